Context: an optimization exercise on an open-source flow, tuned for small area, a short achievable clock period and few clock cycles. The choices shown serve that exercise and are no tape-out recipe. RTL that was checked went through simulation tests only; none was proved equivalent to the original. Order is by start time. A run may have started before the one above it ended, and the first run may already hold edits. The series may have gaps, and a smaller design here may also do less where the tests do not look. For runs 2 to 5, only the layout was checked, not whether the RTL still works.

==> flow/constraint.sdc <==
create_clock -name core_clock -period 7.5 [get_ports {axi_clk}]
set_input_delay 1.5000 -clock core_clock [delete_from_list [all_inputs] [get_ports {axi_clk}]]
set_output_delay 1.5000 -clock core_clock [all_outputs]
set_load 0.01 [all_outputs]
==> flow/design.v <==
`timescale 1ns/1ps
module axi_fifo_sync #(
    parameter int width = 8,
    parameter int aw    = 1         
) (
    input  logic             axi_clk,
    input  logic             reset,
    input  logic             wr_valid,
    output logic             wr_ready,
    input  logic [width-1:0] wr_data,
    output logic             rd_valid,
    input  logic             rd_ready,
    output logic [width-1:0] rd_data
);
    localparam int depth = 1 << aw;
    logic [width-1:0] mem [0:depth-1];
    logic [aw-1:0]    wr_ptr;
    logic [aw-1:0]    rd_ptr;
    logic [aw:0]      count;        
    logic             push;
    logic             pop;
    assign wr_ready = !count[aw] || rd_ready;
    assign rd_valid = (count != '0);
    assign rd_data  = mem[rd_ptr];
    assign push = wr_valid && wr_ready;
    assign pop  = rd_valid && rd_ready;
    always_ff @(posedge axi_clk) begin
        if (reset) begin
            wr_ptr <= '0;
            rd_ptr <= '0;
            count  <= '0;
        end else begin
            if (push)
                wr_ptr <= wr_ptr + 1'b1;
            if (pop)
                rd_ptr <= rd_ptr + 1'b1;
            case ({push, pop})
                2'b10:   count <= count + 1'b1;
                2'b01:   count <= count - 1'b1;
                default: count <= count;         
            endcase
        end
    end
    always_ff @(posedge axi_clk) begin
        if (push)
            mem[wr_ptr] <= wr_data;
    end
endmodule
`timescale 1ns/1ps
module ar_arbiter #(
    parameter int num_masters = 3,
    parameter int mtag_w      = 2,
    parameter int req_w       = 49,
    parameter int id_w        = 4
) (
    input  logic                          axi_clk,
    input  logic                          reset,
    input  logic [num_masters*req_w-1:0]  req,
    input  logic [num_masters-1:0]        req_valid,
    output logic [num_masters-1:0]        req_pop,
    output logic [mtag_w+req_w-1:0]       s_ar,
    output logic                          s_arvalid,
    input  logic                          s_arready
);
    logic [mtag_w-1:0]      last_q;          
    logic                   locked_q;        
    logic [mtag_w-1:0]      locked_idx_q;
    logic [mtag_w-1:0]      pick;
    logic                   pick_valid;
    logic [mtag_w-1:0]      win;
    logic [num_masters-1:0] grant;
    logic                   s_hs;
    logic [req_w-1:0]       win_req;
    integer                 idx;
    always_comb begin
        pick       = last_q;
        pick_valid = 1'b0;
        for (int k = num_masters; k >= 1; k--) begin
            idx = (32'(last_q) + k) % num_masters;
            if (req_valid[idx]) begin
                pick       = idx[mtag_w-1:0];
                pick_valid = 1'b1;
            end
        end
    end
    assign win       = locked_q ? locked_idx_q : pick;
    assign s_arvalid = locked_q || pick_valid;
    assign s_hs      = s_arvalid && s_arready;
    always_comb begin
        for (int m = 0; m < num_masters; m++) begin
            grant[m]   = s_arvalid && (32'(win) == m);
            req_pop[m] = grant[m] && s_arready;
        end
    end
    assign win_req = req[32'(win)*req_w +: req_w];
    assign s_ar    = {win, win_req};         
    always_ff @(posedge axi_clk) begin
        if (reset) begin
            last_q       <= mtag_w'(num_masters - 1);    
            locked_q     <= 1'b0;
            locked_idx_q <= '0;
        end else if (s_hs) begin
            last_q   <= win;
            locked_q <= 1'b0;
        end else if (s_arvalid) begin
            locked_q     <= 1'b1;
            locked_idx_q <= win;
        end
    end
endmodule
`timescale 1ns/1ps
module r_return_arbiter #(
    parameter int master_idx = 0,
    parameter int num_slaves = 3,
    parameter int sidx_w     = 2,
    parameter int mtag_w     = 2,
    parameter int beat_w     = 39        
) (
    input  logic                               axi_clk,
    input  logic                               reset,
    input  logic [num_slaves*(mtag_w+beat_w)-1:0] s_r,
    input  logic [num_slaves-1:0]              s_rvalid,
    output logic [num_slaves-1:0]              s_rready,
    output logic [beat_w-1:0]                  m_r,
    output logic                               m_rvalid,
    input  logic                               m_rready
);
    localparam int sbeat_w = mtag_w + beat_w;
    logic [num_slaves-1:0] hit;          
    logic [sidx_w-1:0]     last_q;       
    logic                  locked_q;
    logic [sidx_w-1:0]     lock_idx_q;
    logic [sidx_w-1:0]     pick;
    logic                  pick_valid;
    logic [sidx_w-1:0]     sel;
    logic                  m_hs;
    logic [sbeat_w-1:0]    sel_r;
    integer                idx;
    always_comb begin
        for (int s = 0; s < num_slaves; s++) begin
            hit[s] = s_rvalid[s] &&
                     (s_r[s*sbeat_w + beat_w +: mtag_w] == mtag_w'(master_idx));
        end
    end
    always_comb begin
        pick       = last_q;
        pick_valid = 1'b0;
        for (int k = num_slaves; k >= 1; k--) begin
            idx = (32'(last_q) + k) % num_slaves;
            if (hit[idx]) begin
                pick       = idx[sidx_w-1:0];
                pick_valid = 1'b1;
            end
        end
    end
    assign sel      = locked_q ? lock_idx_q : pick;
    assign m_rvalid = locked_q ? hit[lock_idx_q] : pick_valid;
    assign m_hs     = m_rvalid && m_rready;
    assign sel_r = s_r[32'(sel)*sbeat_w +: sbeat_w];
    assign m_r   = sel_r[beat_w-1:0];        
    always_comb begin
        for (int s = 0; s < num_slaves; s++) begin
            s_rready[s] = m_rready && m_rvalid && (32'(sel) == s);
        end
    end
    always_ff @(posedge axi_clk) begin
        if (reset) begin
            last_q     <= sidx_w'(num_slaves - 1);
            locked_q   <= 1'b0;
            lock_idx_q <= '0;
        end else if (m_rvalid) begin
            lock_idx_q <= sel;
            locked_q   <= !(m_hs && m_r[0]);
            if (m_hs && m_r[0])
                last_q <= sel;                   
        end
    end
endmodule
`timescale 1ns/1ps
module axi_xbar (
    input  logic        axi_clk,
    input  logic        reset,
    input  logic [11:0] m_ar_id,
    input  logic [95:0] m_ar_addr,
    input  logic [23:0] m_ar_len,
    input  logic [8:0]  m_ar_size,
    input  logic [5:0]  m_ar_burst,
    input  logic [2:0]  m_arvalid,
    output logic [2:0]  m_arready,
    output logic [11:0] m_r_id,
    output logic [95:0] m_r_data,
    output logic [5:0]  m_r_resp,
    output logic [2:0]  m_r_last,
    output logic [2:0]  m_rvalid,
    input  logic [2:0]  m_rready,
    output logic [17:0] s_ar_id,
    output logic [95:0] s_ar_addr,
    output logic [23:0] s_ar_len,
    output logic [8:0]  s_ar_size,
    output logic [5:0]  s_ar_burst,
    output logic [2:0]  s_arvalid,
    input  logic [2:0]  s_arready,
    input  logic [17:0] s_r_id,
    input  logic [95:0] s_r_data,
    input  logic [5:0]  s_r_resp,
    input  logic [2:0]  s_r_last,
    input  logic [2:0]  s_rvalid,
    output logic [2:0]  s_rready
);
    localparam int num_masters = 3;
    localparam int num_slaves  = 3;
    localparam int mtag_w      = 2;              
    localparam int id_w        = 4;
    localparam int sel_lsb     = 28;             
    localparam int sidx_w      = 2;
    localparam int fifo_aw     = 1;              
    localparam int req_w       = 49;             
    localparam int sreq_w      = req_w + mtag_w;
    localparam int beat_w      = 39;             
    localparam int sbeat_w     = beat_w + mtag_w;
    logic [num_masters*req_w-1:0]           ar_head;         
    logic [num_masters-1:0]                 ar_head_valid;
    logic [num_masters-1:0]                 ar_pop;
    logic [num_slaves-1:0][num_masters-1:0] slv_req_valid;   
    logic [num_slaves-1:0][num_masters-1:0] slv_pop;
    logic [num_masters*beat_w-1:0]          r_push;
    logic [num_masters-1:0]                 r_push_valid;
    logic [num_masters-1:0]                 r_push_ready;
    logic [num_masters-1:0][num_slaves-1:0] mst_rready;
    logic [num_slaves*sbeat_w-1:0]          s_r_all;
    for (genvar s = 0; s < num_slaves; s++) begin : g_s_r
        assign s_r_all[s*sbeat_w +: sbeat_w] =
            {s_r_id[6*s +: 6], s_r_data[32*s +: 32], s_r_resp[2*s +: 2], s_r_last[s]};
    end
    always_comb begin
        for (int s = 0; s < num_slaves; s++) begin
            for (int m = 0; m < num_masters; m++) begin
                slv_req_valid[s][m] = ar_head_valid[m] &&
                    (ar_head[m*req_w + 13 + sel_lsb +: sidx_w] == sidx_w'(s));
            end
        end
    end
    always_comb begin
        ar_pop = '0;
        for (int s = 0; s < num_slaves; s++)
            ar_pop = ar_pop | slv_pop[s];
    end
    always_comb begin
        s_rready = '0;
        for (int m = 0; m < num_masters; m++)
            s_rready = s_rready | mst_rready[m];
    end
    for (genvar m = 0; m < num_masters; m++) begin : g_master
        logic [beat_w-1:0] m_r;
        axi_fifo_sync #(.width(req_w), .aw(fifo_aw)) u_ar_fifo (
            .axi_clk  (axi_clk),
            .reset    (reset),
            .wr_valid (m_arvalid[m]),
            .wr_ready (m_arready[m]),
            .wr_data  ({m_ar_id[4*m +: 4], m_ar_addr[32*m +: 32], m_ar_len[8*m +: 8],
                        m_ar_size[3*m +: 3], m_ar_burst[2*m +: 2]}),
            .rd_valid (ar_head_valid[m]),
            .rd_ready (ar_pop[m]),
            .rd_data  (ar_head[m*req_w +: req_w])
        );
        r_return_arbiter #(.master_idx(m), .num_slaves(num_slaves), .sidx_w(sidx_w),
                           .mtag_w(mtag_w), .beat_w(beat_w)) u_r_arb (
            .axi_clk  (axi_clk),
            .reset    (reset),
            .s_r      (s_r_all),
            .s_rvalid (s_rvalid),
            .s_rready (mst_rready[m]),
            .m_r      (r_push[m*beat_w +: beat_w]),
            .m_rvalid (r_push_valid[m]),
            .m_rready (r_push_ready[m])
        );
        axi_fifo_sync #(.width(beat_w), .aw(fifo_aw)) u_r_fifo (
            .axi_clk  (axi_clk),
            .reset    (reset),
            .wr_valid (r_push_valid[m]),
            .wr_ready (r_push_ready[m]),
            .wr_data  (r_push[m*beat_w +: beat_w]),
            .rd_valid (m_rvalid[m]),
            .rd_ready (m_rready[m]),
            .rd_data  (m_r)
        );
        assign m_r_id[4*m +: 4]     = m_r[38:35];
        assign m_r_data[32*m +: 32] = m_r[34:3];
        assign m_r_resp[2*m +: 2]   = m_r[2:1];
        assign m_r_last[m]          = m_r[0];
    end
    for (genvar s = 0; s < num_slaves; s++) begin : g_slave
        logic [sreq_w-1:0] s_ar;
        ar_arbiter #(.num_masters(num_masters), .mtag_w(mtag_w), .req_w(req_w),
                     .id_w(id_w)) u_ar_arb (
            .axi_clk   (axi_clk),
            .reset     (reset),
            .req       (ar_head),
            .req_valid (slv_req_valid[s]),
            .req_pop   (slv_pop[s]),
            .s_ar      (s_ar),
            .s_arvalid (s_arvalid[s]),
            .s_arready (s_arready[s])
        );
        assign s_ar_id[6*s +: 6]     = s_ar[50:45];
        assign s_ar_addr[32*s +: 32] = s_ar[44:13];
        assign s_ar_len[8*s +: 8]    = s_ar[12:5];
        assign s_ar_size[3*s +: 3]   = s_ar[4:2];
        assign s_ar_burst[2*s +: 2]  = s_ar[1:0];
    end
endmodule
==> flow/run.sh <==
#!/bin/bash
# synth_recipe.tcl (not shown) runs the flow's synth.tcl, then flattens the netlist and writes it again
# the make line also repeats each setting of config.mk as NAME=value (left out here)
make -C /OpenROAD-flow-scripts/flow DESIGN_CONFIG=/design/flow/config.mk WORK_HOME=/design/flow/orfs CLKGATE_MAP_FILE= SYNTH_SCRIPT=/design/flow/synth_recipe.tcl finish
==> flow/config.mk <==
export PLATFORM = sky130hd
export DESIGN_NAME = axi_xbar
export DESIGN_NICKNAME = axi_xbar
export VERILOG_FILES = /design/flow/design.v
export SDC_FILE = /design/flow/constraint.sdc
export NUM_CORES = 4
export LEC_CHECK = 0
export CAP_MARGIN = 20
export CORE_MARGIN = 2
export CORE_UTILIZATION = 40
export SLEW_MARGIN = 20
==> impl_metrics.json, run 1 <==
{
  "run_status": "timing/DRC/antenna clean",
  "grtUsageMet1": 0.297,
  "maxCapViolations": 0,
  "fp.dieW_um": 275,
  "timing.fmax_mhz": 146,
  "dieArea_um2": 75800,
  "fin_nets": 3253,
  "synth_top_flop_cell": "sky130_fd_sc_hd__edfxtp_1",
  "synth_top_area_frac": 0.539,
  "routed_wire_length_per_instance_um": 25.0,
  "unrepaired_setup_endpoints_after_global_routing": "no",
  "synth_seq_area_share": 0.580,
  "fin_tns_setup_ns": 0,
  "drt_pass_1_iters": 5,
  "gr-max-usage-layer": "met2",
  "globalRoute.totalOverflow": 0,
  "grt_pass1_vias": 22900,
  "ys_warn_count": 7,
  "drt_drc_violations_left": 0,
  "synth_edf_count": 528,
  "hold_path_depth": 2,
  "cts.root.buffer_cell": "sky130_fd_sc_hd__clkbuf_16",
  "post_drt_via_cell_ratio": 5.77,
  "max_slew_margin": 0.248,
  "placement.cell_area_um2": 36000,
  "crit_arrival_ns": 5.33,
  "mostFrequentLayoutCells": "sky130_fd_sc_hd__clkdlybuf4s50_1, sky130_fd_sc_hd__edfxtp_1, sky130_fd_sc_hd__mux2i_1, sky130_fd_sc_hd__nand2_1, sky130_fd_sc_hd__o21ai_0",
  "htree_levels": 3,
  "synth_seq_cells": 588,
  "groute.layer.met3.usage": 0.0652,
  "core-area_um2": 73000,
  "routed-via-count": 22700,
  "synth_top_cells_by_area": "sky130_fd_sc_hd__edfxtp_1, sky130_fd_sc_hd__mux2i_1, sky130_fd_sc_hd__mux2_2, sky130_fd_sc_hd__dfxtp_1, sky130_fd_sc_hd__o21ai_0",
  "clock-skew-final_ns": 0.0183,
  "drtAntennaViolNets": 0,
  "worstReg2RegStart": "g_slave[0].u_ar_arb.last_q[1]",
  "cp_num_buf_inv": 4,
  "cts.repair_timing.setup_buffer_count": 0,
  "syn_area_um2": 29400,
  "clock_tree_from_tritoncts": "done",
  "timing.reg2reg.worst_path_depth": 13,
  "final_design_area_no_fill_um2": 38100,
  "holdCritPathClass": "flip-flop to flip-flop",
  "clock_path_buffers": 3,
  "post_synth.cell_area_avg_um2": 12.3,
  "drive_above_1_share": 0.125,
  "syn2layout_area_growth_pct": 29.5,
  "worst_slew_pin_slew_ns": 1.13,
  "setup_violations": 0,
  "n_fill_cell": 6131,
  "worst-path-max-fanout": 68,
  "min_period_ns": 6.83,
  "global_placer_s_final_weighted_congestion": 0.941,
  "port_buffers": 565,
  "worstSetupPathDepth": 12,
  "antenna_found_initial": 18,
  "critical_path_required_ns": 6.00,
  "numClockSinks": 588,
  "synth_top_area_cell": "sky130_fd_sc_hd__edfxtp_1",
  "critPathMostFrequentCell": "sky130_fd_sc_hd__or3_1",
  "cp_cell_sequence": "inv_1 -> ha_1 -> nand2_1 -> or4_1 -> a32oi_2 -> a2111oi_0 -> or3_1 -> inv_4 -> buf_4 -> a32o_2 -> or3_1 -> clkdlybuf4s50_1",
  "first_pass_grt_wire_length_um": 143000,
  "boundaryPins": 566,
  "initialDrtViolationCount": 1870,
  "yosys.cell_types.count": 88,
  "cts_inserted_buffers": 67,
  "path_class": "flip-flop to output pin",
  "finalMaxSlewViolations": 0,
  "floorplan.initialDensity": 0.403,
  "place.detailed.hpwl_um": 65500,
  "grt_use_total": 0.250,
  "mostFrequentLayoutCell": "sky130_fd_sc_hd__clkdlybuf4s50_1",
  "gate_count_after_technology_mapping": 2402,
  "final_hold_viol_count": 0,
  "cp_top_family": "buffers and inverters",
  "finalWirelength_um": 98300,
  "cpPeakStageDelay_ns": 0.64,
  "placementRows": 99,
  "die_height_um": 275,
  "min-delay-start": "g_slave[0].u_ar_arb.locked_idx_q[1]",
  "cts.reportedPaths.clkPinSlew_ns": 0.06,
  "postSynth.asyncResetShare": 0,
  "grt.met2_usage": 0.432,
  "crit_start": "g_slave[0].u_ar_arb.last_q[1]",
  "post_cts_hold_buffer_count": 0,
  "cts_resized": 0,
  "startpoint_type": "flip-flop",
  "min_period_over_period": 0.910,
  "clk-insertion-delay-late_ns": 0.59,
  "grt_start_max_net_pins": 69,
  "worst_path_max_delay_cell": "sky130_fd_sc_hd__clkdlybuf4s50_1",
  "setup.worst_path.end_class": "output pin"
}
## metrics by stage
step	util	worst slack (ns)	hold WS, ns	instances
2_1_floorplan	-	1.92	0.451	2402
3_3_place_gp	0.494	0.857	0.469	3805
3_5_place_dp	0.494	0.853	0.492	3805
4_1_cts	0.522	0.716	0.504	3921
5_1_grt	0.522	0.433	0.528	3925
6_report	0.522	0.673	0.511	3927
## registers in the layout, summed over array words and instances, names as in the netlist, 6 cells and up, named ones only
register                       count
g_master.u_ar_fifo.mem           294
g_master.u_r_fifo.count            6
g_slave.u_ar_arb.locked_idx_q      6
g_master.u_r_arb.last_q            6
g_master.u_r_arb.lock_idx_q        6
g_master.u_r_fifo.mem            234
g_master.u_ar_fifo.count           6
g_slave.u_ar_arb.last_q            6
## logic make-up after synthesis
group / synth area share
simple gates: 0.0817
flops: 0.580
buf+inv: 0.0308
mux: 0.147
xor+xnor: 0.00565
compound gates: 0.132
fa+ha+maj: 0.0230
## cell type report
| type | instances | area [um2] | area share |
|---|---|---|---|
| flip-flops and latches | 588 | 17100 | 0.448 |
| multi-input cells | 1598 | 11600 | 0.304 |
| repair buffers | 609 | 5990 | 0.157 |
| clock buffers | 93 | 1900 | 0.0498 |
| well taps | 959 | 1200 | 0.0315 |
| inverters | 51 | 194 | 0.00509 |
| clock inverters | 23 | 169 | 0.00443 |
| diodes | 6 | 15.0 | 0.000394 |
## worst paths after layout
kind	to	slack, ns
worst max-delay path	m_arready[1]	0.67
worst min-delay path	g_slave[0].u_ar_arb.locked_idx_q[1]	0.51
worst min register to register	g_slave[0].u_ar_arb.locked_idx_q[1]	0.51
worst max register to register	g_master[1].u_ar_fifo.mem[0][9]	1.74
## synth_stat cells (5+ instances only)
library cell	number
sky130_fd_sc_hd__a211oi_1	14
sky130_fd_sc_hd__nor3b_1	7
sky130_fd_sc_hd__ha_1	54
sky130_fd_sc_hd__buf_1	14
sky130_fd_sc_hd__nor4_1	13
sky130_fd_sc_hd__a21o_1	56
sky130_fd_sc_hd__nor3_1	22
sky130_fd_sc_hd__or3_1	10
sky130_fd_sc_hd__nor2_1	132
sky130_fd_sc_hd__a31oi_1	8
sky130_fd_sc_hd__a21oi_1	37
sky130_fd_sc_hd__a311o_1	5
sky130_fd_sc_hd__inv_1	47
sky130_fd_sc_hd__o2bb2ai_1	39
sky130_fd_sc_hd__dfxtp_1	60
sky130_fd_sc_hd__nand2_1	221
sky130_fd_sc_hd__clkbuf_1	114
sky130_fd_sc_hd__buf_2	20
sky130_fd_sc_hd__mux2_2	176
sky130_fd_sc_hd__and2_1	14
sky130_fd_sc_hd__o22ai_1	149
sky130_fd_sc_hd__xnor2_1	13
sky130_fd_sc_hd__edfxtp_1	528
sky130_fd_sc_hd__buf_4	14
sky130_fd_sc_hd__a31o_2	6
sky130_fd_sc_hd__o211ai_1	5
sky130_fd_sc_hd__and3_1	8
sky130_fd_sc_hd__xor2_1	6
sky130_fd_sc_hd__or2_2	7
sky130_fd_sc_hd__nor2b_1	13
sky130_fd_sc_hd__nand3b_1	10
sky130_fd_sc_hd__a211o_1	6
sky130_fd_sc_hd__nand2b_1	7
sky130_fd_sc_hd__a32oi_1	6
sky130_fd_sc_hd__nand4_1	9
sky130_fd_sc_hd__o21ai_0	204
sky130_fd_sc_hd__nand3_1	15
sky130_fd_sc_hd__mux2i_1	231
sky130_fd_sc_hd__a21boi_0	5
sky130_fd_sc_hd__o31ai_1	5
## metal layers
metal | share of wire | wire length, um | vias up
met5 | 0.0017 | 164 | -
met4 | 0.037 | 3670 | 24
met3 | 0.087 | 8550 | 229
met2 | 0.49 | 48000 | 999
met1 | 0.39 | 38000 | 11200
li1 | - | - | 10200
## worst register-to-register path, stage by stage (launching register included)
cell and delay [ns]:
sky130_fd_sc_hd__dfxtp_1 0.53, sky130_fd_sc_hd__inv_1 0.15, sky130_fd_sc_hd__ha_1 0.51, sky130_fd_sc_hd__nand2_1 0.08, sky130_fd_sc_hd__or4_1 0.44, sky130_fd_sc_hd__a32oi_2 0.33, sky130_fd_sc_hd__a2111oi_0 0.10, sky130_fd_sc_hd__or3_1 0.59
sky130_fd_sc_hd__inv_4 0.59, sky130_fd_sc_hd__buf_4 0.42, sky130_fd_sc_hd__a32o_2 0.22, sky130_fd_sc_hd__o31ai_1 0.20, sky130_fd_sc_hd__nor2_4 0.61, sky130_fd_sc_hd__buf_4 0.58
Testbench counts, summed over its fixed seeds: cycles 13,187.
Power of run 1 is not shown: the default activity estimate is doubtful for this run.
==> run 2, diff against run 1 <==
==> flow/design.v (replaced) <==
`timescale 1ns/1ps
module axi_xbar (
    input  logic        axi_clk,
    input  logic        reset,
    input  logic [11:0] m_ar_id,
    input  logic [95:0] m_ar_addr,
    input  logic [23:0] m_ar_len,
    input  logic [8:0]  m_ar_size,
    input  logic [5:0]  m_ar_burst,
    input  logic [2:0]  m_arvalid,
    output logic [2:0]  m_arready,
    output logic [11:0] m_r_id,
    output logic [95:0] m_r_data,
    output logic [5:0]  m_r_resp,
    output logic [2:0]  m_r_last,
    output logic [2:0]  m_rvalid,
    input  logic [2:0]  m_rready,
    output logic [17:0] s_ar_id,
    output logic [95:0] s_ar_addr,
    output logic [23:0] s_ar_len,
    output logic [8:0]  s_ar_size,
    output logic [5:0]  s_ar_burst,
    output logic [2:0]  s_arvalid,
    input  logic [2:0]  s_arready,
    input  logic [17:0] s_r_id,
    input  logic [95:0] s_r_data,
    input  logic [5:0]  s_r_resp,
    input  logic [2:0]  s_r_last,
    input  logic [2:0]  s_rvalid,
    output logic [2:0]  s_rready
);
    logic [2:0][2:0] ar_gnt;     
    logic [2:0][2:0] r_gnt;      
    for (genvar s = 0; s < 3; s++) begin : g_slave
        logic [2:0] req;
        for (genvar m = 0; m < 3; m++) begin : g_req
            assign req[m] = m_arvalid[m] && (m_ar_addr[32*m + 28 +: 2] == 2'(s));
        end
        rr_arb u_arb (
            .axi_clk (axi_clk),
            .reset   (reset),
            .req     (req),
            .ready   (s_arready[s]),
            .last    (1'b1),
            .gnt     (ar_gnt[s])
        );
        assign s_arvalid[s] = |req;
        always_comb begin
            s_ar_id[6*s +: 6]     = '0;
            s_ar_addr[32*s +: 32] = '0;
            s_ar_len[8*s +: 8]    = '0;
            s_ar_size[3*s +: 3]   = '0;
            s_ar_burst[2*s +: 2]  = '0;
            for (int m = 0; m < 3; m++) begin
                if (ar_gnt[s][m]) begin
                    s_ar_id[6*s +: 6]     = {2'(m), m_ar_id[4*m +: 4]};
                    s_ar_addr[32*s +: 32] = m_ar_addr[32*m +: 32];
                    s_ar_len[8*s +: 8]    = m_ar_len[8*m +: 8];
                    s_ar_size[3*s +: 3]   = m_ar_size[3*m +: 3];
                    s_ar_burst[2*s +: 2]  = m_ar_burst[2*m +: 2];
                end
            end
        end
    end
    for (genvar m = 0; m < 3; m++) begin : g_master
        logic [2:0] hit;
        for (genvar s = 0; s < 3; s++) begin : g_hit
            assign hit[s] = s_rvalid[s] && (s_r_id[6*s + 4 +: 2] == 2'(m));
        end
        logic sel_last;
        rr_arb u_arb (
            .axi_clk (axi_clk),
            .reset   (reset),
            .req     (hit),
            .ready   (m_rready[m]),
            .last    (sel_last),
            .gnt     (r_gnt[m])
        );
        assign m_rvalid[m] = |hit;
        always_comb begin
            m_r_id[4*m +: 4]     = '0;
            m_r_data[32*m +: 32] = '0;
            m_r_resp[2*m +: 2]   = '0;
            m_r_last[m]          = 1'b0;
            for (int s = 0; s < 3; s++) begin
                if (r_gnt[m][s]) begin
                    m_r_id[4*m +: 4]     = s_r_id[6*s +: 4];
                    m_r_data[32*m +: 32] = s_r_data[32*s +: 32];
                    m_r_resp[2*m +: 2]   = s_r_resp[2*s +: 2];
                    m_r_last[m]          = s_r_last[s];
                end
            end
        end
        assign sel_last = m_r_last[m];
    end
    always_comb begin
        for (int m = 0; m < 3; m++) begin
            m_arready[m] = 1'b0;
            for (int s = 0; s < 3; s++)
                if (ar_gnt[s][m]) m_arready[m] = s_arready[s];
        end
        for (int s = 0; s < 3; s++) begin
            s_rready[s] = 1'b0;
            for (int m = 0; m < 3; m++)
                if (r_gnt[m][s]) s_rready[s] = m_rready[m];
        end
    end
endmodule
module rr_arb (
    input  logic       axi_clk,
    input  logic       reset,
    input  logic [2:0] req,
    input  logic       ready,
    input  logic       last,
    output logic [2:0] gnt
);
    logic [2:0] pri_q;       
    always_comb begin
        case (1'b1)
            pri_q[0]: gnt = req[0] ? 3'b001 : req[1] ? 3'b010 : req[2] ? 3'b100 : 3'b000;
            pri_q[1]: gnt = req[1] ? 3'b010 : req[2] ? 3'b100 : req[0] ? 3'b001 : 3'b000;
            default:  gnt = req[2] ? 3'b100 : req[0] ? 3'b001 : req[1] ? 3'b010 : 3'b000;
        endcase
    end
    always_ff @(posedge axi_clk) begin
        if (reset)
            pri_q <= 3'b001;
        else if (gnt != '0)
            pri_q <= (ready && last) ? {gnt[1:0], gnt[2]} : gnt;
    end
endmodule
==> run 2 against run 1 <==
Compared with the run above: the run now fails in 3_2_place_iop; area after synthesis is 80% lower; synthesized cell count fell by 62%.
==> impl_metrics.json, run 2 <==
{
  "failed_stage": "3_2_place_iop",
  "syn_area_um2": 5850,
  "synth_top_cells_by_area": "sky130_fd_sc_hd__a222oi_1, sky130_fd_sc_hd__a221o_1, sky130_fd_sc_hd__inv_1, sky130_fd_sc_hd__nand2_1, sky130_fd_sc_hd__nor2_1",
  "gate_count_after_technology_mapping": 903,
  "fp.dieW_um": 125,
  "placementRows": 44,
  "synth_seq_cells": 12,
  "run_status": "stopped before the end",
  "synth_top_area_frac": 0.279,
  "synth_edf_count": 0,
  "ys_top_cells_by_count": "sky130_fd_sc_hd__inv_1, sky130_fd_sc_hd__a222oi_1, sky130_fd_sc_hd__nand2_1, sky130_fd_sc_hd__nor2_1, sky130_fd_sc_hd__a221o_1",
  "floorplan.initialDensity": 0.406,
  "postSynth.asyncResetShare": 0,
  "post_synth.cell_area_avg_um2": 6.48,
  "synth_top_area_cell": "sky130_fd_sc_hd__a222oi_1",
  "ys_warn_count": 2,
  "synth_seq_area_share": 0.0411,
  "synth_top_flop_cell": "sky130_fd_sc_hd__dfxtp_1",
  "yosys.cell_types.count": 61,
  "die_height_um": 125,
  "yosysMostFrequentCell": "sky130_fd_sc_hd__inv_1",
  "error_line": "[ERROR PPL-0024] Number of IO pins (566) exceeds maximum number of available positions (444). Increase the die perimeter from 499.70um to 769.76um."
}
[run 2: cell count changes after synthesis, sizes merged, moves of 54 or more]
cell    previous run  this run
clkbuf           115        59
o21ai            206         8
o22ai            149         5
mux2i            231         2
a222oi             1       163
a221o              2        96
ha                54         0
inv               51       176
nand2            221       110
a21o              56         1
mux2             179         0
edfxtp           528         0
[run 2: logic make-up after synthesis]
group                  Yosys count  synth area share
buffers and inverters          285             0.205
flip-flops                      12            0.0411
other                            1          0.000641
AO/OA/AOI/OAI                  323             0.524
multiplexers                     2           0.00342
AND/OR/NAND/NOR                280             0.226
==> run 3, diff against run 2 <==
--- a/flow/config.mk
+++ b/flow/config.mk
@@ -8,4 +8,4 @@
 export CAP_MARGIN = 20
-export CORE_MARGIN = 2
-export CORE_UTILIZATION = 40
+export CORE_AREA = 3 3 197 197
+export DIE_AREA = 0 0 200 200
 export SLEW_MARGIN = 20
==> run 3 against run 2 <==
Compared with the run above: now clean on timing, DRC and antenna; area after synthesis unchanged; synthesized cell count unchanged.
==> impl_metrics.json, run 3 <==
{
  "boundaryPins": 566,
  "fin_tns_setup_ns": 0,
  "final_hold_viol_count": 0,
  "setup.worst_path.end_class": "output pin",
  "clock-skew-final_ns": 0.000531,
  "clock_tree_from_tritoncts": "done",
  "cts.reportedPaths.clkPinSlew_ns": 0.05,
  "syn_area_um2": 5850,
  "global_placer_s_final_weighted_congestion": 0.852,
  "critical_path_required_ns": 6.00,
  "drive_above_1_share": 0.0371,
  "fin_nets": 1661,
  "min-delay-start": "g_slave[0].u_arb.pri_q[1]",
  "syn2layout_area_growth_pct": 103,
  "maxCapViolations": 0,
  "path_class": "input port to output pin",
  "cts.root.buffer_cell": "sky130_fd_sc_hd__clkbuf_16",
  "placementRows": 70,
  "drtAntennaViolNets": 0,
  "synth_top_cells_by_area": "sky130_fd_sc_hd__a222oi_1, sky130_fd_sc_hd__a221o_1, sky130_fd_sc_hd__inv_1, sky130_fd_sc_hd__nand2_1, sky130_fd_sc_hd__nor2_1",
  "biggestRegsByFlops": "g_master.u_arb.pri_q: 6 flops, g_slave.u_arb.pri_q: 6 flops",
  "cts_resized": 0,
  "grtUsageMet1": 0.222,
  "worst-path-max-fanout": 43,
  "core-area_um2": 36900,
  "synth_top_area_cell": "sky130_fd_sc_hd__a222oi_1",
  "post_synth.cell_area_avg_um2": 6.48,
  "synth_edf_count": 0,
  "cts_inserted_buffers": 3,
  "grt.met2_usage": 0.383,
  "grt_start_max_net_pins": 101,
  "first_pass_grt_wire_length_um": 63400,
  "synth_seq_cells": 12,
  "die_height_um": 200,
  "n_fill_cell": 4017,
  "port_buffers": 561,
  "groute.layer.met3.usage": 0.0603,
  "cp_cell_sequence": "clkdlybuf4s50_1 -> and3b_1 -> nor2_1 -> o21a_2 -> a222oi_1 -> inv_1 -> clkdlybuf4s50_1",
  "numClockSinks": 12,
  "synth_top_area_frac": 0.279,
  "gr-max-usage-layer": "met2",
  "grt_pass1_vias": 9632,
  "drt_pass_1_iters": 14,
  "fp.dieW_um": 200,
  "crit_arrival_ns": 4.57,
  "max_slew_margin": 0.243,
  "setup_violations": 0,
  "dieArea_um2": 40000,
  "worst_slew_pin_slew_ns": 1.13,
  "min_period_over_period": 0.810,
  "crit_start": "s_r_id[10]",
  "gate_count_after_technology_mapping": 903,
  "ys_warn_count": 2,
  "run_status": "timing/DRC/antenna clean",
  "ys_top_cells_by_count": "sky130_fd_sc_hd__inv_1, sky130_fd_sc_hd__a222oi_1, sky130_fd_sc_hd__nand2_1, sky130_fd_sc_hd__nor2_1, sky130_fd_sc_hd__a221o_1",
  "antenna_found_initial": 17,
  "synth_seq_area_share": 0.0411,
  "clock_path_buffers": 2,
  "worstReg2RegStart": "g_slave[1].u_arb.pri_q[0]",
  "floorplan.initialDensity": 0.159,
  "globalRoute.totalOverflow": 0,
  "clk-insertion-delay-late_ns": 0.24,
  "post_drt_via_cell_ratio": 5.41,
  "finalMaxSlewViolations": 0,
  "routed_wire_length_per_instance_um": 23.8,
  "htree_levels": 1,
  "timing.fmax_mhz": 165,
  "min_period_ns": 6.07,
  "synth_top_flop_cell": "sky130_fd_sc_hd__dfxtp_1",
  "hold_path_depth": 2,
  "startpoint_type": "input port",
  "worst_path_max_delay_cell": "sky130_fd_sc_hd__o21a_2",
  "mostFrequentLayoutCells": "sky130_fd_sc_hd__clkdlybuf4s50_1, sky130_fd_sc_hd__inv_1, sky130_fd_sc_hd__a222oi_1, sky130_fd_sc_hd__nand2_1, sky130_fd_sc_hd__nor2_1",
  "yosys.cell_types.count": 61,
  "routed-via-count": 10200,
  "place.detailed.hpwl_um": 34900,
  "cpPeakStageDelay_ns": 0.86,
  "timing.reg2reg.worst_path_depth": 5,
  "postSynth.asyncResetShare": 0,
  "grt_use_total": 0.205,
  "initialDrtViolationCount": 1518,
  "critPathMostFrequentCell": "sky130_fd_sc_hd__clkdlybuf4s50_1",
  "cts.repair_timing.setup_buffer_count": 0,
  "mostFrequentLayoutCell": "sky130_fd_sc_hd__clkdlybuf4s50_1",
  "finalWirelength_um": 44900,
  "post_cts_hold_buffer_count": 0,
  "unrepaired_setup_endpoints_after_global_routing": "no",
  "holdCritPathClass": "flip-flop to flip-flop",
  "drt_drc_violations_left": 0,
  "yosysMostFrequentCell": "sky130_fd_sc_hd__inv_1"
}
==> run 3: layout make-up <==
type / instances / area (um2) / area share
Antenna cell: 8 / 20.0 / 0.00168
Clock buffer: 4 / 88.8 / 0.00748
Inverter: 176 / 661 / 0.0556
Multi-Input combinational cell: 609 / 4490 / 0.378
Sequential cell: 12 / 240 / 0.0202
Tap cell: 504 / 631 / 0.0531
Timing Repair Buffer: 575 / 5750 / 0.484
==> run 3: final timing paths <==
path	to	slack, ns
max reg2reg	g_slave[1].u_arb.pri_q[1]	5.38
min	g_slave[0].u_arb.pri_q[1]	0.52
min reg2reg	g_slave[0].u_arb.pri_q[1]	0.52
max	m_r_id[9]	1.43
==> run 3: stage by stage <==
stage          hold WS, ns  cells  setup WS, ns  utilization  area (um2)
2_1_floorplan        0.477    906          3.14            -        5860
3_3_place_gp         0.494   1875          1.57        0.319       11700
3_5_place_dp         0.510   1876          1.50        0.319       11800
4_1_cts              0.517   1880          1.51        0.322       11900
5_1_grt              0.540   1887          1.25        0.322       11900
6_report             0.518   1888          1.43        0.322       11900
==> run 3: worst max-delay path, delay by kind of cell <==
family | cells | cell delay (ns)
buf+inv | 3 | 1.31
compound gates | 2 | 1.15
simple gates | 2 | 0.57
==> run 3: logic make-up after synthesis <==
| kind of cell | synth area share |
|---|---|
| AOI/OAI and AO/OA | 0.524 |
| buffers and inverters | 0.205 |
| DFF | 0.0411 |
| muxes | 0.00342 |
| other | 0.000641 |
| and+or+nand+nor | 0.226 |
==> run 3: per-layer routing <==
| metal | part of all wire | up-vias | wire length [um] |
|---|---|---|---|
| li1 | - | 4497 | - |
| met1 | 0.34 | 4932 | 15300 |
| met2 | 0.53 | 693 | 23900 |
| met3 | 0.10 | 77 | 4630 |
| met4 | 0.023 | 8 | 1050 |
| met5 | 0.0010 | - | 45 |
Power of run 3 is not shown: the default activity estimate is doubtful for this run.
==> run 4, diff against run 3 <==
--- a/flow/design.v
+++ b/flow/design.v
@@ -33,16 +33,23 @@
     logic [2:0][2:0] r_gnt;      
+    logic [2:0][2:0] ar_req;     
+    logic [2:0][2:0] r_hit;      
+    logic [2:0]      ar_hs, r_hs, r_done;
+    always_comb begin
+        for (int s = 0; s < 3; s++)
+            for (int m = 0; m < 3; m++) begin
+                ar_req[s][m] = m_arvalid[m] && (m_ar_addr[32*m + 28 +: 2] == 2'(s));
+                r_hit[m][s]  = s_rvalid[s] && (s_r_id[6*s + 4 +: 2] == 2'(m));
+            end
+    end
     for (genvar s = 0; s < 3; s++) begin : g_slave
-        logic [2:0] req;
-        for (genvar m = 0; m < 3; m++) begin : g_req
-            assign req[m] = m_arvalid[m] && (m_ar_addr[32*m + 28 +: 2] == 2'(s));
-        end
-        rr_arb u_arb (
+        assign s_arvalid[s] = |ar_gnt[s];
+        assign ar_hs[s] = s_arvalid[s] && s_arready[s];
+        rr_reg u_arb (
             .axi_clk (axi_clk),
             .reset   (reset),
-            .req     (req),
-            .ready   (s_arready[s]),
-            .last    (1'b1),
-            .gnt     (ar_gnt[s])
+            .req     (ar_req[s]),
+            .done    (ar_hs[s]),
+            .hold    (!s_arready[s]),
+            .gnt_q   (ar_gnt[s])
         );
-        assign s_arvalid[s] = |req;
         always_comb begin
@@ -55,7 +62,7 @@
                 if (ar_gnt[s][m]) begin
-                    s_ar_id[6*s +: 6]     = {2'(m), m_ar_id[4*m +: 4]};
-                    s_ar_addr[32*s +: 32] = m_ar_addr[32*m +: 32];
-                    s_ar_len[8*s +: 8]    = m_ar_len[8*m +: 8];
-                    s_ar_size[3*s +: 3]   = m_ar_size[3*m +: 3];
-                    s_ar_burst[2*s +: 2]  = m_ar_burst[2*m +: 2];
+                    s_ar_id[6*s +: 6]     = s_ar_id[6*s +: 6] | {2'(m), m_ar_id[4*m +: 4]};
+                    s_ar_addr[32*s +: 32] = s_ar_addr[32*s +: 32] | m_ar_addr[32*m +: 32];
+                    s_ar_len[8*s +: 8]    = s_ar_len[8*s +: 8] | m_ar_len[8*m +: 8];
+                    s_ar_size[3*s +: 3]   = s_ar_size[3*s +: 3] | m_ar_size[3*m +: 3];
+                    s_ar_burst[2*s +: 2]  = s_ar_burst[2*s +: 2] | m_ar_burst[2*m +: 2];
                 end
@@ -65,7 +72,4 @@
     for (genvar m = 0; m < 3; m++) begin : g_master
-        logic [2:0] hit;
-        for (genvar s = 0; s < 3; s++) begin : g_hit
-            assign hit[s] = s_rvalid[s] && (s_r_id[6*s + 4 +: 2] == 2'(m));
-        end
-        logic sel_last;
+        assign m_rvalid[m] = |r_hit[m];
+        assign r_hs[m]  = m_rvalid[m] && m_rready[m];
         rr_arb u_arb (
@@ -73,8 +77,7 @@
             .reset   (reset),
-            .req     (hit),
+            .req     (r_hit[m]),
             .ready   (m_rready[m]),
-            .last    (sel_last),
+            .last    (m_r_last[m]),
             .gnt     (r_gnt[m])
         );
-        assign m_rvalid[m] = |hit;
         always_comb begin
@@ -86,6 +89,6 @@
                 if (r_gnt[m][s]) begin
-                    m_r_id[4*m +: 4]     = s_r_id[6*s +: 4];
-                    m_r_data[32*m +: 32] = s_r_data[32*s +: 32];
-                    m_r_resp[2*m +: 2]   = s_r_resp[2*s +: 2];
-                    m_r_last[m]          = s_r_last[s];
+                    m_r_id[4*m +: 4]     = m_r_id[4*m +: 4] | s_r_id[6*s +: 4];
+                    m_r_data[32*m +: 32] = m_r_data[32*m +: 32] | s_r_data[32*s +: 32];
+                    m_r_resp[2*m +: 2]   = m_r_resp[2*m +: 2] | s_r_resp[2*s +: 2];
+                    m_r_last[m]          = m_r_last[m] | s_r_last[s];
                 end
@@ -93,3 +96,2 @@
         end
-        assign sel_last = m_r_last[m];
     end
@@ -99,3 +101,3 @@
             for (int s = 0; s < 3; s++)
-                if (ar_gnt[s][m]) m_arready[m] = s_arready[s];
+                m_arready[m] = m_arready[m] | (ar_gnt[s][m] && s_arready[s]);
         end
@@ -104,3 +106,31 @@
             for (int m = 0; m < 3; m++)
-                if (r_gnt[m][s]) s_rready[s] = m_rready[m];
+                s_rready[s] = s_rready[s] | (r_gnt[m][s] && m_rready[m]);
+        end
+    end
+endmodule
+module rr_reg (
+    input  logic       axi_clk,
+    input  logic       reset,
+    input  logic [2:0] req,
+    input  logic       done,
+    input  logic       hold,
+    output logic [2:0] gnt_q
+);
+    logic [2:0] pri_q;       
+    logic [2:0] cand, gnt;
+    assign cand = done ? (req & ~gnt_q) : req;
+    always_comb begin
+        case (1'b1)
+            pri_q[0]: gnt = cand[0] ? 3'b001 : cand[1] ? 3'b010 : cand[2] ? 3'b100 : 3'b000;
+            pri_q[1]: gnt = cand[1] ? 3'b010 : cand[2] ? 3'b100 : cand[0] ? 3'b001 : 3'b000;
+            default:  gnt = cand[2] ? 3'b100 : cand[0] ? 3'b001 : cand[1] ? 3'b010 : 3'b000;
+        endcase
+    end
+    always_ff @(posedge axi_clk) begin
+        if (reset) begin
+            pri_q <= 3'b001;
+            gnt_q <= '0;
+        end else if (gnt_q == '0 || done) begin
+            gnt_q <= gnt;
+            if (done) pri_q <= {gnt_q[1:0], gnt_q[2]};
         end
==> flow/flow/run.sh (new file) <==
#!/bin/bash
cp standard.sh standard_sh_copy.log
export BUFFER_PORTS_ARGS="-buffer_cell sky130_fd_sc_hd__buf_1"
export PRE_IO_PLACEMENT_TCL=$PWD/flow/io.tcl
bash standard.sh > standard.log 2>&1
==> flow/flow/io.tcl (new file) <==
set_io_pin_constraint -region top:* -group -order -pin_names {m_ar_id[0] m_ar_id[4] m_ar_id[8] s_ar_id[0] s_ar_id[6] s_ar_id[12] m_ar_id[1] m_ar_id[5] m_ar_id[9] s_ar_id[1] s_ar_id[7] s_ar_id[13] m_ar_id[2] m_ar_id[6] m_ar_id[10] s_ar_id[2] s_ar_id[8] s_ar_id[14] m_ar_id[3] m_ar_id[7] m_ar_id[11] s_ar_id[3] s_ar_id[9] s_ar_id[15] m_ar_addr[0] m_ar_addr[32] m_ar_addr[64] s_ar_addr[0] s_ar_addr[32] s_ar_addr[64] m_ar_addr[1] m_ar_addr[33] m_ar_addr[65] s_ar_addr[1] s_ar_addr[33] s_ar_addr[65] m_ar_addr[2] m_ar_addr[34] m_ar_addr[66] s_ar_addr[2] s_ar_addr[34] s_ar_addr[66] m_ar_addr[3] m_ar_addr[35] m_ar_addr[67] s_ar_addr[3] s_ar_addr[35] s_ar_addr[67] m_ar_addr[4] m_ar_addr[36] m_ar_addr[68] s_ar_addr[4] s_ar_addr[36] s_ar_addr[68] m_ar_addr[5] m_ar_addr[37] m_ar_addr[69] s_ar_addr[5] s_ar_addr[37] s_ar_addr[69] m_ar_addr[6] m_ar_addr[38] m_ar_addr[70] s_ar_addr[6] s_ar_addr[38] s_ar_addr[70] m_ar_addr[7] m_ar_addr[39] m_ar_addr[71] s_ar_addr[7] s_ar_addr[39] s_ar_addr[71] m_ar_addr[8] m_ar_addr[40] m_ar_addr[72] s_ar_addr[8] s_ar_addr[40] s_ar_addr[72] m_ar_addr[9] m_ar_addr[41] m_ar_addr[73] s_ar_addr[9] s_ar_addr[41] s_ar_addr[73] m_ar_addr[10] m_ar_addr[42] m_ar_addr[74] s_ar_addr[10] s_ar_addr[42] s_ar_addr[74] m_ar_addr[11] m_ar_addr[43] m_ar_addr[75] s_ar_addr[11] s_ar_addr[43] s_ar_addr[75] m_ar_addr[12] m_ar_addr[44] m_ar_addr[76] s_ar_addr[12] s_ar_addr[44] s_ar_addr[76] m_ar_addr[13] m_ar_addr[45] m_ar_addr[77] s_ar_addr[13] s_ar_addr[45] s_ar_addr[77] m_ar_addr[14] m_ar_addr[46] m_ar_addr[78] s_ar_addr[14] s_ar_addr[46] s_ar_addr[78] m_ar_addr[15] m_ar_addr[47] m_ar_addr[79] s_ar_addr[15] s_ar_addr[47] s_ar_addr[79] m_ar_addr[16] m_ar_addr[48] m_ar_addr[80] s_ar_addr[16] s_ar_addr[48] s_ar_addr[80] m_ar_addr[17] m_ar_addr[49] m_ar_addr[81] s_ar_addr[17] s_ar_addr[49] s_ar_addr[81] m_ar_addr[18] m_ar_addr[50] m_ar_addr[82] s_ar_addr[18] s_ar_addr[50] s_ar_addr[82] m_ar_addr[19] m_ar_addr[51] m_ar_addr[83] s_ar_addr[19] s_ar_addr[51] s_ar_addr[83] m_ar_addr[20] m_ar_addr[52] m_ar_addr[84] s_ar_addr[20] s_ar_addr[52] s_ar_addr[84]}
set_io_pin_constraint -region right:* -group -order -pin_names {m_ar_addr[21] m_ar_addr[53] m_ar_addr[85] s_ar_addr[21] s_ar_addr[53] s_ar_addr[85] m_ar_addr[22] m_ar_addr[54] m_ar_addr[86] s_ar_addr[22] s_ar_addr[54] s_ar_addr[86] m_ar_addr[23] m_ar_addr[55] m_ar_addr[87] s_ar_addr[23] s_ar_addr[55] s_ar_addr[87] m_ar_addr[24] m_ar_addr[56] m_ar_addr[88] s_ar_addr[24] s_ar_addr[56] s_ar_addr[88] m_ar_addr[25] m_ar_addr[57] m_ar_addr[89] s_ar_addr[25] s_ar_addr[57] s_ar_addr[89] m_ar_addr[26] m_ar_addr[58] m_ar_addr[90] s_ar_addr[26] s_ar_addr[58] s_ar_addr[90] m_ar_addr[27] m_ar_addr[59] m_ar_addr[91] s_ar_addr[27] s_ar_addr[59] s_ar_addr[91] m_ar_addr[28] m_ar_addr[60] m_ar_addr[92] s_ar_addr[28] s_ar_addr[60] s_ar_addr[92] m_ar_addr[29] m_ar_addr[61] m_ar_addr[93] s_ar_addr[29] s_ar_addr[61] s_ar_addr[93] m_ar_addr[30] m_ar_addr[62] m_ar_addr[94] s_ar_addr[30] s_ar_addr[62] s_ar_addr[94] m_ar_addr[31] m_ar_addr[63] m_ar_addr[95] s_ar_addr[31] s_ar_addr[63] s_ar_addr[95] m_ar_len[0] m_ar_len[8] m_ar_len[16] s_ar_len[0] s_ar_len[8] s_ar_len[16] m_ar_len[1] m_ar_len[9] m_ar_len[17] s_ar_len[1] s_ar_len[9] s_ar_len[17] m_ar_len[2] m_ar_len[10] m_ar_len[18] s_ar_len[2] s_ar_len[10] s_ar_len[18] m_ar_len[3] m_ar_len[11] m_ar_len[19] s_ar_len[3] s_ar_len[11] s_ar_len[19] m_ar_len[4] m_ar_len[12] m_ar_len[20] s_ar_len[4] s_ar_len[12] s_ar_len[20] m_ar_len[5] m_ar_len[13] m_ar_len[21] s_ar_len[5] s_ar_len[13] s_ar_len[21] m_ar_len[6] m_ar_len[14] m_ar_len[22] s_ar_len[6] s_ar_len[14] s_ar_len[22] m_ar_len[7] m_ar_len[15] m_ar_len[23] s_ar_len[7] s_ar_len[15] s_ar_len[23] m_ar_size[0] m_ar_size[3] m_ar_size[6] s_ar_size[0] s_ar_size[3] s_ar_size[6] m_ar_size[1] m_ar_size[4] m_ar_size[7] s_ar_size[1] s_ar_size[4] s_ar_size[7] m_ar_size[2] m_ar_size[5] m_ar_size[8] s_ar_size[2] s_ar_size[5] s_ar_size[8] m_ar_burst[0] m_ar_burst[2] m_ar_burst[4] s_ar_burst[0] s_ar_burst[2] s_ar_burst[4] m_ar_burst[1] m_ar_burst[3] m_ar_burst[5] s_ar_burst[1] s_ar_burst[3] s_ar_burst[5] s_ar_id[4] s_ar_id[5] s_ar_id[10] s_ar_id[11] s_ar_id[16] s_ar_id[17]}
set_io_pin_constraint -region bottom:* -group -order -pin_names {s_r_id[0] s_r_id[6] s_r_id[12] m_r_id[0] m_r_id[4] m_r_id[8] s_r_id[1] s_r_id[7] s_r_id[13] m_r_id[1] m_r_id[5] m_r_id[9] s_r_id[2] s_r_id[8] s_r_id[14] m_r_id[2] m_r_id[6] m_r_id[10] s_r_id[3] s_r_id[9] s_r_id[15] m_r_id[3] m_r_id[7] m_r_id[11] s_r_data[0] s_r_data[32] s_r_data[64] m_r_data[0] m_r_data[32] m_r_data[64] s_r_data[1] s_r_data[33] s_r_data[65] m_r_data[1] m_r_data[33] m_r_data[65] s_r_data[2] s_r_data[34] s_r_data[66] m_r_data[2] m_r_data[34] m_r_data[66] s_r_data[3] s_r_data[35] s_r_data[67] m_r_data[3] m_r_data[35] m_r_data[67] s_r_data[4] s_r_data[36] s_r_data[68] m_r_data[4] m_r_data[36] m_r_data[68] s_r_data[5] s_r_data[37] s_r_data[69] m_r_data[5] m_r_data[37] m_r_data[69] s_r_data[6] s_r_data[38] s_r_data[70] m_r_data[6] m_r_data[38] m_r_data[70] s_r_data[7] s_r_data[39] s_r_data[71] m_r_data[7] m_r_data[39] m_r_data[71] s_r_data[8] s_r_data[40] s_r_data[72] m_r_data[8] m_r_data[40] m_r_data[72] s_r_data[9] s_r_data[41] s_r_data[73] m_r_data[9] m_r_data[41] m_r_data[73] s_r_data[10] s_r_data[42] s_r_data[74] m_r_data[10] m_r_data[42] m_r_data[74] s_r_data[11] s_r_data[43] s_r_data[75] m_r_data[11] m_r_data[43] m_r_data[75] s_r_data[12] s_r_data[44] s_r_data[76] m_r_data[12] m_r_data[44] m_r_data[76] s_r_data[13] s_r_data[45] s_r_data[77] m_r_data[13] m_r_data[45] m_r_data[77] s_r_data[14] s_r_data[46] s_r_data[78] m_r_data[14] m_r_data[46] m_r_data[78]}
set_io_pin_constraint -region left:* -group -order -pin_names {s_r_data[15] s_r_data[47] s_r_data[79] m_r_data[15] m_r_data[47] m_r_data[79] s_r_data[16] s_r_data[48] s_r_data[80] m_r_data[16] m_r_data[48] m_r_data[80] s_r_data[17] s_r_data[49] s_r_data[81] m_r_data[17] m_r_data[49] m_r_data[81] s_r_data[18] s_r_data[50] s_r_data[82] m_r_data[18] m_r_data[50] m_r_data[82] s_r_data[19] s_r_data[51] s_r_data[83] m_r_data[19] m_r_data[51] m_r_data[83] s_r_data[20] s_r_data[52] s_r_data[84] m_r_data[20] m_r_data[52] m_r_data[84] s_r_data[21] s_r_data[53] s_r_data[85] m_r_data[21] m_r_data[53] m_r_data[85] s_r_data[22] s_r_data[54] s_r_data[86] m_r_data[22] m_r_data[54] m_r_data[86] s_r_data[23] s_r_data[55] s_r_data[87] m_r_data[23] m_r_data[55] m_r_data[87] s_r_data[24] s_r_data[56] s_r_data[88] m_r_data[24] m_r_data[56] m_r_data[88] s_r_data[25] s_r_data[57] s_r_data[89] m_r_data[25] m_r_data[57] m_r_data[89] s_r_data[26] s_r_data[58] s_r_data[90] m_r_data[26] m_r_data[58] m_r_data[90] s_r_data[27] s_r_data[59] s_r_data[91] m_r_data[27] m_r_data[59] m_r_data[91] s_r_data[28] s_r_data[60] s_r_data[92] m_r_data[28] m_r_data[60] m_r_data[92] s_r_data[29] s_r_data[61] s_r_data[93] m_r_data[29] m_r_data[61] m_r_data[93] s_r_data[30] s_r_data[62] s_r_data[94] m_r_data[30] m_r_data[62] m_r_data[94] s_r_data[31] s_r_data[63] s_r_data[95] m_r_data[31] m_r_data[63] m_r_data[95] s_r_resp[0] s_r_resp[2] s_r_resp[4] m_r_resp[0] m_r_resp[2] m_r_resp[4] s_r_resp[1] s_r_resp[3] s_r_resp[5] m_r_resp[1] m_r_resp[3] m_r_resp[5] s_r_last[0] s_r_last[1] s_r_last[2] m_r_last[0] m_r_last[1] m_r_last[2] s_r_id[4] s_r_id[5] s_r_id[10] s_r_id[11] s_r_id[16] s_r_id[17] m_arvalid[0] m_arvalid[1] m_arvalid[2] m_arready[0] m_arready[1] m_arready[2] s_arvalid[0] s_arvalid[1] s_arvalid[2] s_arready[0] s_arready[1] s_arready[2] m_rvalid[0] m_rvalid[1] m_rvalid[2] m_rready[0] m_rready[1] m_rready[2] s_rvalid[0] s_rvalid[1] s_rvalid[2] s_rready[0] s_rready[1] s_rready[2] reset axi_clk}
==> flow/standard.sh (new file) <==
#!/bin/bash
# synth_recipe.tcl (not shown) runs the flow's synth.tcl, then flattens the netlist and writes it again
# the make line also repeats each setting of config.mk as NAME=value (left out here)
make -C /OpenROAD-flow-scripts/flow DESIGN_CONFIG=/design/flow/config.mk WORK_HOME=/design/flow/orfs CLKGATE_MAP_FILE= SYNTH_SCRIPT=/design/flow/synth_recipe.tcl "${@:-finish}"
--- a/flow/config.mk
+++ b/flow/config.mk
@@ -10,2 +10,3 @@
 export DIE_AREA = 0 0 200 200
+export SETUP_SLACK_MARGIN = 3.0
 export SLEW_MARGIN = 20
removed: flow/run.sh
==> run 4 against run 3 <==
Compared with the run above: the run now fails in 3_2_place_iop; synthesized cell count down 7.9%; area after synthesis down 3.1%.
==> impl_metrics.json, run 4 <==
{
  "synth_top_area_frac": 0.468,
  "post_synth.cell_area_avg_um2": 6.81,
  "ys_top_cells_by_count": "sky130_fd_sc_hd__inv_1, sky130_fd_sc_hd__a222oi_1, sky130_fd_sc_hd__clkbuf_1, sky130_fd_sc_hd__nand2_1, sky130_fd_sc_hd__a21oi_1",
  "placementRows": 70,
  "synth_edf_count": 0,
  "ys_warn_count": 3,
  "synth_seq_area_share": 0.0742,
  "run_status": "stopped before the end",
  "fp.dieW_um": 200,
  "synth_top_cells_by_area": "sky130_fd_sc_hd__a222oi_1, sky130_fd_sc_hd__inv_1, sky130_fd_sc_hd__dfxtp_1, sky130_fd_sc_hd__clkbuf_1, sky130_fd_sc_hd__a21oi_1",
  "failed_stage": "3_2_place_iop",
  "yosys.cell_types.count": 52,
  "gate_count_after_technology_mapping": 832,
  "error_line": "[ERROR PPL-0111] 2 constraint(s) does not have available slots for the pins.",
  "postSynth.asyncResetShare": 0,
  "die_height_um": 200,
  "synth_top_area_cell": "sky130_fd_sc_hd__a222oi_1",
  "syn_area_um2": 5670,
  "yosysMostFrequentCell": "sky130_fd_sc_hd__inv_1",
  "synth_seq_cells": 21,
  "synth_top_flop_cell": "sky130_fd_sc_hd__dfxtp_1",
  "floorplan.initialDensity": 0.154
}
run 4: cell families after synthesis:
logic type             share of synthesized area
DFF                                       0.0742
AOI/OAI and AO/OA                          0.541
buffers and inverters                      0.275
and+or+nand+nor                            0.108
muxes                                    0.00177
==> run 5, diff against run 4 <==
--- a/flow/design.v
+++ b/flow/design.v
@@ -72,5 +72,5 @@
     for (genvar m = 0; m < 3; m++) begin : g_master
-        assign m_rvalid[m] = |r_hit[m];
+        assign m_rvalid[m] = |(r_gnt[m] & s_rvalid);
         assign r_hs[m]  = m_rvalid[m] && m_rready[m];
-        rr_arb u_arb (
+        rr_reg u_arb (
             .axi_clk (axi_clk),
@@ -78,5 +78,5 @@
             .req     (r_hit[m]),
-            .ready   (m_rready[m]),
-            .last    (m_r_last[m]),
-            .gnt     (r_gnt[m])
+            .done    (r_hs[m] && m_r_last[m]),
+            .hold    (1'b0),
+            .gnt_q   (r_gnt[m])
         );
@@ -138,24 +138 @@
 endmodule
-module rr_arb (
-    input  logic       axi_clk,
-    input  logic       reset,
-    input  logic [2:0] req,
-    input  logic       ready,
-    input  logic       last,
-    output logic [2:0] gnt
-);
-    logic [2:0] pri_q;       
-    always_comb begin
-        case (1'b1)
-            pri_q[0]: gnt = req[0] ? 3'b001 : req[1] ? 3'b010 : req[2] ? 3'b100 : 3'b000;
-            pri_q[1]: gnt = req[1] ? 3'b010 : req[2] ? 3'b100 : req[0] ? 3'b001 : 3'b000;
-            default:  gnt = req[2] ? 3'b100 : req[0] ? 3'b001 : req[1] ? 3'b010 : 3'b000;
-        endcase
-    end
-    always_ff @(posedge axi_clk) begin
-        if (reset)
-            pri_q <= 3'b001;
-        else if (gnt != '0)
-            pri_q <= (ready && last) ? {gnt[1:0], gnt[2]} : gnt;
-    end
-endmodule
==> run 5 against run 4 <==
Compared with the run above: the run again fails in 3_2_place_iop; synthesized cell count rose by 5.4%; area after synthesis rose by 3.7%.
==> impl_metrics.json, run 5 <==
{
  "synth_edf_count": 0,
  "synth_seq_cells": 30,
  "floorplan.initialDensity": 0.159,
  "post_synth.cell_area_avg_um2": 6.70,
  "fp.dieW_um": 200,
  "ys_warn_count": 2,
  "placementRows": 70,
  "synth_top_cells_by_area": "sky130_fd_sc_hd__a222oi_1, sky130_fd_sc_hd__inv_1, sky130_fd_sc_hd__dfxtp_1, sky130_fd_sc_hd__clkbuf_1, sky130_fd_sc_hd__nand2_1",
  "failed_stage": "3_2_place_iop",
  "synth_top_area_cell": "sky130_fd_sc_hd__a222oi_1",
  "yosys.cell_types.count": 41,
  "synth_top_area_frac": 0.460,
  "gate_count_after_technology_mapping": 877,
  "synth_seq_area_share": 0.102,
  "yosysMostFrequentCell": "sky130_fd_sc_hd__inv_1",
  "run_status": "stopped before the end",
  "postSynth.asyncResetShare": 0,
  "die_height_um": 200,
  "synth_top_flop_cell": "sky130_fd_sc_hd__dfxtp_1",
  "syn_area_um2": 5880,
  "ys_top_cells_by_count": "sky130_fd_sc_hd__inv_1, sky130_fd_sc_hd__a222oi_1, sky130_fd_sc_hd__clkbuf_1, sky130_fd_sc_hd__nand2_1, sky130_fd_sc_hd__dfxtp_1",
  "error_line": "[ERROR PPL-0111] 2 constraint(s) does not have available slots for the pins."
}
-- run 5: cell types whose count changed after synthesis, sizes merged, moves of 4 or more --
| cell | change |
|---|---|
| dfxtp | +9 |
| nor2 | +9 |
| nor2b | +4 |
| clkbuf | +20 |
| nor3 | +7 |
| nand2 | +7 |
| o21ai | +10 |
| buf | -14 |
| or3 | +4 |
| a222oi | +5 |
-- run 5: logic make-up after synthesis --
| kind of cell | after synthesis | synth area share |
|---|---|---|
| buffers and inverters | 388 | 0.254 |
| AOI/OAI and AO/OA | 338 | 0.534 |
| and+or+nand+nor | 120 | 0.108 |
| DFF | 30 | 0.102 |
| muxes | 1 | 0.00170 |
==> run 6, diff against run 5 <==
==> flow/design.v (replaced) <==
`timescale 1ns/1ps
module ar_arbiter (
    input  logic       axi_clk,
    input  logic       reset,
    input  logic [2:0] req,          
    input  logic       s_arready,
    output logic [2:0] gnt_q         
);
    logic [2:0] cand, gnt;
    logic       done;
    assign done = s_arready && (gnt_q != '0);
    assign cand = done ? (req & ~gnt_q) : req;
    always_comb begin
        case (1'b1)
            gnt_q[0]: gnt = cand[1] ? 3'b010 : cand[2] ? 3'b100 : 3'b000;
            gnt_q[1]: gnt = cand[2] ? 3'b100 : cand[0] ? 3'b001 : 3'b000;
            gnt_q[2]: gnt = cand[0] ? 3'b001 : cand[1] ? 3'b010 : 3'b000;
            default:  gnt = cand[0] ? 3'b001 : cand[1] ? 3'b010 : cand[2] ? 3'b100 : 3'b000;
        endcase
    end
    always_ff @(posedge axi_clk) begin
        if (reset)
            gnt_q <= '0;
        else if (gnt_q == '0 || done)
            gnt_q <= gnt;
    end
endmodule
`timescale 1ns/1ps
module r_return_arbiter (
    input  logic       axi_clk,
    input  logic       reset,
    input  logic [2:0] hit,          
    input  logic [2:0] free,         
    input  logic       m_rvalid,
    input  logic       m_rready,
    input  logic       m_rlast,
    output logic [2:0] sel_q         
);
    logic       inb_q;               
    logic       keep;
    logic [2:0] cand, c, pick;
    assign keep = m_rvalid ? !(m_rready && m_rlast) : inb_q;
    assign cand = hit & ~(sel_q & {3{m_rvalid && m_rready}});
    assign c    = (cand != '0) ? cand : free;
    always_comb begin
        case (1'b1)
            sel_q[0]: pick = c[1] ? 3'b010 : c[2] ? 3'b100 : c[0] ? 3'b001 : 3'b000;
            sel_q[1]: pick = c[2] ? 3'b100 : c[0] ? 3'b001 : c[1] ? 3'b010 : 3'b000;
            default:  pick = c[0] ? 3'b001 : c[1] ? 3'b010 : c[2] ? 3'b100 : 3'b000;
        endcase
    end
    always_ff @(posedge axi_clk) begin
        if (reset) begin
            sel_q <= 3'b001;
            inb_q <= 1'b0;
        end else begin
            if (m_rvalid && m_rready)
                inb_q <= !m_rlast;
            if (!keep && pick != '0)
                sel_q <= pick;
        end
    end
endmodule
`timescale 1ns/1ps
module axi_xbar (
    input  logic        axi_clk,
    input  logic        reset,
    input  logic [11:0] m_ar_id,
    input  logic [95:0] m_ar_addr,
    input  logic [23:0] m_ar_len,
    input  logic [8:0]  m_ar_size,
    input  logic [5:0]  m_ar_burst,
    input  logic [2:0]  m_arvalid,
    output logic [2:0]  m_arready,
    output logic [11:0] m_r_id,
    output logic [95:0] m_r_data,
    output logic [5:0]  m_r_resp,
    output logic [2:0]  m_r_last,
    output logic [2:0]  m_rvalid,
    input  logic [2:0]  m_rready,
    output logic [17:0] s_ar_id,
    output logic [95:0] s_ar_addr,
    output logic [23:0] s_ar_len,
    output logic [8:0]  s_ar_size,
    output logic [5:0]  s_ar_burst,
    output logic [2:0]  s_arvalid,
    input  logic [2:0]  s_arready,
    input  logic [17:0] s_r_id,
    input  logic [95:0] s_r_data,
    input  logic [5:0]  s_r_resp,
    input  logic [2:0]  s_r_last,
    input  logic [2:0]  s_rvalid,
    output logic [2:0]  s_rready
);
    logic [2:0][2:0] ar_req;     
    logic [2:0][2:0] ar_gnt;     
    logic [2:0][2:0] r_hit;      
    logic [2:0][2:0] r_sel;      
    logic [2:0]      r_free;     
    logic [2:0]      mid_q;      
    always_comb begin
        for (int s = 0; s < 3; s++)
            for (int m = 0; m < 3; m++) begin
                ar_req[s][m] = m_arvalid[m] && (m_ar_addr[32*m + 28 +: 2] == 2'(s));
                r_hit[m][s]  = s_rvalid[s] && (s_r_id[6*s + 4 +: 2] == 2'(m));
            end
    end
    for (genvar s = 0; s < 3; s++) begin : g_slave
        ar_arbiter u_arb (
            .axi_clk   (axi_clk),
            .reset     (reset),
            .req       (ar_req[s]),
            .s_arready (s_arready[s]),
            .gnt_q     (ar_gnt[s])
        );
        assign s_arvalid[s] = |ar_gnt[s];
        always_comb begin
            s_ar_id[6*s +: 6]     = '0;
            s_ar_addr[32*s +: 32] = '0;
            s_ar_len[8*s +: 8]    = '0;
            s_ar_size[3*s +: 3]   = '0;
            s_ar_burst[2*s +: 2]  = '0;
            for (int m = 0; m < 3; m++) begin
                if (ar_gnt[s][m]) begin
                    s_ar_id[6*s +: 6]     = s_ar_id[6*s +: 6]     | {2'(m), m_ar_id[4*m +: 4]};
                    s_ar_addr[32*s +: 32] = s_ar_addr[32*s +: 32] | m_ar_addr[32*m +: 32];
                    s_ar_len[8*s +: 8]    = s_ar_len[8*s +: 8]    | m_ar_len[8*m +: 8];
                    s_ar_size[3*s +: 3]   = s_ar_size[3*s +: 3]   | m_ar_size[3*m +: 3];
                    s_ar_burst[2*s +: 2]  = s_ar_burst[2*s +: 2]  | m_ar_burst[2*m +: 2];
                end
            end
        end
    end
    always_comb begin
        for (int m = 0; m < 3; m++) begin
            m_arready[m] = 1'b0;
            for (int s = 0; s < 3; s++)
                m_arready[m] = m_arready[m] | (ar_gnt[s][m] && s_arready[s]);
        end
    end
    always_ff @(posedge axi_clk) begin
        for (int s = 0; s < 3; s++)
            if (reset)
                mid_q[s] <= 1'b0;
            else if (s_rvalid[s] && s_rready[s])
                mid_q[s] <= !s_r_last[s];
    end
    assign r_free = (s_rvalid & s_rready & s_r_last);
    for (genvar m = 0; m < 3; m++) begin : g_master
        r_return_arbiter u_arb (
            .axi_clk  (axi_clk),
            .reset    (reset),
            .hit      (r_hit[m]),
            .free     (r_free),
            .m_rvalid (m_rvalid[m]),
            .m_rready (m_rready[m]),
            .m_rlast  (m_r_last[m]),
            .sel_q    (r_sel[m])
        );
        assign m_rvalid[m] = |(r_sel[m] & r_hit[m]);
        always_comb begin
            m_r_id[4*m +: 4]     = '0;
            m_r_data[32*m +: 32] = '0;
            m_r_resp[2*m +: 2]   = '0;
            m_r_last[m]          = 1'b0;
            for (int s = 0; s < 3; s++) begin
                if (r_sel[m][s]) begin
                    m_r_id[4*m +: 4]     = m_r_id[4*m +: 4]     | s_r_id[6*s +: 4];
                    m_r_data[32*m +: 32] = m_r_data[32*m +: 32] | s_r_data[32*s +: 32];
                    m_r_resp[2*m +: 2]   = m_r_resp[2*m +: 2]   | s_r_resp[2*s +: 2];
                    m_r_last[m]          = m_r_last[m]          | s_r_last[s];
                end
            end
        end
    end
    always_comb begin
        for (int s = 0; s < 3; s++) begin
            s_rready[s] = 1'b0;
            for (int m = 0; m < 3; m++)
                if (s_r_id[6*s + 4 +: 2] == 2'(m))
                    s_rready[s] = r_sel[m][s] && m_rready[m];
        end
    end
endmodule
==> flow/flow/io.tcl (replaced) <==
set_io_pin_constraint -region top:* -group -order -pin_names {m_ar_id[0] m_ar_id[4] m_ar_id[8] s_ar_id[0] s_ar_id[6] s_ar_id[12] m_ar_id[1] m_ar_id[5] m_ar_id[9] s_ar_id[1] s_ar_id[7] s_ar_id[13] m_ar_id[2] m_ar_id[6] m_ar_id[10] s_ar_id[2] s_ar_id[8] s_ar_id[14] m_ar_id[3] m_ar_id[7] m_ar_id[11] s_ar_id[3] s_ar_id[9] s_ar_id[15] m_ar_addr[0] m_ar_addr[32] m_ar_addr[64] s_ar_addr[0] s_ar_addr[32] s_ar_addr[64] m_ar_addr[1] m_ar_addr[33] m_ar_addr[65] s_ar_addr[1] s_ar_addr[33] s_ar_addr[65] m_ar_addr[2] m_ar_addr[34] m_ar_addr[66] s_ar_addr[2] s_ar_addr[34] s_ar_addr[66] m_ar_addr[3] m_ar_addr[35] m_ar_addr[67] s_ar_addr[3] s_ar_addr[35] s_ar_addr[67] m_ar_addr[4] m_ar_addr[36] m_ar_addr[68] s_ar_addr[4] s_ar_addr[36] s_ar_addr[68] m_ar_addr[5] m_ar_addr[37] m_ar_addr[69] s_ar_addr[5] s_ar_addr[37] s_ar_addr[69] m_ar_addr[6] m_ar_addr[38] m_ar_addr[70] s_ar_addr[6] s_ar_addr[38] s_ar_addr[70] m_ar_addr[7] m_ar_addr[39] m_ar_addr[71] s_ar_addr[7] s_ar_addr[39] s_ar_addr[71] m_ar_addr[8] m_ar_addr[40] m_ar_addr[72] s_ar_addr[8] s_ar_addr[40] s_ar_addr[72] m_ar_addr[9] m_ar_addr[41] m_ar_addr[73] s_ar_addr[9] s_ar_addr[41] s_ar_addr[73] m_ar_addr[10] m_ar_addr[42] m_ar_addr[74] s_ar_addr[10] s_ar_addr[42] s_ar_addr[74] m_ar_addr[11] m_ar_addr[43] m_ar_addr[75] s_ar_addr[11] s_ar_addr[43] s_ar_addr[75] m_ar_addr[12] m_ar_addr[44] m_ar_addr[76] s_ar_addr[12] s_ar_addr[44] s_ar_addr[76] m_ar_addr[13] m_ar_addr[45] m_ar_addr[77] s_ar_addr[13] s_ar_addr[45] s_ar_addr[77] m_ar_addr[14] m_ar_addr[46] m_ar_addr[78] s_ar_addr[14] s_ar_addr[46] s_ar_addr[78] m_ar_addr[15] m_ar_addr[47] m_ar_addr[79] s_ar_addr[15] s_ar_addr[47] s_ar_addr[79] m_ar_addr[16] m_ar_addr[48] m_ar_addr[80] s_ar_addr[16] s_ar_addr[48] s_ar_addr[80] m_ar_addr[17] m_ar_addr[49] m_ar_addr[81] s_ar_addr[17] s_ar_addr[49] s_ar_addr[81] m_ar_addr[18] m_ar_addr[50] m_ar_addr[82] s_ar_addr[18] s_ar_addr[50] s_ar_addr[82] m_ar_addr[19] m_ar_addr[51] m_ar_addr[83] s_ar_addr[19] s_ar_addr[51] s_ar_addr[83] m_ar_addr[20] m_ar_addr[52] m_ar_addr[84] s_ar_addr[20] s_ar_addr[52] s_ar_addr[84] m_ar_addr[21] m_ar_addr[53] m_ar_addr[85] s_ar_addr[21] s_ar_addr[53] s_ar_addr[85] m_ar_addr[22] m_ar_addr[54] m_ar_addr[86] s_ar_addr[22] s_ar_addr[54] s_ar_addr[86] m_ar_addr[23] m_ar_addr[55] m_ar_addr[87] s_ar_addr[23] s_ar_addr[55] s_ar_addr[87] m_ar_addr[24] m_ar_addr[56] m_ar_addr[88] s_ar_addr[24] s_ar_addr[56] s_ar_addr[88]}
set_io_pin_constraint -region right:* -group -order -pin_names {m_ar_addr[25] m_ar_addr[57] m_ar_addr[89] s_ar_addr[25] s_ar_addr[57] s_ar_addr[89] m_ar_addr[26] m_ar_addr[58] m_ar_addr[90] s_ar_addr[26] s_ar_addr[58] s_ar_addr[90] m_ar_addr[27] m_ar_addr[59] m_ar_addr[91] s_ar_addr[27] s_ar_addr[59] s_ar_addr[91] m_ar_addr[28] m_ar_addr[60] m_ar_addr[92] s_ar_addr[28] s_ar_addr[60] s_ar_addr[92] m_ar_addr[29] m_ar_addr[61] m_ar_addr[93] s_ar_addr[29] s_ar_addr[61] s_ar_addr[93] m_ar_addr[30] m_ar_addr[62] m_ar_addr[94] s_ar_addr[30] s_ar_addr[62] s_ar_addr[94] m_ar_addr[31] m_ar_addr[63] m_ar_addr[95] s_ar_addr[31] s_ar_addr[63] s_ar_addr[95] m_ar_len[0] m_ar_len[8] m_ar_len[16] s_ar_len[0] s_ar_len[8] s_ar_len[16] m_ar_len[1] m_ar_len[9] m_ar_len[17] s_ar_len[1] s_ar_len[9] s_ar_len[17] m_ar_len[2] m_ar_len[10] m_ar_len[18] s_ar_len[2] s_ar_len[10] s_ar_len[18] m_ar_len[3] m_ar_len[11] m_ar_len[19] s_ar_len[3] s_ar_len[11] s_ar_len[19] m_ar_len[4] m_ar_len[12] m_ar_len[20] s_ar_len[4] s_ar_len[12] s_ar_len[20] m_ar_len[5] m_ar_len[13] m_ar_len[21] s_ar_len[5] s_ar_len[13] s_ar_len[21] m_ar_len[6] m_ar_len[14] m_ar_len[22] s_ar_len[6] s_ar_len[14] s_ar_len[22] m_ar_len[7] m_ar_len[15] m_ar_len[23] s_ar_len[7] s_ar_len[15] s_ar_len[23] m_ar_size[0] m_ar_size[3] m_ar_size[6] s_ar_size[0] s_ar_size[3] s_ar_size[6] m_ar_size[1] m_ar_size[4] m_ar_size[7] s_ar_size[1] s_ar_size[4] s_ar_size[7] m_ar_size[2] m_ar_size[5] m_ar_size[8] s_ar_size[2] s_ar_size[5] s_ar_size[8] m_ar_burst[0] m_ar_burst[2] m_ar_burst[4] s_ar_burst[0] s_ar_burst[2] s_ar_burst[4] m_ar_burst[1] m_ar_burst[3] m_ar_burst[5] s_ar_burst[1] s_ar_burst[3] s_ar_burst[5] s_ar_id[4] s_ar_id[5] s_ar_id[10] s_ar_id[11] s_ar_id[16] s_ar_id[17]}
set_io_pin_constraint -region bottom:* -group -order -pin_names {s_r_id[0] s_r_id[6] s_r_id[12] m_r_id[0] m_r_id[4] m_r_id[8] s_r_id[1] s_r_id[7] s_r_id[13] m_r_id[1] m_r_id[5] m_r_id[9] s_r_id[2] s_r_id[8] s_r_id[14] m_r_id[2] m_r_id[6] m_r_id[10] s_r_id[3] s_r_id[9] s_r_id[15] m_r_id[3] m_r_id[7] m_r_id[11] s_r_data[0] s_r_data[32] s_r_data[64] m_r_data[0] m_r_data[32] m_r_data[64] s_r_data[1] s_r_data[33] s_r_data[65] m_r_data[1] m_r_data[33] m_r_data[65] s_r_data[2] s_r_data[34] s_r_data[66] m_r_data[2] m_r_data[34] m_r_data[66] s_r_data[3] s_r_data[35] s_r_data[67] m_r_data[3] m_r_data[35] m_r_data[67] s_r_data[4] s_r_data[36] s_r_data[68] m_r_data[4] m_r_data[36] m_r_data[68] s_r_data[5] s_r_data[37] s_r_data[69] m_r_data[5] m_r_data[37] m_r_data[69] s_r_data[6] s_r_data[38] s_r_data[70] m_r_data[6] m_r_data[38] m_r_data[70] s_r_data[7] s_r_data[39] s_r_data[71] m_r_data[7] m_r_data[39] m_r_data[71] s_r_data[8] s_r_data[40] s_r_data[72] m_r_data[8] m_r_data[40] m_r_data[72] s_r_data[9] s_r_data[41] s_r_data[73] m_r_data[9] m_r_data[41] m_r_data[73] s_r_data[10] s_r_data[42] s_r_data[74] m_r_data[10] m_r_data[42] m_r_data[74] s_r_data[11] s_r_data[43] s_r_data[75] m_r_data[11] m_r_data[43] m_r_data[75] s_r_data[12] s_r_data[44] s_r_data[76] m_r_data[12] m_r_data[44] m_r_data[76] s_r_data[13] s_r_data[45] s_r_data[77] m_r_data[13] m_r_data[45] m_r_data[77] s_r_data[14] s_r_data[46] s_r_data[78] m_r_data[14] m_r_data[46] m_r_data[78] s_r_data[15] s_r_data[47] s_r_data[79] m_r_data[15] m_r_data[47] m_r_data[79] s_r_data[16] s_r_data[48] s_r_data[80] m_r_data[16] m_r_data[48] m_r_data[80] s_r_data[17] s_r_data[49] s_r_data[81] m_r_data[17] m_r_data[49] m_r_data[81] s_r_data[18] s_r_data[50] s_r_data[82] m_r_data[18] m_r_data[50] m_r_data[82] s_r_data[19] s_r_data[51] s_r_data[83] m_r_data[19] m_r_data[51] m_r_data[83] s_r_data[20] s_r_data[52] s_r_data[84] m_r_data[20] m_r_data[52] m_r_data[84] s_r_data[21] s_r_data[53] s_r_data[85] m_r_data[21] m_r_data[53] m_r_data[85] s_r_data[22] s_r_data[54] s_r_data[86] m_r_data[22] m_r_data[54] m_r_data[86] s_r_data[23] s_r_data[55] s_r_data[87] m_r_data[23] m_r_data[55] m_r_data[87] s_r_data[24] s_r_data[56] s_r_data[88] m_r_data[24] m_r_data[56] m_r_data[88]}
set_io_pin_constraint -region left:* -group -order -pin_names {s_r_data[25] s_r_data[57] s_r_data[89] m_r_data[25] m_r_data[57] m_r_data[89] s_r_data[26] s_r_data[58] s_r_data[90] m_r_data[26] m_r_data[58] m_r_data[90] s_r_data[27] s_r_data[59] s_r_data[91] m_r_data[27] m_r_data[59] m_r_data[91] s_r_data[28] s_r_data[60] s_r_data[92] m_r_data[28] m_r_data[60] m_r_data[92] s_r_data[29] s_r_data[61] s_r_data[93] m_r_data[29] m_r_data[61] m_r_data[93] s_r_data[30] s_r_data[62] s_r_data[94] m_r_data[30] m_r_data[62] m_r_data[94] s_r_data[31] s_r_data[63] s_r_data[95] m_r_data[31] m_r_data[63] m_r_data[95] s_r_resp[0] s_r_resp[2] s_r_resp[4] m_r_resp[0] m_r_resp[2] m_r_resp[4] s_r_resp[1] s_r_resp[3] s_r_resp[5] m_r_resp[1] m_r_resp[3] m_r_resp[5] s_r_last[0] s_r_last[1] s_r_last[2] m_r_last[0] m_r_last[1] m_r_last[2] s_r_id[4] s_r_id[5] s_r_id[10] s_r_id[11] s_r_id[16] s_r_id[17] m_arvalid[0] m_arvalid[1] m_arvalid[2] m_arready[0] m_arready[1] m_arready[2] s_arvalid[0] s_arvalid[1] s_arvalid[2] s_arready[0] s_arready[1] s_arready[2] m_rvalid[0] m_rvalid[1] m_rvalid[2] m_rready[0] m_rready[1] m_rready[2] s_rvalid[0] s_rvalid[1] s_rvalid[2] s_rready[0] s_rready[1] s_rready[2] reset axi_clk}
--- a/flow/config.mk
+++ b/flow/config.mk
@@ -10,3 +10,4 @@
 export DIE_AREA = 0 0 200 200
-export SETUP_SLACK_MARGIN = 3.0
+export PLACE_DENSITY = 0.35
+export SETUP_SLACK_MARGIN = 3.6
 export SLEW_MARGIN = 20
==> run 6 against run 5 <==
Compared with the run above: now clean on timing, DRC and antenna; synthesized cell count is 0.46% higher; area after synthesis grew 0.87%.
==> impl_metrics.json, run 6 <==
{
  "grt_use_total": 0.164,
  "worst_path_max_delay_cell": "sky130_fd_sc_hd__nor4bb_1",
  "fp.dieW_um": 200,
  "setup.worst_path.end_class": "output pin",
  "postSynth.asyncResetShare": 0,
  "path_class": "input port to output pin",
  "clock_path_buffers": 2,
  "final_hold_viol_count": 0,
  "numClockSinks": 21,
  "synth_top_cells_by_area": "sky130_fd_sc_hd__a222oi_1, sky130_fd_sc_hd__inv_1, sky130_fd_sc_hd__dfxtp_1, sky130_fd_sc_hd__clkbuf_1, sky130_fd_sc_hd__nand4b_1",
  "run_status": "timing/DRC/antenna clean",
  "n_fill_cell": 4298,
  "maxCapViolations": 0,
  "cts.root.buffer_cell": "sky130_fd_sc_hd__clkbuf_16",
  "synth_top_flop_cell": "sky130_fd_sc_hd__dfxtp_1",
  "synth_seq_area_share": 0.0709,
  "gate_count_after_technology_mapping": 881,
  "worst-path-max-fanout": 9,
  "clock-skew-final_ns": 0.00544,
  "dieArea_um2": 40000,
  "port_buffers": 565,
  "area_used_by_multi_input_combinational_logic_um2": 3980,
  "critical_path_required_ns": 6.00,
  "place.detailed.hpwl_um": 27700,
  "synth_seq_cells": 21,
  "global_placer_s_final_weighted_congestion": 0.823,
  "cts_inserted_buffers": 3,
  "routed-via-count": 10100,
  "antenna_found_initial": 0,
  "routed_wire_length_per_instance_um": 20.2,
  "min_period_ns": 3.86,
  "clk-insertion-delay-late_ns": 0.26,
  "finalWirelength_um": 37600,
  "initialDrtViolationCount": 1766,
  "cp_top_family": "buffers and inverters",
  "min_period_over_period": 0.515,
  "floorplan.initialDensity": 0.161,
  "timing.fmax_mhz": 259,
  "grt_start_max_net_pins": 58,
  "post_drt_via_cell_ratio": 5.45,
  "grt_pass1_vias": 9513,
  "drt_pass_1_iters": 14,
  "core-area_um2": 36900,
  "holdCritPathClass": "flip-flop to flip-flop",
  "max_slew_margin": 0.502,
  "clock_tree_from_tritoncts": "done",
  "cts.reportedPaths.clkPinSlew_ns": 0.07,
  "htree_levels": 1,
  "fin_nets": 1641,
  "drt_drc_violations_left": 0,
  "ys_top_cells_by_count": "sky130_fd_sc_hd__inv_1, sky130_fd_sc_hd__a222oi_1, sky130_fd_sc_hd__clkbuf_1, sky130_fd_sc_hd__nand2_1, sky130_fd_sc_hd__a21oi_1",
  "post_synth.cell_area_avg_um2": 6.73,
  "cpPeakStageDelay_ns": 0.30,
  "sequential_cell_area_um2": 434,
  "yosysMostFrequentCell": "sky130_fd_sc_hd__inv_1",
  "post_cts_hold_buffer_count": 0,
  "unrepaired_setup_endpoints_after_global_routing": "yes",
  "crit_arrival_ns": 2.36,
  "syn2layout_area_growth_pct": 43.3,
  "cp_num_buf_inv": 2,
  "biggestRegsByFlops": "g_master.u_arb.sel_q: 9 flops, g_slave.u_arb.gnt_q: 9 flops, g_master.u_arb.inb_q: 3 flops",
  "synth_top_area_cell": "sky130_fd_sc_hd__a222oi_1",
  "finalMaxSlewViolations": 0,
  "synth_edf_count": 0,
  "ys_warn_count": 3,
  "syn_area_um2": 5930,
  "die_height_um": 200,
  "first_pass_grt_wire_length_um": 53000,
  "placementRows": 70,
  "cp_cell_sequence": "clkbuf_2 -> nor4bb_1 -> a211o_1 -> buf_1",
  "boundaryPins": 566,
  "drtAntennaViolNets": 0,
  "post_layout_worst_setup_margin_ns": 3.64,
  "startpoint_type": "input port",
  "mostFrequentLayoutCell": "sky130_fd_sc_hd__buf_1",
  "drive_above_1_share": 0.0487,
  "synth_top_area_frac": 0.453,
  "worst_slew_pin_slew_ns": 0.745,
  "mostFrequentLayoutCells": "sky130_fd_sc_hd__buf_1, sky130_fd_sc_hd__inv_1, sky130_fd_sc_hd__a222oi_1, sky130_fd_sc_hd__nand2_1",
  "place_worst_setup_slack_ns": 3.41,
  "fin_tns_setup_ns": 0,
  "yosys.cell_types.count": 61,
  "setup_violations": 0,
  "globalRoute.totalOverflow": 0
}
-- run 6: cell type report --
class / instances / share of cell area
multi-input combinational: 463 / 0.468
timing repair buffer: 589 / 0.273
inverter: 279 / 0.123
tap: 504 / 0.0742
sequential: 21 / 0.0511
clock buffer: 4 / 0.00928
antenna: 1 / 0.000295
-- run 6: cells by family after synthesis --
logic type	after synthesis	synth area share
and+or+nand+nor	115	0.115
DFF	21	0.0709
muxes	2	0.00443
AOI/OAI and AO/OA	346	0.547
buffers and inverters	397	0.262
-- run 6: timing repair --
item                       4_1_cts  5_1_grt
setup buffers                    3        2
setup endpoints to repair       11        8
pin swaps                        6        5
resized for setup               13        9
-- run 6: worst min-delay path, stage by stage, from the launching register on --
cell	delay [ns]
sky130_fd_sc_hd__dfxtp_1	0.31
sky130_fd_sc_hd__nand2_1	0.05
sky130_fd_sc_hd__a21oi_1	0.05
-- run 6: path summary, 6_finish.rpt --
check | depth (start not counted) | endpoint | from | slack [ns]
worst max-delay path | 4 | m_rvalid[0] | s_r_id[10] | 3.64
worst min-delay path | 2 | g_master[2].u_arb.inb_q | g_master[2].u_arb.inb_q | 0.46
worst max register to register | 7 | g_master[1].u_arb.sel_q[0] | g_master[1].u_arb.sel_q[2] | 4.53
worst min register to register | 2 | g_master[2].u_arb.inb_q | g_master[2].u_arb.inb_q | 0.46
-- run 6: metrics by stage --
stage,hold slack [ns],area [um2],std cells,utilization
finish,0.455,8490,1861,0.230
floorplan,0.432,5930,881,-
CTS,0.458,8460,1858,0.229
global placement,0.456,8330,1851,0.226
detailed placement,0.448,8330,1851,0.226
global route,0.493,8490,1860,0.230
-- run 6: metal layers --
metal  vias to the layer above  routed length (um)  track usage
met5                         -                   0            0
met1                      4965               14100        0.199
li1                       4502                   -            -
met3                        48                2980       0.0186
met2                       620               19800        0.311
met4                         0                 641       0.0349
Testbench counts for the RTL of run 6, summed over its fixed seeds: cycles 14,277.
Power of run 6 is not shown: the default activity estimate is doubtful for this run.
==> run 7, diff against run 6 <==
--- a/flow/flow/run.sh
+++ b/flow/flow/run.sh
@@ -4,2 +4,2 @@
 export PRE_IO_PLACEMENT_TCL=$PWD/flow/io.tcl
-bash standard.sh > standard.log 2>&1
+bash standard.sh 'IO_PLACER_V=met2 met4' finish > standard.log 2>&1
==> flow/flow/io.tcl (replaced) <==
set_io_pin_constraint -region top:* -group -order -pin_names {m_ar_id[0] m_ar_id[4] m_ar_id[8] s_ar_id[0] s_ar_id[6] s_ar_id[12] m_ar_id[1] m_ar_id[5] m_ar_id[9] s_ar_id[1] s_ar_id[7] s_ar_id[13] m_ar_id[2] m_ar_id[6] m_ar_id[10] s_ar_id[2] s_ar_id[8] s_ar_id[14] m_ar_id[3] m_ar_id[7] m_ar_id[11] s_ar_id[3] s_ar_id[9] s_ar_id[15] m_ar_addr[0] m_ar_addr[32] m_ar_addr[64] s_ar_addr[0] s_ar_addr[32] s_ar_addr[64] m_ar_addr[1] m_ar_addr[33] m_ar_addr[65] s_ar_addr[1] s_ar_addr[33] s_ar_addr[65] m_ar_addr[2] m_ar_addr[34] m_ar_addr[66] s_ar_addr[2] s_ar_addr[34] s_ar_addr[66] m_ar_addr[3] m_ar_addr[35] m_ar_addr[67] s_ar_addr[3] s_ar_addr[35] s_ar_addr[67] m_ar_addr[4] m_ar_addr[36] m_ar_addr[68] s_ar_addr[4] s_ar_addr[36] s_ar_addr[68] m_ar_addr[5] m_ar_addr[37] m_ar_addr[69] s_ar_addr[5] s_ar_addr[37] s_ar_addr[69] m_ar_addr[6] m_ar_addr[38] m_ar_addr[70] s_ar_addr[6] s_ar_addr[38] s_ar_addr[70] m_ar_addr[7] m_ar_addr[39] m_ar_addr[71] s_ar_addr[7] s_ar_addr[39] s_ar_addr[71] m_ar_addr[8] m_ar_addr[40] m_ar_addr[72] s_ar_addr[8] s_ar_addr[40] s_ar_addr[72] m_ar_addr[9] m_ar_addr[41] m_ar_addr[73] s_ar_addr[9] s_ar_addr[41] s_ar_addr[73] m_ar_addr[10] m_ar_addr[42] m_ar_addr[74] s_ar_addr[10] s_ar_addr[42] s_ar_addr[74] m_ar_addr[11] m_ar_addr[43] m_ar_addr[75] s_ar_addr[11] s_ar_addr[43] s_ar_addr[75] m_ar_addr[12] m_ar_addr[44] m_ar_addr[76] s_ar_addr[12] s_ar_addr[44] s_ar_addr[76] m_ar_addr[13] m_ar_addr[45] m_ar_addr[77] s_ar_addr[13] s_ar_addr[45] s_ar_addr[77] m_ar_addr[14] m_ar_addr[46] m_ar_addr[78] s_ar_addr[14] s_ar_addr[46] s_ar_addr[78] m_ar_addr[15] m_ar_addr[47] m_ar_addr[79] s_ar_addr[15] s_ar_addr[47] s_ar_addr[79] m_ar_addr[16] m_ar_addr[48] m_ar_addr[80] s_ar_addr[16] s_ar_addr[48] s_ar_addr[80] m_ar_addr[17] m_ar_addr[49] m_ar_addr[81] s_ar_addr[17] s_ar_addr[49] s_ar_addr[81] m_ar_addr[18] m_ar_addr[50] m_ar_addr[82] s_ar_addr[18] s_ar_addr[50] s_ar_addr[82] m_ar_addr[19] m_ar_addr[51] m_ar_addr[83] s_ar_addr[19] s_ar_addr[51] s_ar_addr[83] m_ar_addr[20] m_ar_addr[52] m_ar_addr[84] s_ar_addr[20] s_ar_addr[52] s_ar_addr[84] m_ar_addr[21] m_ar_addr[53] m_ar_addr[85] s_ar_addr[21] s_ar_addr[53] s_ar_addr[85] m_ar_addr[22] m_ar_addr[54] m_ar_addr[86] s_ar_addr[22] s_ar_addr[54] s_ar_addr[86] m_ar_addr[23] m_ar_addr[55] m_ar_addr[87] s_ar_addr[23] s_ar_addr[55] s_ar_addr[87] m_ar_addr[24] m_ar_addr[56] m_ar_addr[88] s_ar_addr[24] s_ar_addr[56] s_ar_addr[88] m_ar_addr[25] m_ar_addr[57] m_ar_addr[89] s_ar_addr[25] s_ar_addr[57] s_ar_addr[89] m_ar_addr[26] m_ar_addr[58] m_ar_addr[90] s_ar_addr[26] s_ar_addr[58] s_ar_addr[90] m_ar_addr[27] m_ar_addr[59] m_ar_addr[91] s_ar_addr[27] s_ar_addr[59] s_ar_addr[91] m_ar_addr[28] m_ar_addr[60] m_ar_addr[92] s_ar_addr[28] s_ar_addr[60] s_ar_addr[92] m_ar_addr[29] m_ar_addr[61] m_ar_addr[93] s_ar_addr[29] s_ar_addr[61] s_ar_addr[93] m_ar_addr[30] m_ar_addr[62] m_ar_addr[94] s_ar_addr[30] s_ar_addr[62] s_ar_addr[94]}
set_io_pin_constraint -region right:* -group -order -pin_names {m_ar_addr[31] m_ar_addr[63] m_ar_addr[95] s_ar_addr[31] s_ar_addr[63] s_ar_addr[95] m_ar_len[0] m_ar_len[8] m_ar_len[16] s_ar_len[0] s_ar_len[8] s_ar_len[16] m_ar_len[1] m_ar_len[9] m_ar_len[17] s_ar_len[1] s_ar_len[9] s_ar_len[17] m_ar_len[2] m_ar_len[10] m_ar_len[18] s_ar_len[2] s_ar_len[10] s_ar_len[18] m_ar_len[3] m_ar_len[11] m_ar_len[19] s_ar_len[3] s_ar_len[11] s_ar_len[19] m_ar_len[4] m_ar_len[12] m_ar_len[20] s_ar_len[4] s_ar_len[12] s_ar_len[20] m_ar_len[5] m_ar_len[13] m_ar_len[21] s_ar_len[5] s_ar_len[13] s_ar_len[21] m_ar_len[6] m_ar_len[14] m_ar_len[22] s_ar_len[6] s_ar_len[14] s_ar_len[22] m_ar_len[7] m_ar_len[15] m_ar_len[23] s_ar_len[7] s_ar_len[15] s_ar_len[23] m_ar_size[0] m_ar_size[3] m_ar_size[6] s_ar_size[0] s_ar_size[3] s_ar_size[6] m_ar_size[1] m_ar_size[4] m_ar_size[7] s_ar_size[1] s_ar_size[4] s_ar_size[7] m_ar_size[2] m_ar_size[5] m_ar_size[8] s_ar_size[2] s_ar_size[5] s_ar_size[8] m_ar_burst[0] m_ar_burst[2] m_ar_burst[4] s_ar_burst[0] s_ar_burst[2] s_ar_burst[4] m_ar_burst[1] m_ar_burst[3] m_ar_burst[5] s_ar_burst[1] s_ar_burst[3] s_ar_burst[5] s_ar_id[4] s_ar_id[5] s_ar_id[10] s_ar_id[11] s_ar_id[16] s_ar_id[17]}
set_io_pin_constraint -region bottom:* -group -order -pin_names {s_r_id[0] s_r_id[6] s_r_id[12] m_r_id[0] m_r_id[4] m_r_id[8] s_r_id[1] s_r_id[7] s_r_id[13] m_r_id[1] m_r_id[5] m_r_id[9] s_r_id[2] s_r_id[8] s_r_id[14] m_r_id[2] m_r_id[6] m_r_id[10] s_r_id[3] s_r_id[9] s_r_id[15] m_r_id[3] m_r_id[7] m_r_id[11] s_r_data[0] s_r_data[32] s_r_data[64] m_r_data[0] m_r_data[32] m_r_data[64] s_r_data[1] s_r_data[33] s_r_data[65] m_r_data[1] m_r_data[33] m_r_data[65] s_r_data[2] s_r_data[34] s_r_data[66] m_r_data[2] m_r_data[34] m_r_data[66] s_r_data[3] s_r_data[35] s_r_data[67] m_r_data[3] m_r_data[35] m_r_data[67] s_r_data[4] s_r_data[36] s_r_data[68] m_r_data[4] m_r_data[36] m_r_data[68] s_r_data[5] s_r_data[37] s_r_data[69] m_r_data[5] m_r_data[37] m_r_data[69] s_r_data[6] s_r_data[38] s_r_data[70] m_r_data[6] m_r_data[38] m_r_data[70] s_r_data[7] s_r_data[39] s_r_data[71] m_r_data[7] m_r_data[39] m_r_data[71] s_r_data[8] s_r_data[40] s_r_data[72] m_r_data[8] m_r_data[40] m_r_data[72] s_r_data[9] s_r_data[41] s_r_data[73] m_r_data[9] m_r_data[41] m_r_data[73] s_r_data[10] s_r_data[42] s_r_data[74] m_r_data[10] m_r_data[42] m_r_data[74] s_r_data[11] s_r_data[43] s_r_data[75] m_r_data[11] m_r_data[43] m_r_data[75] s_r_data[12] s_r_data[44] s_r_data[76] m_r_data[12] m_r_data[44] m_r_data[76] s_r_data[13] s_r_data[45] s_r_data[77] m_r_data[13] m_r_data[45] m_r_data[77] s_r_data[14] s_r_data[46] s_r_data[78] m_r_data[14] m_r_data[46] m_r_data[78] s_r_data[15] s_r_data[47] s_r_data[79] m_r_data[15] m_r_data[47] m_r_data[79] s_r_data[16] s_r_data[48] s_r_data[80] m_r_data[16] m_r_data[48] m_r_data[80] s_r_data[17] s_r_data[49] s_r_data[81] m_r_data[17] m_r_data[49] m_r_data[81] s_r_data[18] s_r_data[50] s_r_data[82] m_r_data[18] m_r_data[50] m_r_data[82] s_r_data[19] s_r_data[51] s_r_data[83] m_r_data[19] m_r_data[51] m_r_data[83] s_r_data[20] s_r_data[52] s_r_data[84] m_r_data[20] m_r_data[52] m_r_data[84] s_r_data[21] s_r_data[53] s_r_data[85] m_r_data[21] m_r_data[53] m_r_data[85] s_r_data[22] s_r_data[54] s_r_data[86] m_r_data[22] m_r_data[54] m_r_data[86] s_r_data[23] s_r_data[55] s_r_data[87] m_r_data[23] m_r_data[55] m_r_data[87] s_r_data[24] s_r_data[56] s_r_data[88] m_r_data[24] m_r_data[56] m_r_data[88] s_r_data[25] s_r_data[57] s_r_data[89] m_r_data[25] m_r_data[57] m_r_data[89] s_r_data[26] s_r_data[58] s_r_data[90] m_r_data[26] m_r_data[58] m_r_data[90] s_r_data[27] s_r_data[59] s_r_data[91] m_r_data[27] m_r_data[59] m_r_data[91] s_r_data[28] s_r_data[60] s_r_data[92] m_r_data[28] m_r_data[60] m_r_data[92] s_r_data[29] s_r_data[61] s_r_data[93] m_r_data[29] m_r_data[61] m_r_data[93] s_r_data[30] s_r_data[62] s_r_data[94] m_r_data[30] m_r_data[62] m_r_data[94]}
set_io_pin_constraint -region left:* -group -order -pin_names {s_r_data[31] s_r_data[63] s_r_data[95] m_r_data[31] m_r_data[63] m_r_data[95] s_r_resp[0] s_r_resp[2] s_r_resp[4] m_r_resp[0] m_r_resp[2] m_r_resp[4] s_r_resp[1] s_r_resp[3] s_r_resp[5] m_r_resp[1] m_r_resp[3] m_r_resp[5] s_r_last[0] s_r_last[1] s_r_last[2] m_r_last[0] m_r_last[1] m_r_last[2] s_r_id[4] s_r_id[5] s_r_id[10] s_r_id[11] s_r_id[16] s_r_id[17] m_arvalid[0] m_arvalid[1] m_arvalid[2] m_arready[0] m_arready[1] m_arready[2] s_arvalid[0] s_arvalid[1] s_arvalid[2] s_arready[0] s_arready[1] s_arready[2] m_rvalid[0] m_rvalid[1] m_rvalid[2] m_rready[0] m_rready[1] m_rready[2] s_rvalid[0] s_rvalid[1] s_rvalid[2] s_rready[0] s_rready[1] s_rready[2] reset axi_clk}
--- a/flow/config.mk
+++ b/flow/config.mk
@@ -7,6 +7,7 @@
 export LEC_CHECK = 0
+export ABC_AREA = 1
 export CAP_MARGIN = 20
-export CORE_AREA = 3 3 197 197
-export DIE_AREA = 0 0 200 200
-export PLACE_DENSITY = 0.35
+export CORE_AREA = 3 3 147 147
+export DIE_AREA = 0 0 150 150
+export PLACE_DENSITY = 0.6
 export SETUP_SLACK_MARGIN = 3.6
==> run 7 against run 6 <==
Compared with the run above: register-to-register slack gained 0.83 ns; critical path type unchanged; sequential share of layout area up 0.28 points; cell count decreased by 4.6%; worst hold slack better by 0.041 ns.
==> impl_metrics.json, run 7 <==
{
  "syn2layout_area_growth_pct": 37.6,
  "post_layout_worst_setup_margin_ns": 3.71,
  "die_height_um": 150,
  "timing.fmax_mhz": 264,
  "drt_drc_violations_left": 0,
  "clock-skew-final_ns": 0.00249,
  "routed_wire_length_per_instance_um": 18.0,
  "numClockSinks": 21,
  "mostFrequentLayoutCells": "sky130_fd_sc_hd__buf_1, sky130_fd_sc_hd__o21ai_0, sky130_fd_sc_hd__a22oi_1, sky130_fd_sc_hd__inv_1, sky130_fd_sc_hd__nand2_1",
  "synth_top_area_cell": "sky130_fd_sc_hd__a22oi_1",
  "cts_inserted_buffers": 3,
  "biggestRegsByFlops": "g_master.u_arb.sel_q: 9 flops, g_slave.u_arb.gnt_q: 9 flops, g_master.u_arb.inb_q: 3 flops",
  "setup_violations": 0,
  "synth_seq_cells": 21,
  "cts.root.buffer_cell": "sky130_fd_sc_hd__clkbuf_16",
  "setup.worst_path.end_class": "output pin",
  "startpoint_type": "input port",
  "path_class": "input port to output pin",
  "gate_count_after_technology_mapping": 1024,
  "min_period_over_period": 0.505,
  "place.detailed.hpwl_um": 23900,
  "drtAntennaViolNets": 0,
  "worst-path-max-fanout": 4,
  "post_synth.cell_area_avg_um2": 5.74,
  "first_pass_grt_wire_length_um": 46200,
  "ys_top_cells_by_count": "sky130_fd_sc_hd__o21ai_0, sky130_fd_sc_hd__a22oi_1, sky130_fd_sc_hd__inv_1, sky130_fd_sc_hd__clkbuf_1, sky130_fd_sc_hd__nand2_1",
  "mostFrequentLayoutCell": "sky130_fd_sc_hd__buf_1",
  "synth_top_cells_by_area": "sky130_fd_sc_hd__a22oi_1, sky130_fd_sc_hd__o21ai_0, sky130_fd_sc_hd__inv_1, sky130_fd_sc_hd__dfxtp_1, sky130_fd_sc_hd__clkbuf_1",
  "fp.dieW_um": 150,
  "fin_worst_hold_slack_ns": 0.496,
  "max_slew_margin": 0.224,
  "floorplan.initialDensity": 0.289,
  "grt_pass1_vias": 9027,
  "global_placer_s_final_weighted_congestion": 0.945,
  "post_drt_via_cell_ratio": 5.80,
  "place_worst_setup_slack_ns": 3.53,
  "yosys.cell_types.count": 35,
  "dieArea_um2": 22500,
  "port_buffers": 565,
  "critical_path_required_ns": 6.00,
  "fin_nets": 1786,
  "synth_edf_count": 0,
  "crit_arrival_ns": 2.29,
  "globalRoute.totalOverflow": 0,
  "initialDrtViolationCount": 822,
  "clock_path_buffers": 2,
  "holdCritPathClass": "flip-flop to flip-flop",
  "htree_levels": 1,
  "drt_pass_1_iters": 5,
  "final_hold_viol_count": 0,
  "finalMaxSlewViolations": 0,
  "antenna_found_initial": 5,
  "clk-insertion-delay-late_ns": 0.26,
  "unrepaired_setup_endpoints_after_global_routing": "no",
  "routed-via-count": 10300,
  "postSynth.asyncResetShare": 0,
  "min_period_ns": 3.79,
  "synth_seq_area_share": 0.0716,
  "maxCapViolations": 0,
  "cts.repair_timing.setup_buffer_count": 0,
  "drive_above_1_share": 0.0366,
  "ys_warn_count": 3,
  "syn_area_um2": 5880,
  "clock_tree_from_tritoncts": "done",
  "synth_top_flop_cell": "sky130_fd_sc_hd__dfxtp_1",
  "fin_tns_setup_ns": 0,
  "finalWirelength_um": 32000,
  "synth_top_area_frac": 0.333,
  "grt_use_total": 0.247,
  "yosysMostFrequentCell": "sky130_fd_sc_hd__o21ai_0",
  "core-area_um2": 20300,
  "worst_slew_pin_slew_ns": 1.16,
  "cts.reportedPaths.clkPinSlew_ns": 0.06,
  "placementRows": 52,
  "boundaryPins": 566,
  "run_status": "timing/DRC/antenna clean",
  "grt_start_max_net_pins": 56
}
==> run 7: routing by layer <==
layer / vias up / global-route usage / wire length, um
met5: - / 0 / 19
met2: 602 / 0.414 / 14800
met1: 4757 / 0.284 / 11900
li1: 4755 / - / -
met3: 180 / 0.0660 / 2710
met4: 4 / 0.143 / 2590
==> run 7: cell type report <==
type,instances,area (um2)
Sequential cell,21,435
Multi-Input combinational cell,759,4470
Clock buffer,4,78.8
Inverter,137,514
Timing Repair Buffer,580,2240
Fill cell,2269,12200
Tap cell,270,338
Antenna cell,4,10.0
==> run 7: worst paths after layout <==
kind,startpoint,end,slack (ns),cells after the start
worst max register to register,g_master[1].u_arb.sel_q[1],g_master[1].u_arb.sel_q[1],5.36,10
worst max-delay path,s_arready[0],m_arready[1],3.71,4
worst min-delay path,g_master[0].u_arb.inb_q,g_master[0].u_arb.inb_q,0.50,2
worst min register to register,g_master[0].u_arb.inb_q,g_master[0].u_arb.inb_q,0.50,2
==> run 7: metrics by stage <==
| stage | util | instance area (um2) | std cells |
|---|---|---|---|
| final | 0.398 | 8080 | 1775 |
| after global routing | 0.398 | 8070 | 1771 |
| after CTS | 0.397 | 8060 | 1771 |
| after detailed placement | 0.393 | 7980 | 1767 |
| after global placement | 0.393 | 7980 | 1767 |
| after floorplan | - | 5880 | 1024 |
==> run 7: logic make-up (layout without fill, tap and decap cells) <==
group           after synthesis  in the layout  synth area share
compound gates              576            576             0.614
buf+inv                     244            721             0.169
simple gates                183            183             0.145
flops                        21             21            0.0715
other cells                   0              4                 0
==> run 7: what timing repair did <==
action,4_1_cts,5_1_grt
setup endpoints to repair,2,3
endpoints found under the hold margin,0,0
resized for setup,3,5
hold buffers,0,0
==> run 7: critical path, stage by stage <==
cell and delay [ns]:
sky130_fd_sc_hd__buf_1 0.22, sky130_fd_sc_hd__nand2_1 0.13, sky130_fd_sc_hd__nand3_1 0.13, sky130_fd_sc_hd__buf_1 0.30
Power of run 7 is not shown: the default activity estimate is doubtful for this run.
==> run 8, diff against run 7 <==
==> flow/flow/io.tcl (replaced) <==
set_io_pin_constraint -region top:* -group -order -pin_names {m_ar_id[0] m_ar_id[4] m_ar_id[8] s_ar_id[0] s_ar_id[6] s_ar_id[12] m_ar_id[1] m_ar_id[5] m_ar_id[9] s_ar_id[1] s_ar_id[7] s_ar_id[13] m_ar_id[2] m_ar_id[6] m_ar_id[10] s_ar_id[2] s_ar_id[8] s_ar_id[14] m_ar_id[3] m_ar_id[7] m_ar_id[11] s_ar_id[3] s_ar_id[9] s_ar_id[15] m_ar_addr[0] m_ar_addr[32] m_ar_addr[64] s_ar_addr[0] s_ar_addr[32] s_ar_addr[64] m_ar_addr[1] m_ar_addr[33] m_ar_addr[65] s_ar_addr[1] s_ar_addr[33] s_ar_addr[65] m_ar_addr[2] m_ar_addr[34] m_ar_addr[66] s_ar_addr[2] s_ar_addr[34] s_ar_addr[66] m_ar_addr[3] m_ar_addr[35] m_ar_addr[67] s_ar_addr[3] s_ar_addr[35] s_ar_addr[67] m_ar_addr[4] m_ar_addr[36] m_ar_addr[68] s_ar_addr[4] s_ar_addr[36] s_ar_addr[68] m_ar_addr[5] m_ar_addr[37] m_ar_addr[69] s_ar_addr[5] s_ar_addr[37] s_ar_addr[69] m_ar_addr[6] m_ar_addr[38] m_ar_addr[70] s_ar_addr[6] s_ar_addr[38] s_ar_addr[70] m_ar_addr[7] m_ar_addr[39] m_ar_addr[71] s_ar_addr[7] s_ar_addr[39] s_ar_addr[71] m_ar_addr[8] m_ar_addr[40] m_ar_addr[72] s_ar_addr[8] s_ar_addr[40] s_ar_addr[72] m_ar_addr[9] m_ar_addr[41] m_ar_addr[73] s_ar_addr[9] s_ar_addr[41] s_ar_addr[73] m_ar_addr[10] m_ar_addr[42] m_ar_addr[74] s_ar_addr[10] s_ar_addr[42] s_ar_addr[74] m_ar_addr[11] m_ar_addr[43] m_ar_addr[75] s_ar_addr[11] s_ar_addr[43] s_ar_addr[75] m_ar_addr[12] m_ar_addr[44] m_ar_addr[76] s_ar_addr[12] s_ar_addr[44] s_ar_addr[76] m_ar_addr[13] m_ar_addr[45] m_ar_addr[77] s_ar_addr[13] s_ar_addr[45] s_ar_addr[77] m_ar_addr[14] m_ar_addr[46] m_ar_addr[78] s_ar_addr[14] s_ar_addr[46] s_ar_addr[78] m_ar_addr[15] m_ar_addr[47] m_ar_addr[79] s_ar_addr[15] s_ar_addr[47] s_ar_addr[79] m_ar_addr[16] m_ar_addr[48] m_ar_addr[80] s_ar_addr[16] s_ar_addr[48] s_ar_addr[80] m_ar_addr[17] m_ar_addr[49] m_ar_addr[81] s_ar_addr[17] s_ar_addr[49] s_ar_addr[81] m_ar_addr[18] m_ar_addr[50] m_ar_addr[82] s_ar_addr[18] s_ar_addr[50] s_ar_addr[82] m_ar_addr[19] m_ar_addr[51] m_ar_addr[83] s_ar_addr[19] s_ar_addr[51] s_ar_addr[83] m_ar_addr[20] m_ar_addr[52] m_ar_addr[84] s_ar_addr[20] s_ar_addr[52] s_ar_addr[84] m_ar_addr[21] m_ar_addr[53] m_ar_addr[85] s_ar_addr[21] s_ar_addr[53] s_ar_addr[85] m_ar_addr[22] m_ar_addr[54] m_ar_addr[86] s_ar_addr[22] s_ar_addr[54] s_ar_addr[86] m_ar_addr[23] m_ar_addr[55] m_ar_addr[87] s_ar_addr[23] s_ar_addr[55] s_ar_addr[87] m_ar_addr[24] m_ar_addr[56] m_ar_addr[88] s_ar_addr[24] s_ar_addr[56] s_ar_addr[88] m_ar_addr[25] m_ar_addr[57] m_ar_addr[89] s_ar_addr[25] s_ar_addr[57] s_ar_addr[89] m_ar_addr[26] m_ar_addr[58] m_ar_addr[90] s_ar_addr[26] s_ar_addr[58] s_ar_addr[90] m_ar_addr[27] m_ar_addr[59] m_ar_addr[91] s_ar_addr[27] s_ar_addr[59] s_ar_addr[91] m_ar_addr[28] m_ar_addr[60] m_ar_addr[92] s_ar_addr[28] s_ar_addr[60] s_ar_addr[92] m_ar_addr[29] m_ar_addr[61] m_ar_addr[93] s_ar_addr[29] s_ar_addr[61] s_ar_addr[93]}
set_io_pin_constraint -region right:* -group -order -pin_names {m_ar_addr[30] m_ar_addr[62] m_ar_addr[94] s_ar_addr[30] s_ar_addr[62] s_ar_addr[94] m_ar_addr[31] m_ar_addr[63] m_ar_addr[95] s_ar_addr[31] s_ar_addr[63] s_ar_addr[95] m_ar_len[0] m_ar_len[8] m_ar_len[16] s_ar_len[0] s_ar_len[8] s_ar_len[16] m_ar_len[1] m_ar_len[9] m_ar_len[17] s_ar_len[1] s_ar_len[9] s_ar_len[17] m_ar_len[2] m_ar_len[10] m_ar_len[18] s_ar_len[2] s_ar_len[10] s_ar_len[18] m_ar_len[3] m_ar_len[11] m_ar_len[19] s_ar_len[3] s_ar_len[11] s_ar_len[19] m_ar_len[4] m_ar_len[12] m_ar_len[20] s_ar_len[4] s_ar_len[12] s_ar_len[20] m_ar_len[5] m_ar_len[13] m_ar_len[21] s_ar_len[5] s_ar_len[13] s_ar_len[21] m_ar_len[6] m_ar_len[14] m_ar_len[22] s_ar_len[6] s_ar_len[14] s_ar_len[22] m_ar_len[7] m_ar_len[15] m_ar_len[23] s_ar_len[7] s_ar_len[15] s_ar_len[23] m_ar_size[0] m_ar_size[3] m_ar_size[6] s_ar_size[0] s_ar_size[3] s_ar_size[6] m_ar_size[1] m_ar_size[4] m_ar_size[7] s_ar_size[1] s_ar_size[4] s_ar_size[7] m_ar_size[2] m_ar_size[5] m_ar_size[8] s_ar_size[2] s_ar_size[5] s_ar_size[8] m_ar_burst[0] m_ar_burst[2] m_ar_burst[4] s_ar_burst[0] s_ar_burst[2] s_ar_burst[4] m_ar_burst[1] m_ar_burst[3] m_ar_burst[5] s_ar_burst[1] s_ar_burst[3] s_ar_burst[5] s_ar_id[4] s_ar_id[5] s_ar_id[10] s_ar_id[11] s_ar_id[16] s_ar_id[17]}
set_io_pin_constraint -region bottom:* -group -order -pin_names {s_r_id[0] s_r_id[6] s_r_id[12] m_r_id[0] m_r_id[4] m_r_id[8] s_r_id[1] s_r_id[7] s_r_id[13] m_r_id[1] m_r_id[5] m_r_id[9] s_r_id[2] s_r_id[8] s_r_id[14] m_r_id[2] m_r_id[6] m_r_id[10] s_r_id[3] s_r_id[9] s_r_id[15] m_r_id[3] m_r_id[7] m_r_id[11] s_r_data[0] s_r_data[32] s_r_data[64] m_r_data[0] m_r_data[32] m_r_data[64] s_r_data[1] s_r_data[33] s_r_data[65] m_r_data[1] m_r_data[33] m_r_data[65] s_r_data[2] s_r_data[34] s_r_data[66] m_r_data[2] m_r_data[34] m_r_data[66] s_r_data[3] s_r_data[35] s_r_data[67] m_r_data[3] m_r_data[35] m_r_data[67] s_r_data[4] s_r_data[36] s_r_data[68] m_r_data[4] m_r_data[36] m_r_data[68] s_r_data[5] s_r_data[37] s_r_data[69] m_r_data[5] m_r_data[37] m_r_data[69] s_r_data[6] s_r_data[38] s_r_data[70] m_r_data[6] m_r_data[38] m_r_data[70] s_r_data[7] s_r_data[39] s_r_data[71] m_r_data[7] m_r_data[39] m_r_data[71] s_r_data[8] s_r_data[40] s_r_data[72] m_r_data[8] m_r_data[40] m_r_data[72] s_r_data[9] s_r_data[41] s_r_data[73] m_r_data[9] m_r_data[41] m_r_data[73] s_r_data[10] s_r_data[42] s_r_data[74] m_r_data[10] m_r_data[42] m_r_data[74] s_r_data[11] s_r_data[43] s_r_data[75] m_r_data[11] m_r_data[43] m_r_data[75] s_r_data[12] s_r_data[44] s_r_data[76] m_r_data[12] m_r_data[44] m_r_data[76] s_r_data[13] s_r_data[45] s_r_data[77] m_r_data[13] m_r_data[45] m_r_data[77] s_r_data[14] s_r_data[46] s_r_data[78] m_r_data[14] m_r_data[46] m_r_data[78] s_r_data[15] s_r_data[47] s_r_data[79] m_r_data[15] m_r_data[47] m_r_data[79] s_r_data[16] s_r_data[48] s_r_data[80] m_r_data[16] m_r_data[48] m_r_data[80] s_r_data[17] s_r_data[49] s_r_data[81] m_r_data[17] m_r_data[49] m_r_data[81] s_r_data[18] s_r_data[50] s_r_data[82] m_r_data[18] m_r_data[50] m_r_data[82] s_r_data[19] s_r_data[51] s_r_data[83] m_r_data[19] m_r_data[51] m_r_data[83] s_r_data[20] s_r_data[52] s_r_data[84] m_r_data[20] m_r_data[52] m_r_data[84] s_r_data[21] s_r_data[53] s_r_data[85] m_r_data[21] m_r_data[53] m_r_data[85] s_r_data[22] s_r_data[54] s_r_data[86] m_r_data[22] m_r_data[54] m_r_data[86] s_r_data[23] s_r_data[55] s_r_data[87] m_r_data[23] m_r_data[55] m_r_data[87] s_r_data[24] s_r_data[56] s_r_data[88] m_r_data[24] m_r_data[56] m_r_data[88] s_r_data[25] s_r_data[57] s_r_data[89] m_r_data[25] m_r_data[57] m_r_data[89] s_r_data[26] s_r_data[58] s_r_data[90] m_r_data[26] m_r_data[58] m_r_data[90] s_r_data[27] s_r_data[59] s_r_data[91] m_r_data[27] m_r_data[59] m_r_data[91] s_r_data[28] s_r_data[60] s_r_data[92] m_r_data[28] m_r_data[60] m_r_data[92] s_r_data[29] s_r_data[61] s_r_data[93] m_r_data[29] m_r_data[61] m_r_data[93]}
set_io_pin_constraint -region left:* -group -order -pin_names {s_r_data[30] s_r_data[62] s_r_data[94] m_r_data[30] m_r_data[62] m_r_data[94] s_r_data[31] s_r_data[63] s_r_data[95] m_r_data[31] m_r_data[63] m_r_data[95] s_r_resp[0] s_r_resp[2] s_r_resp[4] m_r_resp[0] m_r_resp[2] m_r_resp[4] s_r_resp[1] s_r_resp[3] s_r_resp[5] m_r_resp[1] m_r_resp[3] m_r_resp[5] s_r_last[0] s_r_last[1] s_r_last[2] m_r_last[0] m_r_last[1] m_r_last[2] s_r_id[4] s_r_id[5] s_r_id[10] s_r_id[11] s_r_id[16] s_r_id[17] m_arvalid[0] m_arvalid[1] m_arvalid[2] m_arready[0] m_arready[1] m_arready[2] s_arvalid[0] s_arvalid[1] s_arvalid[2] s_arready[0] s_arready[1] s_arready[2] m_rvalid[0] m_rvalid[1] m_rvalid[2] m_rready[0] m_rready[1] m_rready[2] s_rvalid[0] s_rvalid[1] s_rvalid[2] s_rready[0] s_rready[1] s_rready[2] reset axi_clk}
--- a/flow/config.mk
+++ b/flow/config.mk
@@ -9,5 +9,5 @@
 export CAP_MARGIN = 20
-export CORE_AREA = 3 3 147 147
-export DIE_AREA = 0 0 150 150
-export PLACE_DENSITY = 0.6
+export CORE_AREA = 3 3 133 133
+export DIE_AREA = 0 0 136 136
+export PLACE_DENSITY = 0.7
 export SETUP_SLACK_MARGIN = 3.6
==> run 8 against run 7 <==
Compared with the run above: non-clock buffer count decreased by 3; critical path depth is 2 higher; via count increased by 0.23%; sequential cell count unchanged; still clean; wire length is 3.4% lower; synthesized cell count stayed put; critical endpoint is now m_rvalid[2]; final area shrank 1.2%; sequential share of layout area is essentially flat.
==> impl_metrics.json, run 8 <==
{
  "run_status": "timing/DRC/antenna clean",
  "cts.reportedPaths.clkPinSlew_ns": 0.06,
  "boundaryPins": 566,
  "global_placer_s_final_weighted_congestion": 0.988,
  "drt_pass_1_iters": 7,
  "port_buffers": 565,
  "timing.fmax_mhz": 264,
  "cts.root.buffer_cell": "sky130_fd_sc_hd__clkbuf_16",
  "hold_path_depth": 2,
  "n_fill_cell": 1753,
  "grt_pass1_vias": 8987,
  "groute.layer.met3.usage": 0.0896,
  "synth_top_flop_cell": "sky130_fd_sc_hd__dfxtp_1",
  "final_hold_viol_count": 0,
  "post_drt_via_cell_ratio": 6.02,
  "syn2layout_area_growth_pct": 35.9,
  "setup_violations": 0,
  "postSynth.asyncResetShare": 0,
  "antenna_found_initial": 6,
  "drtAntennaViolNets": 0,
  "fin_nets": 1783,
  "dieArea_um2": 18500,
  "clock-skew-final_ns": 0.00462,
  "synth_top_area_cell": "sky130_fd_sc_hd__a22oi_1",
  "setup.worst_path.end_class": "output pin",
  "grt_use_total": 0.292,
  "timing.reg2reg.worst_path_depth": 8,
  "max_slew_margin": 0.219,
  "mostFrequentLayoutCell": "sky130_fd_sc_hd__buf_1",
  "cts.repair_timing.setup_buffer_count": 0,
  "synth_edf_count": 0,
  "post_cts_hold_buffer_count": 0,
  "grt.met2_usage": 0.470,
  "drive_above_1_share": 0.0354,
  "synth_seq_cells": 21,
  "worst_slew_pin_slew_ns": 1.17,
  "critical_path_required_ns": 6.00,
  "ys_warn_count": 3,
  "min_period_over_period": 0.506,
  "mostFrequentLayoutCells": "sky130_fd_sc_hd__buf_1, sky130_fd_sc_hd__o21ai_0, sky130_fd_sc_hd__a22oi_1, sky130_fd_sc_hd__inv_1, sky130_fd_sc_hd__nand2_1",
  "initialDrtViolationCount": 994,
  "gate_count_after_technology_mapping": 1024,
  "synth_seq_area_share": 0.0716,
  "min_period_ns": 3.79,
  "die_height_um": 136,
  "grtUsageMet1": 0.337,
  "grt_start_max_net_pins": 56,
  "fp.dieW_um": 136,
  "sequential_cell_area_um2": 430,
  "area_used_by_multi_input_combinational_logic_um2": 4470,
  "path_class": "input port to output pin",
  "gr-max-usage-layer": "met2",
  "synth_top_area_frac": 0.333,
  "biggestRegsByFlops": "g_master.u_arb.sel_q: 9 flops, g_slave.u_arb.gnt_q: 9 flops, g_master.u_arb.inb_q: 3 flops",
  "clock_path_buffers": 2,
  "unrepaired_setup_endpoints_after_global_routing": "no",
  "syn_area_um2": 5880,
  "synth_top_cells_by_area": "sky130_fd_sc_hd__a22oi_1, sky130_fd_sc_hd__o21ai_0, sky130_fd_sc_hd__inv_1, sky130_fd_sc_hd__dfxtp_1, sky130_fd_sc_hd__clkbuf_1",
  "clk-insertion-delay-late_ns": 0.25,
  "yosysMostFrequentCell": "sky130_fd_sc_hd__o21ai_0",
  "routed_wire_length_per_instance_um": 18.0,
  "post_synth.cell_area_avg_um2": 5.74,
  "holdCritPathClass": "flip-flop to flip-flop",
  "ys_top_cells_by_count": "sky130_fd_sc_hd__o21ai_0, sky130_fd_sc_hd__a22oi_1, sky130_fd_sc_hd__inv_1, sky130_fd_sc_hd__clkbuf_1, sky130_fd_sc_hd__nand2_1",
  "numClockSinks": 21,
  "crit_arrival_ns": 2.29,
  "fin_tns_setup_ns": 0,
  "globalRoute.totalOverflow": 0,
  "core-area_um2": 16200,
  "maxCapViolations": 0,
  "place.detailed.hpwl_um": 23100,
  "startpoint_type": "input port",
  "floorplan.initialDensity": 0.362,
  "clock_tree_from_tritoncts": "done",
  "cts_inserted_buffers": 3,
  "first_pass_grt_wire_length_um": 45400,
  "worst-path-max-fanout": 5,
  "placementRows": 46,
  "yosys.cell_types.count": 35,
  "drt_drc_violations_left": 0,
  "routed-via-count": 10300,
  "htree_levels": 1,
  "finalMaxSlewViolations": 0,
  "finalWirelength_um": 30900
}
-- run 8: cell counts after synthesis --
No cell type changed its count.
-- run 8: cells by family after synthesis --
group           count (synthesis)  share of synthesized area
flops                          21                     0.0715
compound gates                576                      0.614
buf+inv                       244                      0.169
simple gates                  183                      0.145
-- run 8: repair_timing --
action | CTS | global route
endpoints found under the setup margin | 1 | 6
endpoints found under the hold margin | 0 | 0
resized for setup | 1 | 6
-- run 8: per-stage QoR --
step | area, um2 | util | setup slack, ns | std cells | hold WS [ns]
finish | 7980 | 0.492 | 3.71 | 1715 | 0.468
global route | 7980 | 0.492 | 3.61 | 1715 | 0.502
CTS | 7970 | 0.491 | 3.62 | 1714 | 0.471
detailed placement | 7890 | 0.486 | 3.61 | 1710 | 0.461
global placement | 7890 | 0.486 | 3.61 | 1710 | 0.455
floorplan | 5880 | - | 3.97 | 1024 | 0.439
-- run 8: layout make-up --
cell class / count / share of cell area
well taps: 216 / 0.0339
multi-input cells: 759 / 0.559
repair buffers: 577 / 0.278
inverters: 137 / 0.0649
diodes: 1 / 0.000313
flip-flops and latches: 21 / 0.0539
clock inverters: 1 / 0.000627
clock buffers: 3 / 0.00940
-- run 8: worst max-delay path: stages --
cell	delay, ns
sky130_fd_sc_hd__buf_1	0.11
sky130_fd_sc_hd__inv_2	0.07
sky130_fd_sc_hd__nor2_1	0.16
sky130_fd_sc_hd__nand3_1	0.11
sky130_fd_sc_hd__nand3_2	0.15
sky130_fd_sc_hd__buf_1	0.19
-- run 8: path summary, 6_finish.rpt --
check                        startpoint                    endpoint  slack, ns
max                           s_r_id[5]                 m_rvalid[2]       3.71
min             g_master[0].u_arb.inb_q     g_master[0].u_arb.inb_q       0.47
max reg2reg  g_master[1].u_arb.sel_q[0]  g_master[1].u_arb.sel_q[2]       5.21
min reg2reg     g_master[0].u_arb.inb_q     g_master[0].u_arb.inb_q       0.47
-- run 8: routing by layer --
layer,share of wire,routed length (um)
met1,0.35,10800
met5,0.0016,50
met4,0.081,2510
met3,0.11,3350
met2,0.46,14200
Power of run 8 is not shown: the default activity estimate is doubtful for this run.
==> run 9, diff against run 8 <==
==> flow/flow/io.tcl: back to that of run 7 <==
--- a/flow/config.mk
+++ b/flow/config.mk
@@ -9,6 +9,6 @@
 export CAP_MARGIN = 20
-export CORE_AREA = 3 3 133 133
-export DIE_AREA = 0 0 136 136
-export PLACE_DENSITY = 0.7
-export SETUP_SLACK_MARGIN = 3.6
+export CORE_AREA = 3 3 147 147
+export DIE_AREA = 0 0 150 150
+export PLACE_DENSITY = 0.6
+export SETUP_SLACK_MARGIN = 3.8
 export SLEW_MARGIN = 20
==> run 9 against run 8 <==
Compared with the run above: die area up 22%; cell count up 3.8%; final area up 3.2%; worst hold slack better by 0.025 ns; setup slack better by 0.083 ns; via count down 0.30%; sequential cell count unchanged; non-clock buffer count up 9; register-to-register slack better by 0.14 ns; count of clock-buffer cells in the layout up 1; synthesized cell count unchanged; core utilization down 8.6 points; critical path type unchanged.
==> impl_metrics.json, run 9 <==
{
  "run_status": "timing/DRC/antenna clean",
  "final_hold_viol_count": 0,
  "drt_pass_1_iters": 6,
  "yosys.cell_types.count": 35,
  "dieArea_um2": 22500,
  "clk-insertion-delay-late_ns": 0.26,
  "cpPeakStageDelay_ns": 0.14,
  "cp_cell_sequence": "clkbuf_2 -> inv_4 -> nand2_2 -> nor2_4 -> nand2_1 -> nand3_2 -> buf_6",
  "mostFrequentLayoutCells": "sky130_fd_sc_hd__buf_1, sky130_fd_sc_hd__o21ai_0, sky130_fd_sc_hd__a22oi_1, sky130_fd_sc_hd__inv_1, sky130_fd_sc_hd__nand2_1",
  "cts.reportedPaths.clkPinSlew_ns": 0.06,
  "grt_pass1_vias": 9044,
  "startpoint_type": "input port",
  "max_slew_margin": 0.233,
  "gate_count_after_technology_mapping": 1024,
  "ys_warn_count": 3,
  "clock_path_buffers": 2,
  "final_core_utilization": 0.406,
  "holdCritPathClass": "flip-flop to flip-flop",
  "routed-via-count": 10300,
  "finalMaxSlewViolations": 0,
  "antenna_found_initial": 5,
  "critical_path_required_ns": 6.00,
  "drive_above_1_share": 0.0650,
  "post_synth.cell_area_avg_um2": 5.74,
  "fin_nets": 1792,
  "die_height_um": 150,
  "globalRoute.totalOverflow": 0,
  "numClockSinks": 21,
  "clock_tree_from_tritoncts": "done",
  "syn_area_um2": 5880,
  "unrepaired_setup_endpoints_after_global_routing": "yes",
  "maxCapViolations": 0,
  "worst_slew_pin_slew_ns": 1.15,
  "synth_top_area_frac": 0.333,
  "biggestRegsByFlops": "g_master.u_arb.sel_q: 9 flops, g_slave.u_arb.gnt_q: 9 flops, g_master.u_arb.inb_q: 3 flops",
  "syn2layout_area_growth_pct": 40.2,
  "min_period_over_period": 0.495,
  "clock-skew-final_ns": 0.00210,
  "boundaryPins": 566,
  "synth_seq_area_share": 0.0716,
  "synth_top_flop_cell": "sky130_fd_sc_hd__dfxtp_1",
  "routed_wire_length_per_instance_um": 18.0,
  "n_fill_cell": 2252,
  "first_pass_grt_wire_length_um": 46200,
  "cts.root.buffer_cell": "sky130_fd_sc_hd__clkbuf_16",
  "floorplan.initialDensity": 0.289,
  "core-area_um2": 20300,
  "stdcell_count": 1781,
  "synth_seq_cells": 21,
  "drtAntennaViolNets": 0,
  "timing.fmax_mhz": 269,
  "global_placer_s_final_weighted_congestion": 0.945,
  "place.detailed.hpwl_um": 23900,
  "setup.worst_path.end_class": "output pin",
  "synth_edf_count": 0,
  "min_period_ns": 3.71,
  "place_worst_setup_slack_ns": 3.53,
  "finalWirelength_um": 32100,
  "setup_violations": 0,
  "post_layout_worst_setup_margin_ns": 3.79,
  "ys_top_cells_by_count": "sky130_fd_sc_hd__o21ai_0, sky130_fd_sc_hd__a22oi_1, sky130_fd_sc_hd__inv_1, sky130_fd_sc_hd__clkbuf_1, sky130_fd_sc_hd__nand2_1",
  "synth_top_area_cell": "sky130_fd_sc_hd__a22oi_1",
  "port_buffers": 565,
  "worst-path-max-fanout": 5,
  "synth_top_cells_by_area": "sky130_fd_sc_hd__a22oi_1, sky130_fd_sc_hd__o21ai_0, sky130_fd_sc_hd__inv_1, sky130_fd_sc_hd__dfxtp_1, sky130_fd_sc_hd__clkbuf_1",
  "path_class": "input port to output pin",
  "grt_use_total": 0.247,
  "mostFrequentLayoutCell": "sky130_fd_sc_hd__buf_1",
  "postSynth.asyncResetShare": 0,
  "fin_tns_setup_ns": 0,
  "worst_path_max_delay_cell": "sky130_fd_sc_hd__nand3_2",
  "grt_start_max_net_pins": 56,
  "post_drt_via_cell_ratio": 5.78,
  "placementRows": 52,
  "post-place-cells": 1767,
  "cts_inserted_buffers": 3,
  "htree_levels": 1,
  "fp.dieW_um": 150,
  "yosysMostFrequentCell": "sky130_fd_sc_hd__o21ai_0",
  "drt_drc_violations_left": 0,
  "crit_arrival_ns": 2.21,
  "initialDrtViolationCount": 890
}
[run 9: cell counts after synthesis]
Identical to the previous run, type by type.
[run 9: timing repair]
item                                    4_1_cts  5_1_grt
endpoints found under the setup margin        8       16
setup buffers                                 1        5
hold buffers                                  0        0
resized for setup                            17       50
pin swaps                                     2       10
[run 9: routing by layer]
metal	GRT usage	wire length, um	vias up
met3	0.0660	3170	172
met5	0	19	-
li1	-	-	4765
met1	0.283	11400	4706
met4	0.141	2520	4
met2	0.415	15100	644
[run 9: logic make-up (layout without fill, tap and decap cells)]
group,count (synthesis),in the layout,synth area share
simple gates,183,183,0.145
compound gates,576,576,0.614
buf+inv,244,727,0.169
flops,21,21,0.0715
other cells,0,4,0
[run 9: worst max-delay path, delay by kind of cell]
kind | cells | cell delay [ns]
and+or+nand+nor | 4 | 0.39
buffers and inverters | 3 | 0.32
[run 9: worst paths after layout]
| kind | startpoint | end | slack, ns | cells past startpoint |
|---|---|---|---|---|
| max | s_r_id[5] | m_rvalid[1] | 3.79 | 7 |
| min reg2reg | g_master[0].u_arb.inb_q | g_master[0].u_arb.inb_q | 0.49 | 2 |
| min | g_master[0].u_arb.inb_q | g_master[0].u_arb.inb_q | 0.49 | 2 |
| max reg2reg | g_master[1].u_arb.sel_q[1] | g_master[1].u_arb.sel_q[1] | 5.35 | 10 |
[run 9: area by class of cell]
| class | count | area [um2] | area share |
|---|---|---|---|
| diodes | 4 | 10.0 | 0.00122 |
| clock buffers | 4 | 78.8 | 0.00957 |
| inverters | 137 | 519 | 0.0630 |
| multi-input cells | 759 | 4500 | 0.546 |
| flip-flops and latches | 21 | 435 | 0.0529 |
| well taps | 270 | 338 | 0.0410 |
| repair buffers | 586 | 2350 | 0.286 |
[run 9: per-stage QoR]
step / cell area, um2 / hold WS, ns
2_1_floorplan: 5880 / 0.439
3_3_place_gp: 7980 / 0.456
3_5_place_dp: 7980 / 0.476
4_1_cts: 8090 / 0.497
5_1_grt: 8230 / 0.498
6_report: 8240 / 0.493
Power of run 9 is not shown: the default activity estimate is doubtful for this run.
==> run 10, diff against run 9 <==
--- a/flow/flow/io.tcl
+++ b/flow/flow/io.tcl
@@ -3,2 +3,2 @@
 set_io_pin_constraint -region bottom:* -group -order -pin_names {s_r_id[0] s_r_id[6] s_r_id[12] m_r_id[0] m_r_id[4] m_r_id[8] s_r_id[1] s_r_id[7] s_r_id[13] m_r_id[1] m_r_id[5] m_r_id[9] s_r_id[2] s_r_id[8] s_r_id[14] m_r_id[2] m_r_id[6] m_r_id[10] s_r_id[3] s_r_id[9] s_r_id[15] m_r_id[3] m_r_id[7] m_r_id[11] s_r_data[0] s_r_data[32] s_r_data[64] m_r_data[0] m_r_data[32] m_r_data[64] s_r_data[1] s_r_data[33] s_r_data[65] m_r_data[1] m_r_data[33] m_r_data[65] s_r_data[2] s_r_data[34] s_r_data[66] m_r_data[2] m_r_data[34] m_r_data[66] s_r_data[3] s_r_data[35] s_r_data[67] m_r_data[3] m_r_data[35] m_r_data[67] s_r_data[4] s_r_data[36] s_r_data[68] m_r_data[4] m_r_data[36] m_r_data[68] s_r_data[5] s_r_data[37] s_r_data[69] m_r_data[5] m_r_data[37] m_r_data[69] s_r_data[6] s_r_data[38] s_r_data[70] m_r_data[6] m_r_data[38] m_r_data[70] s_r_data[7] s_r_data[39] s_r_data[71] m_r_data[7] m_r_data[39] m_r_data[71] s_r_data[8] s_r_data[40] s_r_data[72] m_r_data[8] m_r_data[40] m_r_data[72] s_r_data[9] s_r_data[41] s_r_data[73] m_r_data[9] m_r_data[41] m_r_data[73] s_r_data[10] s_r_data[42] s_r_data[74] m_r_data[10] m_r_data[42] m_r_data[74] s_r_data[11] s_r_data[43] s_r_data[75] m_r_data[11] m_r_data[43] m_r_data[75] s_r_data[12] s_r_data[44] s_r_data[76] m_r_data[12] m_r_data[44] m_r_data[76] s_r_data[13] s_r_data[45] s_r_data[77] m_r_data[13] m_r_data[45] m_r_data[77] s_r_data[14] s_r_data[46] s_r_data[78] m_r_data[14] m_r_data[46] m_r_data[78] s_r_data[15] s_r_data[47] s_r_data[79] m_r_data[15] m_r_data[47] m_r_data[79] s_r_data[16] s_r_data[48] s_r_data[80] m_r_data[16] m_r_data[48] m_r_data[80] s_r_data[17] s_r_data[49] s_r_data[81] m_r_data[17] m_r_data[49] m_r_data[81] s_r_data[18] s_r_data[50] s_r_data[82] m_r_data[18] m_r_data[50] m_r_data[82] s_r_data[19] s_r_data[51] s_r_data[83] m_r_data[19] m_r_data[51] m_r_data[83] s_r_data[20] s_r_data[52] s_r_data[84] m_r_data[20] m_r_data[52] m_r_data[84] s_r_data[21] s_r_data[53] s_r_data[85] m_r_data[21] m_r_data[53] m_r_data[85] s_r_data[22] s_r_data[54] s_r_data[86] m_r_data[22] m_r_data[54] m_r_data[86] s_r_data[23] s_r_data[55] s_r_data[87] m_r_data[23] m_r_data[55] m_r_data[87] s_r_data[24] s_r_data[56] s_r_data[88] m_r_data[24] m_r_data[56] m_r_data[88] s_r_data[25] s_r_data[57] s_r_data[89] m_r_data[25] m_r_data[57] m_r_data[89] s_r_data[26] s_r_data[58] s_r_data[90] m_r_data[26] m_r_data[58] m_r_data[90] s_r_data[27] s_r_data[59] s_r_data[91] m_r_data[27] m_r_data[59] m_r_data[91] s_r_data[28] s_r_data[60] s_r_data[92] m_r_data[28] m_r_data[60] m_r_data[92] s_r_data[29] s_r_data[61] s_r_data[93] m_r_data[29] m_r_data[61] m_r_data[93] s_r_data[30] s_r_data[62] s_r_data[94] m_r_data[30] m_r_data[62] m_r_data[94]}
-set_io_pin_constraint -region left:* -group -order -pin_names {s_r_data[31] s_r_data[63] s_r_data[95] m_r_data[31] m_r_data[63] m_r_data[95] s_r_resp[0] s_r_resp[2] s_r_resp[4] m_r_resp[0] m_r_resp[2] m_r_resp[4] s_r_resp[1] s_r_resp[3] s_r_resp[5] m_r_resp[1] m_r_resp[3] m_r_resp[5] s_r_last[0] s_r_last[1] s_r_last[2] m_r_last[0] m_r_last[1] m_r_last[2] s_r_id[4] s_r_id[5] s_r_id[10] s_r_id[11] s_r_id[16] s_r_id[17] m_arvalid[0] m_arvalid[1] m_arvalid[2] m_arready[0] m_arready[1] m_arready[2] s_arvalid[0] s_arvalid[1] s_arvalid[2] s_arready[0] s_arready[1] s_arready[2] m_rvalid[0] m_rvalid[1] m_rvalid[2] m_rready[0] m_rready[1] m_rready[2] s_rvalid[0] s_rvalid[1] s_rvalid[2] s_rready[0] s_rready[1] s_rready[2] reset axi_clk}
+set_io_pin_constraint -region left:* -group -order -pin_names {s_r_data[31] s_r_data[63] s_r_data[95] m_r_data[31] m_r_data[63] m_r_data[95] s_r_resp[0] s_r_resp[2] s_r_resp[4] m_r_resp[0] m_r_resp[2] m_r_resp[4] s_r_resp[1] s_r_resp[3] s_r_resp[5] m_r_resp[1] m_r_resp[3] m_r_resp[5] s_r_last[0] s_r_last[1] s_r_last[2] m_r_last[0] m_r_last[1] m_r_last[2]}
--- a/flow/config.mk
+++ b/flow/config.mk
@@ -12,3 +12,3 @@
 export PLACE_DENSITY = 0.6
-export SETUP_SLACK_MARGIN = 3.8
+export SETUP_SLACK_MARGIN = 3.6
 export SLEW_MARGIN = 20
==> run 10 against run 9 <==
Compared with the run above: still clean on timing, DRC and antenna; sequential cell count stayed put; cell count is 0.34% lower; die area stayed put; non-clock buffer count is 7 lower; critical endpoint is now m_rvalid[0]; largest cell class unchanged.
==> impl_metrics.json, run 10 <==
{
  "mostFrequentLayoutCell": "sky130_fd_sc_hd__buf_1",
  "setup.worst_path.end_class": "output pin",
  "grt_use_total": 0.262,
  "cp_top_family": "buffers and inverters",
  "synth-compound-area-share": 0.614,
  "worst_path_max_delay_cell": "sky130_fd_sc_hd__nand3_1",
  "synth_seq_area_share": 0.0716,
  "drive_above_1_share": 0.0440,
  "syn2layout_area_growth_pct": 38.0,
  "initialDrtViolationCount": 940,
  "ys_top_cells_by_count": "sky130_fd_sc_hd__o21ai_0, sky130_fd_sc_hd__a22oi_1, sky130_fd_sc_hd__inv_1, sky130_fd_sc_hd__clkbuf_1, sky130_fd_sc_hd__nand2_1",
  "drtAntennaViolNets": 0,
  "min_period_over_period": 0.514,
  "post_cts_hold_buffer_count": 0,
  "post_synth.cell_area_avg_um2": 5.74,
  "fin_tns_setup_ns": 0,
  "dieArea_um2": 22500,
  "cts.reportedPaths.clkPinSlew_ns": 0.06,
  "synth_seq_cells": 21,
  "post_synth_fa_ha_maj_area_fraction": 0,
  "synth_top_area_cell": "sky130_fd_sc_hd__a22oi_1",
  "synth_edf_count": 0,
  "floorplan.initialDensity": 0.289,
  "placement.cell_area_um2": 7950,
  "boundaryPins": 566,
  "min_period_ns": 3.86,
  "port_buffers": 565,
  "path_class": "input port to output pin",
  "setup_violations": 0,
  "global_placer_s_final_weighted_congestion": 0.974,
  "routed_wire_length_per_instance_um": 19.2,
  "synth_comb_area_leader": "compound AO/OA/AOI/OAI gates",
  "clock_path_buffers": 2,
  "worst-path-max-fanout": 5,
  "cts.root.buffer_cell": "sky130_fd_sc_hd__clkbuf_16",
  "globalRoute.totalOverflow": 0,
  "first_pass_grt_wire_length_um": 47900,
  "die_height_um": 150,
  "cpPeakStageDelay_ns": 0.27,
  "worst_slew_pin_slew_ns": 1.09,
  "final_hold_viol_count": 0,
  "grt_pass1_vias": 9040,
  "holdCritPathClass": "flip-flop to flip-flop",
  "muxShareOfSynthArea": 0,
  "place.detailed.hpwl_um": 25700,
  "gate_count_after_technology_mapping": 1024,
  "mostFrequentLayoutCells": "sky130_fd_sc_hd__buf_1, sky130_fd_sc_hd__o21ai_0, sky130_fd_sc_hd__a22oi_1, sky130_fd_sc_hd__inv_1, sky130_fd_sc_hd__nand2_1",
  "syn_area_um2": 5880,
  "crit_arrival_ns": 2.36,
  "unrepaired_setup_endpoints_after_global_routing": "yes",
  "yosysMostFrequentCell": "sky130_fd_sc_hd__o21ai_0",
  "clock-skew-final_ns": 0.00261,
  "yosys.cell_types.count": 35,
  "antenna_found_initial": 5,
  "clock_tree_from_tritoncts": "done",
  "htree_levels": 1,
  "finalMaxSlewViolations": 0,
  "fp.dieW_um": 150,
  "synth_top_cells_by_area": "sky130_fd_sc_hd__a22oi_1, sky130_fd_sc_hd__o21ai_0, sky130_fd_sc_hd__inv_1, sky130_fd_sc_hd__dfxtp_1, sky130_fd_sc_hd__clkbuf_1",
  "final_design_area_no_fill_um2": 8110,
  "cp_cell_sequence": "buf_1 -> inv_1 -> nand4_1 -> nand3_1 -> buf_1",
  "placementRows": 52,
  "core-area_um2": 20300,
  "synth_top_area_frac": 0.333,
  "fin_nets": 1785,
  "finalWirelength_um": 34100,
  "timing.fmax_mhz": 259,
  "critical_path_required_ns": 6.00,
  "synth_simple_gate_area_frac": 0.145,
  "postSynth.asyncResetShare": 0,
  "maxCapViolations": 0,
  "biggestRegsByFlops": "g_master.u_arb.sel_q: 9 flops, g_slave.u_arb.gnt_q: 9 flops, g_master.u_arb.inb_q: 3 flops",
  "clk-insertion-delay-late_ns": 0.25,
  "synth_top_flop_cell": "sky130_fd_sc_hd__dfxtp_1",
  "startpoint_type": "input port",
  "fin_worst_hold_slack_ns": 0.468,
  "ys_warn_count": 3,
  "fraction_of_synthesized_cell_area_in_xor_and_xnor_cells": 0,
  "post_drt_via_cell_ratio": 5.84,
  "cts_inserted_buffers": 3,
  "routed-via-count": 10400,
  "drt_pass_1_iters": 6,
  "grt_start_max_net_pins": 56,
  "numClockSinks": 21,
  "drt_drc_violations_left": 0,
  "cp_num_buf_inv": 3,
  "max_slew_margin": 0.275,
  "critPathMostFrequentCell": "sky130_fd_sc_hd__buf_1",
  "run_status": "timing/DRC/antenna clean",
  "final_core_utilization": 0.400
}
## run 10: changes by cell type in the layout (fill, tap and decap cells not counted), sizes merged
cell    before  now
clkinv       2    3
diode        4    5
clkbuf      17   12
buf        573  571
inv        135  134
## run 10: routing by layer
metal / GRT usage / vias up / wire length [um]
met3: 0.0409 / 200 / 2820
met2: 0.438 / 649 / 15800
li1: - / 4762 / -
met4: 0.183 / 0 / 2930
met1: 0.307 / 4758 / 12500
met5: 0 / - / 0
## run 10: cells by family after synthesis
kind of cell           Yosys count
AOI/OAI and AO/OA              576
buffers and inverters          244
and+or+nand+nor                183
DFF                             21
## run 10: final timing paths
kind	start	end	slack, ns	cells after the start
setup / recovery	s_r_id[4]	m_rvalid[0]	3.64	5
setup reg to reg	g_master[2].u_arb.sel_q[1]	g_master[2].u_arb.sel_q[1]	4.82	9
hold reg to reg	g_master[0].u_arb.inb_q	g_master[0].u_arb.inb_q	0.47	2
hold / removal	g_master[0].u_arb.inb_q	g_master[0].u_arb.inb_q	0.47	2
## run 10: worst reg2reg max path, delay by kind of cell (launching register included)
kind | cells | cell delay, ns
DFF | 1 | 1.05
buffers and inverters | 1 | 0.11
and+or+nand+nor | 7 | 1.19
AOI/OAI and AO/OA | 1 | 0.19
## run 10: final cells by class
type | instances | area (um2)
fill | 2245 | 12200
multi-input combinational | 759 | 4480
timing repair buffer | 579 | 2250
inverter | 137 | 514
sequential | 21 | 439
tap | 270 | 338
clock buffer | 4 | 78.8
antenna | 5 | 12.5
## run 10: metrics by stage
step / worst slack [ns] / cells
2_1_floorplan: 3.97 / 1024
3_3_place_gp: 3.46 / 1763
3_5_place_dp: 3.48 / 1763
4_1_cts: 3.55 / 1768
5_1_grt: 3.58 / 1774
6_report: 3.64 / 1775
## run 10: repair_timing
action,CTS,global route
setup buffers,1,1
gates resized for setup,5,12
pin swaps,1,0
setup endpoints to repair,5,8
Power of run 10 is not shown: the default activity estimate is doubtful for this run.
==> run 11, diff against run 10 <==
==> flow/flow/io.tcl: back to that of run 7 <==
--- a/flow/config.mk
+++ b/flow/config.mk
@@ -12,3 +12,3 @@
 export PLACE_DENSITY = 0.6
-export SETUP_SLACK_MARGIN = 3.6
+export SETUP_SLACK_MARGIN = 3.4
 export SLEW_MARGIN = 20
==> run 11 against run 10 <==
Compared with the run above: still clean; count of clock-buffer cells in the layout stayed put; first-iteration DRC count is 9.6% lower; final area is 0.46% lower; global-route usage is 1.5 points lower; fmax is 2.4% lower; cell count stayed put; area after synthesis stayed put; worst hold slack better by 0.030 ns; die area stayed put; non-clock buffer count is 1 higher; sequential cell count stayed put; critical path type unchanged; largest cell class unchanged; highest routed layer is now met5.
==> impl_metrics.json, run 11 <==
{
  "grt_pass1_vias": 9027,
  "worst-path-max-fanout": 8,
  "detailroute.wirelength.met3_um": 2790,
  "syn2layout_area_growth_pct": 37.4,
  "post_synth.cell_area_avg_um2": 5.74,
  "grt_use_total": 0.247,
  "routed_wire_length_per_instance_um": 18.0,
  "cts_resized": 0,
  "cts.repair_timing.setup_buffer_count": 0,
  "setup_violations": 0,
  "cp_top_family": "buffers and inverters",
  "place.detailed.hpwl_um": 23900,
  "startpoint_type": "input port",
  "initialDrtViolationCount": 850,
  "floorplan.initialDensity": 0.289,
  "clock_tree_from_tritoncts": "done",
  "synth_edf_count": 0,
  "mostFrequentLayoutCells": "sky130_fd_sc_hd__buf_1, sky130_fd_sc_hd__o21ai_0, sky130_fd_sc_hd__a22oi_1, sky130_fd_sc_hd__inv_1, sky130_fd_sc_hd__nand2_1",
  "routed-via-count": 10200,
  "postSynth.asyncResetShare": 0,
  "mostFrequentLayoutCell": "sky130_fd_sc_hd__buf_1",
  "min_period_over_period": 0.527,
  "drt_drc_violations_left": 0,
  "cpPeakStageDelay_ns": 0.30,
  "grt_start_max_net_pins": 56,
  "biggestRegsByFlops": "g_master.u_arb.sel_q: 9 flops, g_slave.u_arb.gnt_q: 9 flops, g_master.u_arb.inb_q: 3 flops",
  "fin_nets": 1786,
  "drt-met1-wl_um": 11700,
  "synth_top_cells_by_area": "sky130_fd_sc_hd__a22oi_1, sky130_fd_sc_hd__o21ai_0, sky130_fd_sc_hd__inv_1, sky130_fd_sc_hd__dfxtp_1, sky130_fd_sc_hd__clkbuf_1",
  "clk-insertion-delay-late_ns": 0.26,
  "synth_top_flop_cell": "sky130_fd_sc_hd__dfxtp_1",
  "syn_area_um2": 5880,
  "drive_above_1_share": 0.0320,
  "ys_top_cells_by_count": "sky130_fd_sc_hd__o21ai_0, sky130_fd_sc_hd__a22oi_1, sky130_fd_sc_hd__inv_1, sky130_fd_sc_hd__clkbuf_1, sky130_fd_sc_hd__nand2_1",
  "first_pass_grt_wire_length_um": 46200,
  "core-area_um2": 20300,
  "drtAntennaViolNets": 0,
  "fin_tns_setup_ns": 0,
  "dieArea_um2": 22500,
  "post_drt_via_cell_ratio": 5.75,
  "yosys.cell_types.count": 35,
  "ys_warn_count": 3,
  "worst_path_max_delay_cell": "sky130_fd_sc_hd__buf_1",
  "max_slew_margin": 0.235,
  "worst_slew_pin_slew_ns": 1.15,
  "drt_pass_1_iters": 6,
  "synth_seq_cells": 21,
  "cp_num_buf_inv": 3,
  "synth_top_area_frac": 0.333,
  "area_used_by_multi_input_combinational_logic_um2": 4460,
  "global_placer_s_final_weighted_congestion": 0.945,
  "maxCapViolations": 0,
  "fp.dieW_um": 150,
  "numClockSinks": 21,
  "final_hold_viol_count": 0,
  "path_class": "input port to output pin",
  "post_cts_hold_buffer_count": 0,
  "unrepaired_setup_endpoints_after_global_routing": "no",
  "port_buffers": 565,
  "met2WireLength_um": 14900,
  "synth_seq_area_share": 0.0716,
  "clock-skew-final_ns": 0.00375,
  "yosysMostFrequentCell": "sky130_fd_sc_hd__o21ai_0",
  "htree_levels": 1,
  "routed.top_layer": "met5",
  "setup.worst_path.end_class": "output pin",
  "die_height_um": 150,
  "globalRoute.totalOverflow": 0,
  "cts_inserted_buffers": 3,
  "cts.root.buffer_cell": "sky130_fd_sc_hd__clkbuf_16",
  "gate_count_after_technology_mapping": 1024,
  "clock_path_buffers": 2,
  "placementRows": 52,
  "finalMaxSlewViolations": 0,
  "min_period_ns": 3.95,
  "antenna_found_initial": 5,
  "sequential_cell_area_um2": 435,
  "n_fill_cell": 2267,
  "boundaryPins": 566,
  "run_status": "timing/DRC/antenna clean",
  "finalWirelength_um": 31900,
  "timing.fmax_mhz": 253,
  "cts.reportedPaths.clkPinSlew_ns": 0.06,
  "cp_cell_sequence": "buf_1 -> nand2_1 -> inv_1 -> nand2_1 -> a21boi_0 -> buf_1",
  "holdCritPathClass": "flip-flop to flip-flop",
  "synth_top_area_cell": "sky130_fd_sc_hd__a22oi_1",
  "critical_path_required_ns": 6.00,
  "crit_arrival_ns": 2.45
}
[run 11: routing by layer]
layer | global-route usage | vias up
met5 | 0 | -
met4 | 0.143 | 4
met3 | 0.0660 | 171
met2 | 0.414 | 607
met1 | 0.284 | 4665
li1 | - | 4755
[run 11: final timing paths]
kind | start | end | slack, ns | cells past startpoint
max | m_rready[1] | s_rready[0] | 3.55 | 6
min | g_master[1].u_arb.inb_q | g_master[1].u_arb.inb_q | 0.50 | 2
max reg2reg | g_master[1].u_arb.sel_q[1] | g_master[1].u_arb.sel_q[1] | 5.36 | 10
min reg2reg | g_master[1].u_arb.inb_q | g_master[1].u_arb.inb_q | 0.50 | 2
[run 11: tightest hold or removal path, delay by kind of cell (launching register included)]
family             cells  cell delay (ns)
DFF                    1             0.33
and+or+nand+nor        1             0.08
AOI/OAI and AO/OA      1             0.05
[run 11: cells by family (layout without fill, tap and decap cells)]
group	Yosys count	after routing	share of synthesized area
buffers and inverters	244	721	0.169
flip-flops	21	21	0.0715
AND/OR/NAND/NOR	183	183	0.145
other	0	4	0
AO/OA/AOI/OAI	576	576	0.614
[run 11: layout make-up]
cell class                      count  area share
Tap cell                          270      0.0418
Multi-Input combinational cell    759       0.553
Clock buffer                        4     0.00976
Antenna cell                        4     0.00124
Timing Repair Buffer              580       0.277
Inverter                          137      0.0637
Sequential cell                    21      0.0539
[run 11: per-stage QoR]
step,utilization,area [um2],hold slack [ns],setup slack [ns],cells
2_1_floorplan,-,5880,0.439,3.97,1024
6_report,0.398,8070,0.498,3.55,1775
5_1_grt,0.397,8060,0.500,3.44,1771
3_5_place_dp,0.393,7980,0.476,3.53,1767
4_1_cts,0.397,8060,0.497,3.53,1771
3_3_place_gp,0.393,7980,0.456,3.51,1767
Power of run 11 is not shown: the default activity estimate is doubtful for this run.
==> run 12, diff against run 11 <==
==> flow/flow/io.tcl: back to that of run 8 <==
--- a/flow/config.mk
+++ b/flow/config.mk
@@ -9,6 +9,6 @@
 export CAP_MARGIN = 20
-export CORE_AREA = 3 3 147 147
-export DIE_AREA = 0 0 150 150
-export PLACE_DENSITY = 0.6
-export SETUP_SLACK_MARGIN = 3.4
+export CORE_AREA = 3 3 133 133
+export DIE_AREA = 0 0 136 136
+export PLACE_DENSITY = 0.7
+export SETUP_SLACK_MARGIN = 3.8
 export SLEW_MARGIN = 20
==> run 12 against run 11 <==
Compared with the run above: global-route usage grew 4.4 points; fmax grew 7.2%; clock skew is essentially flat; non-clock buffer count grew 4; area after synthesis is the same; critical endpoint is now s_ar_addr[60].
==> impl_metrics.json, run 12 <==
{
  "startpoint_type": "input port",
  "worst-path-max-fanout": 5,
  "syn2layout_area_growth_pct": 38.8,
  "maxCapViolations": 0,
  "cts.root.buffer_cell": "sky130_fd_sc_hd__clkbuf_16",
  "cts_inserted_buffers": 3,
  "timing.reg2reg.worst_path_depth": 8,
  "yosys.cell_types.count": 35,
  "worstReg2RegStart": "g_master[1].u_arb.sel_q[0]",
  "max_slew_margin": 0.216,
  "postSynth.asyncResetShare": 0,
  "dieArea_um2": 18500,
  "clock_tree_from_tritoncts": "done",
  "numClockSinks": 21,
  "critical_path_required_ns": 6.00,
  "drt_pass_1_iters": 6,
  "synth_seq_area_share": 0.0716,
  "yosysMostFrequentCell": "sky130_fd_sc_hd__o21ai_0",
  "fin_worst_hold_slack_ns": 0.468,
  "critical_path.endpoint": "s_ar_addr[60]",
  "grt_start_max_net_pins": 56,
  "place.detailed.hpwl_um": 23100,
  "worst_slew_pin_slew_ns": 1.18,
  "drtAntennaViolNets": 0,
  "floorplan.initialDensity": 0.362,
  "critPathMostFrequentCell": "sky130_fd_sc_hd__buf_1",
  "cpPeakStageDelay_ns": 0.23,
  "grt_pass1_vias": 9002,
  "synth_top_area_cell": "sky130_fd_sc_hd__a22oi_1",
  "post_synth.cell_area_avg_um2": 5.74,
  "clock_path_buffers": 2,
  "boundaryPins": 566,
  "routed-via-count": 10400,
  "port_buffers": 565,
  "r2r_end": "g_master[1].u_arb.sel_q[2]",
  "drive_above_1_share": 0.0645,
  "ys_warn_count": 3,
  "cts.reportedPaths.clkPinSlew_ns": 0.06,
  "crit_arrival_ns": 2.19,
  "post_drt_via_cell_ratio": 6.07,
  "antenna_found_initial": 5,
  "globalRoute.totalOverflow": 0,
  "fin_nets": 1790,
  "synth_edf_count": 0,
  "run_status": "timing/DRC/antenna clean",
  "ys_top_cells_by_count": "sky130_fd_sc_hd__o21ai_0, sky130_fd_sc_hd__a22oi_1, sky130_fd_sc_hd__inv_1, sky130_fd_sc_hd__clkbuf_1, sky130_fd_sc_hd__nand2_1",
  "path_class": "input port to output pin",
  "min_period_ns": 3.69,
  "routed_wire_length_per_instance_um": 18.1,
  "post-place-cells": 1710,
  "die_height_um": 136,
  "initialDrtViolationCount": 1101,
  "final_hold_viol_count": 0,
  "grt_use_total": 0.292,
  "stdcell_count": 1721,
  "crit_start": "m_ar_addr[28]",
  "drt_drc_violations_left": 0,
  "biggestRegsByFlops": "g_master.u_arb.sel_q: 9 flops, g_slave.u_arb.gnt_q: 9 flops, g_master.u_arb.inb_q: 3 flops",
  "finalWirelength_um": 31200,
  "synth_top_area_frac": 0.333,
  "placementRows": 46,
  "fin_tns_setup_ns": 0,
  "mostFrequentLayoutCell": "sky130_fd_sc_hd__buf_1",
  "global_placer_s_final_weighted_congestion": 0.988,
  "synth_top_cells_by_area": "sky130_fd_sc_hd__a22oi_1, sky130_fd_sc_hd__o21ai_0, sky130_fd_sc_hd__inv_1, sky130_fd_sc_hd__dfxtp_1, sky130_fd_sc_hd__clkbuf_1",
  "synth_top_flop_cell": "sky130_fd_sc_hd__dfxtp_1",
  "timing.fmax_mhz": 271,
  "clock-skew-final_ns": 0.00414,
  "fp.dieW_um": 136,
  "gate_count_after_technology_mapping": 1024,
  "min_period_over_period": 0.491,
  "post_cts_hold_buffer_count": 0,
  "htree_levels": 1,
  "first_pass_grt_wire_length_um": 45400,
  "insertedDiodeCount": 0,
  "setup_violations": 0,
  "setup.worst_path.end_class": "output pin",
  "mostFrequentLayoutCells": "sky130_fd_sc_hd__buf_1, sky130_fd_sc_hd__o21ai_0, sky130_fd_sc_hd__a22oi_1, sky130_fd_sc_hd__inv_1, sky130_fd_sc_hd__nand2_1",
  "syn_area_um2": 5880,
  "worst_path_max_delay_cell": "sky130_fd_sc_hd__buf_1",
  "cp_cell_sequence": "buf_1 -> a22oi_1 -> o21ai_0 -> buf_1",
  "clk-insertion-delay-late_ns": 0.25,
  "synth_seq_cells": 21,
  "finalMaxSlewViolations": 0,
  "unrepaired_setup_endpoints_after_global_routing": "yes",
  "holdCritPathClass": "flip-flop to flip-flop",
  "r2r_slack_ns": 5.21,
  "core-area_um2": 16200
}
## run 12: repair_timing
action                                  4_1_cts  5_1_grt
pin swaps                                     3        7
setup buffers                                 1        6
endpoints found under the setup margin        6       57
gates cloned                                  0        0
endpoints found under the hold margin         0        0
resized for setup                            19       49
## run 12: layout make-up
| type | count | area (um2) |
|---|---|---|
| well taps | 216 | 270 |
| clock inverters | 1 | 5.00 |
| multi-input cells | 759 | 4520 |
| flip-flops and latches | 21 | 430 |
| repair buffers | 584 | 2330 |
| inverters | 137 | 523 |
| fillers | 1729 | 8080 |
| clock buffers | 3 | 75.1 |
## run 12: worst min-delay path by stage
| stage | startpoint | to | slack, ns | cells after the start |
|---|---|---|---|---|
| after global routing | g_master[0].u_arb.inb_q | g_master[0].u_arb.inb_q | 0.50 | 2 |
| after global placement | g_master[0].u_arb.inb_q | g_master[0].u_arb.inb_q | 0.46 | 2 |
| after detailed placement | g_master[0].u_arb.inb_q | g_master[0].u_arb.inb_q | 0.46 | 2 |
| after floorplan | g_master[0].u_arb.inb_q | g_master[0].u_arb.inb_q | 0.44 | 2 |
| final | g_master[0].u_arb.inb_q | g_master[0].u_arb.inb_q | 0.47 | 2 |
| after CTS | g_master[0].u_arb.inb_q | g_master[0].u_arb.inb_q | 0.47 | 2 |
## run 12: per-layer routing
layer / vias up / track usage / routed length (um)
met1: 4702 / 0.337 / 11000
li1: 4756 / - / -
met2: 752 / 0.471 / 14400
met5: - / 0 / 54
met4: 8 / 0.180 / 2510
met3: 224 / 0.0892 / 3220
## run 12: kinds of logic after synthesis
| family | count (synthesis) | share of synthesized area |
|---|---|---|
| AOI/OAI and AO/OA | 576 | 0.614 |
| buffers and inverters | 244 | 0.169 |
| and+or+nand+nor | 183 | 0.145 |
| DFF | 21 | 0.0715 |
## run 12: critical path: cells and delay by family
| family | cells | cell delay, ns |
|---|---|---|
| buffers and inverters | 2 | 0.41 |
| AO/OA/AOI/OAI | 2 | 0.28 |
## run 12: metrics by stage
| step | util | worst slack (ns) | instance area (um2) |
|---|---|---|---|
| after floorplan | - | 3.97 | 5880 |
| after global placement | 0.486 | 3.61 | 7890 |
| after detailed placement | 0.486 | 3.61 | 7890 |
| after CTS | 0.493 | 3.77 | 8010 |
| after global routing | 0.502 | 3.78 | 8150 |
| final | 0.502 | 3.81 | 8150 |
Power of run 12 is not shown: the default activity estimate is doubtful for this run.
==> run 13, diff against run 12 <==
--- a/flow/config.mk
+++ b/flow/config.mk
@@ -12,3 +12,3 @@
 export PLACE_DENSITY = 0.7
-export SETUP_SLACK_MARGIN = 3.8
+export SETUP_SLACK_MARGIN = 3.9
 export SLEW_MARGIN = 20
==> run 13 against run 12 <==
Compared with the run above: setup slack lost 0.048 ns; count of clock-buffer cells in the layout unchanged; critical endpoint is now m_rvalid[1]; critical path depth increased by 3; global-route usage grew 0.42 points; final area is 7.7% higher; clock skew grew 0.00088 ns; critical path type unchanged.
==> impl_metrics.json, run 13 <==
{
  "setup_violations": 0,
  "fin_tns_setup_ns": 0,
  "cts.root.buffer_cell": "sky130_fd_sc_hd__clkbuf_16",
  "drt_drc_violations_left": 0,
  "drive_above_1_share": 0.200,
  "synth_edf_count": 0,
  "port_buffers": 565,
  "hold_path_depth": 2,
  "floorplan.initialDensity": 0.362,
  "synth_top_area_frac": 0.333,
  "finalWirelength_um": 32600,
  "htree_levels": 1,
  "synth_top_cells_by_area": "sky130_fd_sc_hd__a22oi_1, sky130_fd_sc_hd__o21ai_0, sky130_fd_sc_hd__inv_1, sky130_fd_sc_hd__dfxtp_1, sky130_fd_sc_hd__clkbuf_1",
  "final_core_utilization": 0.541,
  "clock_path_buffers": 2,
  "critical_path_required_ns": 6.00,
  "drt_pass_1_iters": 10,
  "postSynth.asyncResetShare": 0,
  "timing.fmax_mhz": 268,
  "globalRoute.totalOverflow": 0,
  "worst-path-max-fanout": 7,
  "post_layout_worst_setup_margin_ns": 3.77,
  "setup.worst_path.end_class": "output pin",
  "synth_top_area_cell": "sky130_fd_sc_hd__a22oi_1",
  "clock-skew-final_ns": 0.00503,
  "final_hold_viol_count": 0,
  "syn2layout_area_growth_pct": 49.5,
  "drtAntennaViolNets": 0,
  "routed-via-count": 10700,
  "max_slew_margin": 0.131,
  "startpoint_type": "input port",
  "cts.reportedPaths.clkPinSlew_ns": 0.06,
  "mostFrequentLayoutCells": "sky130_fd_sc_hd__buf_1, sky130_fd_sc_hd__a22oi_1, sky130_fd_sc_hd__o21ai_0, sky130_fd_sc_hd__inv_1, sky130_fd_sc_hd__o21ai_1",
  "synth_seq_area_share": 0.0716,
  "worstReg2RegStart": "g_master[1].u_arb.sel_q[0]",
  "syn_area_um2": 5880,
  "yosysMostFrequentCell": "sky130_fd_sc_hd__o21ai_0",
  "ys_warn_count": 3,
  "grt_start_max_net_pins": 56,
  "yosys.cell_types.count": 35,
  "r2r_slack_ns": 4.83,
  "gate_count_after_technology_mapping": 1024,
  "path_class": "input port to output pin",
  "global_placer_s_final_weighted_congestion": 0.988,
  "ys_top_cells_by_count": "sky130_fd_sc_hd__o21ai_0, sky130_fd_sc_hd__a22oi_1, sky130_fd_sc_hd__inv_1, sky130_fd_sc_hd__clkbuf_1, sky130_fd_sc_hd__nand2_1",
  "post_drt_via_cell_ratio": 6.15,
  "finalMaxSlewViolations": 0,
  "cts_inserted_buffers": 3,
  "maxCapViolations": 0,
  "synth_top_flop_cell": "sky130_fd_sc_hd__dfxtp_1",
  "min_period_ns": 3.73,
  "grt_use_total": 0.296,
  "fp.dieW_um": 136,
  "die_height_um": 136,
  "placementRows": 46,
  "first_pass_grt_wire_length_um": 46100,
  "numClockSinks": 21,
  "clk-insertion-delay-late_ns": 0.25,
  "place.detailed.hpwl_um": 23100,
  "core-area_um2": 16200,
  "worst_slew_pin_slew_ns": 1.30,
  "clock_tree_from_tritoncts": "done",
  "routed_wire_length_per_instance_um": 18.7,
  "synth_seq_cells": 21,
  "run_status": "timing/DRC/antenna clean",
  "fin_nets": 1810,
  "unrepaired_setup_endpoints_after_global_routing": "yes",
  "antenna_found_initial": 6,
  "initialDrtViolationCount": 1224,
  "dieArea_um2": 18500,
  "grt_pass1_vias": 9158,
  "timing.reg2reg.worst_path_depth": 18,
  "crit_arrival_ns": 2.23,
  "holdCritPathClass": "flip-flop to flip-flop",
  "boundaryPins": 566,
  "r2r_end": "g_master[1].u_arb.sel_q[1]",
  "min-delay-start": "g_master[0].u_arb.inb_q",
  "placement.cell_area_um2": 7890,
  "final_design_area_no_fill_um2": 8780,
  "min_period_over_period": 0.498,
  "post_synth.cell_area_avg_um2": 5.74,
  "place_worst_setup_slack_ns": 3.61,
  "mostFrequentLayoutCell": "sky130_fd_sc_hd__buf_1",
  "biggestRegsByFlops": "g_master.u_arb.sel_q: 9 flops, g_slave.u_arb.gnt_q: 9 flops, g_master.u_arb.inb_q: 3 flops",
  "hold-path-endpoint": "g_master[0].u_arb.inb_q"
}
[run 13: cells by family after synthesis]
group,after synthesis,share of synthesized area
flip-flops,21,0.0715
buffers and inverters,244,0.169
AO/OA/AOI/OAI,576,0.614
AND/OR/NAND/NOR,183,0.145
[run 13: worst max path at each step]
stage / endpoint / from / slack, ns / depth (start not counted)
3_5_place_dp: m_rvalid[1] / s_rvalid[0] / 3.61 / 6
5_1_grt: s_rready[1] / s_r_id[11] / 3.70 / 5
2_1_floorplan: s_rready[1] / s_r_id[11] / 3.97 / 4
4_1_cts: m_rvalid[2] / s_r_id[11] / 3.85 / 6
3_3_place_gp: s_rready[0] / m_rready[2] / 3.61 / 5
6_report: m_rvalid[1] / s_r_id[11] / 3.77 / 7
[run 13: final cells by class]
cell class / count / area, um2
fillers: 1631 / 7450
clock inverters: 1 / 5.00
diodes: 1 / 2.50
repair buffers: 604 / 2730
flip-flops and latches: 21 / 432
clock buffers: 3 / 75.1
multi-input cells: 759 / 4740
inverters: 137 / 527
well taps: 216 / 270
[run 13: critical path, stage by stage]
cell,delay (ns)
sky130_fd_sc_hd__buf_1,0.08
sky130_fd_sc_hd__inv_2,0.14
sky130_fd_sc_hd__nand3_2,0.10
sky130_fd_sc_hd__nor2_1,0.12
sky130_fd_sc_hd__inv_1,0.08
sky130_fd_sc_hd__nand3_2,0.10
sky130_fd_sc_hd__buf_6,0.12
[run 13: metrics by stage]
step	hold WS [ns]	instances
final	0.472	1742
after CTS	0.469	1736
after floorplan	0.439	1024
after detailed placement	0.461	1710
after global routing	0.501	1742
after global placement	0.455	1710
[run 13: metal layers]
| layer | GRT usage | wire, um | up-vias |
|---|---|---|---|
| met5 | 0 | 54 | - |
| met4 | 0.189 | 2780 | 8 |
| met3 | 0.0899 | 3510 | 234 |
| met2 | 0.479 | 15200 | 867 |
| met1 | 0.338 | 11100 | 4798 |
| li1 | - | - | 4810 |
[run 13: timing repair]
item,4_1_cts,5_1_grt
setup endpoints to repair,19,152
hold buffers,0,0
setup buffers,22,5
pin swaps,11,37
gates resized for setup,71,352
Power of run 13 is not shown: the default activity estimate is doubtful for this run.
==> run 14, diff against run 13 <==
--- a/flow/config.mk
+++ b/flow/config.mk
@@ -11,4 +11,4 @@
 export DIE_AREA = 0 0 136 136
-export PLACE_DENSITY = 0.7
-export SETUP_SLACK_MARGIN = 3.9
+export PLACE_DENSITY = 0.85
+export SETUP_SLACK_MARGIN = 3.8
 export SLEW_MARGIN = 20
==> run 14 against run 13 <==
Compared with the run above: fmax barely moved; worst hold slack better by 0.0012 ns; critical path type unchanged; count of clock-buffer cells in the layout up 1; non-clock buffer count decreased by 19; setup slack improved by 0.0012 ns; via count shrank 0.40%; wire length decreased by 4.2%; still clean; core utilization shrank 3.4 points; first-iteration DRC count rose by 23%.
==> impl_metrics.json, run 14 <==
{
  "setup.worst_path.end_class": "output pin",
  "drt_pass_1_iters": 6,
  "synth_top_cells_by_area": "sky130_fd_sc_hd__a22oi_1, sky130_fd_sc_hd__o21ai_0, sky130_fd_sc_hd__inv_1, sky130_fd_sc_hd__dfxtp_1, sky130_fd_sc_hd__clkbuf_1",
  "synth_top_area_frac": 0.333,
  "timing.fmax_mhz": 268,
  "finalWirelength_um": 31200,
  "hold-path-endpoint": "g_master[0].u_arb.inb_q",
  "synth_top_area_cell": "sky130_fd_sc_hd__a22oi_1",
  "clk-insertion-delay-late_ns": 0.25,
  "port_buffers": 565,
  "dieArea_um2": 18500,
  "drive_above_1_share": 0.0810,
  "routed_wire_length_per_instance_um": 18.1,
  "worst-path-max-fanout": 2,
  "critical_path_required_ns": 6.00,
  "setup_violations": 0,
  "numClockSinks": 21,
  "global_placer_s_final_weighted_congestion": 0.992,
  "startpoint_type": "input port",
  "final_design_area_no_fill_um2": 8230,
  "synth_edf_count": 0,
  "floorplan.initialDensity": 0.362,
  "finalMaxSlewViolations": 0,
  "clock-skew-final_ns": 0.00390,
  "max_slew_margin": 0.204,
  "drtAntennaViolNets": 0,
  "globalRoute.totalOverflow": 0,
  "post_synth.cell_area_avg_um2": 5.74,
  "postSynth.asyncResetShare": 0,
  "hold_path_depth": 2,
  "placement.cell_area_um2": 7890,
  "yosys.cell_types.count": 35,
  "drt_drc_violations_left": 0,
  "core-area_um2": 16200,
  "first_pass_grt_wire_length_um": 47100,
  "clock_path_buffers": 2,
  "synth_seq_area_share": 0.0716,
  "fp.dieW_um": 136,
  "ys_top_cells_by_count": "sky130_fd_sc_hd__o21ai_0, sky130_fd_sc_hd__a22oi_1, sky130_fd_sc_hd__inv_1, sky130_fd_sc_hd__clkbuf_1, sky130_fd_sc_hd__nand2_1",
  "grt_pass1_vias": 9705,
  "boundaryPins": 566,
  "run_status": "timing/DRC/antenna clean",
  "maxCapViolations": 0,
  "timing.reg2reg.worst_path_depth": 11,
  "fin_worst_hold_slack_ns": 0.473,
  "grt_start_max_net_pins": 56,
  "path_class": "input port to output pin",
  "yosysMostFrequentCell": "sky130_fd_sc_hd__o21ai_0",
  "synth_seq_cells": 21,
  "min_period_ns": 3.73,
  "biggestRegsByFlops": "g_master.u_arb.sel_q: 9 flops, g_slave.u_arb.gnt_q: 9 flops, g_master.u_arb.inb_q: 3 flops",
  "routed-via-count": 10700,
  "syn_area_um2": 5880,
  "placementRows": 46,
  "r2r_end": "g_master[1].u_arb.sel_q[1]",
  "grt_use_total": 0.305,
  "gate_count_after_technology_mapping": 1024,
  "syn2layout_area_growth_pct": 40.1,
  "unrepaired_setup_endpoints_after_global_routing": "yes",
  "fin_tns_setup_ns": 0,
  "cts.reportedPaths.clkPinSlew_ns": 0.06,
  "r2r_slack_ns": 5.27,
  "cts.root.buffer_cell": "sky130_fd_sc_hd__clkbuf_16",
  "fin_nets": 1791,
  "initialDrtViolationCount": 1501,
  "ys_warn_count": 3,
  "die_height_um": 136,
  "crit_arrival_ns": 2.23,
  "post_drt_via_cell_ratio": 6.19,
  "htree_levels": 1,
  "n_fill_cell": 1612,
  "worstReg2RegStart": "g_master[1].u_arb.sel_q[0]",
  "min_period_over_period": 0.498,
  "mostFrequentLayoutCells": "sky130_fd_sc_hd__buf_1, sky130_fd_sc_hd__o21ai_0, sky130_fd_sc_hd__a22oi_1, sky130_fd_sc_hd__inv_1, sky130_fd_sc_hd__nand2_1",
  "place.detailed.hpwl_um": 22800,
  "cts_inserted_buffers": 3,
  "min-delay-start": "g_master[0].u_arb.inb_q",
  "worst_slew_pin_slew_ns": 1.19,
  "clock_tree_from_tritoncts": "done",
  "holdCritPathClass": "flip-flop to flip-flop",
  "synth_top_flop_cell": "sky130_fd_sc_hd__dfxtp_1",
  "antenna_found_initial": 5,
  "final_hold_viol_count": 0,
  "mostFrequentLayoutCell": "sky130_fd_sc_hd__buf_1"
}
[run 14: critical path: stages]
cell                      delay [ns]
sky130_fd_sc_hd__buf_8          0.10
sky130_fd_sc_hd__a22oi_2        0.36
sky130_fd_sc_hd__o21ai_1        0.11
sky130_fd_sc_hd__buf_2          0.16
[run 14: cells by family after synthesis]
group	share of synthesized area
buf+inv	0.169
simple gates	0.145
flops	0.0715
compound gates	0.614
[run 14: final cells by class]
class | instances | area [um2] | area share
Sequential cell | 21 | 434 | 0.0527
Timing Repair Buffer | 585 | 2350 | 0.286
Clock buffer | 4 | 78.8 | 0.00957
Tap cell | 216 | 270 | 0.0328
Inverter | 137 | 519 | 0.0631
Antenna cell | 2 | 5.00 | 0.000608
Multi-Input combinational cell | 759 | 4570 | 0.556
[run 14: layer usage]
metal	up-vias	track usage	wire (um)
li1	4760	-	-
met3	276	0.142	3790
met2	876	0.482	14400
met5	-	0	39
met4	6	0.184	2600
met1	4756	0.334	10400
[run 14: worst max-delay path by stage]
stage	from	to	slack [ns]	cells after the start
final	s_r_data[14]	m_r_data[46]	3.77	4
after global routing	s_r_data[14]	m_r_data[46]	3.76	4
after CTS	m_rready[0]	s_rready[0]	3.78	6
after detailed placement	m_rready[0]	s_rready[0]	3.53	6
after global placement	m_rready[0]	s_rready[0]	3.56	6
after floorplan	s_r_id[11]	s_rready[1]	3.97	4
[run 14: per-stage QoR]
step | worst slack (ns) | cells | utilization
finish | 3.77 | 1724 | 0.507
global route | 3.76 | 1723 | 0.507
CTS | 3.78 | 1716 | 0.494
detailed placement | 3.53 | 1710 | 0.486
global placement | 3.56 | 1710 | 0.486
floorplan | 3.97 | 1024 | -
[run 14: timing repair]
| action | in CTS | in global routing |
|---|---|---|
| hold buffers | 0 | 0 |
| resized for setup | 24 | 81 |
| setup endpoints to repair | 10 | 30 |
| pin swaps | 3 | 11 |
| setup buffers | 2 | 6 |
Power of run 14 is not shown: the default activity estimate is doubtful for this run.
==> run 15, diff against run 14 <==
--- a/flow/design.v
+++ b/flow/design.v
@@ -6,5 +6,7 @@
     input  logic       s_arready,
-    output logic [2:0] gnt_q         
+    output logic [2:0] gnt_q,        
+    output logic [2:0] gnt_n_q       
 );
     logic [2:0] cand, gnt;
+    assign gnt_q = ~gnt_n_q;
     logic       done;
@@ -22,5 +24,5 @@
         if (reset)
-            gnt_q <= '0;
+            gnt_n_q <= '1;
         else if (gnt_q == '0 || done)
-            gnt_q <= gnt;
+            gnt_n_q <= ~gnt;
     end
@@ -36,3 +38,4 @@
     input  logic       m_rlast,
-    output logic [2:0] sel_q         
+    output logic [2:0] sel_q,        
+    output logic [2:0] sel_n_q       
 );
@@ -40,2 +43,3 @@
     logic       keep;
+    assign sel_q = ~sel_n_q;
     logic [2:0] cand, c, pick;
@@ -53,3 +57,3 @@
         if (reset) begin
-            sel_q <= 3'b001;
+            sel_n_q <= 3'b110;
             inb_q <= 1'b0;
@@ -59,3 +63,3 @@
             if (!keep && pick != '0)
-                sel_q <= pick;
+                sel_n_q <= ~pick;
         end
@@ -96,4 +100,6 @@
     logic [2:0][2:0] ar_gnt;     
+    logic [2:0][2:0] ar_gnt_n;   
     logic [2:0][2:0] r_hit;      
     logic [2:0][2:0] r_sel;      
+    logic [2:0][2:0] r_sel_n;    
     logic [2:0]      r_free;     
@@ -113,3 +119,4 @@
             .s_arready (s_arready[s]),
-            .gnt_q     (ar_gnt[s])
+            .gnt_q     (ar_gnt[s]),
+            .gnt_n_q   (ar_gnt_n[s])
         );
@@ -117,15 +124,13 @@
         always_comb begin
-            s_ar_id[6*s +: 6]     = '0;
-            s_ar_addr[32*s +: 32] = '0;
-            s_ar_len[8*s +: 8]    = '0;
-            s_ar_size[3*s +: 3]   = '0;
-            s_ar_burst[2*s +: 2]  = '0;
+            s_ar_id[6*s +: 6]     = '1;
+            s_ar_addr[32*s +: 32] = '1;
+            s_ar_len[8*s +: 8]    = '1;
+            s_ar_size[3*s +: 3]   = '1;
+            s_ar_burst[2*s +: 2]  = '1;
             for (int m = 0; m < 3; m++) begin
-                if (ar_gnt[s][m]) begin
-                    s_ar_id[6*s +: 6]     = s_ar_id[6*s +: 6]     | {2'(m), m_ar_id[4*m +: 4]};
-                    s_ar_addr[32*s +: 32] = s_ar_addr[32*s +: 32] | m_ar_addr[32*m +: 32];
-                    s_ar_len[8*s +: 8]    = s_ar_len[8*s +: 8]    | m_ar_len[8*m +: 8];
-                    s_ar_size[3*s +: 3]   = s_ar_size[3*s +: 3]   | m_ar_size[3*m +: 3];
-                    s_ar_burst[2*s +: 2]  = s_ar_burst[2*s +: 2]  | m_ar_burst[2*m +: 2];
-                end
+                s_ar_id[6*s +: 6]     = s_ar_id[6*s +: 6]     & ({2'(m), m_ar_id[4*m +: 4]} | {6{ar_gnt_n[s][m]}});
+                s_ar_addr[32*s +: 32] = s_ar_addr[32*s +: 32] & (m_ar_addr[32*m +: 32] | {32{ar_gnt_n[s][m]}});
+                s_ar_len[8*s +: 8]    = s_ar_len[8*s +: 8]    & (m_ar_len[8*m +: 8] | {8{ar_gnt_n[s][m]}});
+                s_ar_size[3*s +: 3]   = s_ar_size[3*s +: 3]   & (m_ar_size[3*m +: 3] | {3{ar_gnt_n[s][m]}});
+                s_ar_burst[2*s +: 2]  = s_ar_burst[2*s +: 2]  & (m_ar_burst[2*m +: 2] | {2{ar_gnt_n[s][m]}});
             end
@@ -157,3 +162,4 @@
             .m_rlast  (m_r_last[m]),
-            .sel_q    (r_sel[m])
+            .sel_q    (r_sel[m]),
+            .sel_n_q  (r_sel_n[m])
         );
@@ -161,13 +167,11 @@
         always_comb begin
-            m_r_id[4*m +: 4]     = '0;
-            m_r_data[32*m +: 32] = '0;
-            m_r_resp[2*m +: 2]   = '0;
-            m_r_last[m]          = 1'b0;
+            m_r_id[4*m +: 4]     = '1;
+            m_r_data[32*m +: 32] = '1;
+            m_r_resp[2*m +: 2]   = '1;
+            m_r_last[m]          = 1'b1;
             for (int s = 0; s < 3; s++) begin
-                if (r_sel[m][s]) begin
-                    m_r_id[4*m +: 4]     = m_r_id[4*m +: 4]     | s_r_id[6*s +: 4];
-                    m_r_data[32*m +: 32] = m_r_data[32*m +: 32] | s_r_data[32*s +: 32];
-                    m_r_resp[2*m +: 2]   = m_r_resp[2*m +: 2]   | s_r_resp[2*s +: 2];
-                    m_r_last[m]          = m_r_last[m]          | s_r_last[s];
-                end
+                m_r_id[4*m +: 4]     = m_r_id[4*m +: 4]     & (s_r_id[6*s +: 4] | {4{r_sel_n[m][s]}});
+                m_r_data[32*m +: 32] = m_r_data[32*m +: 32] & (s_r_data[32*s +: 32] | {32{r_sel_n[m][s]}});
+                m_r_resp[2*m +: 2]   = m_r_resp[2*m +: 2]   & (s_r_resp[2*s +: 2] | {2{r_sel_n[m][s]}});
+                m_r_last[m]          = m_r_last[m]          & (s_r_last[s] | r_sel_n[m][s]);
             end
--- a/flow/config.mk
+++ b/flow/config.mk
@@ -7,3 +7,2 @@
 export LEC_CHECK = 0
-export ABC_AREA = 1
 export CAP_MARGIN = 20
@@ -11,3 +10,3 @@
 export DIE_AREA = 0 0 136 136
-export PLACE_DENSITY = 0.85
+export PLACE_DENSITY = 0.7
 export SETUP_SLACK_MARGIN = 3.8
==> run 15 against run 14 <==
Compared with the run above: critical path type unchanged; sequential cell count stayed put; fmax is 6.3% lower; count of clock-buffer cells in the layout stayed put; core utilization is 0.82 points higher; final area is 1.6% higher; still clean on timing, DRC and antenna.
==> impl_metrics.json, run 15 <==
{
  "fp.dieW_um": 136,
  "clock_tree_from_tritoncts": "done",
  "yosysMostFrequentCell": "sky130_fd_sc_hd__nor2_1",
  "timing.fmax_mhz": 251,
  "synth_top_cells_by_area": "sky130_fd_sc_hd__nor2_1, sky130_fd_sc_hd__o22ai_1, sky130_fd_sc_hd__dfxtp_1, sky130_fd_sc_hd__clkbuf_1, sky130_fd_sc_hd__o21ai_0",
  "r2r_end": "g_master[2].u_arb.sel_n_q[0]",
  "stdcell_count": 1829,
  "post_synth.cell_area_avg_um2": 5.15,
  "timing.reg2reg.worst_path_depth": 8,
  "setup_violations": 0,
  "biggestRegsByFlops": "g_master.u_arb.sel_n_q: 9 flops, g_slave.u_arb.gnt_n_q: 9 flops, g_master.u_arb.inb_q: 3 flops",
  "post-place-cells": 1803,
  "r2r_slack_ns": 4.97,
  "hold-path-endpoint": "g_master[2].u_arb.inb_q",
  "place.detailed.hpwl_um": 23700,
  "finalWirelength_um": 33300,
  "core-area_um2": 16200,
  "cpPeakStageDelay_ns": 0.49,
  "cts_inserted_buffers": 3,
  "syn_area_um2": 5770,
  "syn2layout_area_growth_pct": 45.1,
  "fin_nets": 1897,
  "drive_above_1_share": 0.0651,
  "synth_top_flop_cell": "sky130_fd_sc_hd__dfxtp_1",
  "cts.root.buffer_cell": "sky130_fd_sc_hd__clkbuf_16",
  "htree_levels": 1,
  "cp_cell_sequence": "buf_4 -> nor4bb_1 -> or3_4 -> buf_6",
  "final_hold_viol_count": 0,
  "hold_path_depth": 2,
  "cts.reportedPaths.clkPinSlew_ns": 0.06,
  "die_height_um": 136,
  "crit_arrival_ns": 2.49,
  "setup.worst_path.end_class": "output pin",
  "run_status": "timing/DRC/antenna clean",
  "path_class": "input port to output pin",
  "first_pass_grt_wire_length_um": 47600,
  "worst-path-max-fanout": 7,
  "mostFrequentLayoutCell": "sky130_fd_sc_hd__nor2_1",
  "yosys.cell_types.count": 51,
  "clock-skew-final_ns": 0.0101,
  "min_period_over_period": 0.531,
  "max_slew_margin": 0.228,
  "holdCritPathClass": "flip-flop to flip-flop",
  "post_cts_hold_buffer_count": 0,
  "final_design_area_no_fill_um2": 8370,
  "ys_top_cells_by_count": "sky130_fd_sc_hd__nor2_1, sky130_fd_sc_hd__o22ai_1, sky130_fd_sc_hd__clkbuf_1, sky130_fd_sc_hd__dfxtp_1, sky130_fd_sc_hd__nand2_1",
  "ys_warn_count": 3,
  "min-delay-start": "g_master[2].u_arb.inb_q",
  "numClockSinks": 21,
  "antenna_found_initial": 5,
  "startpoint_type": "input port",
  "drt_drc_violations_left": 0,
  "synth_seq_area_share": 0.0729,
  "cp_num_buf_inv": 2,
  "worst_slew_pin_slew_ns": 1.16,
  "synth_edf_count": 0,
  "grt_pass1_vias": 9579,
  "post_drt_via_cell_ratio": 5.98,
  "synth_top_area_cell": "sky130_fd_sc_hd__nor2_1",
  "dieArea_um2": 18500,
  "critical_path_required_ns": 6.00,
  "routed_wire_length_per_instance_um": 18.2,
  "boundaryPins": 566,
  "cp_top_family": "simple AND/OR/NAND/NOR gates",
  "maxCapViolations": 0,
  "initialDrtViolationCount": 1165,
  "min_period_ns": 3.99,
  "finalMaxSlewViolations": 0,
  "drtAntennaViolNets": 0,
  "mostFrequentLayoutCells": "sky130_fd_sc_hd__nor2_1, sky130_fd_sc_hd__buf_1, sky130_fd_sc_hd__o22ai_1, sky130_fd_sc_hd__buf_4, sky130_fd_sc_hd__nand2_1",
  "globalRoute.totalOverflow": 0,
  "fin_tns_setup_ns": 0,
  "placement.cell_area_um2": 7810,
  "worst_path_max_delay_cell": "sky130_fd_sc_hd__nor4bb_1",
  "routed-via-count": 10900,
  "placementRows": 46,
  "grt_use_total": 0.307,
  "worstReg2RegStart": "g_master[1].u_arb.sel_n_q[2]",
  "port_buffers": 565,
  "grt_start_max_net_pins": 57,
  "clock_path_buffers": 2,
  "clk-insertion-delay-late_ns": 0.26,
  "drt_pass_1_iters": 6,
  "final_core_utilization": 0.515,
  "global_placer_s_final_weighted_congestion": 1.02,
  "unrepaired_setup_endpoints_after_global_routing": "yes",
  "floorplan.initialDensity": 0.355,
  "gate_count_after_technology_mapping": 1119,
  "postSynth.asyncResetShare": 0,
  "synth_seq_cells": 21,
  "synth_top_area_frac": 0.352
}
==> run 15: worst max path at each step <==
stage / endpoint / startpoint / cells after the start / slack (ns)
final: m_rvalid[2] / s_r_id[4] / 4 / 3.51
after floorplan: m_rvalid[2] / s_r_id[11] / 5 / 3.70
after detailed placement: s_rready[0] / m_rready[1] / 6 / 3.35
after global routing: m_rvalid[2] / s_r_id[4] / 4 / 3.44
after global placement: s_rready[0] / m_rready[1] / 6 / 3.37
after CTS: s_rready[1] / m_rready[0] / 6 / 3.63
==> run 15: layout make-up <==
cell class	instances	area [um2]
Inverter	12	45.0
Antenna cell	1	2.50
Fill cell	1677	7860
Sequential cell	21	437
Timing Repair Buffer	598	2550
Tap cell	216	270
Clock buffer	4	78.8
Multi-Input combinational cell	977	4980
==> run 15: routing by layer <==
layer	global-route usage	share of wire
met5	0	0.0012
met2	0.518	0.45
met1	0.329	0.34
met3	0.0822	0.11
met4	0.227	0.10
==> run 15: cell families after synthesis <==
group,synth area share
simple gates,0.450
compound gates,0.388
buf+inv,0.0855
flops,0.0729
mux,0.00347
==> run 15: repair_timing <==
item / CTS / global route
setup buffers: 12 / 9
endpoints found under the setup margin: 11 / 20
pin swaps: 9 / 13
resized for setup: 74 / 30
==> run 15: metrics by stage <==
step	setup slack (ns)	hold slack [ns]
after global placement	3.37	0.507
after detailed placement	3.35	0.512
after global routing	3.44	0.565
after floorplan	3.70	0.492
final	3.51	0.556
after CTS	3.63	0.522
==> run 15: worst min-delay path: cells and delay by family, from the launching register on <==
family	cells	cell delay [ns]
DFF	1	0.32
AOI/OAI and AO/OA	2	0.18
Testbench counts for the RTL of run 15, summed over its fixed seeds: cycles 14,277.
Power of run 15 is not shown: the default activity estimate is doubtful for this run.
==> run 16, diff against run 15 <==
==> flow/design.v: back to that of run 6 <==
--- a/flow/config.mk
+++ b/flow/config.mk
@@ -7,2 +7,3 @@
 export LEC_CHECK = 0
+export ABC_AREA = 1
 export CAP_MARGIN = 20
@@ -11,3 +12,3 @@
 export PLACE_DENSITY = 0.7
-export SETUP_SLACK_MARGIN = 3.8
+export SETUP_SLACK_MARGIN = 3.7
 export SLEW_MARGIN = 20
==> run 16 against run 15 <==
Compared with the run above: sequential share of layout area rose by 0.17 points; core utilization decreased by 2.3 points; setup slack improved by 0.19 ns; wire length fell by 7.0%; count of clock-buffer cells in the layout decreased by 1.
==> impl_metrics.json, run 16 <==
{
  "finalWirelength_um": 31000,
  "boundaryPins": 566,
  "numClockSinks": 21,
  "clock_path_buffers": 2,
  "synth_seq_area_share": 0.0716,
  "area_used_by_multi_input_combinational_logic_um2": 4470,
  "cp_num_buf_inv": 3,
  "mostFrequentLayoutCells": "sky130_fd_sc_hd__buf_1, sky130_fd_sc_hd__o21ai_0, sky130_fd_sc_hd__a22oi_1, sky130_fd_sc_hd__inv_1, sky130_fd_sc_hd__nand2_1",
  "grt_use_total": 0.292,
  "synth_seq_cells": 21,
  "critPathMostFrequentCell": "sky130_fd_sc_hd__nand2_1",
  "cts.reportedPaths.clkPinSlew_ns": 0.06,
  "setup.worst_path.end_class": "output pin",
  "initialDrtViolationCount": 1060,
  "synth_top_area_frac": 0.333,
  "grt_pass1_vias": 8987,
  "cpPeakStageDelay_ns": 0.16,
  "yosysMostFrequentCell": "sky130_fd_sc_hd__o21ai_0",
  "clock-skew-final_ns": 0.00454,
  "postSynth.asyncResetShare": 0,
  "synth_top_cells_by_area": "sky130_fd_sc_hd__a22oi_1, sky130_fd_sc_hd__o21ai_0, sky130_fd_sc_hd__inv_1, sky130_fd_sc_hd__dfxtp_1, sky130_fd_sc_hd__clkbuf_1",
  "post_drt_via_cell_ratio": 6.04,
  "unrepaired_setup_endpoints_after_global_routing": "yes",
  "finalMaxSlewViolations": 0,
  "max_slew_margin": 0.209,
  "clock_tree_from_tritoncts": "done",
  "htree_levels": 1,
  "sequential_cell_area_um2": 430,
  "ys_top_cells_by_count": "sky130_fd_sc_hd__o21ai_0, sky130_fd_sc_hd__a22oi_1, sky130_fd_sc_hd__inv_1, sky130_fd_sc_hd__clkbuf_1, sky130_fd_sc_hd__nand2_1",
  "place.detailed.hpwl_um": 23100,
  "path_class": "input port to output pin",
  "drt_drc_violations_left": 0,
  "n_fill_cell": 1749,
  "run_status": "timing/DRC/antenna clean",
  "core-area_um2": 16200,
  "biggestRegsByFlops": "g_master.u_arb.sel_q: 9 flops, g_slave.u_arb.gnt_q: 9 flops, g_master.u_arb.inb_q: 3 flops",
  "critical_path_required_ns": 6.00,
  "min_period_over_period": 0.506,
  "drt_pass_1_iters": 8,
  "dieArea_um2": 18500,
  "timing.fmax_mhz": 263,
  "fin_nets": 1783,
  "placementRows": 46,
  "maxCapViolations": 0,
  "mostFrequentLayoutCell": "sky130_fd_sc_hd__buf_1",
  "startpoint_type": "input port",
  "drtAntennaViolNets": 0,
  "crit_arrival_ns": 2.30,
  "setup_violations": 0,
  "synth_top_area_cell": "sky130_fd_sc_hd__a22oi_1",
  "fin_tns_setup_ns": 0,
  "cts.root.buffer_cell": "sky130_fd_sc_hd__clkbuf_16",
  "grt_start_max_net_pins": 56,
  "port_buffers": 565,
  "antenna_found_initial": 6,
  "final_hold_viol_count": 0,
  "syn_area_um2": 5880,
  "globalRoute.totalOverflow": 0,
  "drive_above_1_share": 0.0381,
  "holdCritPathClass": "flip-flop to flip-flop",
  "gate_count_after_technology_mapping": 1024,
  "clk-insertion-delay-late_ns": 0.25,
  "ys_warn_count": 3,
  "synth_top_flop_cell": "sky130_fd_sc_hd__dfxtp_1",
  "min_period_ns": 3.80,
  "floorplan.initialDensity": 0.362,
  "cp_top_family": "simple AND/OR/NAND/NOR gates",
  "worst_slew_pin_slew_ns": 1.19,
  "first_pass_grt_wire_length_um": 45400,
  "syn2layout_area_growth_pct": 36.0,
  "die_height_um": 136,
  "post_cts_hold_buffer_count": 0,
  "global_placer_s_final_weighted_congestion": 0.988,
  "routed_wire_length_per_instance_um": 18.1,
  "fp.dieW_um": 136,
  "worst_path_max_delay_cell": "sky130_fd_sc_hd__nor2_1",
  "synth_edf_count": 0,
  "worst-path-max-fanout": 5,
  "yosys.cell_types.count": 35,
  "cts_inserted_buffers": 3,
  "post_synth.cell_area_avg_um2": 5.74,
  "routed-via-count": 10400,
  "cp_cell_sequence": "buf_1 -> inv_2 -> nand2_1 -> nor2_1 -> nand2_1 -> nand3_2 -> clkbuf_2"
}
[run 16: changes by cell type after synthesis, sizes merged, moves of 18 or more]
cell / delta
o22ai: -272
nand2: +60
nand4: +18
inv: +123
a22oi: +257
o21ai: +255
nand3: +36
nor2: -512
[run 16: timing repair]
item / CTS / global route
gates resized for setup: 4 / 8
setup endpoints to repair: 4 / 31
setup buffers: 0 / 0
[run 16: logic make-up after synthesis]
kind of cell           after synthesis  share of synthesized area
and+or+nand+nor                    183                      0.145
AOI/OAI and AO/OA                  576                      0.614
buffers and inverters              244                      0.169
DFF                                 21                     0.0715
[run 16: final cells by class]
| type | instances | share of cell area |
|---|---|---|
| inverter | 137 | 0.0648 |
| multi-input combinational | 759 | 0.559 |
| sequential | 21 | 0.0539 |
| antenna | 1 | 0.000313 |
| clock inverter | 1 | 0.000626 |
| timing repair buffer | 577 | 0.278 |
| clock buffer | 3 | 0.00939 |
| tap | 216 | 0.0338 |
[run 16: worst register-to-register path, stage by stage (launching register included)]
cell                      delay (ns)
sky130_fd_sc_hd__dfxtp_1        0.89
sky130_fd_sc_hd__inv_1          0.24
sky130_fd_sc_hd__o21ai_2        0.25
sky130_fd_sc_hd__nand3_1        0.11
sky130_fd_sc_hd__o21ai_1        0.22
sky130_fd_sc_hd__o21ai_0        0.10
sky130_fd_sc_hd__nand2_1        0.15
sky130_fd_sc_hd__nand4_1        0.10
sky130_fd_sc_hd__a21oi_1        0.14
[run 16: per-stage QoR]
stage	cell area [um2]	setup WS, ns	cells	hold slack (ns)	util
CTS	7970	3.67	1714	0.470	0.491
floorplan	5880	3.97	1024	0.439	-
global placement	7890	3.61	1710	0.455	0.486
global route	7990	3.59	1715	0.502	0.492
detailed placement	7890	3.61	1710	0.461	0.486
finish	7990	3.70	1715	0.470	0.492
[run 16: per-layer routing]
metal | vias to the layer above | share of wire | GRT usage
li1 | 4740 | - | -
met1 | 4616 | 0.35 | 0.337
met2 | 775 | 0.46 | 0.470
met3 | 220 | 0.11 | 0.0896
met4 | 8 | 0.082 | 0.180
met5 | - | 0.0014 | 0
[run 16: worst paths after layout]
kind | start | endpoint | slack [ns] | cells after the start
setup / recovery | s_r_id[5] | m_rvalid[1] | 3.70 | 7
setup reg to reg | g_master[1].u_arb.sel_q[0] | g_master[1].u_arb.sel_q[2] | 5.22 | 8
hold / removal | g_master[0].u_arb.inb_q | g_master[0].u_arb.inb_q | 0.47 | 2
hold reg to reg | g_master[0].u_arb.inb_q | g_master[0].u_arb.inb_q | 0.47 | 2
Testbench counts for the RTL of run 16, summed over its fixed seeds: cycles 14,277.
Power of run 16 is not shown: the default activity estimate is doubtful for this run.

## static timing again, ports no longer ideal
No port has a modelled driver above. Below, the same layouts with a new extraction and two added sets of constraints. Step 1: set_driving_cell puts a clkbuf_16 on axi_clk and a buf_2 on each other input, an assumption about the parent block. Step 2 adds t to the input delays and takes it off the output delays; t is the mean of the earliest and latest rising clock arrival at the registers after step 1. Input paths then give back, and output paths get back, about the clock's delay inside the block. Slacks: ideal / step 1 / step 2; pairs: ideal / step 1.
run | t, ns | setup slack, ns | worst register clock-pin slew, ns
run 1 | 0.642 | 0.673 / 0.611 / 0.722 | 0.06 / 0.06
run 3 | 0.289 | 1.428 / 1.375 / 1.375 | 0.05 / 0.05
run 6 | 0.304 | 3.638 / 3.605 / 3.605 | 0.07 / 0.07
run 7 | 0.303 | 3.711 / 3.600 / 3.600 | 0.06 / 0.06
run 8 | 0.292 | 3.705 / 3.680 / 3.680 | 0.06 / 0.06
run 9 | 0.304 | 3.789 / 3.757 / 3.757 | 0.06 / 0.06
run 10 | 0.292 | 3.643 / 3.610 / 3.610 | 0.06 / 0.06
run 11 | 0.302 | 3.550 / 3.510 / 3.510 | 0.06 / 0.06
run 12 | 0.291 | 3.815 / 3.752 / 3.752 | 0.06 / 0.06
run 13 | 0.292 | 3.766 / 3.744 / 3.695 | 0.06 / 0.06
run 14 | 0.289 | 3.767 / 3.722 / 3.722 | 0.06 / 0.06
run 15 | 0.293 | 3.514 / 3.489 / 3.489 | 0.06 / 0.06
run 16 | 0.291 | 3.701 / 3.679 / 3.679 | 0.06 / 0.06
After both steps every run listed still meets setup and hold. For run 7, which loses most, drivers alone change the setup slack by -0.111 ns; drivers and shift together by -0.111 ns.
